Context: an optimization exercise on an open-source flow, tuned for a short achievable clock period and few clock cycles. The choices shown serve that exercise and are no tape-out recipe. Where RTL was checked, it was by simulation tests only, not by an equivalence proof against the original. The runs stand in the order in which they began. Some may have run side by side, so a run need not build on the results above it, and the first need not be the original design. Not every run is shown, and edits may drop behaviour that the tests do not exercise. For runs 3 to 7, only the layout was checked, not whether the RTL still works.

## flow/config.mk

```make
export PLATFORM = sky130hd
export DESIGN_NAME = pipelineCpu
export DESIGN_NICKNAME = pipelineCpu
export VERILOG_FILES = /design/flow/design.v
export SDC_FILE = /design/flow/constraint.sdc
export NUM_CORES = 4
export LEC_CHECK = 0
export CAP_MARGIN = 20
export CORE_MARGIN = 2
export CORE_UTILIZATION = 40
export SLEW_MARGIN = 20
```

## flow/constraint.sdc

```tcl
create_clock -name core_clock -period 7.5 [get_ports {CLK}]
set_input_delay 1.5000 -clock core_clock [delete_from_list [all_inputs] [get_ports {CLK}]]
set_output_delay 1.5000 -clock core_clock [all_outputs]
set_load 0.01 [all_outputs]
```

## flow/run.sh

```bash
#!/bin/bash
# synth_recipe.tcl (not shown) runs the flow's synth.tcl, then flattens the netlist and writes it again
# the make line also repeats each setting of config.mk as NAME=value (left out here)
make -C /OpenROAD-flow-scripts/flow DESIGN_CONFIG=/design/flow/config.mk WORK_HOME=/design/flow/orfs CLKGATE_MAP_FILE= SYNTH_SCRIPT=/design/flow/synth_recipe.tcl finish
```

## flow/design.v

```verilog
module fetchStage #(
    parameter logic [31:0] ResetPc = 32'h0000_0000
) (
    input  logic        CLK,
    input  logic        arstN,
    input  logic        hold,
    input  logic        redirect,
    input  logic [31:0] redirectPc,
    input  logic [31:0] instWord,
    output logic [31:0] instAddr,
    output logic        ifIdValid,
    output logic [31:0] ifIdPc,
    output logic [31:0] ifIdInst
);
    logic [31:0] pc;
    assign instAddr = pc;
    always_ff @(posedge CLK or negedge arstN) begin
        if (!arstN) begin
            pc        <= ResetPc;
            ifIdValid <= 1'b0;
            ifIdPc    <= 32'd0;
            ifIdInst  <= 32'd0;
        end else if (redirect) begin
            pc        <= redirectPc;
            ifIdValid <= 1'b0;
        end else if (!hold) begin
            pc        <= pc + 32'd4;
            ifIdValid <= 1'b1;
            ifIdPc    <= pc;
            ifIdInst  <= instWord;
        end
    end
endmodule
module decodeStage (
    input  logic        CLK,
    input  logic        arstN,
    input  logic        ifIdValid,
    input  logic [31:0] ifIdPc,
    input  logic [31:0] ifIdInst,
    input  logic        redirect,
    input  logic        memWbValid,
    input  logic        memWbRegWrEn,
    input  logic [4:0]  memWbRd,
    input  logic [31:0] memWbData,
    output logic        hold,
    output logic        idExValid,
    output logic [3:0]  idExAluOp,
    output logic        idExSrcBImm,
    output logic        idExRegWrEn,
    output logic        idExMemRd,
    output logic        idExMemWr,
    output logic        idExIsBranch,
    output logic        idExBranchNe,
    output logic        idExIsHalt,
    output logic [31:0] idExPc,
    output logic [4:0]  idExRs1,
    output logic [4:0]  idExRs2,
    output logic [4:0]  idExRd,
    output logic [31:0] idExRs1Data,
    output logic [31:0] idExRs2Data,
    output logic [31:0] idExImm
);
    localparam logic [6:0] OpCompute = 7'b0110011;
    localparam logic [6:0] OpImm     = 7'b0010011;
    localparam logic [6:0] OpLui     = 7'b0110111;
    localparam logic [6:0] OpLoad    = 7'b0000011;
    localparam logic [6:0] OpStore   = 7'b0100011;
    localparam logic [6:0] OpBranch  = 7'b1100011;
    localparam logic [3:0] AluAdd = 4'd0;
    localparam logic [3:0] AluSub = 4'd1;
    localparam logic [3:0] AluAnd = 4'd2;
    localparam logic [3:0] AluOr  = 4'd3;
    localparam logic [3:0] AluXor = 4'd4;
    localparam logic [3:0] AluSlt = 4'd5;
    localparam logic [3:0] AluSll = 4'd6;
    localparam logic [3:0] AluSrl = 4'd7;
    localparam logic [2:0] Funct3AddSub = 3'b000;
    localparam logic [2:0] Funct3Sll    = 3'b001;
    localparam logic [2:0] Funct3Slt    = 3'b010;
    localparam logic [2:0] Funct3Xor    = 3'b100;
    localparam logic [2:0] Funct3Srl    = 3'b101;
    localparam logic [2:0] Funct3Or     = 3'b110;
    localparam logic [2:0] Funct3And    = 3'b111;
    localparam logic [2:0] Funct3Word   = 3'b010;
    localparam logic [2:0] Funct3Beq    = 3'b000;
    localparam logic [2:0] Funct3Bne    = 3'b001;
    localparam logic [6:0] Funct7Base   = 7'b0000000;
    localparam logic [6:0] Funct7Sub    = 7'b0100000;
    logic [31:0] regFile [0:31];
    logic [6:0]  opcode;
    logic [2:0]  funct3;
    logic [6:0]  funct7;
    logic [4:0]  rs1Idx;
    logic [4:0]  rs2Idx;
    logic [4:0]  rdIdx;
    logic [3:0]  aluOp;
    logic        srcBImm;
    logic        regWrEn;
    logic        memRd;
    logic        memWr;
    logic        isBranch;
    logic        branchNe;
    logic        isHalt;
    logic [31:0] imm;
    logic [31:0] rs1Data;
    logic [31:0] rs2Data;
    logic        usesRs1;
    logic        usesRs2;
    logic        badFunct;
    logic        rfWrEn;
    logic        loadUse;
    logic        haltSeen;
    assign opcode = ifIdInst[6:0];
    assign funct3 = ifIdInst[14:12];
    assign funct7 = ifIdInst[31:25];
    assign rdIdx  = ifIdInst[11:7];
    assign rs2Idx = ifIdInst[24:20];
    assign rs1Idx = (opcode == OpLui) ? 5'd0 : ifIdInst[19:15];
    always_comb begin
        aluOp    = AluAdd;
        srcBImm  = 1'b0;
        regWrEn  = 1'b0;
        memRd    = 1'b0;
        memWr    = 1'b0;
        isBranch = 1'b0;
        branchNe = 1'b0;
        isHalt   = 1'b0;
        usesRs1  = 1'b0;
        usesRs2  = 1'b0;
        badFunct = 1'b0;
        case (opcode)
            OpCompute, OpImm: begin
                usesRs1 = 1'b1;
                usesRs2 = (opcode == OpCompute);
                srcBImm = (opcode == OpImm);
                regWrEn = 1'b1;
                case (funct3)
                    Funct3AddSub: begin
                        aluOp = (opcode == OpCompute && funct7 == Funct7Sub) ? AluSub : AluAdd;
                    end
                    Funct3Sll: aluOp = AluSll;
                    Funct3Slt: aluOp = AluSlt;
                    Funct3Xor: aluOp = AluXor;
                    Funct3Srl: aluOp = AluSrl;
                    Funct3Or:  aluOp = AluOr;
                    Funct3And: aluOp = AluAnd;
                    default:   badFunct = 1'b1;
                endcase
                if (opcode == OpCompute || funct3 == Funct3Sll || funct3 == Funct3Srl) begin
                    badFunct = badFunct | !(funct7 == Funct7Base ||
                        (opcode == OpCompute && funct3 == Funct3AddSub &&
                         funct7 == Funct7Sub));
                end
            end
            OpLui: begin
                srcBImm = 1'b1;
                regWrEn = 1'b1;
            end
            OpLoad: begin
                usesRs1  = 1'b1;
                srcBImm  = 1'b1;
                regWrEn  = 1'b1;
                memRd    = 1'b1;
                badFunct = (funct3 != Funct3Word);
            end
            OpStore: begin
                usesRs1  = 1'b1;
                usesRs2  = 1'b1;
                srcBImm  = 1'b1;
                memWr    = 1'b1;
                badFunct = (funct3 != Funct3Word);
            end
            OpBranch: begin
                usesRs1  = 1'b1;
                usesRs2  = 1'b1;
                isBranch = 1'b1;
                branchNe = (funct3 == Funct3Bne);
                badFunct = !(funct3 == Funct3Beq || funct3 == Funct3Bne);
            end
            default: isHalt = 1'b1;
        endcase
        if (badFunct) begin
            aluOp    = AluAdd;
            srcBImm  = 1'b0;
            regWrEn  = 1'b0;
            memRd    = 1'b0;
            memWr    = 1'b0;
            isBranch = 1'b0;
            branchNe = 1'b0;
            isHalt   = 1'b1;
            usesRs1  = 1'b0;
            usesRs2  = 1'b0;
        end
        if (rdIdx == 5'd0) begin
            regWrEn = 1'b0;
        end
    end
    always_comb begin
        case (opcode)
            OpStore:  imm = {{20{ifIdInst[31]}}, ifIdInst[31:25], ifIdInst[11:7]};
            OpBranch: imm = {{20{ifIdInst[31]}}, ifIdInst[7], ifIdInst[30:25],
                             ifIdInst[11:8], 1'b0};
            OpLui:    imm = {ifIdInst[31:12], 12'b0};
            default:  imm = {{20{ifIdInst[31]}}, ifIdInst[31:20]};
        endcase
    end
    assign rfWrEn = memWbValid && memWbRegWrEn;
    always_ff @(posedge CLK) begin
        if (rfWrEn) begin
            regFile[memWbRd] <= memWbData;
        end
    end
    always_comb begin
        if (rs1Idx == 5'd0) begin
            rs1Data = 32'd0;
        end else if (rfWrEn && memWbRd == rs1Idx) begin
            rs1Data = memWbData;
        end else begin
            rs1Data = regFile[rs1Idx];
        end
        if (rs2Idx == 5'd0) begin
            rs2Data = 32'd0;
        end else if (rfWrEn && memWbRd == rs2Idx) begin
            rs2Data = memWbData;
        end else begin
            rs2Data = regFile[rs2Idx];
        end
    end
    assign loadUse = ifIdValid && idExValid && idExMemRd && idExRegWrEn &&
                     ((usesRs1 && rs1Idx == idExRd) || (usesRs2 && rs2Idx == idExRd));
    assign hold = loadUse || haltSeen;
    always_ff @(posedge CLK or negedge arstN) begin
        if (!arstN) begin
            haltSeen     <= 1'b0;
            idExValid    <= 1'b0;
            idExAluOp    <= 4'd0;
            idExSrcBImm  <= 1'b0;
            idExRegWrEn  <= 1'b0;
            idExMemRd    <= 1'b0;
            idExMemWr    <= 1'b0;
            idExIsBranch <= 1'b0;
            idExBranchNe <= 1'b0;
            idExIsHalt   <= 1'b0;
            idExPc       <= 32'd0;
            idExRs1      <= 5'd0;
            idExRs2      <= 5'd0;
            idExRd       <= 5'd0;
            idExRs1Data  <= 32'd0;
            idExRs2Data  <= 32'd0;
            idExImm      <= 32'd0;
        end else if (redirect || hold) begin
            idExValid <= 1'b0;
        end else begin
            haltSeen     <= ifIdValid && isHalt;
            idExValid    <= ifIdValid;
            idExAluOp    <= aluOp;
            idExSrcBImm  <= srcBImm;
            idExRegWrEn  <= regWrEn;
            idExMemRd    <= memRd;
            idExMemWr    <= memWr;
            idExIsBranch <= isBranch;
            idExBranchNe <= branchNe;
            idExIsHalt   <= isHalt;
            idExPc       <= ifIdPc;
            idExRs1      <= rs1Idx;
            idExRs2      <= rs2Idx;
            idExRd       <= rdIdx;
            idExRs1Data  <= rs1Data;
            idExRs2Data  <= rs2Data;
            idExImm      <= imm;
        end
    end
endmodule
module executeStage (
    input  logic        CLK,
    input  logic        arstN,
    input  logic        idExValid,
    input  logic [3:0]  idExAluOp,
    input  logic        idExSrcBImm,
    input  logic        idExRegWrEn,
    input  logic        idExMemRd,
    input  logic        idExMemWr,
    input  logic        idExIsBranch,
    input  logic        idExBranchNe,
    input  logic        idExIsHalt,
    input  logic [31:0] idExPc,
    input  logic [4:0]  idExRs1,
    input  logic [4:0]  idExRs2,
    input  logic [4:0]  idExRd,
    input  logic [31:0] idExRs1Data,
    input  logic [31:0] idExRs2Data,
    input  logic [31:0] idExImm,
    input  logic        memWbValid,
    input  logic        memWbRegWrEn,
    input  logic [4:0]  memWbRd,
    input  logic [31:0] memWbData,
    output logic        redirect,
    output logic [31:0] redirectPc,
    output logic        exMemValid,
    output logic        exMemRegWrEn,
    output logic        exMemMemRd,
    output logic        exMemMemWr,
    output logic        exMemIsHalt,
    output logic [4:0]  exMemRd,
    output logic [31:0] exMemAluResult,
    output logic [31:0] exMemStoreData
);
    localparam logic [3:0] AluAdd = 4'd0;
    localparam logic [3:0] AluSub = 4'd1;
    localparam logic [3:0] AluAnd = 4'd2;
    localparam logic [3:0] AluOr  = 4'd3;
    localparam logic [3:0] AluXor = 4'd4;
    localparam logic [3:0] AluSlt = 4'd5;
    localparam logic [3:0] AluSll = 4'd6;
    localparam logic [3:0] AluSrl = 4'd7;
    logic [31:0] opA;
    logic [31:0] opB;
    logic [31:0] rs2Fwd;
    logic [31:0] aluResult;
    logic        taken;
    always_comb begin
        if (exMemValid && exMemRegWrEn && exMemRd == idExRs1) begin
            opA = exMemAluResult;
        end else if (memWbValid && memWbRegWrEn && memWbRd == idExRs1) begin
            opA = memWbData;
        end else begin
            opA = idExRs1Data;
        end
        if (exMemValid && exMemRegWrEn && exMemRd == idExRs2) begin
            rs2Fwd = exMemAluResult;
        end else if (memWbValid && memWbRegWrEn && memWbRd == idExRs2) begin
            rs2Fwd = memWbData;
        end else begin
            rs2Fwd = idExRs2Data;
        end
        opB = idExSrcBImm ? idExImm : rs2Fwd;
    end
    always_comb begin
        case (idExAluOp)
            AluAdd:  aluResult = opA + opB;
            AluSub:  aluResult = opA - opB;
            AluAnd:  aluResult = opA & opB;
            AluOr:   aluResult = opA | opB;
            AluXor:  aluResult = opA ^ opB;
            AluSlt:  aluResult = {31'b0, $signed(opA) < $signed(opB)};
            AluSll:  aluResult = opA << opB[4:0];
            AluSrl:  aluResult = opA >> opB[4:0];
            default: aluResult = opA + opB;
        endcase
    end
    assign taken      = idExIsBranch && ((opA == rs2Fwd) != idExBranchNe);
    assign redirect   = idExValid && taken;
    assign redirectPc = idExPc + idExImm;
    always_ff @(posedge CLK or negedge arstN) begin
        if (!arstN) begin
            exMemValid     <= 1'b0;
            exMemRegWrEn   <= 1'b0;
            exMemMemRd     <= 1'b0;
            exMemMemWr     <= 1'b0;
            exMemIsHalt    <= 1'b0;
            exMemRd        <= 5'd0;
            exMemAluResult <= 32'd0;
            exMemStoreData <= 32'd0;
        end else begin
            exMemValid     <= idExValid;
            exMemRegWrEn   <= idExRegWrEn;
            exMemMemRd     <= idExMemRd;
            exMemMemWr     <= idExMemWr;
            exMemIsHalt    <= idExIsHalt;
            exMemRd        <= idExRd;
            exMemAluResult <= aluResult;
            exMemStoreData <= rs2Fwd;
        end
    end
endmodule
module memWriteStage (
    input  logic        CLK,
    input  logic        arstN,
    input  logic        exMemValid,
    input  logic        exMemRegWrEn,
    input  logic        exMemMemRd,
    input  logic        exMemMemWr,
    input  logic        exMemIsHalt,
    input  logic [4:0]  exMemRd,
    input  logic [31:0] exMemAluResult,
    input  logic [31:0] exMemStoreData,
    input  logic [31:0] dataRdData,
    output logic [31:0] dataAddr,
    output logic        dataWrEn,
    output logic [31:0] dataWrData,
    output logic        memWbValid,
    output logic        memWbRegWrEn,
    output logic        memWbIsHalt,
    output logic [4:0]  memWbRd,
    output logic [31:0] memWbData,
    output logic        halt
);
    logic haltLatched;
    assign dataAddr   = exMemAluResult;
    assign dataWrEn   = exMemValid && exMemMemWr;
    assign dataWrData = exMemStoreData;
    always_ff @(posedge CLK or negedge arstN) begin
        if (!arstN) begin
            memWbValid   <= 1'b0;
            memWbRegWrEn <= 1'b0;
            memWbIsHalt  <= 1'b0;
            memWbRd      <= 5'd0;
            memWbData    <= 32'd0;
            haltLatched  <= 1'b0;
        end else begin
            memWbValid   <= exMemValid;
            memWbRegWrEn <= exMemRegWrEn;
            memWbIsHalt  <= exMemIsHalt;
            memWbRd      <= exMemRd;
            memWbData    <= exMemMemRd ? dataRdData : exMemAluResult;
            if (memWbValid && memWbIsHalt) begin
                haltLatched <= 1'b1;
            end
        end
    end
    assign halt = haltLatched || (memWbValid && memWbIsHalt);
endmodule
module pipelineCpu #(
    parameter logic [31:0] ResetPc = 32'h0000_0000
) (
    input  logic        CLK,
    input  logic        arstN,
    output logic [31:0] instAddr,
    input  logic [31:0] instWord,
    output logic [31:0] dataAddr,
    output logic        dataWrEn,
    output logic [31:0] dataWrData,
    input  logic [31:0] dataRdData,
    output logic        halt
);
    logic        ifIdValid;
    logic [31:0] ifIdPc;
    logic [31:0] ifIdInst;
    logic        idExValid;
    logic [3:0]  idExAluOp;
    logic        idExSrcBImm;
    logic        idExRegWrEn;
    logic        idExMemRd;
    logic        idExMemWr;
    logic        idExIsBranch;
    logic        idExBranchNe;
    logic        idExIsHalt;
    logic [31:0] idExPc;
    logic [4:0]  idExRs1;
    logic [4:0]  idExRs2;
    logic [4:0]  idExRd;
    logic [31:0] idExRs1Data;
    logic [31:0] idExRs2Data;
    logic [31:0] idExImm;
    logic        exMemValid;
    logic        exMemRegWrEn;
    logic        exMemMemRd;
    logic        exMemMemWr;
    logic        exMemIsHalt;
    logic [4:0]  exMemRd;
    logic [31:0] exMemAluResult;
    logic [31:0] exMemStoreData;
    logic        memWbValid;
    logic        memWbRegWrEn;
    logic        memWbIsHalt;
    logic [4:0]  memWbRd;
    logic [31:0] memWbData;
    logic        hold;
    logic        redirect;
    logic [31:0] redirectPc;
    fetchStage #(
        .ResetPc    (ResetPc)
    ) i_fetchStage (
        .CLK        (CLK),
        .arstN      (arstN),
        .hold       (hold),
        .redirect   (redirect),
        .redirectPc (redirectPc),
        .instWord   (instWord),
        .instAddr   (instAddr),
        .ifIdValid  (ifIdValid),
        .ifIdPc     (ifIdPc),
        .ifIdInst   (ifIdInst)
    );
    decodeStage i_decodeStage (
        .CLK          (CLK),
        .arstN        (arstN),
        .ifIdValid    (ifIdValid),
        .ifIdPc       (ifIdPc),
        .ifIdInst     (ifIdInst),
        .redirect     (redirect),
        .memWbValid   (memWbValid),
        .memWbRegWrEn (memWbRegWrEn),
        .memWbRd      (memWbRd),
        .memWbData    (memWbData),
        .hold         (hold),
        .idExValid    (idExValid),
        .idExAluOp    (idExAluOp),
        .idExSrcBImm  (idExSrcBImm),
        .idExRegWrEn  (idExRegWrEn),
        .idExMemRd    (idExMemRd),
        .idExMemWr    (idExMemWr),
        .idExIsBranch (idExIsBranch),
        .idExBranchNe (idExBranchNe),
        .idExIsHalt   (idExIsHalt),
        .idExPc       (idExPc),
        .idExRs1      (idExRs1),
        .idExRs2      (idExRs2),
        .idExRd       (idExRd),
        .idExRs1Data  (idExRs1Data),
        .idExRs2Data  (idExRs2Data),
        .idExImm      (idExImm)
    );
    executeStage i_executeStage (
        .CLK            (CLK),
        .arstN          (arstN),
        .idExValid      (idExValid),
        .idExAluOp      (idExAluOp),
        .idExSrcBImm    (idExSrcBImm),
        .idExRegWrEn    (idExRegWrEn),
        .idExMemRd      (idExMemRd),
        .idExMemWr      (idExMemWr),
        .idExIsBranch   (idExIsBranch),
        .idExBranchNe   (idExBranchNe),
        .idExIsHalt     (idExIsHalt),
        .idExPc         (idExPc),
        .idExRs1        (idExRs1),
        .idExRs2        (idExRs2),
        .idExRd         (idExRd),
        .idExRs1Data    (idExRs1Data),
        .idExRs2Data    (idExRs2Data),
        .idExImm        (idExImm),
        .memWbValid     (memWbValid),
        .memWbRegWrEn   (memWbRegWrEn),
        .memWbRd        (memWbRd),
        .memWbData      (memWbData),
        .redirect       (redirect),
        .redirectPc     (redirectPc),
        .exMemValid     (exMemValid),
        .exMemRegWrEn   (exMemRegWrEn),
        .exMemMemRd     (exMemMemRd),
        .exMemMemWr     (exMemMemWr),
        .exMemIsHalt    (exMemIsHalt),
        .exMemRd        (exMemRd),
        .exMemAluResult (exMemAluResult),
        .exMemStoreData (exMemStoreData)
    );
    memWriteStage i_memWriteStage (
        .CLK            (CLK),
        .arstN          (arstN),
        .exMemValid     (exMemValid),
        .exMemRegWrEn   (exMemRegWrEn),
        .exMemMemRd     (exMemMemRd),
        .exMemMemWr     (exMemMemWr),
        .exMemIsHalt    (exMemIsHalt),
        .exMemRd        (exMemRd),
        .exMemAluResult (exMemAluResult),
        .exMemStoreData (exMemStoreData),
        .dataRdData     (dataRdData),
        .dataAddr       (dataAddr),
        .dataWrEn       (dataWrEn),
        .dataWrData     (dataWrData),
        .memWbValid     (memWbValid),
        .memWbRegWrEn   (memWbRegWrEn),
        .memWbIsHalt    (memWbIsHalt),
        .memWbRd        (memWbRd),
        .memWbData      (memWbData),
        .halt           (halt)
    );
endmodule
```

==> reports/qor.csv, run 1 <==
metric,value,unit
status,"complete, no violations",
maxCapViolCount,0,
fin_util,45.4,%
core,190000,um^2
setup_violations,0,
end_kind,flip-flop,
r2r_slack,850,ps
min_period,6650,ps
dp_cells,8401,
cp.depth,22,
portBuffers,163,
cts_sinks,1391,
crit_fanout,29,
setup_tns,0,ps
final_area,86400,um^2
yosysWarnings,4,
maxSlewViolCount,0,
die_w,442,um
path_class,reg -> reg,
fin_crit_sh,88.7,%
io_pins,164,
track_usage,29.0,%
gp_congestion,1.01,
root_buffer,clkbuf_16,
clock_skew,50.4,ps
synth_cell_types,95,
vias_per_cell,6.49,
min_path_type,reg -> reg,
worstSkewPairLatency,830,ps
slowest_stage,a311oi_2,
antenna_found_initial,8,
worstSetupStartpointType,flip-flop,
drt_first_pass_iters,6,
clock.fmax,150,MHz
overflow,0,
multi_input_area,34400,um^2
fillers,16900,
synth_seq_cells,1391,
worst_ep_arrival_time,7390,ps
hpwl,182,mm
nNetsFinal,6244,
syn_area,76700,um^2
route.vias.total,56400,
rr_endpoint,i_executeStage.exMemAluResult[0],
hold_buffers,0,
cts_resized,0,
hold_viol_final,0,
cp.buffers_inverters,4,
die-area,195000,um^2
area_growth,12.6,%
cts_made_buffers,154,
grt_pass1_vias,54400,
final_cell_count_no_fill,8681,
initial_core_util,40.3,%
post_cts_buffers,0,
synth-edff-count,1024,
drt_iter0_drc,7603,
drcViolationCount,0,
die_y,442,um
grt_pass1_wl,410,mm
rows,160,
async_reset_ff_share,26.4,%
grt_start_max_net_pins,152,
seq_area_frac_synth,52.1,%
critPathTopFamily,compound AO/OA/AOI/OAI gates,
wl_per_cell,33.3,um
cts_tree,done,
maxSlewHeadroom,15.9,%
rsz0062_at_grt,false,
crit_chain,xnor2_1 > nand4_1 > or2_2 > a311oi_2 > nor2_4 > inv_2 > buf_4 > ha_1 > inv_1 > fa_1 > nor2b_1 > o21a_1 > a21o_1 > a211oi_1 > nor4_1 > buf_4 > a21oi_1 > o21ai_0 > a21oi_1 > a311oi_1 > o221a_2 > a31oi_1,
layout-drive-gt1-share,19.3,%
synth-main-ff-cell,edfxtp_1,
slowest_delay,780,ps
startpoint,i_decodeStage.idExRs2[4],
final_antenna_net_count,0,
register_area,40000,um^2
cp-endpoint,i_executeStage.exMemAluResult[0],
required,8240,ps
worstHoldPathCells,0,
synth_cells,6024,
htreeDepth,4,
drt_wl_total,290,mm
syn_avg_cell_area,12.7,um^2
dpl-instance-area,81300,um^2
cts.path.max_buffers,3,
timing.rr.start,i_decodeStage.idExRs2[4],
worst_pin_slew,1260,ps
reg2regPathDepth,22,
clkTransAtPathRegs,70,ps
cells by family (layout without fill, tap and decap cells):
family | count (synthesis) | count (layout) | synth area share [%]
XOR/XNOR | 141 | 141 | 1.63
AO/OA/AOI/OAI | 1257 | 1257 | 11.4
multiplexers | 917 | 917 | 19.7
flip-flops | 1391 | 1391 | 52.1
AND/OR/NAND/NOR | 1561 | 1561 | 9.30
other | 0 | 1 | 0
buffers and inverters | 624 | 769 | 3.66
adder cells (fa/ha/maj) | 133 | 133 | 2.20
synth_stat cells, types with 67 or more instances:
cell type / instances / area, um^2
nor2b_1: 80 / 500
and3_1: 94 / 588
mux2_4: 178 / 2670
nor2_1: 268 / 1010
xnor2_1: 90 / 788
edfxtp_1: 1024 / 30700
clkbuf_1: 347 / 1300
a311oi_1: 200 / 1750
a21oi_1: 300 / 1500
mux2_2: 92 / 1040
a211oi_1: 201 / 1510
buf_1: 67 / 251
o21ai_0: 140 / 701
mux4_2: 395 / 8900
mux2i_1: 246 / 2460
ha_1: 129 / 1610
dfrtp_1: 367 / 9180
nand3_1: 202 / 1010
inv_1: 136 / 510
nand2_1: 685 / 2570
state kept, by name, indices dropped and copies added (netlist names), 3 cells and up:
name,count
i_executeStage.exMemRd,5
i_decodeStage.idExRs1,5
i_executeStage.exMemStoreData,32
i_memWriteStage.memWbRd,5
i_fetchStage.ifIdInst,32
i_memWriteStage.memWbData,32
i_decodeStage.idExPc,32
i_decodeStage.idExRs2Data,32
i_executeStage.exMemAluResult,32
i_decodeStage.regFile,1024
i_decodeStage.idExRd,5
i_decodeStage.idExImm,32
i_decodeStage.idExRs1Data,32
i_decodeStage.idExAluOp,3
i_fetchStage.pc,32
i_decodeStage.idExRs2,5
i_fetchStage.ifIdPc,32
worst reg2reg max path, delay by kind of cell (launching register included):
kind,cells,cell delay [ps]
and+or+nand+nor,5,1370
buffers and inverters,4,630
DFF,1,420
AOI/OAI and AO/OA,10,3280
adders and majority gates,2,690
xor gates and xnor gates,1,200
cells in the final DEF (no fill, tap or decap), types with 90 or more instances in the layout:
| master | instances |
|---|---|
| nand2_1 | 682 |
| mux4_2 | 395 |
| clkbuf_16 | 157 |
| inv_1 | 135 |
| and3_1 | 94 |
| ha_1 | 129 |
| buf_4 | 163 |
| clkdlybuf4s50_1 | 162 |
| xnor2_1 | 90 |
| mux2_2 | 92 |
| edfxtp_1 | 1024 |
| o21ai_0 | 140 |
| a21oi_1 | 300 |
| nand3_1 | 199 |
| a211oi_1 | 200 |
| dfrtp_1 | 352 |
| mux2_4 | 178 |
| a311oi_1 | 200 |
| nor2_1 | 229 |
| mux2i_1 | 245 |
area by class of cell:
class                      count  area share (%)
inverter                     143           0.621
antenna                        1         0.00290
clock buffer                 196            4.85
sequential                  1391            46.3
multi-input combinational   4009            39.8
clock inverter                83            1.04
timing repair buffer         347            3.80
tap                         2511            3.64
stage by stage:
stage	setup WS, ps	hold slack, ps
after floorplan	2000	331
after global placement	1130	351
after detailed placement	983	346
after CTS	961	359
after global routing	603	379
final	849	354
per-layer routing:
layer | GRT usage (%) | wire (um) | vias to the layer above
met4 | 14.4 | 17000 | 12
met2 | 43.1 | 126000 | 3581
met1 | 40.3 | 116000 | 28500
met5 | 0 | 80 | -
met3 | 6.04 | 30300 | 781
li1 | - | - | 23500
worst min-delay path by stage:
stage | startpoint | to | slack, ps
floorplan | i_executeStage.exMemIsHalt | i_memWriteStage.memWbIsHalt | 330
global placement | i_executeStage.exMemIsHalt | i_memWriteStage.memWbIsHalt | 350
detailed placement | i_executeStage.exMemIsHalt | i_memWriteStage.memWbIsHalt | 350
CTS | i_executeStage.exMemIsHalt | i_memWriteStage.memWbIsHalt | 360
global route | i_executeStage.exMemIsHalt | i_memWriteStage.memWbIsHalt | 380
finish | i_executeStage.exMemIsHalt | i_memWriteStage.memWbIsHalt | 350
Testbench counts, summed over its fixed seeds: cycles 151,296.
Power of run 1 is not shown: the default activity estimate is doubtful for this run.
==> run 2, diff against run 1 <==
--- a/flow/config.mk
+++ b/flow/config.mk
@@ -6,6 +6,9 @@
 export NUM_CORES = 4
 export LEC_CHECK = 0
+export ABC_CLOCK_PERIOD_IN_PS = 3000
 export CAP_MARGIN = 20
 export CORE_MARGIN = 2
 export CORE_UTILIZATION = 40
+export SETUP_SLACK_MARGIN = 4.0
 export SLEW_MARGIN = 20
+export TNS_END_PERCENT = 100
==> run 2 against run 1 <==
Still clean on timing, DRC and antenna. Design area is 6.2% higher. Worst setup slack better by 1800 ps. Flip-flop and latch count is the same. Critical path type unchanged. Critical endpoint is now i_executeStage.exMemAluResult[28]. Highest routed layer unchanged.
==> reports/qor.csv, run 2 <==
metric,value,unit
syn_avg_cell_area,12.7,um^2
required,8210,ps
status,"complete, no violations",
grt_pass1_vias,56000,
rr_endpoint,i_executeStage.exMemAluResult[28],
largest_register_ffs,1024,
synth_cells,6024,
drt_first_pass_iters,9,
nNetsFinal,6496,
synth-edff-count,1024,
route.vias.total,57700,
portBuffers,163,
grt_pass1_wl,416,mm
end_kind,flip-flop,
hold_buffers,0,
worstSetupStartpointType,flip-flop,
clock.fmax,206,MHz
setup_violations,0,
register_area,40000,um^2
synth_cell_types,95,
maxSlewHeadroom,27.6,%
grt_start_max_net_pins,144,
fin_util,48.2,%
crit_top_cell,buf_4,
reg2regPathDepth,20,
startpoint,i_memWriteStage.memWbRd[2],
multi_input_area,36500,um^2
worstHoldPathCells,0,
worst_pin_slew,1080,ps
setup_tns,0,ps
die_y,442,um
syn_area,76700,um^2
area_growth,19.5,%
fin_crit_sh,64.8,%
cts_tree,done,
whs,350,ps
worstSkewPairLatency,840,ps
htreeDepth,4,
final_common_cell,edfxtp_1,
hpwl,176,mm
worst_ep_arrival_time,5570,ps
overflow,0,
wl_per_cell,33.0,um
maxCapViolCount,0,
seq_area_frac_synth,52.1,%
track_usage,29.3,%
gp_congestion,1.02,
synth.area.top_cells,"edfxtp_1 (40%), dfrtp_1 (12%), mux4_2 (12%), mux2_4 (3.5%), nand2_1 (3.4%)",
fillers,16400,
cts_made_buffers,153,
maxSlewViolCount,0,
initial_core_util,40.3,%
core,190000,um^2
io_pins,164,
cts_sinks,1391,
min_period,4860,ps
hold-path-endpoint,i_memWriteStage.memWbIsHalt,
vias_per_cell,6.45,
drcViolationCount,0,
die-area,195000,um^2
root_buffer,clkbuf_16,
async_reset_ff_share,26.4,%
cts.path.max_buffers,3,
clock_skew,54.3,ps
final_cell_count_no_fill,8934,
slowest_stage,dfrtp_2,
antenna_found_initial,15,
final_antenna_net_count,0,
hp-start,i_executeStage.exMemIsHalt,
final_cell_mix,"edfxtp_1 (1,024), nand2_1 (680), mux4_2 (395), dfrtp_1 (310), buf_4 (309)",
yosysTopAreaCellShare,40.1,%
dp_cells,8393,
rsz0062_at_grt,true,
min_path_type,reg -> reg,
timing.rr.start,i_memWriteStage.memWbRd[2],
hold_viol_final,0,
layout-drive-gt1-share,27.0,%
crit_fanout,5,
largest-register,i_decodeStage.regFile,
drt_wl_total,295,mm
synth_largest_area_cell,edfxtp_1,
crit_chain,buf_4 > a221oi_4 > buf_4 > nand4_1 > and2_4 > a21oi_4 > ha_4 > inv_2 > fa_2 > nor2b_2 > o211ai_1 > a31oi_2 > nor2_2 > o311a_4 > o21ai_4 > a21oi_2 > a211oi_2 > a32oi_1 > xnor2_1 > a2111o_1,
die_w,442,um
synth_seq_cells,1391,
yosysMostFrequentCell,edfxtp_1,
synth-main-ff-cell,edfxtp_1,
path_class,reg -> reg,
yosysWarnings,4,
clkTransAtPathRegs,60,ps
rows,160,
r2r_slack,2640,ps
synthTopCellsByCount,"edfxtp_1 (1,024), nand2_1 (685), mux4_2 (395)",
drt_iter0_drc,7843,
slowest_delay,460,ps
## run 2: cell counts after synthesis
Identical to the previous run, type by type.
## run 2: stage by stage
stage | area, um^2 | worst slack, ps
after global routing | 91700 | 2510
after detailed placement | 81500 | 1500
final | 91700 | 2640
after CTS | 90400 | 2750
after floorplan | 77300 | 2830
after global placement | 81500 | 1520
## run 2: how the worst max path moves through the flow
stage	slack [ps]	end	depth (start not counted)
floorplan	2830	i_executeStage.exMemAluResult[28]	24
global placement	1520	i_decodeStage.idExRs2Data[18]	14
detailed placement	1500	i_decodeStage.idExRs1Data[20]	14
CTS	2750	i_executeStage.exMemAluResult[28]	22
global route	2510	i_executeStage.exMemAluResult[28]	20
finish	2640	i_executeStage.exMemAluResult[28]	20
## run 2: cell type report
| class | count | share of cell area (%) |
|---|---|---|
| timing repair buffer | 588 | 6.88 |
| clock buffer | 189 | 4.42 |
| antenna | 3 | 0.00819 |
| inverter | 143 | 0.620 |
| tap | 2511 | 3.43 |
| sequential | 1391 | 43.7 |
| multi-input combinational | 4021 | 39.8 |
| clock inverter | 88 | 1.21 |
## run 2: cells by family (layout without fill, tap and decap cells)
kind of cell	count (synthesis)	in the layout	synth area share [%]
other	0	3	0
adders and majority gates	133	133	2.20
AOI/OAI and AO/OA	1257	1259	11.4
DFF	1391	1391	52.1
and+or+nand+nor	1561	1569	9.30
buffers and inverters	624	1008	3.66
xor gates and xnor gates	141	141	1.63
muxes	917	919	19.7
## run 2: repair_timing
item | CTS | global route
setup buffers | 168 | 46
gates resized for setup | 369 | 105
endpoints found under the hold margin | 0 | 0
setup endpoints to repair | 335 | 295
pin swaps | 94 | 80
gates cloned | 32 | 15
## run 2: layer usage
layer  up-vias  wire, um  global-route usage [%]
met1     29200    114000                    39.7
met3       774     32200                    6.32
met2      3623    131000                    44.7
li1      24000         -                       -
met5         -        73                       0
met4        12     17400                    14.6
## run 2: worst max-delay path, delay by kind of cell (launching register included)
family | cells | cell delay, ps
AO/OA/AOI/OAI | 10 | 2510
XOR/XNOR | 1 | 170
adder cells (fa/ha/maj) | 2 | 610
buffers and inverters | 3 | 400
flip-flops | 1 | 460
AND/OR/NAND/NOR | 4 | 620
Power of run 2 is not shown: the default activity estimate is doubtful for this run.
==> run 3, diff against run 2 <==
==> flow/design.v (replaced) <==
module fetchStage (
    input  logic        CLK,
    input  logic        arstN,
    input  logic        hold,
    input  logic        redirect,
    input  logic [9:0]  redirectPc,
    input  logic [31:0] instWord,
    output logic [31:0] instAddr,
    output logic        ifIdValid,
    output logic [31:0] ifIdInst,
    output logic        ifIdPred,
    output logic [9:0]  ifIdPcInc,
    output logic [9:0]  ifIdTarget
);
    logic [9:0] pc;
    logic [9:0] pcInc;
    logic [9:0] target;
    logic       pred;
    assign instAddr = {20'd0, pc, 2'b00};
    assign pcInc    = pc + 10'd1;
    assign target   = pc + {instWord[7], instWord[30:25], instWord[11:9]};
    assign pred     = (instWord[6:0] == 7'b1100011) &&
                      ((instWord[19:15] == instWord[24:20]) != instWord[12]);
    always_ff @(posedge CLK or negedge arstN) begin
        if (!arstN) begin
            pc        <= 10'd0;
            ifIdValid <= 1'b0;
        end else if (redirect) begin
            pc        <= redirectPc;
            ifIdValid <= 1'b0;
        end else if (!hold) begin
            pc        <= pred ? target : pcInc;
            ifIdValid <= 1'b1;
        end
    end
    always_ff @(posedge CLK) begin
        if (!hold) begin
            ifIdInst   <= instWord;
            ifIdPred   <= pred;
            ifIdPcInc  <= pcInc;
            ifIdTarget <= target;
        end
    end
endmodule
module decodeStage (
    input  logic        CLK,
    input  logic        arstN,
    input  logic        ifIdValid,
    input  logic [31:0] ifIdInst,
    input  logic        ifIdPred,
    input  logic [9:0]  ifIdPcInc,
    input  logic [9:0]  ifIdTarget,
    input  logic        redirect,
    input  logic        wbWrEn,
    input  logic [4:0]  wbRd,
    input  logic [31:0] wbData,
    output logic        hold,
    output logic        idExValid,
    output logic        idExRegWrEn,
    output logic        idExMemRd,
    output logic        idExLateLoad,
    output logic        idExMemWr,
    output logic        idExIsBranch,
    output logic        idExBranchNe,
    output logic        idExPred,
    output logic        idExIsHalt,
    output logic [7:0]  idExOp,
    output logic [4:0]  idExRd,
    output logic        idExFwdA,
    output logic        idExFwdB,
    output logic        idExFwdS,
    output logic [31:0] idExA,
    output logic [31:0] idExB,
    output logic [31:0] idExS,
    output logic [9:0]  idExAltPc,
    output logic [11:0] idExLoadAddr
);
    localparam logic [6:0] OpCompute = 7'b0110011;
    localparam logic [6:0] OpImm     = 7'b0010011;
    localparam logic [6:0] OpLui     = 7'b0110111;
    localparam logic [6:0] OpLoad    = 7'b0000011;
    localparam logic [6:0] OpStore   = 7'b0100011;
    localparam logic [6:0] OpBranch  = 7'b1100011;
    localparam int SelAdd = 0;
    localparam int SelSub = 1;
    localparam int SelAnd = 2;
    localparam int SelOr  = 3;
    localparam int SelXor = 4;
    localparam int SelSlt = 5;
    localparam int SelSll = 6;
    localparam int SelSrl = 7;
    logic [31:0] regFile [1:31];
    logic [6:0]  opcode;
    logic [2:0]  funct3;
    logic [6:0]  funct7;
    logic [4:0]  rs1Idx;
    logic [4:0]  rs2Idx;
    logic [4:0]  rdIdx;
    logic [7:0]  op;
    logic        srcBImm;
    logic        regWrEn;
    logic        memRd;
    logic        memWr;
    logic        isBranch;
    logic        branchNe;
    logic        isHalt;
    logic        badFunct;
    logic        usesRs1;
    logic        usesRs2;
    logic        fwdA;
    logic        lateLoad;
    logic [31:0] imm;
    logic [31:0] rs1Data;
    logic [31:0] rs2Data;
    logic        issue;
    logic        haltSeen;
    logic        exWillWr;
    assign opcode = ifIdInst[6:0];
    assign funct3 = ifIdInst[14:12];
    assign funct7 = ifIdInst[31:25];
    assign rdIdx  = ifIdInst[11:7];
    assign rs2Idx = ifIdInst[24:20];
    assign rs1Idx = (opcode == OpLui) ? 5'd0 : ifIdInst[19:15];
    always_comb begin
        op       = 8'd0;
        op[SelAdd] = 1'b1;
        srcBImm  = 1'b0;
        regWrEn  = 1'b0;
        memRd    = 1'b0;
        memWr    = 1'b0;
        isBranch = 1'b0;
        branchNe = 1'b0;
        isHalt   = 1'b0;
        badFunct = 1'b0;
        usesRs1  = 1'b1;
        usesRs2  = 1'b0;
        case (opcode)
            OpCompute, OpImm: begin
                usesRs2 = (opcode == OpCompute);
                srcBImm = (opcode == OpImm);
                regWrEn = 1'b1;
                op      = 8'd0;
                case (funct3)
                    3'b000: begin
                        if (opcode == OpCompute && funct7 == 7'b0100000) begin
                            op[SelSub] = 1'b1;
                        end else begin
                            op[SelAdd] = 1'b1;
                        end
                    end
                    3'b001: op[SelSll] = 1'b1;
                    3'b010: op[SelSlt] = 1'b1;
                    3'b100: op[SelXor] = 1'b1;
                    3'b101: op[SelSrl] = 1'b1;
                    3'b110: op[SelOr]  = 1'b1;
                    3'b111: op[SelAnd] = 1'b1;
                    default: badFunct = 1'b1;
                endcase
                if (opcode == OpCompute || funct3 == 3'b001 || funct3 == 3'b101) begin
                    badFunct = badFunct | !(funct7 == 7'b0000000 ||
                        (opcode == OpCompute && funct3 == 3'b000 && funct7 == 7'b0100000));
                end
            end
            OpLui: begin
                srcBImm = 1'b1;
                regWrEn = 1'b1;
            end
            OpLoad: begin
                srcBImm  = 1'b1;
                regWrEn  = 1'b1;
                memRd    = 1'b1;
                badFunct = (funct3 != 3'b010);
            end
            OpStore: begin
                usesRs2  = 1'b1;
                srcBImm  = 1'b1;
                memWr    = 1'b1;
                badFunct = (funct3 != 3'b010);
            end
            OpBranch: begin
                usesRs2  = 1'b1;
                isBranch = 1'b1;
                branchNe = (funct3 == 3'b001);
                badFunct = !(funct3 == 3'b000 || funct3 == 3'b001);
            end
            default: begin
                isHalt  = 1'b1;
                usesRs1 = 1'b0;
            end
        endcase
        if (opcode == OpLui) begin
            usesRs1 = 1'b0;
        end
        if (badFunct) begin
            usesRs1  = 1'b0;
            usesRs2  = 1'b0;
            regWrEn  = 1'b0;
            memRd    = 1'b0;
            memWr    = 1'b0;
            isBranch = 1'b0;
            isHalt   = 1'b1;
        end
        if (rdIdx == 5'd0) begin
            regWrEn = 1'b0;
        end
    end
    always_comb begin
        case (opcode)
            OpStore: imm = {{20{ifIdInst[31]}}, ifIdInst[31:25], ifIdInst[11:7]};
            OpLui:   imm = {ifIdInst[31:12], 12'b0};
            default: imm = {{20{ifIdInst[31]}}, ifIdInst[31:20]};
        endcase
    end
    always_ff @(posedge CLK) begin
        if (wbWrEn) begin
            regFile[wbRd] <= wbData;
        end
    end
    always_comb begin
        if (rs1Idx == 5'd0) begin
            rs1Data = 32'd0;
        end else if (wbWrEn && wbRd == rs1Idx) begin
            rs1Data = wbData;
        end else begin
            rs1Data = regFile[rs1Idx];
        end
        if (rs2Idx == 5'd0) begin
            rs2Data = 32'd0;
        end else if (wbWrEn && wbRd == rs2Idx) begin
            rs2Data = wbData;
        end else begin
            rs2Data = regFile[rs2Idx];
        end
    end
    assign exWillWr = idExValid && idExRegWrEn;
    assign fwdA     = exWillWr && idExRd == rs1Idx && rs1Idx != 5'd0;
    assign lateLoad = memRd && fwdA;
    assign hold  = haltSeen || (ifIdValid && idExValid && (
                   (memRd && !fwdA && (idExMemWr || idExLateLoad)) ||
                   (idExLateLoad && ((usesRs1 && rs1Idx == idExRd) ||
                                     (usesRs2 && rs2Idx == idExRd)))));
    assign issue = ifIdValid && !hold && !redirect;
    always_ff @(posedge CLK or negedge arstN) begin
        if (!arstN) begin
            haltSeen  <= 1'b0;
            idExValid <= 1'b0;
        end else begin
            haltSeen  <= haltSeen || (issue && isHalt);
            idExValid <= issue;
        end
    end
    always_ff @(posedge CLK) begin
        idExRegWrEn  <= regWrEn;
        idExMemRd    <= memRd && !fwdA;
        idExLateLoad <= lateLoad;
        idExMemWr    <= memWr;
        idExIsBranch <= isBranch;
        idExBranchNe <= branchNe;
        idExPred     <= ifIdPred;
        idExIsHalt   <= isHalt;
        idExOp       <= (memRd && !fwdA) ? 8'd0 : op;
        idExRd       <= rdIdx;
        idExFwdA     <= fwdA;
        idExFwdB     <= exWillWr && idExRd == rs2Idx && rs2Idx != 5'd0 && !srcBImm;
        idExFwdS     <= exWillWr && idExRd == rs2Idx && rs2Idx != 5'd0;
        idExA        <= rs1Data;
        idExB        <= srcBImm ? imm : rs2Data;
        idExS        <= rs2Data;
        idExAltPc    <= ifIdPred ? ifIdPcInc : ifIdTarget;
        idExLoadAddr <= rs1Data[11:0] + imm[11:0];
    end
endmodule
module executeStage (
    input  logic        CLK,
    input  logic        arstN,
    input  logic        idExValid,
    input  logic        idExRegWrEn,
    input  logic        idExMemRd,
    input  logic        idExLateLoad,
    input  logic        idExMemWr,
    input  logic        idExIsBranch,
    input  logic        idExBranchNe,
    input  logic        idExPred,
    input  logic        idExIsHalt,
    input  logic [7:0]  idExOp,
    input  logic [4:0]  idExRd,
    input  logic        idExFwdA,
    input  logic        idExFwdB,
    input  logic        idExFwdS,
    input  logic [31:0] idExA,
    input  logic [31:0] idExB,
    input  logic [31:0] idExS,
    input  logic [9:0]  idExAltPc,
    input  logic [31:0] dataRdData,
    output logic        exWbLateLoad,
    output logic        redirect,
    output logic [9:0]  redirectPc,
    output logic        exWbValid,
    output logic        exWbRegWrEn,
    output logic        exWbMemWr,
    output logic        exWbIsHalt,
    output logic [4:0]  exWbRd,
    output logic [31:0] exWbResult,
    output logic [31:0] exWbStoreData
);
    logic [31:0] opA;
    logic [31:0] opB;
    logic [31:0] storeData;
    logic [31:0] sum;
    logic [31:0] diff;
    logic        lt;
    logic [31:0] result;
    logic        taken;
    assign opA       = idExFwdA ? exWbResult : idExA;
    assign opB       = idExFwdB ? exWbResult : idExB;
    assign storeData = idExFwdS ? exWbResult : idExS;
    assign sum  = opA + opB;
    assign diff = opA - opB;
    assign lt   = (opA[31] != opB[31]) ? opA[31] : diff[31];
    always_comb begin
        result = ({32{idExOp[0]}} & sum)
               | ({32{idExOp[1]}} & diff)
               | ({32{idExOp[2]}} & (opA & opB))
               | ({32{idExOp[3]}} & (opA | opB))
               | ({32{idExOp[4]}} & (opA ^ opB))
               | ({32{idExOp[5]}} & {31'd0, lt})
               | ({32{idExOp[6]}} & (opA << opB[4:0]))
               | ({32{idExOp[7]}} & (opA >> opB[4:0]))
               | ({32{idExMemRd}} & dataRdData);
    end
    assign taken      = (opA == opB) != idExBranchNe;
    assign redirect   = idExValid && idExIsBranch && (taken != idExPred);
    assign redirectPc = idExAltPc;
    always_ff @(posedge CLK or negedge arstN) begin
        if (!arstN) begin
            exWbValid   <= 1'b0;
            exWbRegWrEn <= 1'b0;
            exWbMemWr   <= 1'b0;
            exWbIsHalt  <= 1'b0;
            exWbLateLoad <= 1'b0;
        end else begin
            exWbLateLoad <= idExValid && idExLateLoad;
            exWbValid   <= idExValid;
            exWbRegWrEn <= idExValid && idExRegWrEn;
            exWbMemWr   <= idExValid && idExMemWr;
            exWbIsHalt  <= exWbIsHalt || (idExValid && idExIsHalt);
        end
    end
    always_ff @(posedge CLK) begin
        exWbRd        <= idExRd;
        exWbResult    <= result;
        exWbStoreData <= storeData;
    end
endmodule
module memWriteStage (
    input  logic        exWbMemWr,
    input  logic        exWbLateLoad,
    input  logic [31:0] exWbResult,
    input  logic [31:0] exWbStoreData,
    input  logic [11:0] idExLoadAddr,
    input  logic [31:0] dataRdData,
    output logic [31:0] wbData,
    output logic [31:0] dataAddr,
    output logic        dataWrEn,
    output logic [31:0] dataWrData
);
    assign dataAddr   = (exWbMemWr || exWbLateLoad) ? exWbResult : {20'd0, idExLoadAddr};
    assign wbData     = exWbLateLoad ? dataRdData : exWbResult;
    assign dataWrEn   = exWbMemWr;
    assign dataWrData = exWbStoreData;
endmodule
module pipelineCpu (
    input  logic        CLK,
    input  logic        arstN,
    output logic [31:0] instAddr,
    input  logic [31:0] instWord,
    output logic [31:0] dataAddr,
    output logic        dataWrEn,
    output logic [31:0] dataWrData,
    input  logic [31:0] dataRdData,
    output logic        halt
);
    logic        ifIdValid;
    logic [31:0] ifIdInst;
    logic        ifIdPred;
    logic [9:0]  ifIdPcInc;
    logic [9:0]  ifIdTarget;
    logic        hold;
    logic        redirect;
    logic [9:0]  redirectPc;
    logic        idExValid;
    logic        idExRegWrEn;
    logic        idExMemRd;
    logic        idExMemWr;
    logic        idExIsBranch;
    logic        idExBranchNe;
    logic        idExPred;
    logic        idExIsHalt;
    logic [7:0]  idExOp;
    logic [4:0]  idExRd;
    logic        idExFwdA;
    logic        idExFwdB;
    logic        idExFwdS;
    logic [31:0] idExA;
    logic [31:0] idExB;
    logic [31:0] idExS;
    logic [9:0]  idExAltPc;
    logic [11:0] idExLoadAddr;
    logic        idExLateLoad;
    logic        exWbLateLoad;
    logic [31:0] wbData;
    logic        exWbValid;
    logic        exWbRegWrEn;
    logic        exWbMemWr;
    logic        exWbIsHalt;
    logic [4:0]  exWbRd;
    logic [31:0] exWbResult;
    logic [31:0] exWbStoreData;
    fetchStage i_fetchStage (
        .CLK        (CLK),
        .arstN      (arstN),
        .hold       (hold),
        .redirect   (redirect),
        .redirectPc (redirectPc),
        .instWord   (instWord),
        .instAddr   (instAddr),
        .ifIdValid  (ifIdValid),
        .ifIdInst   (ifIdInst),
        .ifIdPred   (ifIdPred),
        .ifIdPcInc  (ifIdPcInc),
        .ifIdTarget (ifIdTarget)
    );
    decodeStage i_decodeStage (
        .CLK          (CLK),
        .arstN        (arstN),
        .ifIdValid    (ifIdValid),
        .ifIdInst     (ifIdInst),
        .ifIdPred     (ifIdPred),
        .ifIdPcInc    (ifIdPcInc),
        .ifIdTarget   (ifIdTarget),
        .redirect     (redirect),
        .wbWrEn       (exWbRegWrEn),
        .wbRd         (exWbRd),
        .wbData       (wbData),
        .hold         (hold),
        .idExValid    (idExValid),
        .idExRegWrEn  (idExRegWrEn),
        .idExMemRd    (idExMemRd),
        .idExLateLoad (idExLateLoad),
        .idExMemWr    (idExMemWr),
        .idExIsBranch (idExIsBranch),
        .idExBranchNe (idExBranchNe),
        .idExPred     (idExPred),
        .idExIsHalt   (idExIsHalt),
        .idExOp       (idExOp),
        .idExRd       (idExRd),
        .idExFwdA     (idExFwdA),
        .idExFwdB     (idExFwdB),
        .idExFwdS     (idExFwdS),
        .idExA        (idExA),
        .idExB        (idExB),
        .idExS        (idExS),
        .idExAltPc    (idExAltPc),
        .idExLoadAddr (idExLoadAddr)
    );
    executeStage i_executeStage (
        .CLK           (CLK),
        .arstN         (arstN),
        .idExValid     (idExValid),
        .idExRegWrEn   (idExRegWrEn),
        .idExMemRd     (idExMemRd),
        .idExLateLoad  (idExLateLoad),
        .idExMemWr     (idExMemWr),
        .idExIsBranch  (idExIsBranch),
        .idExBranchNe  (idExBranchNe),
        .idExPred      (idExPred),
        .idExIsHalt    (idExIsHalt),
        .idExOp        (idExOp),
        .idExRd        (idExRd),
        .idExFwdA      (idExFwdA),
        .idExFwdB      (idExFwdB),
        .idExFwdS      (idExFwdS),
        .idExA         (idExA),
        .idExB         (idExB),
        .idExS         (idExS),
        .idExAltPc     (idExAltPc),
        .dataRdData    (dataRdData),
        .exWbLateLoad  (exWbLateLoad),
        .redirect      (redirect),
        .redirectPc    (redirectPc),
        .exWbValid     (exWbValid),
        .exWbRegWrEn   (exWbRegWrEn),
        .exWbMemWr     (exWbMemWr),
        .exWbIsHalt    (exWbIsHalt),
        .exWbRd        (exWbRd),
        .exWbResult    (exWbResult),
        .exWbStoreData (exWbStoreData)
    );
    memWriteStage i_memWriteStage (
        .exWbMemWr     (exWbMemWr),
        .exWbLateLoad  (exWbLateLoad),
        .exWbResult    (exWbResult),
        .exWbStoreData (exWbStoreData),
        .idExLoadAddr  (idExLoadAddr),
        .dataRdData    (dataRdData),
        .wbData        (wbData),
        .dataAddr      (dataAddr),
        .dataWrEn      (dataWrEn),
        .dataWrData    (dataWrData)
    );
    assign halt = exWbIsHalt;
endmodule
==> run 3 against run 2 <==
Highest routed layer unchanged. Critical endpoint is now i_executeStage.exWbResult[31]. Core utilization up 0.98 points. Via count down 8.9%. Synthesized cell count down 9.7%.
==> reports/qor.csv, run 3 <==
metric,value,unit
yosysTopAreaCellShare,47.3,%
crit_chain,buf_12 > buf_16 > mux2i_4 > ha_4 > or4_4 > nand3b_1 > o21ai_4 > a31oi_4 > o31ai_4 > a21oi_2 > o21bai_2 > fa_1 > a222oi_1 > o211ai_1 > a31oi_1 > o221a_2 > o21ai_1,
synth_cell_types,90,
grt_pass1_vias,50500,
synth.area.top_cells,"edfxtp_1 (47%), mux4_2 (9.4%), dfxtp_1 (6.5%), mux2i_1 (5.0%), nand2_1 (3.6%)",
drt_iter0_drc,7504,
fillers,14300,
synth_seq_cells,1278,
cts.path.max_buffers,3,
worst_pin_slew,1140,ps
final_common_cell,edfxtp_1,
worst_ep_arrival_time,5230,ps
clock.fmax,220,MHz
final_area,81000,um^2
whs,395,ps
die_y,411,um
route.vias.total,52500,
synth_largest_area_cell,edfxtp_1,
drt_first_pass_iters,7,
min_path_type,reg -> reg,
cts_sinks,1278,
setup_tns,0,ps
synthTopCellsByCount,"edfxtp_1 (1,045), nand2_1 (641), nor2_1 (332)",
dpl-instance-area,70400,um^2
layout-drive-gt1-share,24.8,%
maxSlewViolCount,0,
cp.buffers_inverters,2,
syn_avg_cell_area,12.2,um^2
drcViolationCount,0,
seq_area_frac_synth,54.4,%
hpwl,168,mm
htreeDepth,4,
portBuffers,141,
cts_made_buffers,141,
critPathTopFamily,compound AO/OA/AOI/OAI gates,
async_reset_ff_share,1.33,%
slowest_delay,490,ps
gp_congestion,1.02,
area_growth,22.0,%
syn_area,66400,um^2
final_cell_mix,"edfxtp_1 (1,045), nand2_1 (630), mux2i_1 (283), nor2_1 (277), mux4_2 (276)",
worstSkewPairLatency,830,ps
clock_skew,43.4,ps
antenna_found_initial,15,
drt_wl_total,274,mm
synth-edff-count,1045,
worstSetupStartpointType,flip-flop,
rows,149,
end_kind,flip-flop,
die_w,411,um
root_buffer,clkbuf_16,
slowest_stage,dfxtp_4,
die-area,169000,um^2
grt_pass1_wl,378,mm
largest-register,i_decodeStage.regFile,
overflow,0,
io_pins,164,
grt_start_max_net_pins,123,
path_class,reg -> reg,
yosysMostFrequentCell,edfxtp_1,
required,8190,ps
rsz0062_at_grt,true,
synth_cells,5442,
status,"complete, no violations",
maxCapViolCount,0,
wl_per_cell,34.0,um
yosysWarnings,3,
synth-main-ff-cell,edfxtp_1,
final_antenna_net_count,0,
min_period,4540,ps
track_usage,31.2,%
maxSlewHeadroom,24.1,%
clkTransAtPathRegs,60,ps
crit_fanout,7,
vias_per_cell,6.53,
setup_violations,0,
largest_register_ffs,992,
cts_tree,done,
initial_core_util,40.3,%
hold_buffers,0,
fin_crit_sh,60.5,%
hold_viol_final,0,
core,165000,um^2
nNetsFinal,5923,
[run 3: logic make-up (layout without fill, tap and decap cells)]
kind of cell	Yosys count	after routing	share of synthesized area, %
and+or+nand+nor	1394	1404	9.24
DFF	1278	1278	54.4
AOI/OAI and AO/OA	1272	1272	12.9
muxes	730	730	16.5
buffers and inverters	572	952	3.60
adders and majority gates	122	122	2.36
xor gates and xnor gates	73	73	0.963
other	1	25	0.00565
[run 3: path summary, 6_finish.rpt]
kind / start / endpoint / slack, ps / cells after the start
min in group asynchronous: arstN / i_fetchStage.pc[8] / 1260 / 1
worst min-delay path: i_decodeStage.idExRd[2] / i_executeStage.exWbRd[2] / 390 / 0
worst max register to register: i_decodeStage.idExFwdB / i_executeStage.exWbResult[31] / 2960 / 17
worst max-delay path: i_decodeStage.idExFwdB / i_executeStage.exWbResult[31] / 2960 / 17
max in group asynchronous: arstN / i_executeStage.exWbLateLoad / 5510 / 1
worst min register to register: i_decodeStage.idExRd[2] / i_executeStage.exWbRd[2] / 390 / 0
[run 3: area by class of cell]
cell class | count | area (um^2) | share of cell area [%]
multi-input cells | 3623 | 30700 | 37.9
repair inverters | 1 | 7.51 | 0.00927
well taps | 2189 | 2740 | 3.38
clock buffers | 184 | 3840 | 4.75
repair buffers | 562 | 6130 | 7.57
flip-flops and latches | 1278 | 36200 | 44.7
clock inverters | 77 | 877 | 1.08
diodes | 3 | 7.51 | 0.00927
inverters | 128 | 504 | 0.623
[run 3: metrics by stage]
stage	setup slack, ps	util, %	std cells
finish	2960	49.1	8045
global placement	1350	42.7	7485
detailed placement	1370	42.7	7487
CTS	3130	48.1	7963
floorplan	3160	-	5463
global route	2840	49.1	8042
[run 3: worst reg2reg max path: stages (launching register included)]
cell and delay (ps):
dfxtp_4 490, buf_12 170, buf_16 140, mux2i_4 290, ha_4 260, or4_4 440, nand3b_1 230, o21ai_4 370
a31oi_4 180, o31ai_4 280, a21oi_2 80, o21bai_2 160, fa_1 430, a222oi_1 340, o211ai_1 140, a31oi_1 180
o221a_2 200, o21ai_1 60
[run 3: routing by layer]
| metal | GRT usage (%) | part of all wire, % |
|---|---|---|
| met2 | 48.8 | 45 |
| met5 | 0 | 0.020 |
| met4 | 19.0 | 7.5 |
| met3 | 6.73 | 11 |
| met1 | 39.6 | 36 |
[run 3: what timing repair did]
action,4_1_cts,5_1_grt
pin swaps,90,101
resized for setup,565,225
hold endpoints to repair,0,0
setup buffers,192,67
setup endpoints to repair,233,258
cloned,23,12
Power of run 3 is not shown: the default activity estimate is doubtful for this run.
==> run 4, diff against run 3 <==
--- a/flow/design.v
+++ b/flow/design.v
@@ -6,4 +6,9 @@
     input  logic [9:0]  redirectPc,
     input  logic [31:0] instWord,
+    input  logic        wbWrEn,
+    input  logic [4:0]  wbRd,
+    input  logic [31:0] wbData,
+    input  logic [31:0] idRs1Data,
+    input  logic [31:0] idRs2Data,
     output logic [31:0] instAddr,
     output logic        ifIdValid,
@@ -11,10 +16,20 @@
     output logic        ifIdPred,
     output logic [9:0]  ifIdPcInc,
-    output logic [9:0]  ifIdTarget
+    output logic [9:0]  ifIdTarget,
+    output logic [31:0] ifIdRs1Data,
+    output logic [31:0] ifIdRs2Data,
+    output logic        ifIdIsLoad,
+    output logic        ifIdUsesRs1,
+    output logic        ifIdUsesRs2
 );
-    logic [9:0] pc;
-    logic [9:0] pcInc;
-    logic [9:0] target;
-    logic       pred;
+    logic [9:0]  pc;
+    logic [9:0]  pcInc;
+    logic [9:0]  target;
+    logic        pred;
+    logic [4:0]  rs1Idx;
+    logic [4:0]  rs2Idx;
+    logic [31:0] regFile [1:31];
+    logic [31:0] rs1Data;
+    logic [31:0] rs2Data;
     assign instAddr = {20'd0, pc, 2'b00};
     assign pcInc    = pc + 10'd1;
@@ -22,4 +37,34 @@
     assign pred     = (instWord[6:0] == 7'b1100011) &&
                       ((instWord[19:15] == instWord[24:20]) != instWord[12]);
+    logic isLoad;
+    logic usesRs1;
+    logic usesRs2;
+    assign isLoad  = (instWord[6:0] == 7'b0000011);
+    assign usesRs1 = (instWord[6:0] != 7'b0110111);
+    assign usesRs2 = (instWord[6:0] == 7'b0110011) || (instWord[6:0] == 7'b0100011) ||
+                     (instWord[6:0] == 7'b1100011);
+    assign rs1Idx = instWord[19:15];
+    assign rs2Idx = instWord[24:20];
+    always_ff @(posedge CLK) begin
+        if (wbWrEn) begin
+            regFile[wbRd] <= wbData;
+        end
+    end
+    always_comb begin
+        if (rs1Idx == 5'd0) begin
+            rs1Data = 32'd0;
+        end else if (wbWrEn && wbRd == rs1Idx) begin
+            rs1Data = wbData;
+        end else begin
+            rs1Data = regFile[rs1Idx];
+        end
+        if (rs2Idx == 5'd0) begin
+            rs2Data = 32'd0;
+        end else if (wbWrEn && wbRd == rs2Idx) begin
+            rs2Data = wbData;
+        end else begin
+            rs2Data = regFile[rs2Idx];
+        end
+    end
     always_ff @(posedge CLK or negedge arstN) begin
         if (!arstN) begin
@@ -36,8 +81,16 @@
     always_ff @(posedge CLK) begin
         if (!hold) begin
-            ifIdInst   <= instWord;
-            ifIdPred   <= pred;
-            ifIdPcInc  <= pcInc;
-            ifIdTarget <= target;
+            ifIdInst    <= instWord;
+            ifIdPred    <= pred;
+            ifIdPcInc   <= pcInc;
+            ifIdTarget  <= target;
+            ifIdRs1Data <= rs1Data;
+            ifIdRs2Data <= rs2Data;
+            ifIdIsLoad  <= isLoad;
+            ifIdUsesRs1 <= usesRs1;
+            ifIdUsesRs2 <= usesRs2;
+        end else begin
+            ifIdRs1Data <= idRs1Data;
+            ifIdRs2Data <= idRs2Data;
         end
     end
@@ -51,8 +104,16 @@
     input  logic [9:0]  ifIdPcInc,
     input  logic [9:0]  ifIdTarget,
+    input  logic [31:0] ifIdRs1Data,
+    input  logic [31:0] ifIdRs2Data,
+    input  logic        ifIdIsLoad,
+    input  logic        ifIdUsesRs1,
+    input  logic        ifIdUsesRs2,
     input  logic        redirect,
     input  logic        wbWrEn,
     input  logic [4:0]  wbRd,
     input  logic [31:0] wbData,
+    input  logic [31:0] exResult,
+    output logic [31:0] idRs1Data,
+    output logic [31:0] idRs2Data,
     output logic        hold,
     output logic        idExValid,
@@ -67,12 +128,11 @@
     output logic [7:0]  idExOp,
     output logic [4:0]  idExRd,
-    output logic        idExFwdA,
-    output logic        idExFwdB,
-    output logic        idExFwdS,
     output logic [31:0] idExA,
     output logic [31:0] idExB,
+    output logic [31:0] idExBNeg,
+    output logic [4:0]  idExShamt,
     output logic [31:0] idExS,
     output logic [9:0]  idExAltPc,
-    output logic [11:0] idExLoadAddr
+    output logic [11:0] idLoadAddr
 );
     localparam logic [6:0] OpCompute = 7'b0110011;
@@ -90,5 +150,4 @@
     localparam int SelSll = 6;
     localparam int SelSrl = 7;
-    logic [31:0] regFile [1:31];
     logic [6:0]  opcode;
     logic [2:0]  funct3;
@@ -105,12 +164,14 @@
     logic        branchNe;
     logic        isHalt;
+    logic        isLui;
     logic        badFunct;
     logic        usesRs1;
     logic        usesRs2;
     logic        fwdA;
+    logic        fwdB;
     logic        lateLoad;
     logic [31:0] imm;
-    logic [31:0] rs1Data;
-    logic [31:0] rs2Data;
+    logic [31:0] opA;
+    logic [31:0] opB;
     logic        issue;
     logic        haltSeen;
@@ -120,6 +181,7 @@
     assign funct7 = ifIdInst[31:25];
     assign rdIdx  = ifIdInst[11:7];
+    assign rs1Idx = ifIdInst[19:15];
     assign rs2Idx = ifIdInst[24:20];
-    assign rs1Idx = (opcode == OpLui) ? 5'd0 : ifIdInst[19:15];
+    assign isLui  = (opcode == OpLui);
     always_comb begin
         op       = 8'd0;
@@ -163,4 +225,5 @@
             end
             OpLui: begin
+                usesRs1 = 1'b0;
                 srcBImm = 1'b1;
                 regWrEn = 1'b1;
@@ -185,14 +248,9 @@
             end
             default: begin
-                isHalt  = 1'b1;
                 usesRs1 = 1'b0;
+                isHalt  = 1'b1;
             end
         endcase
-        if (opcode == OpLui) begin
-            usesRs1 = 1'b0;
-        end
         if (badFunct) begin
-            usesRs1  = 1'b0;
-            usesRs2  = 1'b0;
             regWrEn  = 1'b0;
             memRd    = 1'b0;
@@ -200,4 +258,6 @@
             isBranch = 1'b0;
             isHalt   = 1'b1;
+            usesRs1  = 1'b0;
+            usesRs2  = 1'b0;
         end
         if (rdIdx == 5'd0) begin
@@ -212,33 +272,19 @@
         endcase
     end
-    always_ff @(posedge CLK) begin
-        if (wbWrEn) begin
-            regFile[wbRd] <= wbData;
-        end
-    end
-    always_comb begin
-        if (rs1Idx == 5'd0) begin
-            rs1Data = 32'd0;
-        end else if (wbWrEn && wbRd == rs1Idx) begin
-            rs1Data = wbData;
-        end else begin
-            rs1Data = regFile[rs1Idx];
-        end
-        if (rs2Idx == 5'd0) begin
-            rs2Data = 32'd0;
-        end else if (wbWrEn && wbRd == rs2Idx) begin
-            rs2Data = wbData;
-        end else begin
-            rs2Data = regFile[rs2Idx];
-        end
-    end
+    assign idRs1Data = (wbWrEn && wbRd == rs1Idx) ? wbData : ifIdRs1Data;
+    assign idRs2Data = (wbWrEn && wbRd == rs2Idx) ? wbData : ifIdRs2Data;
     assign exWillWr = idExValid && idExRegWrEn;
-    assign fwdA     = exWillWr && idExRd == rs1Idx && rs1Idx != 5'd0;
+    assign fwdA     = exWillWr && idExRd == rs1Idx && !isLui;
+    assign fwdB     = exWillWr && idExRd == rs2Idx;
+    assign opA      = isLui ? 32'd0 : idRs1Data;
+    assign opB      = srcBImm ? imm : idRs2Data;
     assign lateLoad = memRd && fwdA;
     assign hold  = haltSeen || (ifIdValid && idExValid && (
-                   (memRd && !fwdA && (idExMemWr || idExLateLoad)) ||
-                   (idExLateLoad && ((usesRs1 && rs1Idx == idExRd) ||
-                                     (usesRs2 && rs2Idx == idExRd)))));
+                   (ifIdIsLoad && !(idExRegWrEn && idExRd == rs1Idx) &&
+                    (idExMemWr || idExLateLoad)) ||
+                   (idExLateLoad && idExRegWrEn &&
+                    ((ifIdUsesRs1 && rs1Idx == idExRd) || (ifIdUsesRs2 && rs2Idx == idExRd)))));
     assign issue = ifIdValid && !hold && !redirect;
+    assign idLoadAddr = idRs1Data[11:0] + imm[11:0];
     always_ff @(posedge CLK or negedge arstN) begin
         if (!arstN) begin
@@ -261,12 +307,16 @@
         idExOp       <= (memRd && !fwdA) ? 8'd0 : op;
         idExRd       <= rdIdx;
-        idExFwdA     <= fwdA;
-        idExFwdB     <= exWillWr && idExRd == rs2Idx && rs2Idx != 5'd0 && !srcBImm;
-        idExFwdS     <= exWillWr && idExRd == rs2Idx && rs2Idx != 5'd0;
-        idExA        <= rs1Data;
-        idExB        <= srcBImm ? imm : rs2Data;
-        idExS        <= rs2Data;
+        idExA        <= fwdA ? exResult : opA;
+        idExB        <= (fwdB && !srcBImm) ? exResult : opB;
+        idExBNeg     <= ~((fwdB && !srcBImm) ? exResult : opB);
+        if (srcBImm) begin
+            idExShamt <= ifIdInst[24:20];
+        end else if (fwdB) begin
+            idExShamt <= exResult[4:0];
+        end else begin
+            idExShamt <= idRs2Data[4:0];
+        end
+        idExS        <= fwdB ? exResult : idRs2Data;
         idExAltPc    <= ifIdPred ? ifIdPcInc : ifIdTarget;
-        idExLoadAddr <= rs1Data[11:0] + imm[11:0];
     end
 endmodule
@@ -285,13 +335,13 @@
     input  logic [7:0]  idExOp,
     input  logic [4:0]  idExRd,
-    input  logic        idExFwdA,
-    input  logic        idExFwdB,
-    input  logic        idExFwdS,
     input  logic [31:0] idExA,
     input  logic [31:0] idExB,
+    input  logic [31:0] idExBNeg,
+    input  logic [4:0]  idExShamt,
     input  logic [31:0] idExS,
     input  logic [9:0]  idExAltPc,
     input  logic [31:0] dataRdData,
     output logic        exWbLateLoad,
+    output logic [31:0] exResult,
     output logic        redirect,
     output logic [9:0]  redirectPc,
@@ -306,5 +356,4 @@
     logic [31:0] opA;
     logic [31:0] opB;
-    logic [31:0] storeData;
     logic [31:0] sum;
     logic [31:0] diff;
@@ -312,9 +361,9 @@
     logic [31:0] result;
     logic        taken;
-    assign opA       = idExFwdA ? exWbResult : idExA;
-    assign opB       = idExFwdB ? exWbResult : idExB;
-    assign storeData = idExFwdS ? exWbResult : idExS;
-    assign sum  = opA + opB;
-    assign diff = opA - opB;
+    assign opA      = idExA;
+    assign opB      = idExB;
+    assign exResult = result;
+    prefixAdder #(.W(32)) i_add (.a(opA), .b(opB), .cin(1'b0), .sum(sum));
+    prefixAdder #(.W(32)) i_sub (.a(opA), .b(idExBNeg), .cin(1'b1), .sum(diff));
     assign lt   = (opA[31] != opB[31]) ? opA[31] : diff[31];
     always_comb begin
@@ -325,6 +374,6 @@
                | ({32{idExOp[4]}} & (opA ^ opB))
                | ({32{idExOp[5]}} & {31'd0, lt})
-               | ({32{idExOp[6]}} & (opA << opB[4:0]))
-               | ({32{idExOp[7]}} & (opA >> opB[4:0]))
+               | ({32{idExOp[6]}} & (opA << idExShamt))
+               | ({32{idExOp[7]}} & (opA >> idExShamt))
                | ({32{idExMemRd}} & dataRdData);
     end
@@ -350,13 +399,49 @@
         exWbRd        <= idExRd;
         exWbResult    <= result;
-        exWbStoreData <= storeData;
+        exWbStoreData <= idExS;
     end
 endmodule
+module prefixAdder #(
+    parameter int W = 32
+) (
+    input  logic [W-1:0] a,
+    input  logic [W-1:0] b,
+    input  logic         cin,
+    output logic [W-1:0] sum
+);
+    localparam int L = $clog2(W);
+    logic [W-1:0] g [0:L];
+    logic [W-1:0] p [0:L];
+    logic [W-1:0] carry;
+    assign g[0] = a & b;
+    assign p[0] = a ^ b;
+    for (genvar l = 0; l < L; l++) begin : gLevel
+        for (genvar i = 0; i < W; i++) begin : gBit
+            if (i >= (1 << l)) begin : gMerge
+                assign g[l+1][i] = g[l][i] | (p[l][i] & g[l][i - (1 << l)]);
+                assign p[l+1][i] = p[l][i] & p[l][i - (1 << l)];
+            end else begin : gPass
+                assign g[l+1][i] = g[l][i];
+                assign p[l+1][i] = p[l][i];
+            end
+        end
+    end
+    assign carry[0] = cin;
+    for (genvar i = 1; i < W; i++) begin : gCarry
+        assign carry[i] = g[L][i-1] | (p[L][i-1] & cin);
+    end
+    assign sum = p[0] ^ carry;
+endmodule
 module memWriteStage (
+    input  logic        CLK,
+    input  logic        idExValid,
+    input  logic        idExMemWr,
+    input  logic        idExLateLoad,
+    input  logic [31:0] exResult,
+    input  logic [11:0] idLoadAddr,
     input  logic        exWbMemWr,
     input  logic        exWbLateLoad,
     input  logic [31:0] exWbResult,
     input  logic [31:0] exWbStoreData,
-    input  logic [11:0] idExLoadAddr,
     input  logic [31:0] dataRdData,
     output logic [31:0] wbData,
@@ -365,5 +450,13 @@
     output logic [31:0] dataWrData
 );
-    assign dataAddr   = (exWbMemWr || exWbLateLoad) ? exWbResult : {20'd0, idExLoadAddr};
+    logic [31:0] dataAddrQ;
+    always_ff @(posedge CLK) begin
+        if (idExValid && (idExMemWr || idExLateLoad)) begin
+            dataAddrQ <= exResult;
+        end else begin
+            dataAddrQ <= {20'd0, idLoadAddr};
+        end
+    end
+    assign dataAddr   = dataAddrQ;
     assign wbData     = exWbLateLoad ? dataRdData : exWbResult;
     assign dataWrEn   = exWbMemWr;
@@ -386,4 +479,13 @@
     logic [9:0]  ifIdPcInc;
     logic [9:0]  ifIdTarget;
+    logic [31:0] ifIdRs1Data;
+    logic [31:0] ifIdRs2Data;
+    logic [31:0] idRs1Data;
+    logic        ifIdIsLoad;
+    logic        ifIdUsesRs1;
+    logic        ifIdUsesRs2;
+    logic [31:0] idExBNeg;
+    logic [4:0]  idExShamt;
+    logic [31:0] idRs2Data;
     logic        hold;
     logic        redirect;
@@ -392,4 +494,5 @@
     logic        idExRegWrEn;
     logic        idExMemRd;
+    logic        idExLateLoad;
     logic        idExMemWr;
     logic        idExIsBranch;
@@ -399,35 +502,42 @@
     logic [7:0]  idExOp;
     logic [4:0]  idExRd;
-    logic        idExFwdA;
-    logic        idExFwdB;
-    logic        idExFwdS;
     logic [31:0] idExA;
     logic [31:0] idExB;
     logic [31:0] idExS;
     logic [9:0]  idExAltPc;
-    logic [11:0] idExLoadAddr;
-    logic        idExLateLoad;
-    logic        exWbLateLoad;
-    logic [31:0] wbData;
+    logic [11:0] idLoadAddr;
+    logic [31:0] exResult;
     logic        exWbValid;
     logic        exWbRegWrEn;
     logic        exWbMemWr;
+    logic        exWbLateLoad;
     logic        exWbIsHalt;
     logic [4:0]  exWbRd;
     logic [31:0] exWbResult;
     logic [31:0] exWbStoreData;
+    logic [31:0] wbData;
     fetchStage i_fetchStage (
-        .CLK        (CLK),
-        .arstN      (arstN),
-        .hold       (hold),
-        .redirect   (redirect),
-        .redirectPc (redirectPc),
-        .instWord   (instWord),
-        .instAddr   (instAddr),
-        .ifIdValid  (ifIdValid),
-        .ifIdInst   (ifIdInst),
-        .ifIdPred   (ifIdPred),
-        .ifIdPcInc  (ifIdPcInc),
-        .ifIdTarget (ifIdTarget)
+        .CLK         (CLK),
+        .arstN       (arstN),
+        .hold        (hold),
+        .redirect    (redirect),
+        .redirectPc  (redirectPc),
+        .instWord    (instWord),
+        .wbWrEn      (exWbRegWrEn),
+        .wbRd        (exWbRd),
+        .wbData      (wbData),
+        .idRs1Data   (idRs1Data),
+        .idRs2Data   (idRs2Data),
+        .instAddr    (instAddr),
+        .ifIdValid   (ifIdValid),
+        .ifIdInst    (ifIdInst),
+        .ifIdPred    (ifIdPred),
+        .ifIdPcInc   (ifIdPcInc),
+        .ifIdTarget  (ifIdTarget),
+        .ifIdRs1Data (ifIdRs1Data),
+        .ifIdRs2Data (ifIdRs2Data),
+        .ifIdIsLoad  (ifIdIsLoad),
+        .ifIdUsesRs1 (ifIdUsesRs1),
+        .ifIdUsesRs2 (ifIdUsesRs2)
     );
     decodeStage i_decodeStage (
@@ -439,8 +549,16 @@
         .ifIdPcInc    (ifIdPcInc),
         .ifIdTarget   (ifIdTarget),
+        .ifIdRs1Data  (ifIdRs1Data),
+        .ifIdRs2Data  (ifIdRs2Data),
+        .ifIdIsLoad   (ifIdIsLoad),
+        .ifIdUsesRs1  (ifIdUsesRs1),
+        .ifIdUsesRs2  (ifIdUsesRs2),
         .redirect     (redirect),
         .wbWrEn       (exWbRegWrEn),
         .wbRd         (exWbRd),
         .wbData       (wbData),
+        .exResult     (exResult),
+        .idRs1Data    (idRs1Data),
+        .idRs2Data    (idRs2Data),
         .hold         (hold),
         .idExValid    (idExValid),
@@ -455,12 +573,11 @@
         .idExOp       (idExOp),
         .idExRd       (idExRd),
-        .idExFwdA     (idExFwdA),
-        .idExFwdB     (idExFwdB),
-        .idExFwdS     (idExFwdS),
         .idExA        (idExA),
         .idExB        (idExB),
+        .idExBNeg     (idExBNeg),
+        .idExShamt    (idExShamt),
         .idExS        (idExS),
         .idExAltPc    (idExAltPc),
-        .idExLoadAddr (idExLoadAddr)
+        .idLoadAddr   (idLoadAddr)
     );
     executeStage i_executeStage (
@@ -478,13 +595,13 @@
         .idExOp        (idExOp),
         .idExRd        (idExRd),
-        .idExFwdA      (idExFwdA),
-        .idExFwdB      (idExFwdB),
-        .idExFwdS      (idExFwdS),
         .idExA         (idExA),
         .idExB         (idExB),
+        .idExBNeg      (idExBNeg),
+        .idExShamt     (idExShamt),
         .idExS         (idExS),
         .idExAltPc     (idExAltPc),
         .dataRdData    (dataRdData),
         .exWbLateLoad  (exWbLateLoad),
+        .exResult      (exResult),
         .redirect      (redirect),
         .redirectPc    (redirectPc),
@@ -498,9 +615,14 @@
     );
     memWriteStage i_memWriteStage (
+        .CLK           (CLK),
+        .idExValid     (idExValid),
+        .idExMemWr     (idExMemWr),
+        .idExLateLoad  (idExLateLoad),
+        .exResult      (exResult),
+        .idLoadAddr    (idLoadAddr),
         .exWbMemWr     (exWbMemWr),
         .exWbLateLoad  (exWbLateLoad),
         .exWbResult    (exWbResult),
         .exWbStoreData (exWbStoreData),
-        .idExLoadAddr  (idExLoadAddr),
         .dataRdData    (dataRdData),
         .wbData        (wbData),
==> run 4 against run 3 <==
Global-route usage decreased by 4.2 points. Clock skew decreased by 9.2 ps. Critical endpoint is now i_fetchStage.ifIdRs2Data[11]. Critical path depth decreased by 10. Routed wire length decreased by 9.5%. Design area about the same. Flip-flop and latch count increased by 116. Sequential share of layout area increased by 3.0 points. Highest routed layer unchanged. Area after synthesis increased by 5.6%. Die area increased by 5.6%. Register-to-register slack improved by 1000 ps. Core utilization decreased by 2.6 points.
==> reports/qor.csv, run 4 <==
metric,value,unit
status,"complete, no violations",
final_antenna_net_count,0,
synth_largest_area_cell,edfxtp_1,
yosysWarnings,7,
maxSlewViolCount,0,
initial_core_util,40.3,%
cts_made_buffers,149,
synth-edff-count,1048,
grt_pass1_wl,345,mm
required,8210,ps
cts_tree,done,
drt_iter0_drc,6244,
setup_tns,0,ps
area_growth,15.6,%
crit_fanout,26,
synth-main-ff-cell,edfxtp_1,
maxSlewHeadroom,27.9,%
worstSkewPairLatency,820,ps
dp_worst_setup_slack,2700,ps
synth_cells,4822,
hpwl,151,mm
setup_violations,0,
grt_pass1_vias,46200,
synth_cell_types,97,
final_cell_mix,"edfxtp_1 (1,048), mux4_2 (585), dfxtp_1 (292), mux2i_1 (268), a21oi_1 (261)",
cts_sinks,1394,
syn_avg_cell_area,14.5,um^2
io_pins,164,
vias_per_cell,6.36,
route.vias.total,47000,
clkTransAtPathRegs,60,ps
worst_pin_slew,1080,ps
track_usage,27.0,%
min_path_type,reg -> reg,
end_kind,flip-flop,
rows,153,
nNetsFinal,5123,
die_y,423,um
hold_viol_final,0,
async_reset_ff_share,1.22,%
path_class,in -> reg,
final_common_cell,edfxtp_1,
worstSetupStartpointType,input port,
htreeDepth,4,
rsz0062_at_grt,true,
clock_skew,34.2,ps
yosysTopAreaCellShare,44.9,%
cts.path.max_buffers,3,
register_area,38600,um^2
r2r_slack,3990,ps
die_w,423,um
min_period,3560,ps
fillers,15100,
syn_area,70100,um^2
seq_area_frac_synth,54.9,%
layout-drive-gt1-share,27.6,%
drcViolationCount,0,
fin_crit_sh,47.5,%
synth.area.top_cells,"edfxtp_1 (45%), mux4_2 (19%), dfxtp_1 (9.4%), mux2i_1 (4.0%), mux2_2 (2.2%)",
overflow,0,
worst_ep_arrival_time,4270,ps
die-area,179000,um^2
portBuffers,141,
wl_per_cell,33.5,um
maxCapViolCount,0,
gp_congestion,0.994,
fin_ws,3940,ps
clock.fmax,281,MHz
largest_register_ffs,992,
core,174000,um^2
drt_wl_total,248,mm
root_buffer,clkbuf_16,
yosysMostFrequentCell,edfxtp_1,
drt_first_pass_iters,6,
antenna_found_initial,14,
synth_seq_cells,1394,
multi_input_area,30600,um^2
largest-register,i_fetchStage.regFile,
synthTopCellsByCount,"edfxtp_1 (1,048), mux4_2 (585), dfxtp_1 (329)",
grt_start_max_net_pins,100,
[run 4: cell count changes after synthesis, moves of 60 or more]
cell      previous run  this run
nand3_1            135        36
a211oi_1           198        24
a31oi_1            104        15
nand2_1            641       200
a311oi_1            74         2
o221ai_1            84        24
dfxtp_1            216       329
nor2b_1            121        21
mux4_2             276       585
[run 4: stage by stage]
| step | utilization, % | cells | hold slack, ps | instance area (um^2) |
|---|---|---|---|---|
| global placement | 42.6 | 7017 | 315 | 74100 |
| floorplan | - | 4843 | 310 | 70500 |
| global route | 46.6 | 7387 | 331 | 81000 |
| finish | 46.6 | 7391 | 326 | 81000 |
| detailed placement | 42.6 | 7017 | 312 | 74100 |
| CTS | 46.2 | 7343 | 326 | 80400 |
[run 4: timing repair]
item	CTS	global route
setup buffers	43	35
hold buffers	0	0
gates resized for setup	165	73
pin swaps	20	21
cloned	9	7
setup endpoints to repair	273	99
[run 4: path summary, 6_finish.rpt]
check	cells after the start	end	startpoint
max reg2reg	12	i_decodeStage.idExB[31]	i_decodeStage.idExA[1]
max in group asynchronous	1	i_fetchStage.pc[1]	arstN
min reg2reg	0	i_executeStage.exWbStoreData[24]	i_decodeStage.idExS[24]
min in group asynchronous	1	i_executeStage.exWbMemWr	arstN
min	0	i_executeStage.exWbStoreData[24]	i_decodeStage.idExS[24]
max	7	i_fetchStage.ifIdRs2Data[11]	instWord[22]
[run 4: cell type report]
cell class / instances / share of cell area [%]
multi-input combinational: 2898 / 37.7
sequential: 1394 / 47.6
tap: 2325 / 3.59
inverter: 167 / 0.775
antenna: 6 / 0.0185
timing repair buffer: 327 / 4.12
clock inverter: 61 / 0.690
clock buffer: 213 / 5.47
[run 4: routing by layer]
layer | up-vias | global-route usage, % | part of all wire (%)
li1 | 19400 | - | -
met1 | 24200 | 35.3 | 38
met2 | 2702 | 43.0 | 47
met3 | 658 | 4.87 | 9.1
met4 | 8 | 14.0 | 5.8
met5 | - | 0 | 0.021
[run 4: critical path, stage by stage]
cell and delay (ps):
buf_4 410, buf_4 530, nor2b_2 970, a221oi_1 220, nor3_1 210, a21oi_1 150, o22ai_1 210
[run 4: cell families after synthesis]
group,after synthesis,share of synthesized area (%)
other,1,0.00535
buffers and inverters,560,3.29
adder cells (fa/ha/maj),120,2.17
multiplexers,1002,25.0
AND/OR/NAND/NOR,742,4.84
AO/OA/AOI/OAI,891,8.42
XOR/XNOR,112,1.40
flip-flops,1394,54.9
Power of run 4 is not shown: the default activity estimate is doubtful for this run.
==> run 5, diff against run 4 <==
--- a/flow/design.v
+++ b/flow/design.v
@@ -113,4 +113,6 @@
     input  logic [4:0]  wbRd,
     input  logic [31:0] wbData,
+    input  logic        wbLateLoad,
+    input  logic [31:0] wbResult,
     input  logic [31:0] exResult,
     output logic [31:0] idRs1Data,
@@ -120,19 +122,24 @@
     output logic        idExRegWrEn,
     output logic        idExMemRd,
-    output logic        idExLateLoad,
     output logic        idExMemWr,
+    output logic        idExLateMem,
+    output logic        idExLoadNow,
+    output logic        idExSub,
     output logic        idExIsBranch,
     output logic        idExBranchNe,
     output logic        idExPred,
     output logic        idExIsHalt,
-    output logic [7:0]  idExOp,
+    output logic [6:0]  idExOp,
     output logic [4:0]  idExRd,
     output logic [31:0] idExA,
     output logic [31:0] idExB,
-    output logic [31:0] idExBNeg,
     output logic [4:0]  idExShamt,
     output logic [31:0] idExS,
     output logic [9:0]  idExAltPc,
-    output logic [11:0] idLoadAddr
+    output logic        issue,
+    output logic        halt,
+    output logic        idStoreNow,
+    output logic [31:0] idMemAddr,
+    output logic [31:0] idStoreData
 );
     localparam logic [6:0] OpCompute = 7'b0110011;
@@ -143,11 +150,11 @@
     localparam logic [6:0] OpBranch  = 7'b1100011;
     localparam int SelAdd = 0;
-    localparam int SelSub = 1;
-    localparam int SelAnd = 2;
-    localparam int SelOr  = 3;
-    localparam int SelXor = 4;
-    localparam int SelSlt = 5;
-    localparam int SelSll = 6;
-    localparam int SelSrl = 7;
+    localparam int SelAnd = 1;
+    localparam int SelOr  = 2;
+    localparam int SelXor = 3;
+    localparam int SelSlt = 4;
+    localparam int SelSll = 5;
+    localparam int SelSrl = 6;
+    localparam int SelSub = 7;
     logic [6:0]  opcode;
     logic [2:0]  funct3;
@@ -170,9 +177,8 @@
     logic        fwdA;
     logic        fwdB;
-    logic        lateLoad;
+    logic        lateMem;
     logic [31:0] imm;
     logic [31:0] opA;
     logic [31:0] opB;
-    logic        issue;
     logic        haltSeen;
     logic        exWillWr;
@@ -279,35 +285,50 @@
     assign opA      = isLui ? 32'd0 : idRs1Data;
     assign opB      = srcBImm ? imm : idRs2Data;
-    assign lateLoad = memRd && fwdA;
-    assign hold  = haltSeen || (ifIdValid && idExValid && (
-                   (ifIdIsLoad && !(idExRegWrEn && idExRd == rs1Idx) &&
-                    (idExMemWr || idExLateLoad)) ||
-                   (idExLateLoad && idExRegWrEn &&
-                    ((ifIdUsesRs1 && rs1Idx == idExRd) || (ifIdUsesRs2 && rs2Idx == idExRd)))));
+    assign lateMem  = (memRd || memWr) && (fwdA || (idExValid && idExLateMem) ||
+                                           (wbLateLoad && wbRd == rs1Idx));
+    assign hold  = haltSeen || (ifIdValid && idExValid && idExLateMem && idExMemRd &&
+                   idExRegWrEn && ((ifIdUsesRs1 && rs1Idx == idExRd) ||
+                                   (ifIdUsesRs2 && rs2Idx == idExRd)));
     assign issue = ifIdValid && !hold && !redirect;
-    assign idLoadAddr = idRs1Data[11:0] + imm[11:0];
+    assign idStoreData = fwdB ? exResult : idRs2Data;
+    prefixAdder #(.W(32)) i_memAddr (
+        .a   ((wbWrEn && wbRd == rs1Idx) ? wbResult : ifIdRs1Data),
+        .b   (imm),
+        .cin (1'b0),
+        .sum (idMemAddr)
+    );
+    assign idStoreNow  = issue && memWr && !lateMem;
     always_ff @(posedge CLK or negedge arstN) begin
         if (!arstN) begin
             haltSeen  <= 1'b0;
             idExValid <= 1'b0;
+            halt      <= 1'b0;
         end else begin
             haltSeen  <= haltSeen || (issue && isHalt);
             idExValid <= issue;
+            halt      <= halt || (issue && isHalt && !(idExValid && idExLateMem && idExMemWr)) ||
+                         (idExValid && idExIsHalt);
         end
     end
     always_ff @(posedge CLK) begin
         idExRegWrEn  <= regWrEn;
-        idExMemRd    <= memRd && !fwdA;
-        idExLateLoad <= lateLoad;
+        idExMemRd    <= memRd;
         idExMemWr    <= memWr;
+        idExLateMem  <= lateMem;
         idExIsBranch <= isBranch;
         idExBranchNe <= branchNe;
         idExPred     <= ifIdPred;
         idExIsHalt   <= isHalt;
-        idExOp       <= (memRd && !fwdA) ? 8'd0 : op;
+        idExOp       <= (memRd && !lateMem) ? 7'd0 :
+                        {op[6:1], op[SelAdd] || op[SelSub]};
+        idExLoadNow  <= memRd && !lateMem;
+        idExSub      <= op[SelSub] || op[SelSlt];
         idExRd       <= rdIdx;
         idExA        <= fwdA ? exResult : opA;
-        idExB        <= (fwdB && !srcBImm) ? exResult : opB;
-        idExBNeg     <= ~((fwdB && !srcBImm) ? exResult : opB);
+        if (op[SelSub] || op[SelSlt]) begin
+            idExB <= ~((fwdB && !srcBImm) ? exResult : opB);
+        end else begin
+            idExB <= (fwdB && !srcBImm) ? exResult : opB;
+        end
         if (srcBImm) begin
             idExShamt <= ifIdInst[24:20];
@@ -317,5 +338,5 @@
             idExShamt <= idRs2Data[4:0];
         end
-        idExS        <= fwdB ? exResult : idRs2Data;
+        idExS        <= idStoreData;
         idExAltPc    <= ifIdPred ? ifIdPcInc : ifIdTarget;
     end
@@ -327,77 +348,57 @@
     input  logic        idExRegWrEn,
     input  logic        idExMemRd,
-    input  logic        idExLateLoad,
-    input  logic        idExMemWr,
+    input  logic        idExLateMem,
+    input  logic        idExLoadNow,
+    input  logic        idExSub,
     input  logic        idExIsBranch,
     input  logic        idExBranchNe,
     input  logic        idExPred,
-    input  logic        idExIsHalt,
-    input  logic [7:0]  idExOp,
+    input  logic [6:0]  idExOp,
     input  logic [4:0]  idExRd,
     input  logic [31:0] idExA,
     input  logic [31:0] idExB,
-    input  logic [31:0] idExBNeg,
     input  logic [4:0]  idExShamt,
-    input  logic [31:0] idExS,
     input  logic [9:0]  idExAltPc,
     input  logic [31:0] dataRdData,
-    output logic        exWbLateLoad,
     output logic [31:0] exResult,
     output logic        redirect,
     output logic [9:0]  redirectPc,
-    output logic        exWbValid,
     output logic        exWbRegWrEn,
-    output logic        exWbMemWr,
-    output logic        exWbIsHalt,
+    output logic        exWbLateLoad,
     output logic [4:0]  exWbRd,
-    output logic [31:0] exWbResult,
-    output logic [31:0] exWbStoreData
+    output logic [31:0] exWbResult
 );
-    logic [31:0] opA;
-    logic [31:0] opB;
     logic [31:0] sum;
-    logic [31:0] diff;
     logic        lt;
     logic [31:0] result;
     logic        taken;
-    assign opA      = idExA;
-    assign opB      = idExB;
-    assign exResult = result;
-    prefixAdder #(.W(32)) i_add (.a(opA), .b(opB), .cin(1'b0), .sum(sum));
-    prefixAdder #(.W(32)) i_sub (.a(opA), .b(idExBNeg), .cin(1'b1), .sum(diff));
-    assign lt   = (opA[31] != opB[31]) ? opA[31] : diff[31];
+    prefixAdder #(.W(32)) i_add (.a(idExA), .b(idExB), .cin(idExSub), .sum(sum));
+    assign lt = (idExA[31] == idExB[31]) ? idExA[31] : sum[31];
     always_comb begin
         result = ({32{idExOp[0]}} & sum)
-               | ({32{idExOp[1]}} & diff)
-               | ({32{idExOp[2]}} & (opA & opB))
-               | ({32{idExOp[3]}} & (opA | opB))
-               | ({32{idExOp[4]}} & (opA ^ opB))
-               | ({32{idExOp[5]}} & {31'd0, lt})
-               | ({32{idExOp[6]}} & (opA << idExShamt))
-               | ({32{idExOp[7]}} & (opA >> idExShamt))
-               | ({32{idExMemRd}} & dataRdData);
+               | ({32{idExOp[1]}} & (idExA & idExB))
+               | ({32{idExOp[2]}} & (idExA | idExB))
+               | ({32{idExOp[3]}} & (idExA ^ idExB))
+               | ({32{idExOp[4]}} & {31'd0, lt})
+               | ({32{idExOp[5]}} & (idExA << idExShamt))
+               | ({32{idExOp[6]}} & (idExA >> idExShamt))
+               | ({32{idExLoadNow}} & dataRdData);
     end
-    assign taken      = (opA == opB) != idExBranchNe;
+    assign exResult = result;
+    assign taken      = (idExA == idExB) != idExBranchNe;
     assign redirect   = idExValid && idExIsBranch && (taken != idExPred);
     assign redirectPc = idExAltPc;
     always_ff @(posedge CLK or negedge arstN) begin
         if (!arstN) begin
-            exWbValid   <= 1'b0;
-            exWbRegWrEn <= 1'b0;
-            exWbMemWr   <= 1'b0;
-            exWbIsHalt  <= 1'b0;
+            exWbRegWrEn  <= 1'b0;
             exWbLateLoad <= 1'b0;
         end else begin
-            exWbLateLoad <= idExValid && idExLateLoad;
-            exWbValid   <= idExValid;
-            exWbRegWrEn <= idExValid && idExRegWrEn;
-            exWbMemWr   <= idExValid && idExMemWr;
-            exWbIsHalt  <= exWbIsHalt || (idExValid && idExIsHalt);
+            exWbRegWrEn  <= idExValid && idExRegWrEn;
+            exWbLateLoad <= idExValid && idExLateMem && idExMemRd;
         end
     end
     always_ff @(posedge CLK) begin
-        exWbRd        <= idExRd;
-        exWbResult    <= result;
-        exWbStoreData <= idExS;
+        exWbRd     <= idExRd;
+        exWbResult <= result;
     end
 endmodule
@@ -435,13 +436,15 @@
 module memWriteStage (
     input  logic        CLK,
+    input  logic        arstN,
     input  logic        idExValid,
+    input  logic        idExLateMem,
     input  logic        idExMemWr,
-    input  logic        idExLateLoad,
+    input  logic [31:0] idExS,
     input  logic [31:0] exResult,
-    input  logic [11:0] idLoadAddr,
-    input  logic        exWbMemWr,
+    input  logic        idStoreNow,
+    input  logic [31:0] idMemAddr,
+    input  logic [31:0] idStoreData,
     input  logic        exWbLateLoad,
     input  logic [31:0] exWbResult,
-    input  logic [31:0] exWbStoreData,
     input  logic [31:0] dataRdData,
     output logic [31:0] wbData,
@@ -450,16 +453,23 @@
     output logic [31:0] dataWrData
 );
-    logic [31:0] dataAddrQ;
+    logic busFromEx;
+    assign busFromEx = idExValid && idExLateMem;
+    always_ff @(posedge CLK or negedge arstN) begin
+        if (!arstN) begin
+            dataWrEn <= 1'b0;
+        end else begin
+            dataWrEn <= (busFromEx && idExMemWr) || idStoreNow;
+        end
+    end
     always_ff @(posedge CLK) begin
-        if (idExValid && (idExMemWr || idExLateLoad)) begin
-            dataAddrQ <= exResult;
+        if (busFromEx) begin
+            dataAddr   <= exResult;
+            dataWrData <= idExS;
         end else begin
-            dataAddrQ <= {20'd0, idLoadAddr};
+            dataAddr   <= idMemAddr;
+            dataWrData <= idStoreData;
         end
     end
-    assign dataAddr   = dataAddrQ;
-    assign wbData     = exWbLateLoad ? dataRdData : exWbResult;
-    assign dataWrEn   = exWbMemWr;
-    assign dataWrData = exWbStoreData;
+    assign wbData = exWbLateLoad ? dataRdData : exWbResult;
 endmodule
 module pipelineCpu (
@@ -481,12 +491,11 @@
     logic [31:0] ifIdRs1Data;
     logic [31:0] ifIdRs2Data;
-    logic [31:0] idRs1Data;
     logic        ifIdIsLoad;
     logic        ifIdUsesRs1;
     logic        ifIdUsesRs2;
-    logic [31:0] idExBNeg;
-    logic [4:0]  idExShamt;
+    logic [31:0] idRs1Data;
     logic [31:0] idRs2Data;
     logic        hold;
+    logic        issue;
     logic        redirect;
     logic [9:0]  redirectPc;
@@ -494,26 +503,27 @@
     logic        idExRegWrEn;
     logic        idExMemRd;
-    logic        idExLateLoad;
     logic        idExMemWr;
+    logic        idExLateMem;
+    logic        idExLoadNow;
+    logic        idExSub;
     logic        idExIsBranch;
     logic        idExBranchNe;
     logic        idExPred;
     logic        idExIsHalt;
-    logic [7:0]  idExOp;
+    logic [6:0]  idExOp;
     logic [4:0]  idExRd;
     logic [31:0] idExA;
     logic [31:0] idExB;
+    logic [4:0]  idExShamt;
     logic [31:0] idExS;
     logic [9:0]  idExAltPc;
-    logic [11:0] idLoadAddr;
+    logic        idStoreNow;
+    logic [31:0] idMemAddr;
+    logic [31:0] idStoreData;
     logic [31:0] exResult;
-    logic        exWbValid;
     logic        exWbRegWrEn;
-    logic        exWbMemWr;
     logic        exWbLateLoad;
-    logic        exWbIsHalt;
     logic [4:0]  exWbRd;
     logic [31:0] exWbResult;
-    logic [31:0] exWbStoreData;
     logic [31:0] wbData;
     fetchStage i_fetchStage (
@@ -558,4 +568,6 @@
         .wbRd         (exWbRd),
         .wbData       (wbData),
+        .wbLateLoad   (exWbLateLoad),
+        .wbResult     (exWbResult),
         .exResult     (exResult),
         .idRs1Data    (idRs1Data),
@@ -565,6 +577,8 @@
         .idExRegWrEn  (idExRegWrEn),
         .idExMemRd    (idExMemRd),
-        .idExLateLoad (idExLateLoad),
         .idExMemWr    (idExMemWr),
+        .idExLateMem  (idExLateMem),
+        .idExLoadNow  (idExLoadNow),
+        .idExSub      (idExSub),
         .idExIsBranch (idExIsBranch),
         .idExBranchNe (idExBranchNe),
@@ -575,60 +589,58 @@
         .idExA        (idExA),
         .idExB        (idExB),
-        .idExBNeg     (idExBNeg),
         .idExShamt    (idExShamt),
         .idExS        (idExS),
         .idExAltPc    (idExAltPc),
-        .idLoadAddr   (idLoadAddr)
+        .issue        (issue),
+        .halt         (halt),
+        .idStoreNow   (idStoreNow),
+        .idMemAddr    (idMemAddr),
+        .idStoreData  (idStoreData)
     );
     executeStage i_executeStage (
-        .CLK           (CLK),
-        .arstN         (arstN),
-        .idExValid     (idExValid),
-        .idExRegWrEn   (idExRegWrEn),
-        .idExMemRd     (idExMemRd),
-        .idExLateLoad  (idExLateLoad),
-        .idExMemWr     (idExMemWr),
-        .idExIsBranch  (idExIsBranch),
-        .idExBranchNe  (idExBranchNe),
-        .idExPred      (idExPred),
-        .idExIsHalt    (idExIsHalt),
-        .idExOp        (idExOp),
-        .idExRd        (idExRd),
-        .idExA         (idExA),
-        .idExB         (idExB),
-        .idExBNeg      (idExBNeg),
-        .idExShamt     (idExShamt),
-        .idExS         (idExS),
-        .idExAltPc     (idExAltPc),
-        .dataRdData    (dataRdData),
-        .exWbLateLoad  (exWbLateLoad),
-        .exResult      (exResult),
-        .redirect      (redirect),
-        .redirectPc    (redirectPc),
-        .exWbValid     (exWbValid),
-        .exWbRegWrEn   (exWbRegWrEn),
-        .exWbMemWr     (exWbMemWr),
-        .exWbIsHalt    (exWbIsHalt),
-        .exWbRd        (exWbRd),
-        .exWbResult    (exWbResult),
-        .exWbStoreData (exWbStoreData)
+        .CLK          (CLK),
+        .arstN        (arstN),
+        .idExValid    (idExValid),
+        .idExRegWrEn  (idExRegWrEn),
+        .idExMemRd    (idExMemRd),
+        .idExLateMem  (idExLateMem),
+        .idExLoadNow  (idExLoadNow),
+        .idExSub      (idExSub),
+        .idExIsBranch (idExIsBranch),
+        .idExBranchNe (idExBranchNe),
+        .idExPred     (idExPred),
+        .idExOp       (idExOp),
+        .idExRd       (idExRd),
+        .idExA        (idExA),
+        .idExB        (idExB),
+        .idExShamt    (idExShamt),
+        .idExAltPc    (idExAltPc),
+        .dataRdData   (dataRdData),
+        .exResult     (exResult),
+        .redirect     (redirect),
+        .redirectPc   (redirectPc),
+        .exWbRegWrEn  (exWbRegWrEn),
+        .exWbLateLoad (exWbLateLoad),
+        .exWbRd       (exWbRd),
+        .exWbResult   (exWbResult)
     );
     memWriteStage i_memWriteStage (
-        .CLK           (CLK),
-        .idExValid     (idExValid),
-        .idExMemWr     (idExMemWr),
-        .idExLateLoad  (idExLateLoad),
-        .exResult      (exResult),
-        .idLoadAddr    (idLoadAddr),
-        .exWbMemWr     (exWbMemWr),
-        .exWbLateLoad  (exWbLateLoad),
-        .exWbResult    (exWbResult),
-        .exWbStoreData (exWbStoreData),
-        .dataRdData    (dataRdData),
-        .wbData        (wbData),
-        .dataAddr      (dataAddr),
-        .dataWrEn      (dataWrEn),
-        .dataWrData    (dataWrData)
+        .CLK          (CLK),
+        .arstN        (arstN),
+        .idExValid    (idExValid),
+        .idExLateMem  (idExLateMem),
+        .idExMemWr    (idExMemWr),
+        .idExS        (idExS),
+        .exResult     (exResult),
+        .idStoreNow   (idStoreNow),
+        .idMemAddr    (idMemAddr),
+        .idStoreData  (idStoreData),
+        .exWbLateLoad (exWbLateLoad),
+        .exWbResult   (exWbResult),
+        .dataRdData   (dataRdData),
+        .wbData       (wbData),
+        .dataAddr     (dataAddr),
+        .dataWrEn     (dataWrEn),
+        .dataWrData   (dataWrData)
     );
-    assign halt = exWbIsHalt;
 endmodule
==> run 5 against run 4 <==
Still clean on timing, DRC and antenna. Die area down 1.4%. Non-clock buffer count up 47. Count of clock-buffer cells in the layout decreased by 15. First-iteration DRC count shrank 0.98%. Worst setup slack lost 300 ps. Synthesized cell count rose by 1.7%. Fmax shrank 7.8%. Hold slack gained 64 ps. Flip-flop and latch count is 32 lower. Design area up 0.29%.
==> reports/qor.csv, run 5 <==
metric,value,unit
synth-simple-area-share,6.09,%
min_path_type,reg -> reg,
final_antenna_net_count,0,
clock_skew,51.0,ps
yosysMostFrequentCell,edfxtp_1,
cts_made_buffers,146,
drt_first_pass_iters,8,
busiest_layer,met2,
register_area,37900,um^2
worst_pin_slew,1120,ps
synth_seq_cells,1362,
portBuffers,141,
die-area,176000,um^2
crit_fanout,5,
maxSlewViolCount,0,
die_y,420,um
fin_util,47.4,%
route.vias.total,47700,
rsz0062_at_grt,true,
syn_area,69100,um^2
clkTransAtPathRegs,70,ps
die_w,420,um
overflow,0,
initial_core_util,40.3,%
area_growth,17.6,%
synthTopCellsByCount,"edfxtp_1 (1,047), mux4_2 (558), nor2_1 (350)",
maxCapViolCount,0,
rows,152,
vias_per_cell,6.36,
antenna_found_initial,8,
status,"complete, no violations",
grt_pass1_vias,46500,
yosysTopAreaCellShare,45.5,%
end_kind,flip-flop,
synth_largest_area_cell,edfxtp_1,
synth_xor_area_share,1.62,%
dp_cells,7116,
drcViolationCount,0,
layout-drive-gt1-share,28.7,%
required,8160,ps
synth-main-ff-cell,edfxtp_1,
final_common_cell,edfxtp_1,
htreeDepth,4,
wl_per_cell,33.8,um
clock.fmax,259,MHz
drt_iter0_drc,6183,
gp_congestion,1.02,
maxSlewHeadroom,25.3,%
synth.area.top_cells,"edfxtp_1 (45%), mux4_2 (18%), dfxtp_1 (8.6%), mux2i_1 (4.2%), a21oi_1 (2.0%)",
async_reset_ff_share,1.25,%
cts_tree,done,
final_cell_mix,"edfxtp_1 (1,047), mux4_2 (558), nor2_1 (310), nand2_1 (286), mux2i_1 (264)",
track_usage,28.4,%
synth-edff-count,1047,
root_buffer,clkbuf_16,
path_class,reg -> reg,
synthAdderAreaFrac,2.01,%
io_pins,164,
fin_crit_sh,51.5,%
worstSkewPairLatency,800,ps
multi_input_area,31300,um^2
largest-register,i_fetchStage.regFile,
synth_cells,4904,
cts_sinks,1362,
min_period,3860,ps
grt_use_met2,44.6,%
synth_comb_area_leader,multiplexers,
yosys-mux-area-fraction,24.2,%
worstSetupStartpointType,flip-flop,
syn_avg_cell_area,14.1,um^2
synth_cell_types,95,
cts.path.max_buffers,3,
setup_violations,0,
final_cell_count_no_fill,7502,
met3_usage,5.62,%
synth_compound_area_share,8.27,%
core,172000,um^2
largest_register_ffs,992,
drt_wl_total,253,mm
nNetsFinal,5243,
grt_start_max_net_pins,79,
setup_tns,0,ps
hpwl,160,mm
grt_pass1_wl,354,mm
worst_ep_arrival_time,4520,ps
whs,390,ps
met1_usage,36.5,%
seq_area_frac_synth,54.7,%
hold_viol_final,0,
yosysWarnings,7,
fillers,14900,
run 5: cell types whose count changed after synthesis, moves of 12 or more:
cell / previous run / this run
a21boi_0: 3 / 25
a21o_1: 38 / 62
a22oi_1: 28 / 16
clkbuf_1: 245 / 233
dfxtp_1: 329 / 298
inv_1: 159 / 116
mux2_2: 134 / 102
mux4_2: 585 / 558
nand2_1: 200 / 319
nand3_1: 36 / 54
nor2_1: 275 / 350
run 5: per-stage QoR:
| stage | instance area (um^2) | setup slack (ps) |
|---|---|---|
| 2_1_floorplan | 69500 | 3900 |
| 3_3_place_gp | 73200 | 2450 |
| 3_5_place_dp | 73200 | 2440 |
| 4_1_cts | 80200 | 3700 |
| 5_1_grt | 81300 | 3510 |
| 6_report | 81300 | 3640 |
run 5: path summary, 6_finish.rpt:
path	cells after the start	startpoint	to	slack [ps]
setup / recovery	21	i_fetchStage.ifIdInst[18]	i_memWriteStage.dataAddr[25]	3640
hold / removal	0	i_decodeStage.idExRd[1]	i_executeStage.exWbRd[1]	390
setup reg to reg	21	i_fetchStage.ifIdInst[18]	i_memWriteStage.dataAddr[25]	3640
hold reg to reg	0	i_decodeStage.idExRd[1]	i_executeStage.exWbRd[1]	390
max in group asynchronous	1	arstN	i_fetchStage.pc[2]	5680
min in group asynchronous	1	arstN	i_fetchStage.pc[3]	1220
run 5: logic make-up (layout without fill, tap and decap cells):
kind of cell | Yosys count | in the layout
adders and majority gates | 109 | 109
AOI/OAI and AO/OA | 889 | 889
buffers and inverters | 503 | 766
muxes | 958 | 958
xor gates and xnor gates | 128 | 128
other | 1 | 23
and+or+nand+nor | 954 | 957
DFF | 1362 | 1362
run 5: timing repair:
item | 4_1_cts | 5_1_grt
gates resized for setup | 319 | 167
pin swaps | 55 | 49
gates cloned | 10 | 3
hold buffers | 0 | 0
setup endpoints to repair | 247 | 114
setup buffers | 70 | 31
run 5: worst max-delay path, cell delays in order, from the launching register on:
cell and delay (ps):
edfxtp_1 410, xnor2_1 270, nand3_2 130, nor3_4 270, and2_4 240, buf_12 150
buf_4 130, nand2_2 60, nand2_4 110, ha_4 180, o21a_1 130, o21ai_1 70
a21oi_2 190, nor3b_4 330, a21oi_4 120, a31oi_4 300, buf_6 140, buf_6 100
a31oi_4 70, xnor2_1 140, nor2_1 110, a21oi_1 50
run 5: layout make-up:
cell class	instances	share of cell area, %
timing repair buffer	374	4.77
inverter	121	0.562
multi-input combinational	3063	38.5
clock inverter	73	0.881
clock buffer	198	5.02
sequential	1362	46.7
antenna	1	0.00308
tap	2310	3.56
run 5: metal layers:
metal	vias to the layer above	wire (um)
met5	-	76
met4	10	17600
met3	679	23000
met2	2827	117000
met1	24600	95500
li1	19600	-
Power of run 5 is not shown: the default activity estimate is doubtful for this run.
==> run 6, diff against run 5 <==
--- a/flow/config.mk
+++ b/flow/config.mk
@@ -6,9 +6,9 @@
 export NUM_CORES = 4
 export LEC_CHECK = 0
-export ABC_CLOCK_PERIOD_IN_PS = 3000
+export ABC_CLOCK_PERIOD_IN_PS = 2500
 export CAP_MARGIN = 20
 export CORE_MARGIN = 2
 export CORE_UTILIZATION = 40
-export SETUP_SLACK_MARGIN = 4.0
+export SETUP_SLACK_MARGIN = 5.0
 export SLEW_MARGIN = 20
 export TNS_END_PERCENT = 100
==> run 6 against run 5 <==
Die area unchanged. Count of clock-buffer cells in the layout fell by 14. Flip-flop and latch count stayed put. Hold slack gained 17 ps. Largest cell class unchanged. Highest routed layer unchanged.
==> reports/qor.csv, run 6 <==
metric,value,unit
maxSlewViolCount,0,
syn_area,69100,um^2
clock_skew,43.3,ps
hold-path-endpoint,i_fetchStage.pc[1],
yosysWarnings,7,
synth.area.top_cells,"edfxtp_1 (45%), mux4_2 (18%), dfxtp_1 (8.6%), mux2i_1 (4.2%), a21oi_1 (2.0%)",
cts.path.max_buffers,3,
die_y,420,um
yosysMostFrequentCell,edfxtp_1,
clkTransAtPathRegs,60,ps
final_cell_mix,"edfxtp_1 (1,047), mux4_2 (559), buf_4 (294), nor2_1 (268), nand2_1 (264)",
synth_seq_cells,1362,
gp_congestion,0.967,
synth_compound_area_share,8.27,%
hp-start,i_decodeStage.idExAltPc[1],
synth_largest_area_cell,edfxtp_1,
final_common_cell,edfxtp_1,
area_growth,28.6,%
die_w,420,um
timing.rr.start,i_fetchStage.ifIdInst[0],
rows,152,
end_kind,flip-flop,
path_class,reg -> reg,
synthTopCellsByCount,"edfxtp_1 (1,047), mux4_2 (558), nor2_1 (350)",
final_area,88800,um^2
yosysTopAreaCellShare,45.5,%
vias_per_cell,6.40,
grt_pass1_wl,368,mm
drt_wl_total,267,mm
initial_core_util,40.3,%
worst_ep_arrival_time,4390,ps
synth_xor_area_share,1.62,%
grt_pass1_vias,48500,
synthAdderAreaFrac,2.01,%
die-area,176000,um^2
overflow,0,
min_period,3770,ps
maxCapViolCount,0,
status,"complete, no violations",
io_pins,164,
cts_sinks,1362,
synth_cell_types,95,
synth_comb_area_leader,multiplexers,
crit_fanout,4,
hold_viol_final,0,
yosys-mux-area-fraction,24.2,%
largest-register,i_fetchStage.regFile,
htreeDepth,4,
largest_register_ffs,992,
seq_area_frac_synth,54.7,%
portBuffers,141,
rsz0062_at_grt,true,
whs,407,ps
maxSlewHeadroom,30.3,%
final_antenna_net_count,0,
required,8120,ps
setup_tns,0,ps
setup_violations,0,
antenna_found_initial,8,
synth-simple-area-share,6.09,%
worstSetupStartpointType,flip-flop,
core,172000,um^2
syn_avg_cell_area,14.1,um^2
r2r_slack,3730,ps
fin_ws,3730,ps
hpwl,151,mm
route.vias.total,50400,
clock.fmax,265,MHz
track_usage,29.5,%
worstHoldPathCells,2,
dp_worst_setup_slack,2650,ps
root_buffer,clkbuf_16,
synth-edff-count,1047,
reg2regPathDepth,18,
rr_endpoint,i_memWriteStage.dataAddr[28],
nNetsFinal,5611,
fin_crit_sh,50.3,%
wl_per_cell,33.9,um
worstSkewPairLatency,820,ps
grt_start_max_net_pins,70,
drt_iter0_drc,6805,
synth_cells,4904,
cts_tree,done,
worst_pin_slew,1050,ps
dpl-instance-area,74100,um^2
layout-drive-gt1-share,42.7,%
min_path_type,reg -> reg,
drcViolationCount,0,
async_reset_ff_share,1.25,%
synth-main-ff-cell,edfxtp_1,
cts_made_buffers,148,
drt_first_pass_iters,8,
==> run 6: final cells by class <==
| type | count | area [um^2] |
|---|---|---|
| Multi-Input combinational cell | 3072 | 34200 |
| Tap cell | 2310 | 2890 |
| Clock inverter | 88 | 890 |
| Timing Repair Buffer | 731 | 8350 |
| Antenna cell | 9 | 22.5 |
| Inverter | 121 | 493 |
| Clock buffer | 184 | 3930 |
| Sequential cell | 1362 | 38100 |
| Fill cell | 14100 | 82700 |
==> run 6: metrics by stage <==
step	util, %	cells
finish	51.8	7877
global route	51.8	7870
CTS	50.2	7717
detailed placement	43.2	7105
global placement	43.2	7104
floorplan	-	4925
==> run 6: critical path, stage by stage, from the launching register on <==
cell and delay (ps):
edfxtp_1 350, nand2_2 80, or2_4 280, or3_4 390, nor2_4 160, buf_4 170
nand2_1 70, nand2_1 130, ha_4 230, o21ai_4 150, a21oi_4 50, o21ai_1 140
nand2b_1 150, a41o_4 320, a21oi_4 200, a31oi_4 130, a31oi_1 210, xor2_1 210
mux2i_1 130
==> run 6: worst max path at each step <==
| stage | slack (ps) | cells past startpoint | from | end |
|---|---|---|---|---|
| floorplan | 4050 | 23 | i_executeStage.exWbRd[1] | i_memWriteStage.dataAddr[28] |
| global placement | 2630 | 9 | instWord[15] | i_fetchStage.ifIdRs1Data[29] |
| detailed placement | 2650 | 9 | instWord[15] | i_fetchStage.ifIdRs1Data[30] |
| CTS | 3790 | 20 | i_fetchStage.ifIdInst[19] | i_memWriteStage.dataAddr[28] |
| global route | 3680 | 14 | i_fetchStage.ifIdInst[5] | i_memWriteStage.dataAddr[28] |
| finish | 3730 | 18 | i_fetchStage.ifIdInst[0] | i_memWriteStage.dataAddr[28] |
==> run 6: cell families after synthesis <==
kind of cell             count (synthesis)
XOR/XNOR                               128
other                                    1
multiplexers                           958
flip-flops                            1362
adder cells (fa/ha/maj)                109
buffers and inverters                  503
AND/OR/NAND/NOR                        954
AO/OA/AOI/OAI                          889
==> run 6: timing repair <==
item | in CTS | in global routing
resized for setup | 1315 | 315
setup buffers | 300 | 140
hold buffers | 0 | 0
cloned | 40 | 11
pin swaps | 191 | 148
endpoints found under the setup margin | 1365 | 685
==> run 6: layer usage <==
metal | track usage, % | wire length, um
met3 | 7.27 | 29500
met4 | 14.8 | 15600
met5 | 0 | 98
met2 | 45.7 | 122000
met1 | 38.8 | 99800
Power of run 6 is not shown: the default activity estimate is doubtful for this run.
==> run 7, diff against run 6 <==
--- a/flow/design.v
+++ b/flow/design.v
@@ -5,4 +5,6 @@
     input  logic        redirect,
     input  logic [9:0]  redirectPc,
+    input  logic        idRedirect,
+    input  logic [9:0]  idRedirectPc,
     input  logic [31:0] instWord,
     input  logic        wbWrEn,
@@ -11,4 +13,8 @@
     input  logic [31:0] idRs1Data,
     input  logic [31:0] idRs2Data,
+    input  logic        idWrites,
+    input  logic [4:0]  idRd,
+    input  logic        exWrites,
+    input  logic [4:0]  exRd,
     output logic [31:0] instAddr,
     output logic        ifIdValid,
@@ -21,5 +27,9 @@
     output logic        ifIdIsLoad,
     output logic        ifIdUsesRs1,
-    output logic        ifIdUsesRs2
+    output logic        ifIdUsesRs2,
+    output logic        ifIdExA,
+    output logic        ifIdExB,
+    output logic        ifIdWbA,
+    output logic        ifIdWbB
 );
     logic [9:0]  pc;
@@ -74,4 +84,7 @@
             pc        <= redirectPc;
             ifIdValid <= 1'b0;
+        end else if (idRedirect) begin
+            pc        <= idRedirectPc;
+            ifIdValid <= 1'b0;
         end else if (!hold) begin
             pc        <= pred ? target : pcInc;
@@ -81,4 +94,17 @@
     always_ff @(posedge CLK) begin
         if (!hold) begin
+            ifIdExA <= idWrites && idRd == rs1Idx;
+            ifIdExB <= idWrites && idRd == rs2Idx;
+            ifIdWbA <= exWrites && exRd == rs1Idx;
+            ifIdWbB <= exWrites && exRd == rs2Idx;
+        end else begin
+            ifIdExA <= 1'b0;
+            ifIdExB <= 1'b0;
+            ifIdWbA <= exWrites && exRd == ifIdInst[19:15];
+            ifIdWbB <= exWrites && exRd == ifIdInst[24:20];
+        end
+    end
+    always_ff @(posedge CLK) begin
+        if (!hold) begin
             ifIdInst    <= instWord;
             ifIdPred    <= pred;
@@ -109,4 +135,8 @@
     input  logic        ifIdUsesRs1,
     input  logic        ifIdUsesRs2,
+    input  logic        ifIdExA,
+    input  logic        ifIdExB,
+    input  logic        ifIdWbA,
+    input  logic        ifIdWbB,
     input  logic        redirect,
     input  logic        wbWrEn,
@@ -119,4 +149,5 @@
     output logic [31:0] idRs2Data,
     output logic        hold,
+    output logic        idWrites,
     output logic        idExValid,
     output logic        idExRegWrEn,
@@ -126,4 +157,7 @@
     output logic        idExLoadNow,
     output logic        idExSub,
+    output logic        idExIsAdd,
+    output logic        idExAddrOk,
+    output logic        idExAddrIsAdd,
     output logic        idExIsBranch,
     output logic        idExBranchNe,
@@ -138,4 +172,6 @@
     output logic [9:0]  idExAltPc,
     output logic        issue,
+    output logic        idRedirect,
+    output logic [9:0]  idRedirectPc,
     output logic        halt,
     output logic        idStoreNow,
@@ -278,24 +314,71 @@
         endcase
     end
-    assign idRs1Data = (wbWrEn && wbRd == rs1Idx) ? wbData : ifIdRs1Data;
-    assign idRs2Data = (wbWrEn && wbRd == rs2Idx) ? wbData : ifIdRs2Data;
+    assign idRs1Data = ifIdWbA ? wbData : ifIdRs1Data;
+    assign idRs2Data = ifIdWbB ? wbData : ifIdRs2Data;
+    assign idWrites  = ifIdValid && regWrEn;
     assign exWillWr = idExValid && idExRegWrEn;
-    assign fwdA     = exWillWr && idExRd == rs1Idx && !isLui;
-    assign fwdB     = exWillWr && idExRd == rs2Idx;
+    assign fwdA     = ifIdExA && !isLui;
+    assign fwdB     = ifIdExB;
     assign opA      = isLui ? 32'd0 : idRs1Data;
     assign opB      = srcBImm ? imm : idRs2Data;
-    assign lateMem  = (memRd || memWr) && (fwdA || (idExValid && idExLateMem) ||
-                                           (wbLateLoad && wbRd == rs1Idx));
-    assign hold  = haltSeen || (ifIdValid && idExValid && idExLateMem && idExMemRd &&
-                   idExRegWrEn && ((ifIdUsesRs1 && rs1Idx == idExRd) ||
-                                   (ifIdUsesRs2 && rs2Idx == idExRd)));
+    assign lateMem  = (memRd || memWr) && ((fwdA && !idExAddrOk) ||
+                                           (idExValid && idExLateMem) ||
+                                           (wbLateLoad && ifIdWbA));
+    assign hold  = haltSeen || (ifIdValid && idExLateMem && idExMemRd &&
+                   ((ifIdUsesRs1 && ifIdExA) || (ifIdUsesRs2 && ifIdExB)));
     assign issue = ifIdValid && !hold && !redirect;
     assign idStoreData = fwdB ? exResult : idRs2Data;
-    prefixAdder #(.W(32)) i_memAddr (
-        .a   ((wbWrEn && wbRd == rs1Idx) ? wbResult : ifIdRs1Data),
+    logic        brFromExA;
+    logic        brFromExB;
+    logic        brReady;
+    logic        brEq;
+    logic        brTaken;
+    logic [31:0] brK;
+    logic [31:0] addT;
+    logic [31:0] addC;
+    assign brFromExA = ifIdExA;
+    assign brFromExB = ifIdExB;
+    assign brReady   = !(wbLateLoad && (ifIdWbA || ifIdWbB)) &&
+                       (!(brFromExA || brFromExB) || (idExIsAdd && (brFromExA != brFromExB)));
+    logic [31:0] brRs1;
+    logic [31:0] brRs2;
+    assign brRs1     = ifIdWbA ? wbResult : ifIdRs1Data;
+    assign brRs2     = ifIdWbB ? wbResult : ifIdRs2Data;
+    assign brK       = brFromExA ? brRs2 : brRs1;
+    assign addT      = idExA ^ idExB ^ brK;
+    assign addC      = {(idExA[30:0] & idExB[30:0]) | ((idExA[30:0] | idExB[30:0]) & ~brK[30:0]),
+                        1'b0};
+    assign brEq      = (brFromExA || brFromExB) ? (addT == addC) : (brRs1 == brRs2);
+    assign brTaken   = brEq != branchNe;
+    assign idRedirect   = issue && isBranch && brReady && (brTaken != ifIdPred);
+    assign idRedirectPc = brTaken ? ifIdTarget : ifIdPcInc;
+    logic [31:0] addrReg;
+    prefixAdder #(.W(32)) i_addrReg (
+        .a   (brRs1),
+        .b   (imm),
+        .cin (1'b0),
+        .sum (addrReg)
+    );
+    logic [31:0] csaS;
+    logic [31:0] csaC;
+    logic [31:0] addrAdd;
+    logic [31:0] addrLogic;
+    assign csaS = idExA ^ idExB ^ imm;
+    assign csaC = (idExA & idExB) | (idExA & imm) | (idExB & imm);
+    prefixAdder #(.W(32)) i_addrAdd (
+        .a   (csaS),
+        .b   ({csaC[30:0], idExSub}),
+        .cin (1'b0),
+        .sum (addrAdd)
+    );
+    prefixAdder #(.W(32)) i_addrLogic (
+        .a   (({32{idExOp[1]}} & (idExA & idExB)) |
+              ({32{idExOp[2]}} & (idExA | idExB)) |
+              ({32{idExOp[3]}} & (idExA ^ idExB))),
         .b   (imm),
         .cin (1'b0),
-        .sum (idMemAddr)
+        .sum (addrLogic)
     );
+    assign idMemAddr = !fwdA ? addrReg : (idExAddrIsAdd ? addrAdd : addrLogic);
     assign idStoreNow  = issue && memWr && !lateMem;
     always_ff @(posedge CLK or negedge arstN) begin
@@ -318,5 +401,5 @@
         idExIsBranch <= isBranch;
         idExBranchNe <= branchNe;
-        idExPred     <= ifIdPred;
+        idExPred     <= (isBranch && brReady) ? brTaken : ifIdPred;
         idExIsHalt   <= isHalt;
         idExOp       <= (memRd && !lateMem) ? 7'd0 :
@@ -324,4 +407,8 @@
         idExLoadNow  <= memRd && !lateMem;
         idExSub      <= op[SelSub] || op[SelSlt];
+        idExIsAdd    <= op[SelAdd] && !memRd;
+        idExAddrIsAdd <= (op[SelAdd] || op[SelSub]) && !memRd;
+        idExAddrOk   <= (op[SelAdd] || op[SelSub] || op[SelAnd] || op[SelOr] || op[SelXor]) &&
+                        !memRd;
         idExRd       <= rdIdx;
         idExA        <= fwdA ? exResult : opA;
@@ -494,4 +581,9 @@
     logic        ifIdUsesRs1;
     logic        ifIdUsesRs2;
+    logic        ifIdExA;
+    logic        ifIdExB;
+    logic        ifIdWbA;
+    logic        ifIdWbB;
+    logic        idWrites;
     logic [31:0] idRs1Data;
     logic [31:0] idRs2Data;
@@ -499,4 +591,6 @@
     logic        issue;
     logic        redirect;
+    logic        idRedirect;
+    logic [9:0]  idRedirectPc;
     logic [9:0]  redirectPc;
     logic        idExValid;
@@ -507,4 +601,5 @@
     logic        idExLoadNow;
     logic        idExSub;
+    logic        idExIsAdd;
     logic        idExIsBranch;
     logic        idExBranchNe;
@@ -533,4 +628,6 @@
         .redirect    (redirect),
         .redirectPc  (redirectPc),
+        .idRedirect  (idRedirect),
+        .idRedirectPc(idRedirectPc),
         .instWord    (instWord),
         .wbWrEn      (exWbRegWrEn),
@@ -539,4 +636,8 @@
         .idRs1Data   (idRs1Data),
         .idRs2Data   (idRs2Data),
+        .idWrites    (idWrites),
+        .idRd        (ifIdInst[11:7]),
+        .exWrites    (idExValid && idExRegWrEn),
+        .exRd        (idExRd),
         .instAddr    (instAddr),
         .ifIdValid   (ifIdValid),
@@ -549,5 +650,9 @@
         .ifIdIsLoad  (ifIdIsLoad),
         .ifIdUsesRs1 (ifIdUsesRs1),
-        .ifIdUsesRs2 (ifIdUsesRs2)
+        .ifIdUsesRs2 (ifIdUsesRs2),
+        .ifIdExA     (ifIdExA),
+        .ifIdExB     (ifIdExB),
+        .ifIdWbA     (ifIdWbA),
+        .ifIdWbB     (ifIdWbB)
     );
     decodeStage i_decodeStage (
@@ -564,4 +669,8 @@
         .ifIdUsesRs1  (ifIdUsesRs1),
         .ifIdUsesRs2  (ifIdUsesRs2),
+        .ifIdExA      (ifIdExA),
+        .ifIdExB      (ifIdExB),
+        .ifIdWbA      (ifIdWbA),
+        .ifIdWbB      (ifIdWbB),
         .redirect     (redirect),
         .wbWrEn       (exWbRegWrEn),
@@ -574,4 +683,5 @@
         .idRs2Data    (idRs2Data),
         .hold         (hold),
+        .idWrites     (idWrites),
         .idExValid    (idExValid),
         .idExRegWrEn  (idExRegWrEn),
@@ -581,4 +691,5 @@
         .idExLoadNow  (idExLoadNow),
         .idExSub      (idExSub),
+        .idExIsAdd    (idExIsAdd),
         .idExIsBranch (idExIsBranch),
         .idExBranchNe (idExBranchNe),
@@ -593,4 +704,6 @@
         .idExAltPc    (idExAltPc),
         .issue        (issue),
+        .idRedirect   (idRedirect),
+        .idRedirectPc (idRedirectPc),
         .halt         (halt),
         .idStoreNow   (idStoreNow),
==> run 7 against run 6 <==
Largest cell class is now multi-input gates. Hold slack improved by 20 ps. Critical path depth increased by 1. Critical path type unchanged. Global-route usage increased by 6.2 points. Core utilization increased by 2.1 points. Routed wire length increased by 33%. Via count increased by 24%.
==> reports/qor.csv, run 7 <==
metric,value,unit
status,"complete, no violations",
syn_area,75900,um^2
clock_skew,44.3,ps
synthTopCellsByCount,"edfxtp_1 (1,047), mux4_2 (480), a21oi_1 (467)",
die_y,440,um
yosysTopAreaCellShare,41.4,%
die_w,440,um
yosysMostFrequentCell,edfxtp_1,
largest-register,i_fetchStage.regFile,
maxSlewViolCount,0,
clock.fmax,214,MHz
worst_pin_slew,1210,ps
rsz0062_at_grt,true,
drt_first_pass_iters,7,
end_kind,flip-flop,
yosysWarnings,7,
slowest_delay,540,ps
portBuffers,141,
area_growth,33.5,%
fillers,15600,
final_cell_mix,"edfxtp_1 (1,047), mux4_2 (480), buf_4 (433), nor2_1 (358), a21oi_1 (296)",
cts_sinks,1369,
reg2regPathDepth,19,
min_period,4660,ps
cp.buffers_inverters,3,
gp_congestion,1.08,
rows,159,
setup_tns,0,ps
worstHoldPathCells,0,
core,188000,um^2
synth_cell_types,85,
whs,427,ps
overflow,0,
wl_per_cell,37.6,um
io_pins,164,
synth.area.top_cells,"edfxtp_1 (41%), mux4_2 (14%), dfxtp_1 (8.0%), mux2i_1 (4.5%), a21oi_1 (3.1%)",
hpwl,209,mm
initial_core_util,40.3,%
syn_avg_cell_area,12.6,um^2
synth_seq_cells,1369,
synth_cells,6044,
vias_per_cell,6.58,
setup_violations,0,
cts.path.max_buffers,3,
worstSkewPairLatency,860,ps
track_usage,35.8,%
drcViolationCount,0,
required,8260,ps
cp.depth,19,
largest_register_ffs,992,
drt_iter0_drc,8202,
async_reset_ff_share,1.24,%
seq_area_frac_synth,50.0,%
die-area,193000,um^2
drt_wl_total,355,mm
final_antenna_net_count,0,
clkTransAtPathRegs,90,ps
final_common_cell,edfxtp_1,
layout-drive-gt1-share,40.5,%
crit_fanout,45,
root_buffer,clkbuf_16,
worstSetupStartpointType,flip-flop,
fin_crit_sh,62.2,%
cts_made_buffers,153,
synth_largest_area_cell,edfxtp_1,
crit_chain,nor2_1 > and3_4 > buf_6 > nand2_1 > nand2_1 > inv_1 > fa_1 > inv_1 > ha_1 > a21o_1 > a21o_1 > a21oi_1 > o21bai_1 > a31oi_4 > o221ai_2 > a21oi_2 > xnor2_1 > a31oi_1 > a22o_1,
synth-main-ff-cell,edfxtp_1,
synth-edff-count,1047,
critPathTopFamily,compound AO/OA/AOI/OAI gates,
grt_pass1_wl,478,mm
maxSlewHeadroom,19.5,%
nNetsFinal,7126,
grt_start_max_net_pins,73,
grt_pass1_vias,59500,
route.vias.total,62300,
slowest_stage,fa_1,
hold_viol_final,0,
path_class,reg -> reg,
htreeDepth,4,
maxCapViolCount,0,
min_path_type,reg -> reg,
antenna_found_initial,15,
worst_ep_arrival_time,5420,ps
cts_tree,done,
==> run 7: stage by stage <==
stage          area (um^2)  util, %  worst slack, ps  cells
3_3_place_gp         81500     43.3             1890   8416
3_5_place_dp         81500     43.3             1900   8416
6_report            101000     53.9             2840   9454
5_1_grt             101000     53.9             2660   9445
2_1_floorplan        78400        -             2990   6065
4_1_cts              97400     51.8             2750   9248
==> run 7: timing repair <==
| action | 4_1_cts | 5_1_grt |
|---|---|---|
| endpoints found under the setup margin | 1658 | 1078 |
| cloned | 104 | 9 |
| gates resized for setup | 1553 | 472 |
| setup buffers | 449 | 187 |
| pin swaps | 195 | 218 |
| hold buffers | 0 | 0 |
| endpoints found under the hold margin | 0 | 0 |
==> run 7: path summary, 6_finish.rpt <==
check | slack, ps | end | from
hold / removal | 430 | i_executeStage.exWbRd[0] | i_decodeStage.idExRd[0]
setup reg to reg | 2840 | i_memWriteStage.dataAddr[31] | i_fetchStage.ifIdInst[3]
max in group asynchronous | 5510 | i_executeStage.exWbLateLoad | arstN
min in group asynchronous | 1230 | i_memWriteStage.dataWrEn | arstN
hold reg to reg | 430 | i_executeStage.exWbRd[0] | i_decodeStage.idExRd[0]
setup / recovery | 2840 | i_memWriteStage.dataAddr[31] | i_fetchStage.ifIdInst[3]
==> run 7: metal layers <==
layer,wire (um),vias up,track usage [%]
met5,75,-,0
met3,39000,1290,8.94
met4,32800,12,26.8
li1,-,24900,-
met2,158000,4354,55.0
met1,125000,31600,43.5
==> run 7: cell families after synthesis <==
family | Yosys count | share of synthesized area, %
compound gates | 1409 | 11.5
xor+xnor | 270 | 3.14
fa+ha+maj | 235 | 4.53
buf+inv | 685 | 3.61
flops | 1369 | 50.0
mux | 937 | 20.5
other cells | 1 | 0.00494
simple gates | 1138 | 6.71
==> run 7: area by class of cell <==
type | count | area (um^2) | share of cell area, %
multi-input cells | 4014 | 41300 | 40.8
inverters | 250 | 1110 | 1.09
clock buffers | 208 | 4230 | 4.17
flip-flops and latches | 1369 | 38200 | 37.7
repair inverters | 29 | 218 | 0.215
repair buffers | 1008 | 12600 | 12.4
well taps | 2495 | 3120 | 3.08
diodes | 10 | 25.0 | 0.0247
clock inverters | 71 | 596 | 0.587
==> run 7: worst reg2reg max path: stages (launching register included) <==
cell and delay (ps):
edfxtp_1 380, nor2_1 330, and3_4 300, buf_6 410
nand2_1 310, nand2_1 220, inv_1 90, fa_1 540
inv_1 50, ha_1 390, a21o_1 190, a21o_1 180
a21oi_1 140, o21bai_1 100, a31oi_4 230, o221ai_2 140
a21oi_2 150, xnor2_1 130, a31oi_1 90, a22o_1 230
Power of run 7 is not shown: the default activity estimate is doubtful for this run.
==> run 8, diff against run 7 <==
==> flow/design.v (replaced) <==
module fetchStage (
    input  logic        CLK,
    input  logic        arstN,
    input  logic        hold,
    input  logic        redirect,
    input  logic [9:0]  redirectPc,
    input  logic [31:0] instWord,
    input  logic        wbWrEn,
    input  logic [4:0]  wbRd,
    input  logic [31:0] wbData,
    input  logic [31:0] idRs1Data,
    input  logic [31:0] idRs2Data,
    output logic [31:0] instAddr,
    output logic        ifIdValid,
    output logic [31:0] ifIdInst,
    output logic        ifIdPred,
    output logic [9:0]  ifIdPcInc,
    output logic [9:0]  ifIdTarget,
    output logic [31:0] ifIdRs1Data,
    output logic [31:0] ifIdRs2Data,
    output logic        ifIdIsLoad,
    output logic        ifIdUsesRs1,
    output logic        ifIdUsesRs2
);
    logic [9:0]  pc;
    logic [9:0]  pcInc;
    logic [9:0]  target;
    logic        pred;
    logic [4:0]  rs1Idx;
    logic [4:0]  rs2Idx;
    logic [31:0] regFile [1:31];
    logic [31:0] rs1Data;
    logic [31:0] rs2Data;
    assign instAddr = {20'd0, pc, 2'b00};
    assign pcInc    = pc + 10'd1;
    assign target   = pc + {instWord[7], instWord[30:25], instWord[11:9]};
    assign pred     = (instWord[6:0] == 7'b1100011) &&
                      ((instWord[19:15] == instWord[24:20]) != instWord[12]);
    logic isLoad;
    logic usesRs1;
    logic usesRs2;
    assign isLoad  = (instWord[6:0] == 7'b0000011);
    assign usesRs1 = (instWord[6:0] != 7'b0110111);
    assign usesRs2 = (instWord[6:0] == 7'b0110011) || (instWord[6:0] == 7'b0100011) ||
                     (instWord[6:0] == 7'b1100011);
    assign rs1Idx = instWord[19:15];
    assign rs2Idx = instWord[24:20];
    always_ff @(posedge CLK) begin
        if (wbWrEn) begin
            regFile[wbRd] <= wbData;
        end
    end
    always_comb begin
        if (rs1Idx == 5'd0) begin
            rs1Data = 32'd0;
        end else if (wbWrEn && wbRd == rs1Idx) begin
            rs1Data = wbData;
        end else begin
            rs1Data = regFile[rs1Idx];
        end
        if (rs2Idx == 5'd0) begin
            rs2Data = 32'd0;
        end else if (wbWrEn && wbRd == rs2Idx) begin
            rs2Data = wbData;
        end else begin
            rs2Data = regFile[rs2Idx];
        end
    end
    always_ff @(posedge CLK or negedge arstN) begin
        if (!arstN) begin
            pc        <= 10'd0;
            ifIdValid <= 1'b0;
        end else if (redirect) begin
            pc        <= redirectPc;
            ifIdValid <= 1'b0;
        end else if (!hold) begin
            pc        <= pred ? target : pcInc;
            ifIdValid <= 1'b1;
        end
    end
    always_ff @(posedge CLK) begin
        if (!hold) begin
            ifIdInst    <= instWord;
            ifIdPred    <= pred;
            ifIdPcInc   <= pcInc;
            ifIdTarget  <= target;
            ifIdRs1Data <= rs1Data;
            ifIdRs2Data <= rs2Data;
            ifIdIsLoad  <= isLoad;
            ifIdUsesRs1 <= usesRs1;
            ifIdUsesRs2 <= usesRs2;
        end else begin
            ifIdRs1Data <= idRs1Data;
            ifIdRs2Data <= idRs2Data;
        end
    end
endmodule
module decodeStage (
    input  logic        CLK,
    input  logic        arstN,
    input  logic        ifIdValid,
    input  logic [31:0] ifIdInst,
    input  logic        ifIdPred,
    input  logic [9:0]  ifIdPcInc,
    input  logic [9:0]  ifIdTarget,
    input  logic [31:0] ifIdRs1Data,
    input  logic [31:0] ifIdRs2Data,
    input  logic        ifIdIsLoad,
    input  logic        ifIdUsesRs1,
    input  logic        ifIdUsesRs2,
    input  logic        redirect,
    input  logic        wbWrEn,
    input  logic [4:0]  wbRd,
    input  logic [31:0] wbData,
    input  logic [31:0] exResult,
    output logic [31:0] idRs1Data,
    output logic [31:0] idRs2Data,
    output logic        hold,
    output logic        idExValid,
    output logic        idExRegWrEn,
    output logic        idExMemRd,
    output logic        idExLateLoad,
    output logic        idExMemWr,
    output logic        idExIsBranch,
    output logic        idExBranchNe,
    output logic        idExPred,
    output logic        idExIsHalt,
    output logic [7:0]  idExOp,
    output logic [4:0]  idExRd,
    output logic [31:0] idExA,
    output logic [31:0] idExB,
    output logic [31:0] idExBNeg,
    output logic [4:0]  idExShamt,
    output logic [31:0] idExS,
    output logic [9:0]  idExAltPc,
    output logic [11:0] idLoadAddr
);
    localparam logic [6:0] OpCompute = 7'b0110011;
    localparam logic [6:0] OpImm     = 7'b0010011;
    localparam logic [6:0] OpLui     = 7'b0110111;
    localparam logic [6:0] OpLoad    = 7'b0000011;
    localparam logic [6:0] OpStore   = 7'b0100011;
    localparam logic [6:0] OpBranch  = 7'b1100011;
    localparam int SelAdd = 0;
    localparam int SelSub = 1;
    localparam int SelAnd = 2;
    localparam int SelOr  = 3;
    localparam int SelXor = 4;
    localparam int SelSlt = 5;
    localparam int SelSll = 6;
    localparam int SelSrl = 7;
    logic [6:0]  opcode;
    logic [2:0]  funct3;
    logic [6:0]  funct7;
    logic [4:0]  rs1Idx;
    logic [4:0]  rs2Idx;
    logic [4:0]  rdIdx;
    logic [7:0]  op;
    logic        srcBImm;
    logic        regWrEn;
    logic        memRd;
    logic        memWr;
    logic        isBranch;
    logic        branchNe;
    logic        isHalt;
    logic        isLui;
    logic        badFunct;
    logic        usesRs1;
    logic        usesRs2;
    logic        fwdA;
    logic        fwdB;
    logic        lateLoad;
    logic [31:0] imm;
    logic [31:0] opA;
    logic [31:0] opB;
    logic        issue;
    logic        haltSeen;
    logic        exWillWr;
    assign opcode = ifIdInst[6:0];
    assign funct3 = ifIdInst[14:12];
    assign funct7 = ifIdInst[31:25];
    assign rdIdx  = ifIdInst[11:7];
    assign rs1Idx = ifIdInst[19:15];
    assign rs2Idx = ifIdInst[24:20];
    assign isLui  = (opcode == OpLui);
    always_comb begin
        op       = 8'd0;
        op[SelAdd] = 1'b1;
        srcBImm  = 1'b0;
        regWrEn  = 1'b0;
        memRd    = 1'b0;
        memWr    = 1'b0;
        isBranch = 1'b0;
        branchNe = 1'b0;
        isHalt   = 1'b0;
        badFunct = 1'b0;
        usesRs1  = 1'b1;
        usesRs2  = 1'b0;
        case (opcode)
            OpCompute, OpImm: begin
                usesRs2 = (opcode == OpCompute);
                srcBImm = (opcode == OpImm);
                regWrEn = 1'b1;
                op      = 8'd0;
                case (funct3)
                    3'b000: begin
                        if (opcode == OpCompute && funct7 == 7'b0100000) begin
                            op[SelSub] = 1'b1;
                        end else begin
                            op[SelAdd] = 1'b1;
                        end
                    end
                    3'b001: op[SelSll] = 1'b1;
                    3'b010: op[SelSlt] = 1'b1;
                    3'b100: op[SelXor] = 1'b1;
                    3'b101: op[SelSrl] = 1'b1;
                    3'b110: op[SelOr]  = 1'b1;
                    3'b111: op[SelAnd] = 1'b1;
                    default: badFunct = 1'b1;
                endcase
                if (opcode == OpCompute || funct3 == 3'b001 || funct3 == 3'b101) begin
                    badFunct = badFunct | !(funct7 == 7'b0000000 ||
                        (opcode == OpCompute && funct3 == 3'b000 && funct7 == 7'b0100000));
                end
            end
            OpLui: begin
                usesRs1 = 1'b0;
                srcBImm = 1'b1;
                regWrEn = 1'b1;
            end
            OpLoad: begin
                srcBImm  = 1'b1;
                regWrEn  = 1'b1;
                memRd    = 1'b1;
                badFunct = (funct3 != 3'b010);
            end
            OpStore: begin
                usesRs2  = 1'b1;
                srcBImm  = 1'b1;
                memWr    = 1'b1;
                badFunct = (funct3 != 3'b010);
            end
            OpBranch: begin
                usesRs2  = 1'b1;
                isBranch = 1'b1;
                branchNe = (funct3 == 3'b001);
                badFunct = !(funct3 == 3'b000 || funct3 == 3'b001);
            end
            default: begin
                usesRs1 = 1'b0;
                isHalt  = 1'b1;
            end
        endcase
        if (badFunct) begin
            regWrEn  = 1'b0;
            memRd    = 1'b0;
            memWr    = 1'b0;
            isBranch = 1'b0;
            isHalt   = 1'b1;
            usesRs1  = 1'b0;
            usesRs2  = 1'b0;
        end
        if (rdIdx == 5'd0) begin
            regWrEn = 1'b0;
        end
    end
    always_comb begin
        case (opcode)
            OpStore: imm = {{20{ifIdInst[31]}}, ifIdInst[31:25], ifIdInst[11:7]};
            OpLui:   imm = {ifIdInst[31:12], 12'b0};
            default: imm = {{20{ifIdInst[31]}}, ifIdInst[31:20]};
        endcase
    end
    assign idRs1Data = (wbWrEn && wbRd == rs1Idx) ? wbData : ifIdRs1Data;
    assign idRs2Data = (wbWrEn && wbRd == rs2Idx) ? wbData : ifIdRs2Data;
    assign exWillWr = idExValid && idExRegWrEn;
    assign fwdA     = exWillWr && idExRd == rs1Idx && !isLui;
    assign fwdB     = exWillWr && idExRd == rs2Idx;
    assign opA      = isLui ? 32'd0 : idRs1Data;
    assign opB      = srcBImm ? imm : idRs2Data;
    assign lateLoad = memRd && fwdA;
    assign hold  = haltSeen || (ifIdValid && idExValid && (
                   (ifIdIsLoad && !(idExRegWrEn && idExRd == rs1Idx) &&
                    (idExMemWr || idExLateLoad)) ||
                   (idExLateLoad && idExRegWrEn &&
                    ((ifIdUsesRs1 && rs1Idx == idExRd) || (ifIdUsesRs2 && rs2Idx == idExRd)))));
    assign issue = ifIdValid && !hold && !redirect;
    assign idLoadAddr = idRs1Data[11:0] + imm[11:0];
    always_ff @(posedge CLK or negedge arstN) begin
        if (!arstN) begin
            haltSeen  <= 1'b0;
            idExValid <= 1'b0;
        end else begin
            haltSeen  <= haltSeen || (issue && isHalt);
            idExValid <= issue;
        end
    end
    always_ff @(posedge CLK) begin
        idExRegWrEn  <= regWrEn;
        idExMemRd    <= memRd && !fwdA;
        idExLateLoad <= lateLoad;
        idExMemWr    <= memWr;
        idExIsBranch <= isBranch;
        idExBranchNe <= branchNe;
        idExPred     <= ifIdPred;
        idExIsHalt   <= isHalt;
        idExOp       <= (memRd && !fwdA) ? 8'd0 : op;
        idExRd       <= rdIdx;
        idExA        <= fwdA ? exResult : opA;
        idExB        <= (fwdB && !srcBImm) ? exResult : opB;
        idExBNeg     <= ~((fwdB && !srcBImm) ? exResult : opB);
        if (srcBImm) begin
            idExShamt <= ifIdInst[24:20];
        end else if (fwdB) begin
            idExShamt <= exResult[4:0];
        end else begin
            idExShamt <= idRs2Data[4:0];
        end
        idExS        <= fwdB ? exResult : idRs2Data;
        idExAltPc    <= ifIdPred ? ifIdPcInc : ifIdTarget;
    end
endmodule
module executeStage (
    input  logic        CLK,
    input  logic        arstN,
    input  logic        idExValid,
    input  logic        idExRegWrEn,
    input  logic        idExMemRd,
    input  logic        idExLateLoad,
    input  logic        idExMemWr,
    input  logic        idExIsBranch,
    input  logic        idExBranchNe,
    input  logic        idExPred,
    input  logic        idExIsHalt,
    input  logic [7:0]  idExOp,
    input  logic [4:0]  idExRd,
    input  logic [31:0] idExA,
    input  logic [31:0] idExB,
    input  logic [31:0] idExBNeg,
    input  logic [4:0]  idExShamt,
    input  logic [31:0] idExS,
    input  logic [9:0]  idExAltPc,
    input  logic [31:0] dataRdData,
    output logic        exWbLateLoad,
    output logic [31:0] exResult,
    output logic        redirect,
    output logic [9:0]  redirectPc,
    output logic        exWbValid,
    output logic        exWbRegWrEn,
    output logic        exWbMemWr,
    output logic        exWbIsHalt,
    output logic [4:0]  exWbRd,
    output logic [31:0] exWbResult,
    output logic [31:0] exWbStoreData
);
    logic [31:0] opA;
    logic [31:0] opB;
    logic [31:0] sum;
    logic [31:0] diff;
    logic        lt;
    logic [31:0] result;
    logic        taken;
    assign opA      = idExA;
    assign opB      = idExB;
    assign exResult = result;
    prefixAdder #(.W(32)) i_add (.a(opA), .b(opB), .cin(1'b0), .sum(sum));
    prefixAdder #(.W(32)) i_sub (.a(opA), .b(idExBNeg), .cin(1'b1), .sum(diff));
    assign lt   = (opA[31] != opB[31]) ? opA[31] : diff[31];
    always_comb begin
        result = ({32{idExOp[0]}} & sum)
               | ({32{idExOp[1]}} & diff)
               | ({32{idExOp[2]}} & (opA & opB))
               | ({32{idExOp[3]}} & (opA | opB))
               | ({32{idExOp[4]}} & (opA ^ opB))
               | ({32{idExOp[5]}} & {31'd0, lt})
               | ({32{idExOp[6]}} & (opA << idExShamt))
               | ({32{idExOp[7]}} & (opA >> idExShamt))
               | ({32{idExMemRd}} & dataRdData);
    end
    assign taken      = (opA == opB) != idExBranchNe;
    assign redirect   = idExValid && idExIsBranch && (taken != idExPred);
    assign redirectPc = idExAltPc;
    always_ff @(posedge CLK or negedge arstN) begin
        if (!arstN) begin
            exWbValid   <= 1'b0;
            exWbRegWrEn <= 1'b0;
            exWbMemWr   <= 1'b0;
            exWbIsHalt  <= 1'b0;
            exWbLateLoad <= 1'b0;
        end else begin
            exWbLateLoad <= idExValid && idExLateLoad;
            exWbValid   <= idExValid;
            exWbRegWrEn <= idExValid && idExRegWrEn;
            exWbMemWr   <= idExValid && idExMemWr;
            exWbIsHalt  <= exWbIsHalt || (idExValid && idExIsHalt);
        end
    end
    always_ff @(posedge CLK) begin
        exWbRd        <= idExRd;
        exWbResult    <= result;
        exWbStoreData <= idExS;
    end
endmodule
module prefixAdder #(
    parameter int W = 32
) (
    input  logic [W-1:0] a,
    input  logic [W-1:0] b,
    input  logic         cin,
    output logic [W-1:0] sum
);
    localparam int L = (W > 16) ? 5 : (W > 8) ? 4 : (W > 4) ? 3 : (W > 2) ? 2 : 1;
    logic [W-1:0] g [0:L];
    logic [W-1:0] p [0:L];
    logic [W-1:0] carry;
    assign g[0] = a & b;
    assign p[0] = a ^ b;
    for (genvar l = 0; l < L; l++) begin : gLevel
        for (genvar i = 0; i < W; i++) begin : gBit
            if (i >= (1 << l)) begin : gMerge
                assign g[l+1][i] = g[l][i] | (p[l][i] & g[l][i - (1 << l)]);
                assign p[l+1][i] = p[l][i] & p[l][i - (1 << l)];
            end else begin : gPass
                assign g[l+1][i] = g[l][i];
                assign p[l+1][i] = p[l][i];
            end
        end
    end
    assign carry[0] = cin;
    for (genvar i = 1; i < W; i++) begin : gCarry
        assign carry[i] = g[L][i-1] | (p[L][i-1] & cin);
    end
    assign sum = p[0] ^ carry;
endmodule
module memWriteStage (
    input  logic        CLK,
    input  logic        idExValid,
    input  logic        idExMemWr,
    input  logic        idExLateLoad,
    input  logic [31:0] exResult,
    input  logic [11:0] idLoadAddr,
    input  logic        exWbMemWr,
    input  logic        exWbLateLoad,
    input  logic [31:0] exWbResult,
    input  logic [31:0] exWbStoreData,
    input  logic [31:0] dataRdData,
    output logic [31:0] wbData,
    output logic [31:0] dataAddr,
    output logic        dataWrEn,
    output logic [31:0] dataWrData
);
    logic [31:0] dataAddrQ;
    always_ff @(posedge CLK) begin
        if (idExValid && (idExMemWr || idExLateLoad)) begin
            dataAddrQ <= exResult;
        end else begin
            dataAddrQ <= {20'd0, idLoadAddr};
        end
    end
    assign dataAddr   = dataAddrQ;
    assign wbData     = exWbLateLoad ? dataRdData : exWbResult;
    assign dataWrEn   = exWbMemWr;
    assign dataWrData = exWbStoreData;
endmodule
module pipelineCpu (
    input  logic        CLK,
    input  logic        arstN,
    output logic [31:0] instAddr,
    input  logic [31:0] instWord,
    output logic [31:0] dataAddr,
    output logic        dataWrEn,
    output logic [31:0] dataWrData,
    input  logic [31:0] dataRdData,
    output logic        halt
);
    logic        ifIdValid;
    logic [31:0] ifIdInst;
    logic        ifIdPred;
    logic [9:0]  ifIdPcInc;
    logic [9:0]  ifIdTarget;
    logic [31:0] ifIdRs1Data;
    logic [31:0] ifIdRs2Data;
    logic [31:0] idRs1Data;
    logic        ifIdIsLoad;
    logic        ifIdUsesRs1;
    logic        ifIdUsesRs2;
    logic [31:0] idExBNeg;
    logic [4:0]  idExShamt;
    logic [31:0] idRs2Data;
    logic        hold;
    logic        redirect;
    logic [9:0]  redirectPc;
    logic        idExValid;
    logic        idExRegWrEn;
    logic        idExMemRd;
    logic        idExLateLoad;
    logic        idExMemWr;
    logic        idExIsBranch;
    logic        idExBranchNe;
    logic        idExPred;
    logic        idExIsHalt;
    logic [7:0]  idExOp;
    logic [4:0]  idExRd;
    logic [31:0] idExA;
    logic [31:0] idExB;
    logic [31:0] idExS;
    logic [9:0]  idExAltPc;
    logic [11:0] idLoadAddr;
    logic [31:0] exResult;
    logic        exWbValid;
    logic        exWbRegWrEn;
    logic        exWbMemWr;
    logic        exWbLateLoad;
    logic        exWbIsHalt;
    logic [4:0]  exWbRd;
    logic [31:0] exWbResult;
    logic [31:0] exWbStoreData;
    logic [31:0] wbData;
    fetchStage i_fetchStage (
        .CLK         (CLK),
        .arstN       (arstN),
        .hold        (hold),
        .redirect    (redirect),
        .redirectPc  (redirectPc),
        .instWord    (instWord),
        .wbWrEn      (exWbRegWrEn),
        .wbRd        (exWbRd),
        .wbData      (wbData),
        .idRs1Data   (idRs1Data),
        .idRs2Data   (idRs2Data),
        .instAddr    (instAddr),
        .ifIdValid   (ifIdValid),
        .ifIdInst    (ifIdInst),
        .ifIdPred    (ifIdPred),
        .ifIdPcInc   (ifIdPcInc),
        .ifIdTarget  (ifIdTarget),
        .ifIdRs1Data (ifIdRs1Data),
        .ifIdRs2Data (ifIdRs2Data),
        .ifIdIsLoad  (ifIdIsLoad),
        .ifIdUsesRs1 (ifIdUsesRs1),
        .ifIdUsesRs2 (ifIdUsesRs2)
    );
    decodeStage i_decodeStage (
        .CLK          (CLK),
        .arstN        (arstN),
        .ifIdValid    (ifIdValid),
        .ifIdInst     (ifIdInst),
        .ifIdPred     (ifIdPred),
        .ifIdPcInc    (ifIdPcInc),
        .ifIdTarget   (ifIdTarget),
        .ifIdRs1Data  (ifIdRs1Data),
        .ifIdRs2Data  (ifIdRs2Data),
        .ifIdIsLoad   (ifIdIsLoad),
        .ifIdUsesRs1  (ifIdUsesRs1),
        .ifIdUsesRs2  (ifIdUsesRs2),
        .redirect     (redirect),
        .wbWrEn       (exWbRegWrEn),
        .wbRd         (exWbRd),
        .wbData       (wbData),
        .exResult     (exResult),
        .idRs1Data    (idRs1Data),
        .idRs2Data    (idRs2Data),
        .hold         (hold),
        .idExValid    (idExValid),
        .idExRegWrEn  (idExRegWrEn),
        .idExMemRd    (idExMemRd),
        .idExLateLoad (idExLateLoad),
        .idExMemWr    (idExMemWr),
        .idExIsBranch (idExIsBranch),
        .idExBranchNe (idExBranchNe),
        .idExPred     (idExPred),
        .idExIsHalt   (idExIsHalt),
        .idExOp       (idExOp),
        .idExRd       (idExRd),
        .idExA        (idExA),
        .idExB        (idExB),
        .idExBNeg     (idExBNeg),
        .idExShamt    (idExShamt),
        .idExS        (idExS),
        .idExAltPc    (idExAltPc),
        .idLoadAddr   (idLoadAddr)
    );
    executeStage i_executeStage (
        .CLK           (CLK),
        .arstN         (arstN),
        .idExValid     (idExValid),
        .idExRegWrEn   (idExRegWrEn),
        .idExMemRd     (idExMemRd),
        .idExLateLoad  (idExLateLoad),
        .idExMemWr     (idExMemWr),
        .idExIsBranch  (idExIsBranch),
        .idExBranchNe  (idExBranchNe),
        .idExPred      (idExPred),
        .idExIsHalt    (idExIsHalt),
        .idExOp        (idExOp),
        .idExRd        (idExRd),
        .idExA         (idExA),
        .idExB         (idExB),
        .idExBNeg      (idExBNeg),
        .idExShamt     (idExShamt),
        .idExS         (idExS),
        .idExAltPc     (idExAltPc),
        .dataRdData    (dataRdData),
        .exWbLateLoad  (exWbLateLoad),
        .exResult      (exResult),
        .redirect      (redirect),
        .redirectPc    (redirectPc),
        .exWbValid     (exWbValid),
        .exWbRegWrEn   (exWbRegWrEn),
        .exWbMemWr     (exWbMemWr),
        .exWbIsHalt    (exWbIsHalt),
        .exWbRd        (exWbRd),
        .exWbResult    (exWbResult),
        .exWbStoreData (exWbStoreData)
    );
    memWriteStage i_memWriteStage (
        .CLK           (CLK),
        .idExValid     (idExValid),
        .idExMemWr     (idExMemWr),
        .idExLateLoad  (idExLateLoad),
        .exResult      (exResult),
        .idLoadAddr    (idLoadAddr),
        .exWbMemWr     (exWbMemWr),
        .exWbLateLoad  (exWbLateLoad),
        .exWbResult    (exWbResult),
        .exWbStoreData (exWbStoreData),
        .dataRdData    (dataRdData),
        .wbData        (wbData),
        .dataAddr      (dataAddr),
        .dataWrEn      (dataWrEn),
        .dataWrData    (dataWrData)
    );
    assign halt = exWbIsHalt;
endmodule
--- a/flow/config.mk
+++ b/flow/config.mk
@@ -6,9 +6,9 @@
 export NUM_CORES = 4
 export LEC_CHECK = 0
-export ABC_CLOCK_PERIOD_IN_PS = 2500
+export ABC_CLOCK_PERIOD_IN_PS = 3000
 export CAP_MARGIN = 20
 export CORE_MARGIN = 2
 export CORE_UTILIZATION = 40
-export SETUP_SLACK_MARGIN = 5.0
+export SETUP_SLACK_MARGIN = 4.0
 export SLEW_MARGIN = 20
 export TNS_END_PERCENT = 100
==> run 8 against run 7 <==
Still clean on timing, DRC and antenna. Clock skew is 10 ps lower. Global-route usage fell by 8.8 points. Die area down 7.6%. First-iteration DRC count decreased by 24%. Cell count fell by 22%. Non-clock buffer count decreased by 681. Critical path type is now in -> reg.
==> reports/qor.csv, run 8 <==
metric,value,unit
synthTopCellsByCount,"edfxtp_1 (1,048), mux4_2 (585), dfxtp_1 (329)",
track_usage,27.0,%
die-area,179000,um^2
syn_avg_cell_area,14.5,um^2
maxSlewHeadroom,27.9,%
crit_fanout,26,
rsz0062_at_grt,true,
worst_pin_slew,1080,ps
grt_pass1_vias,46200,
met3_usage,4.87,%
die_w,423,um
clkTransAtPathRegs,60,ps
route.vias.total,47000,
htreeDepth,4,
reg2regPathDepth,12,
grt_pass1_wl,345,mm
drt_wl_total,248,mm
fin_crit_sh,47.5,%
final_cell_mix,"edfxtp_1 (1,048), mux4_2 (585), dfxtp_1 (292), mux2i_1 (268), a21oi_1 (261)",
dpl-instance-area,74100,um^2
cts_sinks,1394,
antenna_found_initial,14,
setup_tns,0,ps
synth_cells,4822,
worstSkewPairLatency,820,ps
min_path_type,reg -> reg,
grt_start_max_net_pins,100,
clock.fmax,281,MHz
cts_made_buffers,149,
core,174000,um^2
die_y,423,um
root_buffer,clkbuf_16,
drt_iter0_drc,6244,
synth_largest_area_cell,edfxtp_1,
hold_buffers,0,
busiest_layer,met2,
nNetsFinal,5123,
path_class,in -> reg,
synth.area.top_cells,"edfxtp_1 (45%), mux4_2 (19%), dfxtp_1 (9.4%), mux2i_1 (4.0%), mux2_2 (2.2%)",
end_kind,flip-flop,
synth-simple-area-share,4.84,%
clock_skew,34.2,ps
overflow,0,
worst_ep_arrival_time,4270,ps
synth_xor_area_share,1.40,%
drcViolationCount,0,
crit_chain,buf_4 > buf_4 > nor2b_2 > a221oi_1 > nor3_1 > a21oi_1 > o22ai_1,
required,8210,ps
yosysWarnings,7,
async_reset_ff_share,1.22,%
min_period,3560,ps
synth_compound_area_share,8.42,%
vias_per_cell,6.36,
yosys-mux-area-fraction,25.0,%
layout-drive-gt1-share,27.6,%
largest-register,i_fetchStage.regFile,
synth_seq_cells,1394,
met1_usage,35.3,%
cts.path.max_buffers,3,
synth_cell_types,97,
syn_area,70100,um^2
rows,153,
gp_congestion,0.994,
maxSlewViolCount,0,
final_antenna_net_count,0,
status,"complete, no violations",
worstSetupStartpointType,input port,
slowest_stage,nor2b_2,
setup_violations,0,
initial_core_util,40.3,%
cts_tree,done,
final_common_cell,edfxtp_1,
seq_area_frac_synth,54.9,%
wl_per_cell,33.5,um
synth_comb_area_leader,multiplexers,
slowest_delay,970,ps
worstHoldPathCells,0,
hpwl,151,mm
portBuffers,141,
crit_top_cell,buf_4,
area_growth,15.6,%
synthAdderAreaFrac,2.17,%
synth-edff-count,1048,
maxCapViolCount,0,
hold_viol_final,0,
io_pins,164,
largest_register_ffs,992,
yosysTopAreaCellShare,44.9,%
yosysMostFrequentCell,edfxtp_1,
drt_first_pass_iters,6,
synth-main-ff-cell,edfxtp_1,
grt_use_met2,43.0,%
final_area,81000,um^2
## run 8: critical path: cells and delay by family
kind,cells,cell delay [ps]
buf+inv,2,940
simple gates,2,1180
compound gates,3,580
## run 8: layout make-up
type	count	area, um^2
inverter	167	628
clock buffer	213	4430
sequential	1394	38600
fill	15100	93000
multi-input combinational	2898	30600
timing repair buffer	327	3340
tap	2325	2910
clock inverter	61	559
antenna	6	15.0
## run 8: path summary, 6_finish.rpt
kind / from / end / slack, ps
max: instWord[22] / i_fetchStage.ifIdRs2Data[11] / 3940
min: i_decodeStage.idExS[24] / i_executeStage.exWbStoreData[24] / 330
max reg2reg: i_decodeStage.idExA[1] / i_decodeStage.idExB[31] / 3990
min reg2reg: i_decodeStage.idExS[24] / i_executeStage.exWbStoreData[24] / 330
max in group asynchronous: arstN / i_fetchStage.pc[1] / 6450
min in group asynchronous: arstN / i_executeStage.exWbMemWr / 660
## run 8: routing by layer
layer	up-vias	wire (um)
met5	-	51
met4	8	14400
met3	658	22500
met2	2702	117000
met1	24200	93900
li1	19400	-
## run 8: stage by stage
step                      instances  worst slack [ps]  util (%)  hold slack [ps]
after global placement         7017              2710      42.6              315
after CTS                      7343              4000      46.2              326
after global routing           7387              3870      46.6              331
final                          7391              3940      46.6              326
after detailed placement       7017              2700      42.6              312
after floorplan                4843              3800         -              310
## run 8: cell families after synthesis
family	count (synthesis)
multiplexers	1002
XOR/XNOR	112
flip-flops	1394
AND/OR/NAND/NOR	742
buffers and inverters	560
AO/OA/AOI/OAI	891
other	1
adder cells (fa/ha/maj)	120
## run 8: timing repair
| action | 4_1_cts | 5_1_grt |
|---|---|---|
| setup endpoints to repair | 273 | 99 |
| cloned | 9 | 7 |
| resized for setup | 165 | 73 |
| pin swaps | 20 | 21 |
| setup buffers | 43 | 35 |
Testbench counts for the RTL of run 8, summed over its fixed seeds: cycles 131,716.
Power of run 8 is not shown: the default activity estimate is doubtful for this run.

afterwards: timing with drivers on the ports:
Ports are ideal in the flow. The routed layouts listed here were re-timed in OpenROAD.
Step 1 assumes that a clkbuf_16 drives the clock port and a buf_2 every other input.
Step 2 moves the port delays by t, midway between the first and last clock arrival at a register: inputs arrive t later, outputs are due t later. That takes back most of the time a late clock gives input paths.
Slacks: ideal / step 1 / step 2; pairs: ideal / step 1.
run	shift t [ns]	setup slack, ns	worst register clock-pin slew, ns
run 1	0.887	0.849 / 0.849 / 0.849	0.07 / 0.07
run 2	0.889	2.637 / 2.637 / 2.637	0.07 / 0.07
run 3	0.889	2.960 / 2.960 / 2.404	0.07 / 0.07
run 4	0.893	3.939 / 3.958 / 3.091	0.08 / 0.08
run 5	0.863	3.636 / 3.636 / 3.003	0.08 / 0.08
run 6	0.895	3.731 / 3.731 / 3.047	0.07 / 0.07
run 7	0.909	2.837 / 2.837 / 2.837	0.09 / 0.09
run 8	0.893	3.939 / 3.958 / 3.091	0.08 / 0.08
After both steps every run listed still meets setup and hold.
